Source: an optimization exercise on an open RTL-to-GDS flow (aim: small area and a short achievable clock period). Production flows keep margins and buffers that such runs may drop.
Where RTL was checked, it was by simulation tests only, not by an equivalence proof against the original.
Order is by start time. A run may have started before the one above it ended, and the first run may already hold edits.
Not every run is shown, and edits may drop behaviour that the tests do not exercise.
The RTL of runs 2 to 4, 11, 13, 16, 17 and 23 was laid out without a check of its function.
Power and IR drop assume default switching activity.

--- flow/run.sh ---
#!/bin/bash
# synth_recipe.tcl (not shown) runs the flow's synth.tcl, then flattens the netlist and writes it again
# the make line also repeats each setting of config.mk as NAME=value (left out here)
make -C /OpenROAD-flow-scripts/flow DESIGN_CONFIG=/design/flow/config.mk WORK_HOME=/design/flow/orfs CLKGATE_MAP_FILE= SYNTH_SCRIPT=/design/flow/synth_recipe.tcl finish
--- flow/constraint.sdc ---
create_clock -name core_clock -period 6.5 [get_ports {clk}]
set_input_delay 1.3000 -clock core_clock [delete_from_list [all_inputs] [get_ports {clk}]]
set_output_delay 1.3000 -clock core_clock [all_outputs]
set_load 0.01 [all_outputs]
--- flow/config.mk ---
export PLATFORM = sky130hd
export DESIGN_NAME = branch_unit
export DESIGN_NICKNAME = branch_unit
export VERILOG_FILES = /design/flow/design.v
export SDC_FILE = /design/flow/constraint.sdc
export NUM_CORES = 4
export LEC_CHECK = 0
export CAP_MARGIN = 20
export CORE_MARGIN = 2
export CORE_UTILIZATION = 40
export SETUP_SLACK_MARGIN = 2.0
export SLEW_MARGIN = 20
--- flow/design.v ---
package rv32i_types;
    typedef logic [31:0] rv32i_word;
    typedef enum logic [6:0] {
        op_br  = 7'b1100011,
        op_jal = 7'b1101111
    } rv32i_opcode;
    typedef enum logic [2:0] {
        beq  = 3'b000,
        bne  = 3'b001,
        blt  = 3'b100,
        bge  = 3'b101,
        bltu = 3'b110,
        bgeu = 3'b111
    } branch_funct3_t;
    typedef logic [1:0] counter_t;
    localparam counter_t counter_init = 2'b01;  
    typedef union packed {
        struct packed {
            logic           imm12;
            logic [5:0]     imm10_5;
            logic [4:0]     rs2;
            logic [4:0]     rs1;
            branch_funct3_t funct3;
            logic [3:0]     imm4_1;
            logic           imm11;
            rv32i_opcode    opcode;
        } b_view;
        struct packed {
            logic        imm20;
            logic [9:0]  imm10_1;
            logic        imm11;
            logic [7:0]  imm19_12;
            logic [4:0]  rd;
            rv32i_opcode opcode;
        } j_view;
    } instr_u;
endpackage
module gbht #(
    parameter s_row_idx   = 5,
    parameter s_pc_offset = 2,
    parameter s_hist      = 4
) (
    input  logic                  clk,
    input  logic                  rst,
    input  logic                  stall_id,
    input  logic                  stall_ex,
    input  logic                  update,
    input  logic                  br_en,
    input  rv32i_types::rv32i_word addr,
    output logic                  br_take,
    output logic                  mispred
);
    localparam s_pht  = 2**s_hist;
    localparam s_pipe = s_hist + 3;
    rv32i_types::counter_t pht [s_pht];
    rv32i_types::counter_t ctr_if;
    rv32i_types::counter_t ctr_ex;
    rv32i_types::counter_t ctr_nxt;
    logic [s_hist-1:0]     ghr;
    logic [s_hist-1:0]     ghr_fwd;
    logic [s_row_idx-1:0]  row_if;
    logic [s_hist-1:0]     idx_if;
    logic [s_hist-1:0]     idx_ex;
    logic                  pred_ex;
    logic [s_pipe-1:0]     pipe_if;
    logic [s_pipe-1:0]     pipe_id;
    logic [s_pipe-1:0]     pipe_ex;
    always_comb begin
        if (br_en) begin
            ctr_nxt = (ctr_ex == 2'b11) ? ctr_ex : ctr_ex + 2'b01;
        end else begin
            ctr_nxt = (ctr_ex == 2'b00) ? ctr_ex : ctr_ex - 2'b01;
        end
    end
    assign ghr_fwd = update ? {ghr[s_hist-2:0], br_en} : ghr;
    assign row_if  = addr[s_row_idx+s_pc_offset-1:s_pc_offset];
    assign idx_if  = ghr_fwd ^ row_if[s_hist-1:0];
    assign ctr_if  = (update && idx_if == idx_ex) ? ctr_nxt : pht[idx_if];
    assign br_take = ctr_if[1];
    assign pipe_if = {idx_if, ctr_if, br_take};
    assign {idx_ex, ctr_ex, pred_ex} = pipe_ex;
    assign mispred = pred_ex ^ br_en;  
    always_ff @(posedge clk) begin
        if (rst) begin
            ghr <= '0;
            for (int i = 0; i < s_pht; i++) begin
                pht[i] <= rv32i_types::counter_init;
            end
        end else if (update) begin
            ghr         <= {ghr[s_hist-2:0], br_en};
            pht[idx_ex] <= ctr_nxt;
        end
    end
    always_ff @(posedge clk) begin
        if (rst) begin
            pipe_id <= '0;
            pipe_ex <= '0;
        end else begin
            if (!stall_id) pipe_id <= pipe_if;
            if (!stall_ex) pipe_ex <= pipe_id;
        end
    end
endmodule
module lbht #(
    parameter s_row_idx   = 5,
    parameter s_pc_offset = 2,
    parameter s_hist      = 4
) (
    input  logic                  clk,
    input  logic                  rst,
    input  logic                  stall_id,
    input  logic                  stall_ex,
    input  logic                  update,
    input  logic                  br_en,
    input  rv32i_types::rv32i_word addr,
    output logic                  br_take,
    output logic                  mispred
);
    localparam s_row  = 2**s_row_idx;
    localparam s_pht  = 2**s_hist;
    localparam s_pipe = s_row_idx + s_hist + 3;
    logic [s_hist-1:0]     lht [s_row];
    rv32i_types::counter_t pht [s_pht];
    rv32i_types::counter_t ctr_if;
    rv32i_types::counter_t ctr_ex;
    rv32i_types::counter_t ctr_nxt;
    logic [s_row_idx-1:0]  row_if;
    logic [s_row_idx-1:0]  row_ex;
    logic [s_hist-1:0]     hist_if;
    logic [s_hist-1:0]     hist_ex;
    logic [s_hist-1:0]     hist_nxt;
    logic                  pred_ex;
    logic [s_pipe-1:0]     pipe_if;
    logic [s_pipe-1:0]     pipe_id;
    logic [s_pipe-1:0]     pipe_ex;
    always_comb begin
        if (br_en) begin
            ctr_nxt = (ctr_ex == 2'b11) ? ctr_ex : ctr_ex + 2'b01;
        end else begin
            ctr_nxt = (ctr_ex == 2'b00) ? ctr_ex : ctr_ex - 2'b01;
        end
    end
    assign hist_nxt = {hist_ex[s_hist-2:0], br_en};
    assign row_if  = addr[s_row_idx+s_pc_offset-1:s_pc_offset];
    assign hist_if = (update && row_if == row_ex) ? hist_nxt : lht[row_if];
    assign ctr_if  = (update && hist_if == hist_ex) ? ctr_nxt : pht[hist_if];
    assign br_take = ctr_if[1];
    assign pipe_if = {row_if, hist_if, ctr_if, br_take};
    assign {row_ex, hist_ex, ctr_ex, pred_ex} = pipe_ex;
    assign mispred = pred_ex ^ br_en;
    always_ff @(posedge clk) begin
        if (rst) begin
            for (int i = 0; i < s_row; i++) begin
                lht[i] <= '0;
            end
            for (int j = 0; j < s_pht; j++) begin
                pht[j] <= rv32i_types::counter_init;
            end
        end else if (update) begin
            lht[row_ex]  <= hist_nxt;
            pht[hist_ex] <= ctr_nxt;
        end
    end
    always_ff @(posedge clk) begin
        if (rst) begin
            pipe_id <= '0;
            pipe_ex <= '0;
        end else begin
            if (!stall_id) pipe_id <= pipe_if;
            if (!stall_ex) pipe_ex <= pipe_id;
        end
    end
endmodule
module tournament_p #(
    parameter s_row_idx   = 5,
    parameter s_pc_offset = 2,
    parameter s_hist      = 4
) (
    input  logic                  clk,
    input  logic                  rst,
    input  logic                  stall_id,
    input  logic                  stall_ex,
    input  logic                  update,
    input  logic                  br_en,
    input  logic                  is_jal,
    input  rv32i_types::rv32i_word addr,
    output logic                  br_take,
    output logic                  mispred,
    output logic                  redirect
);
    localparam s_row  = 2**s_row_idx;
    localparam s_pipe = s_row_idx + 3;
    localparam logic [1:0] sl = 2'b00;
    localparam logic [1:0] wl = 2'b01;
    localparam logic [1:0] wg = 2'b10;
    localparam logic [1:0] sg = 2'b11;
    logic [1:0]           state_table [s_row];
    logic [s_row_idx-1:0] row_if;
    logic [s_row_idx-1:0] row_ex;
    logic [1:0]           state_if;
    logic [1:0]           state_ex;
    logic [1:0]           state_in;
    logic                 take_ex;
    logic                 g_br_take;
    logic                 l_br_take;
    logic                 g_mispred;
    logic                 l_mispred;
    logic [s_pipe-1:0]    pipe_if;
    logic [s_pipe-1:0]    pipe_id;
    logic [s_pipe-1:0]    pipe_ex;
    gbht #(.s_row_idx(s_row_idx), .s_pc_offset(s_pc_offset), .s_hist(s_hist)) u_gbht (
        .clk, .rst, .stall_id, .stall_ex, .update, .br_en, .addr,
        .br_take (g_br_take),
        .mispred (g_mispred)
    );
    lbht #(.s_row_idx(s_row_idx), .s_pc_offset(s_pc_offset), .s_hist(s_hist)) u_lbht (
        .clk, .rst, .stall_id, .stall_ex, .update, .br_en, .addr,
        .br_take (l_br_take),
        .mispred (l_mispred)
    );
    assign row_if   = addr[s_row_idx+s_pc_offset-1:s_pc_offset];
    assign state_if = (update && row_if == row_ex) ? state_in : state_table[row_if];
    assign br_take  = state_if[1] ? g_br_take : l_br_take;
    assign pipe_if = {row_if, state_if, br_take};
    assign {row_ex, state_ex, take_ex} = pipe_ex;
    assign mispred  = update & (take_ex ^ br_en);
    assign redirect = mispred | is_jal;  
    always_comb begin
        state_in = state_ex;
        if (update && (l_mispred ^ g_mispred)) begin
            case (state_ex)
                sl: state_in = l_mispred ? wl : sl;
                wl: state_in = l_mispred ? wg : sl;
                wg: state_in = g_mispred ? wl : sg;
                sg: state_in = g_mispred ? wg : sg;
            endcase
        end
    end
    always_ff @(posedge clk) begin
        if (rst) begin
            for (int i = 0; i < s_row; i++) begin
                state_table[i] <= wl;
            end
        end else if (update) begin
            state_table[row_ex] <= state_in;
        end
    end
    always_ff @(posedge clk) begin
        if (rst) begin
            pipe_id <= '0;
            pipe_ex <= '0;
        end else begin
            if (!stall_id) pipe_id <= pipe_if;
            if (!stall_ex) pipe_ex <= pipe_id;
        end
    end
endmodule
module branch_decode (
    input  logic                       clk,
    input  logic                       rst,
    input  logic                       stall_ex,
    input  rv32i_types::instr_u         instr_id,
    output logic                       is_branch,
    output logic                       is_jal,
    output rv32i_types::branch_funct3_t funct3,
    output rv32i_types::rv32i_word      imm
);
    logic                   dec_branch;
    logic                   dec_jal;
    rv32i_types::rv32i_word imm_b;
    rv32i_types::rv32i_word imm_j;
    rv32i_types::rv32i_word imm_id;
    assign dec_branch = (instr_id.b_view.opcode == rv32i_types::op_br);
    assign dec_jal    = (instr_id.j_view.opcode == rv32i_types::op_jal);
    assign imm_b = {{19{instr_id.b_view.imm12}},
                    instr_id.b_view.imm12,
                    instr_id.b_view.imm11,
                    instr_id.b_view.imm10_5,
                    instr_id.b_view.imm4_1,
                    1'b0};
    assign imm_j = {{11{instr_id.j_view.imm20}},
                    instr_id.j_view.imm20,
                    instr_id.j_view.imm19_12,
                    instr_id.j_view.imm11,
                    instr_id.j_view.imm10_1,
                    1'b0};
    assign imm_id = dec_jal ? imm_j : imm_b;
    always_ff @(posedge clk) begin
        if (rst) begin
            is_branch <= 1'b0;
            is_jal    <= 1'b0;
            funct3    <= rv32i_types::beq;
            imm       <= '0;
        end else if (!stall_ex) begin
            is_branch <= dec_branch;
            is_jal    <= dec_jal;
            funct3    <= instr_id.b_view.funct3;  
            imm       <= imm_id;
        end
    end
endmodule
module branch_resolve (
    input  logic                       clk,
    input  logic                       rst,
    input  logic                       stall_ex,
    input  rv32i_types::rv32i_word      pc_id,
    input  rv32i_types::rv32i_word      rs1_val,
    input  rv32i_types::rv32i_word      rs2_val,
    input  rv32i_types::rv32i_word      imm,
    input  logic                       is_branch,
    input  logic                       is_jal,
    input  rv32i_types::branch_funct3_t funct3,
    output logic                       br_en,
    output logic                       update,
    output rv32i_types::rv32i_word      target
);
    rv32i_types::rv32i_word pc_ex;
    logic                   eq;
    logic                   lt;
    logic                   ltu;
    logic                   cond;
    always_ff @(posedge clk) begin
        if (rst) begin
            pc_ex <= '0;
        end else if (!stall_ex) begin
            pc_ex <= pc_id;
        end
    end
    assign eq  = (rs1_val == rs2_val);
    assign lt  = ($signed(rs1_val) < $signed(rs2_val));
    assign ltu = (rs1_val < rs2_val);
    always_comb begin
        case (funct3)
            rv32i_types::beq:  cond = eq;
            rv32i_types::bne:  cond = !eq;
            rv32i_types::blt:  cond = lt;
            rv32i_types::bge:  cond = !lt;
            rv32i_types::bltu: cond = ltu;
            rv32i_types::bgeu: cond = !ltu;
            default:           cond = 1'b0;  
        endcase
    end
    always_comb begin
        if (is_jal) begin
            br_en = 1'b1;
        end else if (is_branch) begin
            br_en = cond;
        end else begin
            br_en = 1'b0;
        end
    end
    assign target = pc_ex + imm;
    assign update = is_branch & ~stall_ex;
endmodule
module branch_unit #(
    parameter s_row_idx   = 5,
    parameter s_pc_offset = 2,
    parameter s_hist      = 4
) (
    input  logic                  clk,
    input  logic                  rst,
    input  logic                  stall_id,
    input  logic                  stall_ex,
    input  rv32i_types::rv32i_word fetch_addr,
    input  rv32i_types::rv32i_word pc_id,
    input  rv32i_types::instr_u    instr_id,
    input  rv32i_types::rv32i_word rs1_val,
    input  rv32i_types::rv32i_word rs2_val,
    output logic                  br_take,
    output logic                  br_en,
    output logic                  mispred,
    output logic                  redirect,
    output rv32i_types::rv32i_word target
);
    logic                        is_branch;
    logic                        is_jal;
    logic                        update;
    rv32i_types::branch_funct3_t funct3;
    rv32i_types::rv32i_word      imm;
    branch_decode u_decode (
        .clk       (clk),
        .rst       (rst),
        .stall_ex  (stall_ex),
        .instr_id  (instr_id),
        .is_branch (is_branch),
        .is_jal    (is_jal),
        .funct3    (funct3),
        .imm       (imm)
    );
    branch_resolve u_resolve (
        .clk       (clk),
        .rst       (rst),
        .stall_ex  (stall_ex),
        .pc_id     (pc_id),
        .rs1_val   (rs1_val),
        .rs2_val   (rs2_val),
        .imm       (imm),
        .is_branch (is_branch),
        .is_jal    (is_jal),
        .funct3    (funct3),
        .br_en     (br_en),
        .update    (update),
        .target    (target)
    );
    tournament_p #(
        .s_row_idx   (s_row_idx),
        .s_pc_offset (s_pc_offset),
        .s_hist      (s_hist)
    ) u_predictor (
        .clk       (clk),
        .rst       (rst),
        .stall_id  (stall_id),
        .stall_ex  (stall_ex),
        .update    (update),
        .br_en     (br_en),
        .is_jal    (is_jal),
        .addr      (fetch_addr),
        .br_take   (br_take),
        .mispred   (mispred),
        .redirect  (redirect)
    );
endmodule
==> results of run 1 <==
kinds of logic after synthesis:
| group | share of synthesized area |
|---|---|
| buffers and inverters | 0.0384 |
| xor gates and xnor gates | 0.0199 |
| AOI/OAI and AO/OA | 0.0578 |
| and+or+nand+nor | 0.181 |
| DFF | 0.514 |
| adders and majority gates | 0.0437 |
| muxes | 0.145 |
cell usage in the layout (no fill, tap or decap), types with 26 or more instances in the layout:
master	n
clkdlybuf4s50_1	88
dfxtp_1	96
clkbuf_16	44
buf_4	92
nand3_1	36
inv_1	27
edfxtp_1	256
nand2_1	123
mux2i_1	118
nor2_1	261
mux4_2	66
ha_1	30
a21oi_1	58
ha_4	30
nor3_1	26
and3_1	101
buf_6	28
nand2b_1	64
per-layer routing:
layer	wire, um	share of wire
met5	0	0
met4	1290	0.026
met1	22000	0.44
met3	3050	0.061
met2	24000	0.48
how the worst max path moves through the flow:
stage	end	cells after the start	from	slack, ns
finish	br_take	15	rs1_val[7]	0.41
global route	br_take	15	rs2_val[27]	0.26
CTS	br_take	14	rs1_val[22]	0.36
detailed placement	br_take	15	rs2_val[19]	-0.36
global placement	br_take	15	rs2_val[19]	-0.35
floorplan	br_take	13	rs2_val[23]	1.03
registers in the layout (all words and copies together) (netlist names), 4 cells and up:
register and count:
u_predictor.u_lbht.lht 128, u_predictor.u_gbht.pht 32, u_predictor.u_gbht.ghr 4, u_decode.imm 20
u_predictor.pipe_id 4, u_resolve.pc_ex 32, u_predictor.u_lbht.pipe_id 10, u_predictor.u_lbht.pht 32
u_predictor.state_table 64, u_predictor.u_gbht.pipe_ex 6, u_predictor.u_lbht.pipe_ex 10, u_predictor.u_gbht.pipe_id 6
u_predictor.pipe_ex 4
power by group through the flow:
stage / combinational [W] / clock (W) / sequential [W]
final: 0.000736 / 0.00228 / 0.00255
after global routing: 0.000797 / 0.00242 / 0.00256
after CTS: 0.000718 / 0.00232 / 0.00255
after detailed placement: 0.000693 / 0 / 0.00260
after global placement: 0.000683 / 0 / 0.00259
after floorplan: 0.000414 / 0 / 0.00258
stage by stage:
step                      hold WS, ns  instances
final                           0.463       2560
after global routing            0.489       2560
after floorplan                 0.440       1714
after CTS                       0.467       2543
after global placement          0.449       2433
after detailed placement        0.458       2433
worst min-delay path, stage by stage, from the launching register on:
cell	delay (ns)
dfxtp_1	0.31
nand2_1	0.06
a21oi_1	0.05
area by class of cell:
type,instances,share of cell area
tap,607,0.0317
clock buffer,57,0.0470
sequential,357,0.405
timing repair buffer,292,0.112
inverter,54,0.00908
multi-input combinational,1174,0.388
clock inverter,19,0.00757
what timing repair did:
action	in CTS	in global routing
gates cloned	0	4
pin swaps	46	51
endpoints found under the setup margin	85	55
hold endpoints to repair	0	0
setup buffers	34	13
gates resized for setup	262	104
==> impl_metrics.toml, run 1 <==
[yosys]
synth.most_common_cell = "nor2_1"
synthTopCellsByArea = "edfxtp_1 (41%), dfxtp_1 (11%), mux4_2 (7.9%)"
avgSynthCellArea_um2 = 11.0
ys_warn_count = 5
synth_edf_count = 256
ys_ff_latch = 357
yosysSeqAreaShare = 0.514
syn_area_um2 = 18900
async_flop_share = 0
netlist.area_leader.share = 0.407
syn_inst = 1714
synth_common_cells = "nor2_1 (266), edfxtp_1 (256), nand2_1 (126)"
ys.flop_type = "edfxtp_1"
synth.largest_area_cell = "edfxtp_1"
synth_cell_types = 73
synth_fp_nets = 1941

[min_path]
holdCritPathClass = "reg2reg"
min_from = "u_predictor.u_gbht.pipe_id[5]"
whs_path_depth = 2
whs_endpoint = "u_predictor.u_gbht.pipe_id[5]"

[sta]
slew_violations = 0
setup_violations = 0
relSlewSlack = 0.301
fmax_mhz = 164
post-route-min-period_ns = 6.09
period_share = 0.936
finalHoldViolCount = 0
worst-slew-pin-transition_ns = 1.05
fin_tns_setup_ns = 0
fin_skew_ns = 0.0223
setup_ws_ns = 0.414
rsz0062_at_grt = "yes"

[floorplanning]
die_area_um2 = 49000
initial_core_util = 0.406
fp.dieW_um = 221
die_h_um = 221
core_area_um2 = 46600
io_pins = 200
row_count = 79

[status]
outcome = "complete, no violations"

[power]
peakVddDrop_mv = 0.168
total_power_w = 0.00556
swShare = 0.245
p_clk_frac = 0.409
p_per_area_nw_per_um2 = 232
intPower_w = 0.00420
seqPwrFrac = 0.459
pwr-share-comb = 0.132
p_leak_nw = 9.39
switchingPower_w = 0.00136

[global_route]
gr-total-overflow = 0
grt_use_met3 = 0.0401
grt_pass1_vias = 14149
grt-busiest-layer = "met2"
grt_pass1_wl_mm = 77.8
grt_use_met1 = 0.265
antenna_found_initial = 0
track_usage = 0.200
met2_usage = 0.332
grt_max_degree = 72

[cts]
path_clk_slew_ns = 0.06
cts_max_path_buffers = 3
cts.sinks = 357
cts_root_buffer = "clkbuf_16"
cts_tree = "built"
cts_buffers = 41
clock_latency_ns = 0.57
cts_hold_buf = 0
h-tree-depth = 2

[worst_setup_path]
crit_path_end_kind = "primary output"
r2r_end = "u_predictor.pipe_id[0]"
crit_chain = "dlygate4sd2_1 > ha_4 > nand2_4 > nor4_4 > buf_4 > nand4_1 > or3b_4 > nand2_4 > a221o_1 > a311oi_4 > mux4_2 > a211oi_4 > a21oi_2 > a22oi_2 > buf_4"
critPathMaxStageDelay_ns = 0.58
reg2reg_from = "u_predictor.u_lbht.pipe_ex[10]"
worst_r2r_path_depth = 11
critical_path_class = "in2out"
path_buf_inv = 3
critPathMaxFanout = 3
crit_path_start_kind = "input pin"
cp_data_required_time_ns = 5.20
r2r_setup_slack_ns = 2.94
cp_data_arrival_time_ns = 4.79
slowest_stage = "mux4_2"
crit_family = "compound AO/OA/AOI/OAI gates"

[place]
port_buffers = 172
place.gp.congestion = 0.845
dp_hpwl_mm = 32.2
dpl_cell_area_um2 = 21600
pre_cts_ws_ns = -0.358

[cells_and_area]
drive_above_1_share = 0.235
seq_area_um2 = 9720
multi_input_area_um2 = 9300
final_cell_area_um2 = 24000
fin_nets = 2147
antenna_cells = 0
area_growth_pct = 27.0
postLayoutCoreUtil = 0.515
fill_cells = 4130

[detailed_routing]
first_pass_iters = 9
vias_per_cell = 5.43
wl_per_cell_um = 19.7
antenna_left = 0
initialDrtViolationCount = 1125
vias = 13907
drc = 0
routed_wl_mm = 50.3

[flow_run]
maxCapViolations = 0
==> run 2: changes to the inputs <==
==> flow/design.v (replaced) <==
package rv32i_types;
    typedef logic [31:0] rv32i_word;
    typedef enum logic [6:0] {
        op_br  = 7'b1100011,
        op_jal = 7'b1101111
    } rv32i_opcode;
    typedef enum logic [2:0] {
        beq  = 3'b000,
        bne  = 3'b001,
        blt  = 3'b100,
        bge  = 3'b101,
        bltu = 3'b110,
        bgeu = 3'b111
    } branch_funct3_t;
    typedef logic [1:0] counter_t;
    localparam counter_t counter_init = 2'b01;  
    typedef union packed {
        struct packed {
            logic           imm12;
            logic [5:0]     imm10_5;
            logic [4:0]     rs2;
            logic [4:0]     rs1;
            branch_funct3_t funct3;
            logic [3:0]     imm4_1;
            logic           imm11;
            rv32i_opcode    opcode;
        } b_view;
        struct packed {
            logic        imm20;
            logic [9:0]  imm10_1;
            logic        imm11;
            logic [7:0]  imm19_12;
            logic [4:0]  rd;
            rv32i_opcode opcode;
        } j_view;
    } instr_u;
endpackage
module branch_unit (
    input  logic        clk,
    input  logic        rst,
    input  logic        stall_id,
    input  logic        stall_ex,
    input  logic [31:0] fetch_addr,
    input  logic [31:0] pc_id,
    input  logic [31:0] instr_id,
    input  logic [31:0] rs1_val,
    input  logic [31:0] rs2_val,
    output logic        br_take,
    output logic        br_en,
    output logic        mispred,
    output logic        redirect,
    output logic [31:0] target
);
    logic        dec_br;
    logic        dec_jal;
    logic [31:0] imm_b;
    logic [31:0] imm_j;
    logic [31:0] imm_id;
    assign dec_br  = (instr_id[6:0] == 7'b1100011);
    assign dec_jal = (instr_id[6:0] == 7'b1101111);
    assign imm_b   = {{20{instr_id[31]}}, instr_id[7], instr_id[30:25], instr_id[11:8], 1'b0};
    assign imm_j   = {{12{instr_id[31]}}, instr_id[19:12], instr_id[20], instr_id[30:21], 1'b0};
    assign imm_id  = dec_jal ? imm_j : imm_b;
    logic       is_branch;
    logic       is_jal;
    logic [2:0] funct3;
    always_ff @(posedge clk) begin
        if (rst) begin
            is_branch <= 1'b0;
            is_jal    <= 1'b0;
            funct3    <= 3'b000;
            target    <= 32'd0;
        end else if (!stall_ex) begin
            is_branch <= dec_br;
            is_jal    <= dec_jal;
            funct3    <= instr_id[14:12];
            target    <= pc_id + imm_id;
        end
    end
    logic eq, lt, ltu, cond, update;
    assign eq  = (rs1_val == rs2_val);
    assign lt  = ($signed(rs1_val) < $signed(rs2_val));
    assign ltu = (rs1_val < rs2_val);
    always_comb begin
        case (funct3)
            3'b000:  cond = eq;
            3'b001:  cond = !eq;
            3'b100:  cond = lt;
            3'b101:  cond = !lt;
            3'b110:  cond = ltu;
            3'b111:  cond = !ltu;
            default: cond = 1'b0;
        endcase
    end
    assign br_en  = is_jal | (is_branch & cond);
    assign update = is_branch & ~stall_ex;
    logic [3:0] ghr;
    logic [1:0] gpht [16];
    logic [3:0] lht  [32];
    logic [1:0] lpht [16];
    logic [1:0] cht  [32];
    logic [4:0] id_row,  ex_row;
    logic [3:0] id_gidx, ex_gidx;
    logic [1:0] id_gctr, ex_gctr;
    logic [3:0] id_hist, ex_hist;
    logic [1:0] id_lctr, ex_lctr;
    logic [1:0] id_ch,   ex_ch;
    function automatic logic [1:0] sat(input logic [1:0] c, input logic up);
        if (up) sat = (c == 2'b11) ? c : c + 2'b01;
        else    sat = (c == 2'b00) ? c : c - 2'b01;
    endfunction
    logic [1:0] gnxt, lnxt, chnxt;
    logic [3:0] hnxt, ghr_nxt;
    assign gnxt    = sat(ex_gctr, br_en);
    assign lnxt    = sat(ex_lctr, br_en);
    assign hnxt    = {ex_hist[2:0], br_en};
    assign ghr_nxt = {ghr[2:0], br_en};
    assign chnxt   = (ex_lctr[1] ^ ex_gctr[1]) ? sat(ex_ch, ex_lctr[1] ^ br_en) : ex_ch;
    always_ff @(posedge clk) begin
        if (rst) begin
            ghr <= 4'd0;
            for (int i = 0; i < 16; i++) begin
                gpht[i] <= 2'b01;
                lpht[i] <= 2'b01;
            end
            for (int i = 0; i < 32; i++) begin
                lht[i] <= 4'd0;
                cht[i] <= 2'b01;
            end
        end else if (update) begin
            ghr           <= ghr_nxt;
            gpht[ex_gidx] <= gnxt;
            lht[ex_row]   <= hnxt;
            lpht[ex_hist] <= lnxt;
            cht[ex_row]   <= chnxt;
        end
    end
    logic [4:0] row;
    logic       row_hit;
    logic [3:0] gidx_if, hist_if;
    logic [1:0] gctr_if, lctr_if, ch_if;
    assign row     = fetch_addr[6:2];
    assign row_hit = update && (row == ex_row);
    assign gidx_if = (update ? ghr_nxt : ghr) ^ row[3:0];
    assign gctr_if = (update && gidx_if == ex_gidx) ? gnxt : gpht[gidx_if];
    assign hist_if = row_hit ? hnxt : lht[row];
    assign lctr_if = (update && hist_if == ex_hist) ? lnxt : lpht[hist_if];
    assign ch_if   = row_hit ? chnxt : cht[row];
    always_ff @(posedge clk) begin
        if (rst) begin
            id_row <= '0; id_gidx <= '0; id_gctr <= '0; id_hist <= '0; id_lctr <= '0; id_ch <= '0;
            ex_row <= '0; ex_gidx <= '0; ex_gctr <= '0; ex_hist <= '0; ex_lctr <= '0; ex_ch <= '0;
        end else begin
            if (!stall_id) begin
                id_row  <= row;
                id_gidx <= gidx_if;
                id_gctr <= gctr_if;
                id_hist <= hist_if;
                id_lctr <= lctr_if;
                id_ch   <= ch_if;
            end
            if (!stall_ex) begin
                ex_row  <= id_row;
                ex_gidx <= id_gidx;
                ex_gctr <= id_gctr;
                ex_hist <= id_hist;
                ex_lctr <= id_lctr;
                ex_ch   <= id_ch;
            end
        end
    end
    logic       t_none;
    logic [1:0] t_upd;
    logic [3:0] lh_row;
    logic       l_row;
    logic       lh_row_hit;
    assign lh_row     = lht[row];
    assign l_row      = lpht[lh_row][1];
    assign lh_row_hit = (lh_row == ex_hist);
    assign t_none     = cht[row][1] ? gpht[ghr ^ row[3:0]][1] : l_row;
    for (genvar b = 0; b < 2; b++) begin : g_upd
        logic [3:0] gi;
        logic [3:0] hb;
        logic       g_nxt1, l_nxt1, ch_nxt1;
        logic       g_t, l_t, ch_t;
        assign g_nxt1  = b ? (ex_gctr[1] | ex_gctr[0]) : (ex_gctr[1] & ex_gctr[0]);
        assign l_nxt1  = b ? (ex_lctr[1] | ex_lctr[0]) : (ex_lctr[1] & ex_lctr[0]);
        assign ch_nxt1 = (ex_lctr[1] ^ ex_gctr[1])
                       ? (((ex_lctr[1] ^ b[0]) ? (ex_ch[1] | ex_ch[0]) : (ex_ch[1] & ex_ch[0])))
                       : ex_ch[1];
        assign gi      = {ghr[2:0], b[0]} ^ row[3:0];
        assign hb      = {ex_hist[2:0], b[0]};
        assign g_t     = (gi == ex_gidx) ? g_nxt1 : gpht[gi][1];
        assign l_t     = (row == ex_row)
                       ? ((hb == ex_hist) ? l_nxt1 : lpht[hb][1])
                       : (lh_row_hit ? l_nxt1 : l_row);
        assign ch_t    = (row == ex_row) ? ch_nxt1 : cht[row][1];
        assign t_upd[b] = ch_t ? g_t : l_t;
    end
    assign br_take = update ? t_upd[br_en] : t_none;
    logic take_ex;
    assign take_ex  = ex_ch[1] ? ex_gctr[1] : ex_lctr[1];
    assign mispred  = update & (take_ex ^ br_en);
    assign redirect = mispred | is_jal;
endmodule
--- a/flow/config.mk
+++ b/flow/config.mk
@@ -9,4 +9,4 @@
 export CORE_MARGIN = 2
 export CORE_UTILIZATION = 40
-export SETUP_SLACK_MARGIN = 2.0
+export SETUP_SLACK_MARGIN = 0.5
 export SLEW_MARGIN = 20
==> run 2 against run 1 <==
  * Still clean on timing, DRC and antenna
  * Register-to-register slack got worse by 0.34 ns
  * Synthesized cell count rose by 0.76%
  * Sequential power shrank 4%
  * Clock power fell by 4%
  * Via count is 2.0% higher
  * Global-route usage grew 0.16 points
  * Clock skew shrank 0.0054 ns
  * Area after synthesis rose by 2.1%
  * Cell count down 1.5%
  * Non-clock buffer count is 55 lower
  * Count of clock-buffer cells in the layout fell by 11
  * Critical path type unchanged
==> impl_metrics.toml, run 2 <==
[status]
outcome = "complete, no violations"

[sta]
setup_ws_ns = 0.561
slew_violations = 0
fin_tns_setup_ns = 0
finalHoldViolCount = 0
fmax_mhz = 168
post-route-min-period_ns = 5.94
period_share = 0.914
setup_violations = 0
worst-slew-pin-transition_ns = 0.939
rsz0062_at_grt = "yes"
fin_skew_ns = 0.0169
relSlewSlack = 0.374

[floorplanning]
die_h_um = 224
row_count = 80
core_area_um2 = 47600
fp.dieW_um = 224
initial_core_util = 0.405
die_area_um2 = 50000
io_pins = 200

[cells_and_area]
largest_register = "lht"
fill_cells = 4302
postLayoutCoreUtil = 0.486
area_growth_pct = 20.1
reg.largest.list = "lht (128), cht (64)"
fin_nets = 2110
multi_input_area_um2 = 9360
largest_reg_flops = 128
seq_area_um2 = 9330
final_common_cell = "nor2_1"
fin_cells = 2521
antenna_cells = 0
drive_above_1_share = 0.154
final_cell_mix = "nor2_1 (269), edfxtp_1 (256), clkdlybuf4s50_1 (164)"

[yosys]
ys_ff_latch = 338
synth.largest_area_cell = "edfxtp_1"
netlist.area_leader.share = 0.399
syn_area_um2 = 19300
synthTopCellsByArea = "edfxtp_1 (40%), mux4_2 (10%), dfxtp_1 (8.5%)"
synth_fp_nets = 1958
synth_common_cells = "nor2_1 (269), edfxtp_1 (256), nand2_1 (115)"
async_flop_share = 0
syn_inst = 1727
synth.most_common_cell = "nor2_1"
ys.flop_type = "edfxtp_1"
yosysSeqAreaShare = 0.484
avgSynthCellArea_um2 = 11.2
ys_warn_count = 1
synth_edf_count = 256
synth_cell_types = 82

[global_route]
antenna_found_initial = 0
grt_pass1_wl_mm = 79.0
gr-total-overflow = 0
track_usage = 0.202
grt_pass1_vias = 14019
grt_max_degree = 85

[detailed_routing]
vias = 14185
vias_per_cell = 5.63
routed_wl_mm = 50.4
wl_per_cell_um = 20.0
drc = 0
antenna_left = 0
initialDrtViolationCount = 981
first_pass_iters = 5

[cts]
h-tree-depth = 2
cts.sinks = 338
cts_buffers = 38
cts_tree = "built"
cts_root_buffer = "clkbuf_16"
cts_max_path_buffers = 3
path_clk_slew_ns = 0.05
cts_hold_buf = 0
clock_latency_ns = 0.57
post_cts_buffers = 0

[worst_setup_path]
crit_path_end_kind = "primary output"
crit_path_start_kind = "input pin"
r2r_setup_slack_ns = 2.60
cp_data_required_time_ns = 5.20
critPathMaxFanout = 10
cp_data_arrival_time_ns = 4.64
critical_path_class = "in2out"

[power]
p_leak_nw = 8.57
peakVddDrop_mv = 0.187
p_per_area_nw_per_um2 = 235
total_power_w = 0.00545

[place]
pre_cts_ws_ns = -0.0853
dp_hpwl_mm = 35.1
place.gp.congestion = 0.865
port_buffers = 172
place_inst = 2454

[flow_run]
maxCapViolations = 0

[min_path]
holdCritPathClass = "reg2reg"
[run 2: cell count changes in the layout (fill, tap and decap cells not counted), moves of 19 or more]
cell	before	now
inv_2	22	0
a21o_1	10	29
buf_6	28	2
ha_1	30	65
ha_4	30	1
mux2i_1	118	62
clkdlybuf4s50_1	88	164
buf_4	92	61
and3_1	101	71
inv_1	27	50
mux4_2	66	89
[run 2: through the flow]
step / hold slack, ns / instance area [um^2]
finish: 0.473 / 23200
global route: 0.488 / 23200
global placement: 0.457 / 21800
CTS: 0.474 / 23100
detailed placement: 0.462 / 21800
floorplan: 0.454 / 19300
[run 2: cell families (layout without fill, tap and decap cells)]
kind of cell               after synthesis  count (layout)  synth area share
xor gates and xnor gates                59              59            0.0311
adders and majority gates               71              71            0.0460
buffers and inverters                  176             355            0.0367
and+or+nand+nor                        683             683             0.172
DFF                                    338             338             0.484
muxes                                  168             168             0.150
AOI/OAI and AO/OA                      232             232            0.0812
[run 2: path summary, 6_finish.rpt]
| kind | startpoint | to | cells after the start |
|---|---|---|---|
| worst min register to register | target[31] | target[31] | 1 |
| worst min-delay path | target[31] | target[31] | 1 |
| worst max-delay path | fetch_addr[2] | br_take | 11 |
| worst max register to register | ex_row[3] | id_lctr[1] | 8 |
[run 2: layout make-up]
cell class / count / share of cell area
multi-input cells: 1213 / 0.404
flip-flops and latches: 338 / 0.403
repair buffers: 237 / 0.0977
clock buffers: 46 / 0.0424
well taps: 615 / 0.0332
clock inverters: 21 / 0.0116
inverters: 51 / 0.00827
[run 2: critical path, cell delays in order]
cell	delay (ns)
buf_6	0.18
buf_4	0.19
mux4_2	0.56
mux4_2	0.54
mux2i_2	0.29
buf_4	0.22
mux4_2	0.49
mux4_2	0.50
a21oi_1	0.13
a211oi_1	0.06
buf_2	0.16
[run 2: layer usage]
metal,wire length (um),global-route usage,vias up
met2,23800,0.331,514
met4,1370,0.0630,0
li1,-,-,6704
met1,21800,0.275,6884
met3,3410,0.0334,83
met5,0,0,-
[run 2: repair_timing]
action / CTS / global route
resized for setup: 26 / 10
endpoints found under the setup margin: 4 / 4
pin swaps: 3 / 7
[run 2: power breakdown]
group	leakage [nW]	switching [W]	internal (W)
clock network	0.612	0.000907	0.00129
logic	4.86	0.000409	0.000407
registers	3.10	0.0000487	0.00239
==> run 3: changes to the inputs <==
--- a/flow/config.mk
+++ b/flow/config.mk
@@ -9,4 +9,4 @@
 export CORE_MARGIN = 2
 export CORE_UTILIZATION = 40
-export SETUP_SLACK_MARGIN = 0.5
+export SETUP_SLACK_MARGIN = 2.0
 export SLEW_MARGIN = 20
==> run 3 against run 2 <==
  * Hold slack improved by 0.0076 ns
  * Combinational power rose by 12%
  * Count of clock-buffer cells in the layout rose by 7
  * Core utilization rose by 2.2 points
  * First-iteration DRC count rose by 4.4%
==> impl_metrics.toml, run 3 <==
[global_route]
grt_max_degree = 88
grt_pass1_wl_mm = 82.1
antenna_found_initial = 0
grt_pass1_vias = 14536
track_usage = 0.211
gr-total-overflow = 0

[floorplanning]
die_area_um2 = 50000
io_pins = 200
fp.dieW_um = 224
initial_core_util = 0.405
row_count = 80
die_h_um = 224
core_area_um2 = 47600

[detailed_routing]
vias_per_cell = 5.67
wl_per_cell_um = 20.8
antenna_left = 0
first_pass_iters = 5
routed_wl_mm = 53.4
drc = 0
initialDrtViolationCount = 1024
vias = 14548

[power]
p_clk_frac = 0.381
pwr-share-comb = 0.169
intPower_w = 0.00400
seqPwrFrac = 0.450
p_leak_nw = 8.97
peakVddDrop_mv = 0.176
p_per_area_nw_per_um2 = 224
swShare = 0.262
switchingPower_w = 0.00142
total_power_w = 0.00542

[place]
port_buffers = 172
dp_hpwl_mm = 35.1
dpl_cell_area_um2 = 21900
place.gp.congestion = 0.904
place_inst = 2435
pre_cts_ws_ns = 0.0109

[cells_and_area]
reg.largest.list = "lht (128), cht (64)"
antenna_cells = 0
final_cell_mix = "nor2_1 (267), edfxtp_1 (256), nand2_1 (114)"
drive_above_1_share = 0.248
largest_reg_flops = 128
final_cell_area_um2 = 24200
area_growth_pct = 25.5
fin_nets = 2153
final_common_cell = "nor2_1"
fill_cells = 4255
fin_cells = 2566
largest_register = "lht"

[status]
outcome = "complete, no violations"

[sta]
relSlewSlack = 0.333
setup_violations = 0
post-route-min-period_ns = 5.72
worst-slew-pin-transition_ns = 1.00
fin_tns_setup_ns = 0
period_share = 0.880
setup_ws_ns = 0.778
fin_skew_ns = 0.0197
finalHoldViolCount = 0
rsz0062_at_grt = "yes"
slew_violations = 0
fmax_mhz = 175

[worst_setup_path]
critPathMaxFanout = 7
crit_path_start_kind = "input pin"
crit_path_end_kind = "primary output"
cp_data_required_time_ns = 5.20
cp_data_arrival_time_ns = 4.42
critical_path_class = "in2out"

[cts]
h-tree-depth = 2
cts.sinks = 338
path_clk_slew_ns = 0.06
cts_root_buffer = "clkbuf_16"
clock_latency_ns = 0.58
cts_tree = "built"
cts_hold_buf = 0
cts_buffers = 39
cts_max_path_buffers = 3

[yosys]
syn_area_um2 = 19300
synth_common_cells = "nor2_1 (269), edfxtp_1 (256), nand2_1 (115)"
ys.flop_type = "edfxtp_1"
ys_warn_count = 1
synth_edf_count = 256
yosysSeqAreaShare = 0.484
syn_inst = 1727
async_flop_share = 0
ys_ff_latch = 338
netlist.area_leader.share = 0.399
synth_cell_types = 82
synth.largest_area_cell = "edfxtp_1"
synth.most_common_cell = "nor2_1"
avgSynthCellArea_um2 = 11.2
synthTopCellsByArea = "edfxtp_1 (40%), mux4_2 (10%), dfxtp_1 (8.5%)"
synth_fp_nets = 1958

[min_path]
holdCritPathClass = "reg2reg"

[flow_run]
maxCapViolations = 0
## run 3: changes by cell type in the layout (fill, tap and decap cells not counted), moves of 14 or more
cell             delta
buf_2              +26
clkdlybuf4s50_1    -64
buf_4              +14
buf_6              +21
inv_2              +22
inv_1              -26
dlygate4sd2_1      +14
ha_1               -28
ha_4               +26
## run 3: metal layers
layer	routed length [um]	track usage
met5	0	0
met2	26100	0.358
met4	1490	0.0673
met3	3230	0.0321
met1	22600	0.277
## run 3: path summary, 6_finish.rpt
kind | from | endpoint | slack, ns | depth (start not counted)
setup / recovery | fetch_addr[2] | br_take | 0.78 | 11
hold / removal | id_ch[1] | id_ch[1] | 0.48 | 2
setup reg to reg | is_branch | id_gctr[1] | 2.78 | 11
hold reg to reg | id_ch[1] | id_ch[1] | 0.48 | 2
## run 3: layout make-up
cell class              instances  area (um^2)  area share
multi-input cells            1213        10000       0.415
flip-flops and latches        338         9330       0.385
repair buffers                279         2680       0.111
clock buffers                  53         1060      0.0437
well taps                     615          769      0.0318
inverters                      51          214     0.00884
clock inverters                17          119     0.00491
## run 3: repair_timing
item	4_1_cts	5_1_grt
resized for setup	265	76
endpoints found under the setup margin	191	119
pin swaps	72	32
gates cloned	3	3
setup buffers	36	19
## run 3: logic make-up after synthesis
family          count (synthesis)  share of synthesized area
simple gates                  683                      0.172
mux                           168                      0.150
compound gates                232                     0.0812
fa+ha+maj                      71                     0.0460
xor+xnor                       59                     0.0311
flops                         338                      0.484
buf+inv                       176                     0.0367
## run 3: through the flow
stage | hold slack [ns] | util
after floorplan | 0.454 | -
after global placement | 0.463 | 0.459
after detailed placement | 0.470 | 0.459
after CTS | 0.481 | 0.499
after global routing | 0.501 | 0.508
final | 0.480 | 0.508
## run 3: worst max-delay path, stage by stage
cell,delay [ns]
buf_16,0.13
buf_12,0.15
mux4_2,0.55
mux4_2,0.54
mux2i_2,0.20
buf_6,0.17
mux4_2,0.50
mux4_2,0.51
a21oi_2,0.13
a211oi_2,0.05
buf_2,0.16
## run 3: power groups by stage
stage               combinational [W]  sequential [W]  clock (W)
finish                       0.000917         0.00244    0.00207
global route                 0.000991         0.00245    0.00219
CTS                          0.000880         0.00244    0.00211
detailed placement           0.000818         0.00248          0
global placement             0.000809         0.00248          0
floorplan                    0.000524         0.00247          0
==> run 4: changes to the inputs <==
--- a/flow/config.mk
+++ b/flow/config.mk
@@ -6,7 +6,8 @@
 export NUM_CORES = 4
 export LEC_CHECK = 0
+export ABC_CLOCK_PERIOD_IN_PS = 2000
 export CAP_MARGIN = 20
 export CORE_MARGIN = 2
-export CORE_UTILIZATION = 40
+export CORE_UTILIZATION = 60
 export SETUP_SLACK_MARGIN = 2.0
 export SLEW_MARGIN = 20
==> run 4 against run 3 <==
  * Still clean on timing, DRC and antenna
  * Flip-flop and latch count unchanged
  * Final area rose by 0.69%
  * First-iteration DRC count up 39%
  * Sequential power about the same
  * Highest routed layer unchanged
==> impl_metrics.toml, run 4 <==
[status]
outcome = "complete, no violations"

[yosys]
synthTopCellsByArea = "edfxtp_1 (40%), mux4_2 (10%), dfxtp_1 (8.5%)"
ys.flop_type = "edfxtp_1"
synth_common_cells = "nor2_1 (269), edfxtp_1 (256), nand2_1 (115)"
async_flop_share = 0
netlist.area_leader.share = 0.399
yosysSeqAreaShare = 0.484
ys_ff_latch = 338
avgSynthCellArea_um2 = 11.2
synth_fp_nets = 1958
synth_edf_count = 256
synth_cell_types = 82
synth.largest_area_cell = "edfxtp_1"
ys_warn_count = 1
syn_area_um2 = 19300
synth.most_common_cell = "nor2_1"
syn_inst = 1727

[cts]
h-tree-depth = 2
cts.sinks = 338
cts_buffers = 37
path_clk_slew_ns = 0.05
cts_tree = "built"
cts_root_buffer = "clkbuf_16"
clock_latency_ns = 0.53
cts_max_path_buffers = 3

[cells_and_area]
antenna_cells = 0
final_common_cell = "nor2_1"
largest_reg_flops = 128
fin_nets = 2180
final_cell_mix = "nor2_1 (267), edfxtp_1 (256), nand2_1 (113)"
reg.largest.list = "lht (128), cht (64)"
drive_above_1_share = 0.255
largest_register = "lht"
area_growth_pct = 26.4
fill_cells = 2029

[worst_setup_path]
cp_data_required_time_ns = 5.20
critical_path_class = "in2out"
critPathMaxFanout = 6
cp_data_arrival_time_ns = 4.44
crit_path_start_kind = "input pin"
crit_path_end_kind = "primary output"

[place]
pre_cts_ws_ns = 0.0684
place.gp.congestion = 0.872
port_buffers = 172
dp_hpwl_mm = 34.2

[sta]
fin_skew_ns = 0.0149
fmax_mhz = 174
slew_violations = 0
hold_ws_ns = 0.462
worst-slew-pin-transition_ns = 0.934
rsz0062_at_grt = "yes"
finalHoldViolCount = 0
setup_violations = 0
fin_tns_setup_ns = 0
setup_ws_ns = 0.761
post-route-min-period_ns = 5.74
period_share = 0.883
relSlewSlack = 0.378

[detailed_routing]
first_pass_iters = 7
initialDrtViolationCount = 1420
vias = 15125
routed_wl_mm = 55.1
drc = 0
antenna_left = 0
vias_per_cell = 6.36
wl_per_cell_um = 23.2

[power]
p_per_area_nw_per_um2 = 224
peakVddDrop_mv = 0.250
total_power_w = 0.00546
p_leak_nw = 9.21

[global_route]
grt_max_degree = 83
antenna_found_initial = 0
track_usage = 0.316
gr-total-overflow = 0
grt_pass1_vias = 14626
grt_pass1_wl_mm = 81.6

[floorplanning]
die_h_um = 183
fp.dieW_um = 183
io_pins = 200
initial_core_util = 0.609
row_count = 65
core_area_um2 = 31600
die_area_um2 = 33600

[flow_run]
maxCapViolations = 0

[min_path]
holdCritPathClass = "reg2reg"
run 4: cell counts after synthesis:
No cell type changed its count.
run 4: cell type report:
class / instances / area (um^2) / area share
multi-input combinational: 1213 / 10100 / 0.413
timing repair buffer: 308 / 3110 / 0.127
sequential: 338 / 9330 / 0.383
tap: 402 / 503 / 0.0206
clock buffer: 50 / 1030 / 0.0421
clock inverter: 15 / 133 / 0.00544
inverter: 51 / 216 / 0.00888
run 4: through the flow:
step | util | cells | cell area (um^2)
detailed placement | 0.684 | 2223 | 21600
global route | 0.770 | 2377 | 24400
global placement | 0.684 | 2223 | 21600
CTS | 0.750 | 2340 | 23700
finish | 0.770 | 2377 | 24400
floorplan | - | 1727 | 19600
run 4: metal layers:
layer	vias to the layer above	part of all wire	global-route usage
li1	6828	-	-
met1	7464	0.38	0.417
met2	699	0.50	0.539
met3	134	0.087	0.0447
met4	0	0.034	0.108
met5	-	0	0
run 4: final timing paths:
| check | startpoint | endpoint | slack, ns | depth (start not counted) |
|---|---|---|---|---|
| min | target[12] | target[12] | 0.46 | 2 |
| max reg2reg | is_branch | id_gctr[1] | 2.72 | 11 |
| min reg2reg | target[12] | target[12] | 0.46 | 2 |
| max | fetch_addr[2] | br_take | 0.76 | 11 |
run 4: power by group:
part / switching (W) / internal [W] / leakage, nW / total, W
clock: 0.000857 / 0.00119 / 0.574 / 0.00204
combinational: 0.000483 / 0.000493 / 5.54 / 0.000976
sequential: 0.0000504 / 0.00239 / 3.10 / 0.00244
run 4: critical path: stages:
cell      delay, ns
buf_12         0.11
buf_12         0.14
mux4_2         0.55
mux4_2         0.56
mux2i_2        0.19
buf_6          0.17
mux4_2         0.51
mux4_2         0.53
a21oi_2        0.14
a211oi_2       0.05
buf_2          0.16
run 4: what timing repair did:
action	CTS	global route
gates cloned	3	6
setup buffers	49	31
pin swaps	73	40
resized for setup	266	96
hold buffers	0	0
endpoints found under the setup margin	188	113
run 4: cells by family after synthesis:
logic type | synth area share
AO/OA/AOI/OAI | 0.0812
XOR/XNOR | 0.0311
adder cells (fa/ha/maj) | 0.0460
buffers and inverters | 0.0367
flip-flops | 0.484
multiplexers | 0.150
AND/OR/NAND/NOR | 0.172
==> run 5: changes to the inputs <==
==> flow/design.v (replaced) <==
package rv32i_types;
    typedef logic [31:0] rv32i_word;
    typedef enum logic [6:0] {
        op_br  = 7'b1100011,
        op_jal = 7'b1101111
    } rv32i_opcode;
    typedef enum logic [2:0] {
        beq  = 3'b000,
        bne  = 3'b001,
        blt  = 3'b100,
        bge  = 3'b101,
        bltu = 3'b110,
        bgeu = 3'b111
    } branch_funct3_t;
    typedef logic [1:0] counter_t;
    localparam counter_t counter_init = 2'b01;  
    typedef union packed {
        struct packed {
            logic           imm12;
            logic [5:0]     imm10_5;
            logic [4:0]     rs2;
            logic [4:0]     rs1;
            branch_funct3_t funct3;
            logic [3:0]     imm4_1;
            logic           imm11;
            rv32i_opcode    opcode;
        } b_view;
        struct packed {
            logic        imm20;
            logic [9:0]  imm10_1;
            logic        imm11;
            logic [7:0]  imm19_12;
            logic [4:0]  rd;
            rv32i_opcode opcode;
        } j_view;
    } instr_u;
endpackage
module branch_unit (
    input  logic        clk,
    input  logic        rst,
    input  logic        stall_id,
    input  logic        stall_ex,
    input  logic [31:0] fetch_addr,
    input  logic [31:0] pc_id,
    input  logic [31:0] instr_id,
    input  logic [31:0] rs1_val,
    input  logic [31:0] rs2_val,
    output logic        br_take,
    output logic        br_en,
    output logic        mispred,
    output logic        redirect,
    output logic [31:0] target
);
    logic        dec_br;
    logic        dec_jal;
    logic [31:0] imm_b;
    logic [31:0] imm_j;
    logic [31:0] imm_id;
    logic        ex_we;
    assign dec_br  = (instr_id[6:0] == 7'b1100011);
    assign dec_jal = (instr_id[6:0] == 7'b1101111);
    assign imm_b   = {{20{instr_id[31]}}, instr_id[7], instr_id[30:25], instr_id[11:8], 1'b0};
    assign imm_j   = {{12{instr_id[31]}}, instr_id[19:12], instr_id[20], instr_id[30:21], 1'b0};
    assign imm_id  = dec_jal ? imm_j : imm_b;
    assign ex_we   = !stall_ex || rst;
    logic       is_branch;
    logic       is_jal;
    logic [2:0] funct3;
    always_ff @(posedge clk) begin
        if (ex_we) begin
            is_branch <= dec_br & ~rst;
            is_jal    <= dec_jal & ~rst;
            funct3    <= instr_id[14:12] & {3{~rst}};
            target    <= (pc_id + imm_id) & {32{~rst}};
        end
    end
    logic [31:0] cmp_lt [6];
    logic [31:0] cmp_eq [6];
    assign cmp_lt[0] = {1'b0, ~rs1_val[30:0] & rs2_val[30:0]};
    assign cmp_eq[0] = {1'b1, ~(rs1_val[30:0] ^ rs2_val[30:0])};
    for (genvar l = 1; l < 6; l++) begin : g_cmp
        for (genvar j = 0; j < (32 >> l); j++) begin : g_node
            assign cmp_lt[l][j] = cmp_lt[l-1][2*j+1] | (cmp_eq[l-1][2*j+1] & cmp_lt[l-1][2*j]);
            assign cmp_eq[l][j] = cmp_eq[l-1][2*j+1] & cmp_eq[l-1][2*j];
        end
        assign cmp_lt[l][31:(32 >> l)] = '0;
        assign cmp_eq[l][31:(32 >> l)] = '0;
    end
    logic eq31, eq, lt, ltu, cond, update;
    assign eq31 = ~(rs1_val[31] ^ rs2_val[31]);
    assign eq   = eq31 & cmp_eq[5][0];
    assign ltu  = (~rs1_val[31] & rs2_val[31]) | (eq31 & cmp_lt[5][0]);
    assign lt   = (rs1_val[31] & ~rs2_val[31]) | (eq31 & cmp_lt[5][0]);
    always_comb begin
        case (funct3)
            3'b000:  cond = eq;
            3'b001:  cond = !eq;
            3'b100:  cond = lt;
            3'b101:  cond = !lt;
            3'b110:  cond = ltu;
            3'b111:  cond = !ltu;
            default: cond = 1'b0;
        endcase
    end
    assign br_en  = is_jal | (is_branch & cond);
    assign update = is_branch & ~stall_ex;
    logic [3:0] ghr;
    logic [1:0] gpht [16];
    logic [3:0] lht  [32];
    logic [1:0] lpht [16];
    logic [1:0] cht  [32];
    logic [4:0] id_row,  ex_row;
    logic [3:0] id_gidx, ex_gidx;
    logic [1:0] id_gctr, ex_gctr;
    logic [3:0] id_hist, ex_hist;
    logic [1:0] id_lctr, ex_lctr;
    logic [1:0] id_ch,   ex_ch;
    function automatic logic [1:0] sat(input logic [1:0] c, input logic up);
        if (up) sat = (c == 2'b11) ? c : c + 2'b01;
        else    sat = (c == 2'b00) ? c : c - 2'b01;
    endfunction
    logic [1:0] gnxt, lnxt, chnxt;
    logic [3:0] hnxt, ghr_nxt;
    assign gnxt    = sat(ex_gctr, cond);
    assign lnxt    = sat(ex_lctr, cond);
    assign hnxt    = {ex_hist[2:0], cond};
    assign ghr_nxt = {ghr[2:0], cond};
    assign chnxt   = (ex_lctr[1] ^ ex_gctr[1]) ? sat(ex_ch, ex_lctr[1] ^ cond) : ex_ch;
    logic [1:0] gpht_wd, lpht_wd, cht_wd;
    logic [3:0] lht_wd, ghr_wd;
    assign gpht_wd = {gnxt[1] & ~rst, gnxt[0] | rst};
    assign lpht_wd = {lnxt[1] & ~rst, lnxt[0] | rst};
    assign cht_wd  = {chnxt[1] & ~rst, chnxt[0] | rst};
    assign lht_wd  = hnxt & {4{~rst}};
    assign ghr_wd  = ghr_nxt & {4{~rst}};
    always_ff @(posedge clk) begin
        if (update || rst) ghr <= ghr_wd;
    end
    for (genvar i = 0; i < 16; i++) begin : g_pht
        always_ff @(posedge clk) begin
            if ((update && ex_gidx == i) || rst) gpht[i] <= gpht_wd;
            if ((update && ex_hist == i) || rst) lpht[i] <= lpht_wd;
        end
    end
    for (genvar i = 0; i < 32; i++) begin : g_row
        always_ff @(posedge clk) begin
            if ((update && ex_row == i) || rst) begin
                lht[i] <= lht_wd;
                cht[i] <= cht_wd;
            end
        end
    end
    logic [4:0]  row;
    logic [31:0] row_oh;
    logic [31:0] lht_col [4];
    logic [31:0] cht_col [2];
    logic [15:0] gp1, lp1;
    logic [3:0]  lh_row;
    logic [1:0]  ch_row;
    assign row = fetch_addr[6:2];
    for (genvar i = 0; i < 32; i++) begin : g_oh
        assign row_oh[i] = (row == i);
        for (genvar k = 0; k < 4; k++) begin : g_l
            assign lht_col[k][i] = lht[i][k];
        end
        assign cht_col[0][i] = cht[i][0];
        assign cht_col[1][i] = cht[i][1];
    end
    for (genvar i = 0; i < 16; i++) begin : g_p1
        assign gp1[i] = gpht[i][1];
        assign lp1[i] = lpht[i][1];
    end
    for (genvar k = 0; k < 4; k++) begin : g_lh
        assign lh_row[k] = |(row_oh & lht_col[k]);
    end
    assign ch_row[0] = |(row_oh & cht_col[0]);
    assign ch_row[1] = |(row_oh & cht_col[1]);
    function automatic logic [15:0] dec16(input logic [3:0] x);
        dec16 = 16'd1 << x;
    endfunction
    logic       row_match;
    logic       row_hit;
    logic [3:0] gidx_if, hist_if;
    logic [1:0] gctr_if, lctr_if, ch_if;
    assign row_match = (row == ex_row);
    assign row_hit   = update && row_match;
    assign gidx_if   = (update ? ghr_nxt : ghr) ^ row[3:0];
    assign gctr_if   = (update && gidx_if == ex_gidx) ? gnxt : gpht[gidx_if];
    assign hist_if   = row_hit ? hnxt : lh_row;
    assign lctr_if   = (update && hist_if == ex_hist) ? lnxt : lpht[hist_if];
    assign ch_if     = row_hit ? chnxt : ch_row;
    always_ff @(posedge clk) begin
        if (!stall_id || rst) begin
            id_row  <= row     & {5{~rst}};
            id_gidx <= gidx_if & {4{~rst}};
            id_gctr <= gctr_if & {2{~rst}};
            id_hist <= hist_if & {4{~rst}};
            id_lctr <= lctr_if & {2{~rst}};
            id_ch   <= ch_if   & {2{~rst}};
        end
        if (ex_we) begin
            ex_row  <= id_row  & {5{~rst}};
            ex_gidx <= id_gidx & {4{~rst}};
            ex_gctr <= id_gctr & {2{~rst}};
            ex_hist <= id_hist & {4{~rst}};
            ex_lctr <= id_lctr & {2{~rst}};
            ex_ch   <= id_ch   & {2{~rst}};
        end
    end
    logic       t_none;
    logic [1:0] t_upd;
    logic       l_row;
    logic       lh_row_hit;
    assign l_row      = |(dec16(lh_row) & lp1);
    assign lh_row_hit = (lh_row == ex_hist);
    assign t_none     = ch_row[1] ? |(dec16(ghr ^ row[3:0]) & gp1) : l_row;
    for (genvar b = 0; b < 2; b++) begin : g_upd
        logic [3:0] gi;
        logic [3:0] hb;
        logic       g_nxt1, l_nxt1, ch_nxt1;
        logic       g_t, l_t, ch_t;
        assign g_nxt1  = b ? (ex_gctr[1] | ex_gctr[0]) : (ex_gctr[1] & ex_gctr[0]);
        assign l_nxt1  = b ? (ex_lctr[1] | ex_lctr[0]) : (ex_lctr[1] & ex_lctr[0]);
        assign ch_nxt1 = (ex_lctr[1] ^ ex_gctr[1])
                       ? (((ex_lctr[1] ^ b[0]) ? (ex_ch[1] | ex_ch[0]) : (ex_ch[1] & ex_ch[0])))
                       : ex_ch[1];
        assign gi      = {ghr[2:0], b[0]} ^ row[3:0];
        assign hb      = {ex_hist[2:0], b[0]};
        assign g_t     = (gi == ex_gidx) ? g_nxt1 : |(dec16(gi) & gp1);
        assign l_t     = row_match
                       ? ((hb == ex_hist) ? l_nxt1 : lp1[hb])
                       : (lh_row_hit ? l_nxt1 : l_row);
        assign ch_t    = row_match ? ch_nxt1 : ch_row[1];
        assign t_upd[b] = ch_t ? g_t : l_t;
    end
    assign br_take = update ? t_upd[cond] : t_none;
    logic take_ex;
    assign take_ex  = ex_ch[1] ? ex_gctr[1] : ex_lctr[1];
    assign mispred  = update & (take_ex ^ cond);
    assign redirect = mispred | is_jal;
endmodule
--- a/flow/config.mk
+++ b/flow/config.mk
@@ -6,8 +6,7 @@
 export NUM_CORES = 4
 export LEC_CHECK = 0
-export ABC_CLOCK_PERIOD_IN_PS = 2000
 export CAP_MARGIN = 20
 export CORE_MARGIN = 2
-export CORE_UTILIZATION = 60
+export CORE_UTILIZATION = 40
 export SETUP_SLACK_MARGIN = 2.0
 export SLEW_MARGIN = 20
==> run 5 against run 4 <==
  * Cell count is 4.3% higher
  * Die area is 43% higher
  * Highest routed layer unchanged
  * Clock power increased by 3%
==> impl_metrics.toml, run 5 <==
[sta]
worst-slew-pin-transition_ns = 1.17
setup_violations = 0
fin_tns_setup_ns = 0
slew_violations = 0
period_share = 0.856
post-route-min-period_ns = 5.56
relSlewSlack = 0.217
finalHoldViolCount = 0
fin_skew_ns = 0.0287
fmax_mhz = 180
rsz0062_at_grt = "yes"

[floorplanning]
initial_core_util = 0.406
io_pins = 200
die_area_um2 = 47900
fp.dieW_um = 219
core_area_um2 = 45500
row_count = 78
die_h_um = 219

[worst_setup_path]
crit_path_end_kind = "primary output"
reg2reg_from = "ex_row[0]"
cp_data_arrival_time_ns = 4.26
cp_data_required_time_ns = 5.20
worst_r2r_path_depth = 12
critPathCapture = "br_take"
critical_path_class = "in2out"
critPathMaxFanout = 13
crit_start = "fetch_addr[2]"
r2r_end = "id_lctr[0]"
r2r_setup_slack_ns = 3.03
crit_path_start_kind = "input pin"

[yosys]
ys.flop_type = "edfxtp_1"
synthAdderAreaFrac = 0.0476
synth_cell_types = 102
synth-simple-area-share = 0.156
synth_edf_count = 335
netlist.area_leader.share = 0.545
synth_compound_area_frac = 0.133
ys_warn_count = 9
synth.most_common_cell = "edfxtp_1"
yosysSeqAreaShare = 0.545
synth_xor_xnor_area_share = 0.0298
synthTopCellsByArea = "edfxtp_1 (55%), ha_1 (4.5%), nand2_1 (2.7%)"
avgSynthCellArea_um2 = 11.7
synthMuxAreaShare = 0.0492
synth_comb_area_leader = "simple AND/OR/NAND/NOR gates"
synth_common_cells = "edfxtp_1 (335), nand2_1 (134), nor2_1 (110)"
ys_ff_latch = 335
syn_area_um2 = 18500
synth_fp_nets = 1804
async_flop_share = 0
synth.largest_area_cell = "edfxtp_1"
syn_inst = 1572

[detailed_routing]
drc = 0
antenna_left = 0
first_pass_iters = 8
initialDrtViolationCount = 1560
vias_per_cell = 5.83
routed_wl_mm = 58.1
wl_per_cell_um = 23.4
vias = 14466

[cells_and_area]
postLayoutCoreUtil = 0.527
final_cell_mix = "edfxtp_1 (335), buf_4 (131), nand2_1 (126)"
largest_reg_flops = 128
final_common_cell = "edfxtp_1"
largest_register = "lht"
area_growth_pct = 29.9
fill_cells = 3955
fin_nets = 2080
drive_above_1_share = 0.256
reg.largest.list = "lht (128), cht (64)"
seq_area_um2 = 10100
multi_input_area_um2 = 8720

[cts]
clock_latency_ns = 0.55
cts_hold_buf = 0
cts_max_path_buffers = 3
cts_buffers = 38
h-tree-depth = 2
cts_tree = "built"
cts.sinks = 335
path_clk_slew_ns = 0.05
cts_root_buffer = "clkbuf_16"

[place]
dp_hpwl_mm = 39.2
place.gp.congestion = 0.899
port_buffers = 172

[power]
p_per_area_nw_per_um2 = 258
peakVddDrop_mv = 0.159
p_leak_nw = 9.03

[status]
outcome = "complete, no violations"

[global_route]
track_usage = 0.236
antenna_found_initial = 1
grt_max_degree = 74
gr-total-overflow = 0
grt_pass1_wl_mm = 85.1
grt_pass1_vias = 14063

[flow_run]
maxCapViolations = 0

[min_path]
holdCritPathClass = "reg2reg"
run 5: cell count changes after synthesis, moves of 30 or more:
cell	before	now
o21ai_0	34	64
mux4_2	89	11
nand2b_1	52	13
clkbuf_1	94	47
and3_1	71	30
nor2b_1	12	55
nor2_1	269	110
dfxtp_1	82	0
edfxtp_1	256	335
run 5: metal layers:
metal,GRT usage,vias up,routed length (um)
li1,-,6555,-
met1,0.329,7086,23800
met2,0.377,698,27600
met3,0.0380,127,4950
met4,0.0725,0,1700
met5,0,-,0
run 5: through the flow:
step / area [um^2] / setup slack (ns) / instances / total power [W] / hold slack, ns
after floorplan: 18700 / 1.36 / 1572 / 0.00348 / 0.509
after global placement: 21300 / 0.0132 / 2343 / 0.00395 / 0.511
after detailed placement: 21300 / 0.0368 / 2344 / 0.00396 / 0.518
after CTS: 23600 / 0.983 / 2456 / 0.00614 / 0.536
after global routing: 24000 / 0.882 / 2477 / 0.00641 / 0.554
final: 24000 / 0.938 / 2480 / 0.00619 / 0.531
run 5: cell families after synthesis:
| family | Yosys count |
|---|---|
| compound gates | 343 |
| xor+xnor | 62 |
| buf+inv | 143 |
| flops | 335 |
| simple gates | 547 |
| fa+ha+maj | 70 |
| mux | 72 |
run 5: what timing repair did:
action	in CTS	in global routing
gates resized for setup	316	67
setup buffers	40	20
cloned	4	0
setup endpoints to repair	53	16
pin swaps	89	50
run 5: cell type report:
type,count,share of cell area
Clock buffer,47,0.0420
Clock inverter,21,0.00856
Timing Repair Buffer,324,0.125
Tap cell,600,0.0313
Multi-Input combinational cell,1094,0.364
Antenna cell,4,0.000418
Sequential cell,335,0.420
Inverter,55,0.00945
run 5: worst min path at each step:
stage / from / end / cells past startpoint
CTS: id_hist[0] / ex_hist[0] / 1
global route: id_gctr[1] / ex_gctr[1] / 1
finish: id_lctr[1] / ex_lctr[1] / 1
floorplan: id_ch[0] / ex_ch[0] / 1
global placement: id_lctr[1] / ex_lctr[1] / 1
detailed placement: id_row[0] / ex_row[0] / 1
run 5: critical path: stages:
cell and delay [ns]:
buf_6 0.15, clkinv_4 0.09, buf_6 0.15, nor3_2 0.07, a221o_1 0.42, a2111oi_4 0.53
nor3b_4 0.30, buf_6 0.14, mux2_4 0.30, nand2_2 0.06, o21ai_1 0.06, mux2_4 0.27
o211ai_1 0.16, buf_4 0.16, buf_6 0.10
run 5: where the power goes:
| group | internal, W | switching [W] |
|---|---|---|
| Sequential | 0.00264 | 0.000104 |
| Combinational | 0.000605 | 0.000733 |
| Clock | 0.00123 | 0.000878 |
| Total | 0.00447 | 0.00171 |
==> run 6: changes to the inputs <==
--- a/flow/config.mk
+++ b/flow/config.mk
@@ -11,2 +11,3 @@
 export SETUP_SLACK_MARGIN = 2.0
 export SLEW_MARGIN = 20
+export TNS_END_PERCENT = 0
==> run 6 against run 5 <==
  * Count of clock-buffer cells in the layout grew 3
  * Critical path depth grew 2
  * Area after synthesis is the same
  * Still clean
  * Clock power is essentially flat
  * Clock skew grew 0.0033 ns
  * Flip-flop and latch count is the same
  * Synthesized cell count is the same
  * Highest routed layer unchanged
  * Register-to-register slack lost 0.39 ns
==> impl_metrics.toml, run 6 <==
[floorplanning]
die_area_um2 = 47900
initial_core_util = 0.406
die_h_um = 219
io_pins = 200
fp.dieW_um = 219
core_area_um2 = 45500
row_count = 78

[detailed_routing]
antenna_left = 0
wl_per_cell_um = 23.1
routed_wl_mm = 56.6
first_pass_iters = 5
drc = 0
vias_per_cell = 5.80
vias = 14216
initialDrtViolationCount = 1407

[global_route]
antenna_found_initial = 0
grt_pass1_wl_mm = 84.6
grt_pass1_vias = 13964
track_usage = 0.233
grt_max_degree = 53
gr-total-overflow = 0

[sta]
fmax_mhz = 182
period_share = 0.846
finalHoldViolCount = 0
fin_skew_ns = 0.0321
worst-slew-pin-transition_ns = 1.16
relSlewSlack = 0.218
slew_violations = 0
fin_tns_setup_ns = 0
post-route-min-period_ns = 5.50
setup_violations = 0
rsz0062_at_grt = "yes"

[yosys]
ys_ff_latch = 335
synth_common_cells = "edfxtp_1 (335), nand2_1 (134), nor2_1 (110)"
synth_fp_nets = 1804
syn_inst = 1572
avgSynthCellArea_um2 = 11.7
ys.flop_type = "edfxtp_1"
syn_area_um2 = 18500
ys_warn_count = 9
yosysSeqAreaShare = 0.545
async_flop_share = 0
synth_edf_count = 335
synthTopCellsByArea = "edfxtp_1 (55%), ha_1 (4.5%), nand2_1 (2.7%)"
synth.largest_area_cell = "edfxtp_1"
netlist.area_leader.share = 0.545
synth.most_common_cell = "edfxtp_1"
synth_cell_types = 102

[cells_and_area]
fin_nets = 2055
final_common_cell = "edfxtp_1"
largest_register = "lht"
reg.largest.list = "lht (128), cht (64)"
multi_input_area_um2 = 8240
drive_above_1_share = 0.194
postLayoutCoreUtil = 0.512
area_growth_pct = 26.3
fill_cells = 4019
final_cell_mix = "edfxtp_1 (335), nand2_1 (129), clkdlybuf4s50_1 (128)"
largest_reg_flops = 128
seq_area_um2 = 10100

[min_path]
whs_endpoint = "ex_hist[2]"
holdCritPathClass = "reg2reg"
min_from = "id_hist[2]"
whs_path_depth = 1

[worst_setup_path]
r2r_end = "id_lctr[0]"
critical_path_class = "in2out"
crit_path_end_kind = "primary output"
critPathMaxStageDelay_ns = 0.31
slowest_stage = "o2111ai_1"
cp_data_required_time_ns = 5.20
crit_chain = "buf_12 > buf_12 > nand3b_1 > buf_4 > nor2_1 > a32oi_1 > buf_4 > o2111ai_1 > nor4_4 > buf_4 > mux2i_1 > mux2_4 > nand2_1 > o21ai_1 > mux2_4 > o211ai_1 > buf_4"
path_buf_inv = 6
crit_path_start_kind = "input pin"
reg2reg_from = "ex_row[0]"
r2r_setup_slack_ns = 2.64
crit_family = "buffers and inverters"
crit_top_cell = "buf_4"
cp_data_arrival_time_ns = 4.20
critPathMaxFanout = 5
worst_r2r_path_depth = 11

[cts]
cts.sinks = 335
cts_buffers = 38
path_clk_slew_ns = 0.06
cts_max_path_buffers = 3
cts_hold_buf = 0
h-tree-depth = 2
cts_root_buffer = "clkbuf_16"
clock_latency_ns = 0.56
cts_tree = "built"

[place]
port_buffers = 172
place.gp.congestion = 0.909
dp_hpwl_mm = 38.7

[power]
p_leak_nw = 8.83
p_per_area_nw_per_um2 = 262
peakVddDrop_mv = 0.184

[status]
outcome = "complete, no violations"

[flow_run]
maxCapViolations = 0
run 6: power by group:
group | switching [W] | internal, W | leakage (nW)
clock network | 0.000877 | 0.00122 | 0.575
registers | 0.000100 | 0.00264 | 3.41
logic | 0.000693 | 0.000561 | 4.85
run 6: kinds of logic (layout without fill, tap and decap cells):
logic type,after synthesis,after routing,share of synthesized area
buffers and inverters,143,419,0.0387
AND/OR/NAND/NOR,547,547,0.156
AO/OA/AOI/OAI,343,343,0.133
multiplexers,72,72,0.0492
flip-flops,335,335,0.545
other,0,1,0
XOR/XNOR,62,62,0.0298
adder cells (fa/ha/maj),70,70,0.0476
run 6: stage by stage:
| step | power [W] | worst slack, ns | instance area, um^2 | instances | hold WS (ns) |
|---|---|---|---|---|---|
| 2_1_floorplan | 0.00346 | 1.36 | 18500 | 1572 | 0.509 |
| 3_3_place_gp | 0.00393 | 0.170 | 21100 | 2345 | 0.512 |
| 3_5_place_dp | 0.00394 | 0.171 | 21100 | 2345 | 0.518 |
| 4_1_cts | 0.00610 | 1.07 | 23100 | 2446 | 0.530 |
| 5_1_grt | 0.00633 | 0.905 | 23300 | 2448 | 0.550 |
| 6_report | 0.00609 | 0.999 | 23300 | 2449 | 0.526 |
run 6: final cells by class:
type,count,area share
antenna,1,0.000107
clock buffer,50,0.0437
clock inverter,15,0.00709
inverter,55,0.00891
multi-input combinational,1094,0.354
sequential,335,0.432
tap,600,0.0322
timing repair buffer,299,0.123
run 6: how the worst max path moves through the flow:
stage,startpoint,to,slack (ns),cells past startpoint
2_1_floorplan,fetch_addr[5],br_take,1.36,14
3_3_place_gp,fetch_addr[3],br_take,0.17,15
3_5_place_dp,fetch_addr[6],br_take,0.17,15
4_1_cts,fetch_addr[5],br_take,1.07,13
5_1_grt,fetch_addr[4],br_take,0.90,17
6_report,fetch_addr[5],br_take,1.0,17
run 6: metal layers:
metal,track usage,up-vias,part of all wire,wire length (um)
met5,0,-,0,0
met4,0.0788,0,0.031,1740
met3,0.0559,117,0.084,4760
met2,0.370,602,0.47,26500
met1,0.315,7005,0.42,23600
li1,-,6492,-,-
run 6: repair_timing:
action,4_1_cts,5_1_grt
setup buffers,33,2
setup endpoints to repair,52,24
gates resized for setup,148,35
gates cloned,3,0
pin swaps,52,24
==> run 7: changes to the inputs <==
--- a/flow/config.mk
+++ b/flow/config.mk
@@ -9,4 +9,5 @@
 export CORE_MARGIN = 2
 export CORE_UTILIZATION = 40
+export CTS_BUF_LIST = sky130_fd_sc_hd__clkbuf_4
 export SETUP_SLACK_MARGIN = 2.0
 export SLEW_MARGIN = 20
==> run 7 against run 6 <==
  * Still clean on timing, DRC and antenna
  * Via count increased by 1.6%
  * Hold slack about the same
  * Non-clock buffer count grew 1
  * Combinational power is essentially flat
  * Clock skew up 0.041 ns
  * Core utilization hardly changed
  * Register-to-register slack better by 0.02 ns
  * Sequential share of layout area is essentially flat
  * Area after synthesis unchanged
  * Clock power fell by 12%
  * Count of clock-buffer cells in the layout rose by 78
  * Critical path type unchanged
  * Highest routed layer is now met5
==> impl_metrics.toml, run 7 <==
[worst_setup_path]
crit_path_end_kind = "primary output"
critPathMaxFanout = 11
worst_r2r_path_depth = 12
r2r_setup_slack_ns = 2.66
reg2reg_from = "is_branch"
critPathMaxStageDelay_ns = 0.34
cp_data_arrival_time_ns = 4.16
cp_data_required_time_ns = 5.20
r2r_end = "id_gctr[1]"
slowest_stage = "a211oi_2"
critical_path_class = "in2out"
crit_path_start_kind = "input pin"
crit_chain = "buf_6 > buf_8 > nor2b_4 > a22o_1 > a211oi_2 > o2111ai_4 > nor4_4 > buf_4 > mux2i_1 > mux2_4 > nand2_1 > o21ai_1 > mux2_4 > o211ai_1 > buf_4"

[floorplanning]
die_h_um = 219
row_count = 78
initial_core_util = 0.406
die_area_um2 = 47900
core_area_um2 = 45500
fp.dieW_um = 219
io_pins = 200

[yosys]
synth_fp_nets = 1804
netlist.area_leader.share = 0.545
ys_ff_latch = 335
async_flop_share = 0
yosysSeqAreaShare = 0.545
synth.most_common_cell = "edfxtp_1"
synth.largest_area_cell = "edfxtp_1"
syn_area_um2 = 18500
synth_common_cells = "edfxtp_1 (335), nand2_1 (134), nor2_1 (110)"
ys_warn_count = 9
synthTopCellsByArea = "edfxtp_1 (55%), ha_1 (4.5%), nand2_1 (2.7%)"
synth_cell_types = 102
ys.flop_type = "edfxtp_1"
synth_edf_count = 335
avgSynthCellArea_um2 = 11.7
syn_inst = 1572

[cts]
cts_tree = "built"
h-tree-depth = 3
cts.sinks = 335
path_clk_slew_ns = 0.06
cts_hold_buf = 0
cts_buffers = 91
cts_root_buffer = "clkbuf_4"
clock_latency_ns = 0.83
cts_max_path_buffers = 3

[min_path]
holdCritPathClass = "reg2reg"
whs_path_depth = 1
min_from = "id_gidx[3]"
whs_endpoint = "ex_gidx[3]"

[place]
dp_hpwl_mm = 38.7
port_buffers = 172
place.gp.congestion = 0.909

[sta]
fin_skew_ns = 0.0732
post-route-min-period_ns = 5.46
worst-slew-pin-transition_ns = 1.13
relSlewSlack = 0.241
slew_violations = 0
period_share = 0.840
fmax_mhz = 183
finalHoldViolCount = 0
fin_tns_setup_ns = 0
setup_violations = 0
rsz0062_at_grt = "yes"

[cells_and_area]
drive_above_1_share = 0.234
fin_nets = 2109
reg.largest.list = "lht (128), cht (64)"
area_growth_pct = 26.4
largest_reg_flops = 128
fill_cells = 4099
largest_register = "lht"
final_common_cell = "edfxtp_1"
final_cell_mix = "edfxtp_1 (335), nand2_1 (129), clkbuf_4 (128)"

[detailed_routing]
dr.max_layer_used = "met5"
met3_length_mm = 4.98
drc = 0
antenna_left = 0
initialDrtViolationCount = 1355
wl_met2_mm = 26.7
wl_met1_mm = 23.2
wl_per_cell_um = 22.3
vias = 14438
vias_per_cell = 5.68
routed_wl_mm = 56.6
first_pass_iters = 8

[power]
p_leak_nw = 8.97
peakVddDrop_mv = 0.115
p_per_area_nw_per_um2 = 251
total_power_w = 0.00585

[global_route]
antenna_found_initial = 2
gr-total-overflow = 0
grt_pass1_vias = 14379
grt_pass1_wl_mm = 84.9
track_usage = 0.235
grt_max_degree = 53

[status]
outcome = "complete, no violations"

[flow_run]
maxCapViolations = 0
[run 7: cell counts after synthesis]
No cell type changed its count.
[run 7: area by class of cell]
| class | instances | area [um^2] | share of cell area |
|---|---|---|---|
| multi-input cells | 1094 | 8270 | 0.354 |
| clock buffers | 128 | 961 | 0.0412 |
| diodes | 3 | 7.51 | 0.000322 |
| inverters | 55 | 210 | 0.00901 |
| clock inverters | 28 | 155 | 0.00665 |
| repair buffers | 300 | 2910 | 0.125 |
| flip-flops and latches | 335 | 10100 | 0.431 |
| well taps | 600 | 751 | 0.0322 |
[run 7: worst max-delay path by stage]
stage                   from  cells past startpoint      end  slack, ns
2_1_floorplan  fetch_addr[5]                     14  br_take       1.36
3_3_place_gp   fetch_addr[3]                     15  br_take       0.17
3_5_place_dp   fetch_addr[6]                     15  br_take       0.17
4_1_cts        fetch_addr[6]                     14  br_take       1.06
5_1_grt        fetch_addr[5]                     16  br_take       0.92
6_report       fetch_addr[2]                     15  br_take       1.04
[run 7: kinds of logic after synthesis]
kind of cell | Yosys count | share of synthesized area
AND/OR/NAND/NOR | 547 | 0.156
AO/OA/AOI/OAI | 343 | 0.133
flip-flops | 335 | 0.545
buffers and inverters | 143 | 0.0387
multiplexers | 72 | 0.0492
adder cells (fa/ha/maj) | 70 | 0.0476
XOR/XNOR | 62 | 0.0298
[run 7: metal layers]
| metal | up-vias | GRT usage |
|---|---|---|
| met5 | - | 0 |
| met4 | 2 | 0.0923 |
| met3 | 114 | 0.0633 |
| met2 | 617 | 0.371 |
| met1 | 7039 | 0.309 |
| li1 | 6666 | - |
[run 7: per-stage QoR]
step,area (um^2),cells,utilization,hold WS [ns],worst slack (ns)
after floorplan,18500,1572,-,0.509,1.36
after global placement,21100,2345,0.465,0.512,0.170
after detailed placement,21100,2345,0.465,0.518,0.171
after CTS,23100,2538,0.508,0.526,1.06
after global routing,23300,2541,0.513,0.551,0.921
final,23300,2543,0.513,0.526,1.04
[run 7: where the power goes]
group	switching, W	internal, W	leakage [nW]
Sequential	0.000101	0.00264	3.41
Clock	0.000899	0.000949	0.668
Combinational	0.000691	0.000564	4.90
[run 7: what timing repair did]
action | 4_1_cts | 5_1_grt
setup buffers | 34 | 2
gates resized for setup | 145 | 47
setup endpoints to repair | 13 | 19
hold endpoints to repair | 0 | 0
pin swaps | 52 | 33
cloned | 3 | 0
[run 7: worst max-delay path, delay by kind of cell]
kind            cells  cell delay, ns
buf+inv             4            0.64
compound gates      5            1.12
mux                 3            0.63
simple gates        3            0.46
==> run 8: changes to the inputs <==
--- a/flow/config.mk
+++ b/flow/config.mk
@@ -9,6 +9,5 @@
 export CORE_MARGIN = 2
 export CORE_UTILIZATION = 40
-export CTS_BUF_LIST = sky130_fd_sc_hd__clkbuf_4
-export SETUP_SLACK_MARGIN = 2.0
+export SETUP_SLACK_MARGIN = 1.0
 export SLEW_MARGIN = 20
 export TNS_END_PERCENT = 0
==> run 8 against run 7 <==
  * Still clean
  * Synthesized cell count stayed put
  * Clock skew is 0.048 ns lower
  * Area after synthesis stayed put
  * Cell count is 4.2% lower
  * Via count is 2.1% lower
  * Power is 1.2% higher
  * Hold slack better by 0.0016 ns
  * Final area is 0.88% lower
  * Die area stayed put
  * Global-route usage is 1.0 points lower
  * Clock power is 4% higher
  * Largest cell class unchanged
  * Largest power group unchanged
  * Highest routed layer is now met4
==> impl_metrics.toml, run 8 <==
[status]
outcome = "complete, no violations"

[yosys]
avgSynthCellArea_um2 = 11.7
synth_fp_nets = 1804
synth.most_common_cell = "edfxtp_1"
synth_common_cells = "edfxtp_1 (335), nand2_1 (134), nor2_1 (110)"
yosysSeqAreaShare = 0.545
syn_inst = 1572
ys.flop_type = "edfxtp_1"
ys_warn_count = 9
synthTopCellsByArea = "edfxtp_1 (55%), ha_1 (4.5%), nand2_1 (2.7%)"
async_flop_share = 0
netlist.area_leader.share = 0.545
syn_area_um2 = 18500
synth.largest_area_cell = "edfxtp_1"
synth_edf_count = 335
synth_cell_types = 102
ys_ff_latch = 335

[global_route]
gr-total-overflow = 0
grt_max_degree = 51
antenna_found_initial = 1
grt_pass1_wl_mm = 81.6
grt_pass1_vias = 13586
track_usage = 0.225

[cts]
cts.sinks = 335
cts_hold_buf = 0
h-tree-depth = 2
clock_latency_ns = 0.56
cts_max_path_buffers = 3
path_clk_slew_ns = 0.06
cts_buffers = 37
cts_tree = "built"
cts_root_buffer = "clkbuf_16"

[cells_and_area]
seq_area_um2 = 10100
fin_nets = 2045
final_cell_mix = "edfxtp_1 (335), clkdlybuf4s50_1 (145), nand2_1 (129)"
reg.largest.list = "lht (128), cht (64)"
largest_register = "lht"
multi_input_area_um2 = 8130
fin_cells = 2437
fill_cells = 4075
final_common_cell = "edfxtp_1"
largest_reg_flops = 128
drive_above_1_share = 0.179
area_growth_pct = 25.3

[sta]
finalHoldViolCount = 0
setup_ws_ns = 0.884
fin_skew_ns = 0.0253
period_share = 0.864
fin_tns_setup_ns = 0
post-route-min-period_ns = 5.62
relSlewSlack = 0.136
setup_violations = 0
fmax_mhz = 178
rsz0062_at_grt = "yes"
slew_violations = 0
hold_ws_ns = 0.528
worst-slew-pin-transition_ns = 1.28

[floorplanning]
fp.dieW_um = 219
die_h_um = 219
row_count = 78
core_area_um2 = 45500
initial_core_util = 0.406
die_area_um2 = 47900
io_pins = 200

[power]
switchingPower_w = 0.00166
intPower_w = 0.00425
pwr-share-comb = 0.212
seqPwrFrac = 0.464
p_per_area_nw_per_um2 = 256
swShare = 0.281
peakVddDrop_mv = 0.160
p_leak_nw = 8.76
p_clk_frac = 0.324

[detailed_routing]
routed_wl_mm = 56.3
initialDrtViolationCount = 1269
first_pass_iters = 5
vias_per_cell = 5.80
wl_per_cell_um = 23.1
drc = 0
antenna_left = 0
vias = 14135

[place]
place.gp.congestion = 0.883
port_buffers = 172
dp_hpwl_mm = 39.4
place_inst = 2353
pre_cts_ws_ns = 0.123

[flow_run]
maxCapViolations = 0

[worst_setup_path]
cp_data_required_time_ns = 5.20
cp_data_arrival_time_ns = 4.32
crit_path_end_kind = "primary output"
critPathMaxFanout = 15
crit_path_start_kind = "input pin"
critical_path_class = "in2out"

[min_path]
holdCritPathClass = "reg2reg"
## run 8: cell count changes in the layout (fill, tap and decap cells not counted), sizes merged
cell	change
buf	-12
bufbuf	-2
bufinv	-1
clkbuf	-81
clkdlybuf4s50	+18
clkinv	-6
diode	-2
dlygate4sd2	-20
dlymetal6s2s	+3
inv	-3
## run 8: critical path: stages
cell       delay [ns]
buf_8            0.14
nor2b_4          0.16
buf_4            0.15
and3_1           0.17
a311o_1          0.42
a2111oi_4        0.43
nor3b_4          0.35
buf_4            0.17
nor2_2           0.04
a311oi_2         0.18
a21oi_1          0.07
mux2_4           0.27
o211ai_1         0.20
buf_4            0.17
buf_6            0.10
## run 8: power by group through the flow
stage / registers [W] / logic, W / clock network [W]
6_report: 0.00275 / 0.00125 / 0.00192
2_1_floorplan: 0.00276 / 0.000701 / 0
5_1_grt: 0.00276 / 0.00135 / 0.00203
3_3_place_gp: 0.00278 / 0.00115 / 0
3_5_place_dp: 0.00279 / 0.00117 / 0
4_1_cts: 0.00274 / 0.00119 / 0.00194
## run 8: final timing paths
check	start	end	slack, ns	cells past startpoint
setup / recovery	fetch_addr[3]	br_take	0.88	15
hold reg to reg	id_lctr[0]	ex_lctr[0]	0.53	1
hold / removal	id_lctr[0]	ex_lctr[0]	0.53	1
setup reg to reg	is_branch	id_gctr[1]	2.58	11
## run 8: per-layer routing
layer  vias up  track usage  share of wire
li1       6479            -              -
met1      7053        0.308           0.42
met2       512        0.362           0.48
met3        91       0.0478          0.077
met4         0       0.0624          0.022
met5         -            0              0
## run 8: through the flow
stage,util,area (um^2),power (W)
2_1_floorplan,-,18500,0.00346
3_3_place_gp,0.467,21200,0.00393
3_5_place_dp,0.467,21200,0.00395
4_1_cts,0.495,22500,0.00588
5_1_grt,0.508,23100,0.00614
6_report,0.508,23100,0.00592
## run 8: kinds of logic after synthesis
logic type | count (synthesis) | synth area share
flops | 335 | 0.545
buf+inv | 143 | 0.0387
mux | 72 | 0.0492
fa+ha+maj | 70 | 0.0476
simple gates | 547 | 0.156
xor+xnor | 62 | 0.0298
compound gates | 343 | 0.133
## run 8: what timing repair did
| action | 4_1_cts | 5_1_grt |
|---|---|---|
| pin swaps | 11 | 41 |
| endpoints found under the setup margin | 4 | 7 |
| gates resized for setup | 45 | 97 |
| gates cloned | 0 | 3 |
| setup buffers | 4 | 14 |
| hold endpoints to repair | 0 | 0 |
## run 8: area by class of cell
type | count | area share
repair buffers | 290 | 0.125
clock buffers | 44 | 0.0412
diodes | 1 | 0.000108
clock inverters | 18 | 0.00487
flip-flops and latches | 335 | 0.435
multi-input cells | 1094 | 0.352
well taps | 600 | 0.0325
inverters | 55 | 0.00931
==> run 9: changes to the inputs <==
==> flow/flow/run.sh (new file) <==
#!/bin/bash
# The standard layout, with plain buf_1 cells as the port buffers instead of the
# delay cells buffer_ports picks by default (the resizer sizes them up where the
# timing needs it). Every tool's output goes to a log file in this folder.
set -euo pipefail
export BUFFER_PORTS_ARGS="-buffer_cell sky130_fd_sc_hd__buf_1"
bash standard.sh finish > standard_make.log 2>&1
==> flow/standard.sh (new file) <==
#!/bin/bash
# synth_recipe.tcl (not shown) runs the flow's synth.tcl, then flattens the netlist and writes it again
# the make line also repeats each setting of config.mk as NAME=value (left out here)
make -C /OpenROAD-flow-scripts/flow DESIGN_CONFIG=/design/flow/config.mk WORK_HOME=/design/flow/orfs CLKGATE_MAP_FILE= SYNTH_SCRIPT=/design/flow/synth_recipe.tcl "${@:-finish}"
--- a/flow/config.mk
+++ b/flow/config.mk
@@ -9,5 +9,5 @@
 export CORE_MARGIN = 2
 export CORE_UTILIZATION = 40
-export SETUP_SLACK_MARGIN = 1.0
+export SETUP_SLACK_MARGIN = 2.0
 export SLEW_MARGIN = 20
 export TNS_END_PERCENT = 0
removed: flow/run.sh
==> run 9 against run 8 <==
  * Power hardly changed
  * Core utilization is 2.8 points lower
  * Flip-flop and latch count unchanged
  * Sequential power hardly changed
  * Routed wire length fell by 3.2%
  * Critical path depth shrank 2
  * Area after synthesis unchanged
  * Cell count about the same
  * Final area decreased by 5.6%
  * Worst setup slack better by 0.045 ns
  * Via count shrank 0.76%
  * First-iteration DRC count increased by 2.4%
  * Critical endpoint unchanged
  * Largest cell class unchanged
==> impl_metrics.toml, run 9 <==
[detailed_routing]
antenna_left = 0
vias_per_cell = 5.75
drc = 0
vias = 14028
routed_wl_mm = 54.5
initialDrtViolationCount = 1300
first_pass_iters = 5
wl_per_cell_um = 22.3

[sta]
rsz0062_at_grt = "yes"
fin_tns_setup_ns = 0
slew_violations = 0
period_share = 0.857
fmax_mhz = 179
setup_violations = 0
finalHoldViolCount = 0
worst-slew-pin-transition_ns = 1.12
fin_skew_ns = 0.0270
post-route-min-period_ns = 5.57
relSlewSlack = 0.249

[yosys]
ys.flop_type = "edfxtp_1"
synth.most_common_cell = "edfxtp_1"
ys_warn_count = 9
synthTopCellsByArea = "edfxtp_1 (55%), ha_1 (4.5%), nand2_1 (2.7%)"
syn_area_um2 = 18500
synth_cell_types = 102
ys_ff_latch = 335
yosysSeqAreaShare = 0.545
avgSynthCellArea_um2 = 11.7
netlist.area_leader.share = 0.545
synth_common_cells = "edfxtp_1 (335), nand2_1 (134), nor2_1 (110)"
async_flop_share = 0
synth_fp_nets = 1804
synth_edf_count = 335
synth.largest_area_cell = "edfxtp_1"
syn_inst = 1572

[floorplanning]
fp.dieW_um = 219
initial_core_util = 0.406
io_pins = 200
die_h_um = 219
row_count = 78
die_area_um2 = 47900
core_area_um2 = 45500

[cts]
cts_max_path_buffers = 3
h-tree-depth = 2
path_clk_slew_ns = 0.06
clock_latency_ns = 0.57
cts_buffers = 39
cts_root_buffer = "clkbuf_16"
cts_hold_buf = 0
cts_tree = "built"
cts.sinks = 335

[global_route]
grt_max_degree = 55
track_usage = 0.224
grt_pass1_wl_mm = 81.0
gr-total-overflow = 0
grt_pass1_vias = 13226
antenna_found_initial = 0

[min_path]
min_from = "id_hist[0]"
whs_endpoint = "ex_hist[0]"
whs_path_depth = 1
holdCritPathClass = "reg2reg"

[worst_setup_path]
critical_path_class = "in2out"
reg2reg_from = "is_branch"
crit_path_start_kind = "input pin"
r2r_end = "id_gctr[1]"
crit_path_end_kind = "primary output"
cp_data_arrival_time_ns = 4.27
r2r_setup_slack_ns = 2.56
critPathMaxFanout = 6
worst_r2r_path_depth = 11
cp_data_required_time_ns = 5.20

[power]
pwr-share-comb = 0.189
switchingPower_w = 0.00166
seqPwrFrac = 0.464
peakVddDrop_mv = 0.164
p_clk_frac = 0.347
total_power_w = 0.00592
intPower_w = 0.00426
p_per_area_nw_per_um2 = 271
swShare = 0.281
p_leak_nw = 8.17

[place]
place_inst = 2332
port_buffers = 172
place.gp.congestion = 0.921
dp_hpwl_mm = 37.1

[cells_and_area]
fin_cells = 2438
final_cell_mix = "edfxtp_1 (335), buf_1 (165), nand2_1 (133)"
area_growth_pct = 18.3
fin_nets = 2041
largest_reg_flops = 128
reg.largest.list = "lht (128), cht (64)"
final_common_cell = "edfxtp_1"
largest_register = "lht"
drive_above_1_share = 0.158

[flow_run]
maxCapViolations = 0

[status]
outcome = "complete, no violations"
==> run 9: final cells by class <==
cell class | instances | area, um^2
diodes | 1 | 2.50
clock buffers | 43 | 1010
repair buffers | 284 | 1720
clock inverters | 26 | 170
inverters | 55 | 211
well taps | 600 | 751
multi-input cells | 1094 | 7900
flip-flops and latches | 335 | 10100
fillers | 4131 | 23700
==> run 9: logic make-up (layout without fill, tap and decap cells) <==
kind of cell | Yosys count | count (layout) | synth area share
other | 0 | 1 | 0
muxes | 72 | 72 | 0.0492
xor gates and xnor gates | 62 | 62 | 0.0298
AOI/OAI and AO/OA | 343 | 343 | 0.133
DFF | 335 | 335 | 0.545
buffers and inverters | 143 | 408 | 0.0387
adders and majority gates | 70 | 70 | 0.0476
and+or+nand+nor | 547 | 547 | 0.156
==> run 9: how the worst max path moves through the flow <==
stage	startpoint	to	slack (ns)	cells past startpoint
floorplan	fetch_addr[5]	br_take	1.36	14
global placement	fetch_addr[5]	br_take	0.48	14
detailed placement	fetch_addr[5]	br_take	0.45	14
CTS	fetch_addr[3]	br_take	0.98	14
global route	fetch_addr[4]	br_take	0.90	13
finish	fetch_addr[4]	br_take	0.93	13
==> run 9: stage by stage <==
step | setup slack [ns] | utilization | instance area, um^2 | hold WS [ns]
floorplan | 1.36 | - | 18500 | 0.509
global placement | 0.484 | 0.440 | 20000 | 0.511
detailed placement | 0.448 | 0.440 | 20000 | 0.524
CTS | 0.984 | 0.476 | 21700 | 0.534
global route | 0.903 | 0.480 | 21800 | 0.542
finish | 0.928 | 0.480 | 21800 | 0.527
==> run 9: power groups by stage <==
| stage | sequential [W] | combinational, W | clock [W] |
|---|---|---|---|
| global route | 0.00277 | 0.00121 | 0.00217 |
| detailed placement | 0.00279 | 0.00105 | 0 |
| global placement | 0.00278 | 0.00103 | 0 |
| CTS | 0.00274 | 0.00109 | 0.00210 |
| finish | 0.00275 | 0.00112 | 0.00205 |
| floorplan | 0.00276 | 0.000707 | 0 |
==> run 9: worst max-delay path, cell delays in order <==
cell and delay [ns]:
clkbuf_16 0.16, buf_16 0.14, and4b_1 0.17, o211ai_1 0.31
nand4_1 0.31, a2111oi_4 0.41, nor3b_4 0.36, mux2_4 0.33
nand2_1 0.05, o21ai_1 0.06, mux2_4 0.27, o211ai_1 0.22
buf_4 0.18
==> run 9: metal layers <==
metal | wire [um] | part of all wire | GRT usage | vias to the layer above
met5 | 0 | 0 | 0 | -
met4 | 1680 | 0.031 | 0.0743 | 0
met3 | 4260 | 0.078 | 0.0392 | 110
met2 | 25300 | 0.46 | 0.348 | 567
met1 | 23300 | 0.43 | 0.317 | 6884
li1 | - | - | - | 6467
==> run 9: repair_timing <==
| action | in CTS | in global routing |
|---|---|---|
| gates resized for setup | 47 | 19 |
| endpoints found under the setup margin | 17 | 21 |
| pin swaps | 10 | 10 |
| setup buffers | 24 | 10 |
| gates cloned | 2 | 0 |
==> run 10: changes to the inputs <==
==> flow/run.sh (new file) <==
#!/bin/bash
# synth_recipe.tcl (not shown) runs the flow's synth.tcl, then flattens the netlist and writes it again
# the make line also repeats each setting of config.mk as NAME=value (left out here)
make -C /OpenROAD-flow-scripts/flow DESIGN_CONFIG=/design/flow/config.mk WORK_HOME=/design/flow/orfs CLKGATE_MAP_FILE= SYNTH_SCRIPT=/design/flow/synth_recipe.tcl finish
--- a/flow/config.mk
+++ b/flow/config.mk
@@ -6,4 +6,5 @@
 export NUM_CORES = 4
 export LEC_CHECK = 0
+export ABC_AREA = 1
 export CAP_MARGIN = 20
 export CORE_MARGIN = 2
removed: flow/flow/run.sh
removed: flow/standard.sh
==> run 10 against run 9 <==
  * Via count up 5.6%
  * Synthesized cell count up 19%
  * First-iteration DRC count down 7.8%
  * Core utilization up 3.7 points
  * Flip-flop and latch count unchanged
  * Area after synthesis down 3.3%
  * Cell count up 12%
  * Final area up 4.5%
  * Clock skew up 0.00059 ns
  * Critical path type unchanged
  * Critical path depth up 13
  * Routed wire length down 0.93%
  * Hold slack better by 0.0077 ns
  * Largest cell class unchanged
==> impl_metrics.toml, run 10 <==
[status]
outcome = "complete, no violations"

[floorplanning]
fp.dieW_um = 215
row_count = 77
die_area_um2 = 46300
initial_core_util = 0.404
die_h_um = 215
io_pins = 200
core_area_um2 = 44100

[yosys]
async_flop_share = 0
netlist.area_leader.share = 0.564
yosysSeqAreaShare = 0.564
syn_area_um2 = 17800
syn_inst = 1866
synth.most_common_cell = "nand2_1"
synth.largest_area_cell = "edfxtp_1"
synth_cell_types = 58
ys_warn_count = 9
synthTopCellsByArea = "edfxtp_1 (56%), nand2_1 (7.8%), inv_1 (5.1%)"
synth_edf_count = 335
ys_ff_latch = 335
ys.flop_type = "edfxtp_1"
synth_fp_nets = 2098
avgSynthCellArea_um2 = 9.56
synth_common_cells = "nand2_1 (371), edfxtp_1 (335), inv_1 (244)"

[cells_and_area]
fill_cells = 4056
drive_above_1_share = 0.154
reg.largest.list = "lht (128), cht (64)"
antenna_cells = 0
fin_cells = 2742
fin_nets = 2355
final_cell_mix = "nand2_1 (347), edfxtp_1 (335), inv_1 (208)"
final_common_cell = "nand2_1"
largest_reg_flops = 128
area_growth_pct = 27.8
largest_register = "lht"
postLayoutCoreUtil = 0.517

[sta]
post-route-min-period_ns = 5.13
fmax_mhz = 195
relSlewSlack = 0.240
period_share = 0.789
worst-slew-pin-transition_ns = 1.13
hold_ws_ns = 0.535
finalHoldViolCount = 0
fin_tns_setup_ns = 0
slew_violations = 0
fin_skew_ns = 0.0276
setup_violations = 0
rsz0062_at_grt = "yes"

[detailed_routing]
wl_met1_mm = 23.2
vias_per_cell = 5.40
initialDrtViolationCount = 1199
routed_wl_mm = 54.0
antenna_left = 0
met3_length_mm = 4.31
wl_met2_mm = 25.3
drc = 0
first_pass_iters = 6
dr.max_layer_used = "met4"
wl_per_cell_um = 19.7
vias = 14817

[min_path]
whs_endpoint = "ex_gidx[1]"
min_from = "id_gidx[1]"
holdCritPathClass = "reg2reg"
whs_path_depth = 2

[cts]
h-tree-depth = 2
cts.sinks = 335
path_clk_slew_ns = 0.06
cts_max_path_buffers = 3
cts_buffers = 37
cts_hold_buf = 0
cts_root_buffer = "clkbuf_16"
cts_tree = "built"
clock_latency_ns = 0.56

[power]
intPower_w = 0.00431
total_power_w = 0.00601
seqPwrFrac = 0.461
p_leak_nw = 9.32
swShare = 0.284
switchingPower_w = 0.00171
p_clk_frac = 0.350
pwr-share-comb = 0.190
p_per_area_nw_per_um2 = 264
peakVddDrop_mv = 0.154

[place]
place.gp.congestion = 0.900
place_inst = 2638
dp_hpwl_mm = 38.5
port_buffers = 172

[worst_setup_path]
worst_r2r_path_depth = 14
crit_path_end_kind = "primary output"
r2r_end = "id_lctr[0]"
cp_data_required_time_ns = 5.20
reg2reg_from = "ex_row[1]"
critical_path_class = "in2out"
r2r_setup_slack_ns = 3.07
cp_data_arrival_time_ns = 3.83
critPathMaxFanout = 6
crit_path_start_kind = "input pin"

[global_route]
grt_max_degree = 61
grt_pass1_wl_mm = 84.1
grt_pass1_vias = 14713
track_usage = 0.233
antenna_found_initial = 0
gr-total-overflow = 0

[flow_run]
maxCapViolations = 0
[run 10: changes by cell type after synthesis, sizes merged, moves of 19 or more]
cell	delta
clkbuf	-20
nor2b	-56
mux2i	-34
nand4	+70
inv	+200
mux2	-23
nand2	+242
a21oi	+19
buf	-22
o21ai	+62
nor2	+83
xnor2	-35
and3	-29
nand3	+59
[run 10: how the worst max path moves through the flow]
stage	depth (start not counted)	from	end	slack (ns)
after global routing	25	fetch_addr[5]	br_take	1.18
after global placement	20	fetch_addr[5]	br_take	0.08
after floorplan	22	fetch_addr[3]	br_take	2.01
final	26	fetch_addr[5]	br_take	1.37
after detailed placement	20	fetch_addr[5]	br_take	0.11
after CTS	25	fetch_addr[5]	br_take	1.43
[run 10: cells by family (layout without fill, tap and decap cells)]
logic type / Yosys count / after routing / share of synthesized area
simple gates: 813 / 813 / 0.199
flops: 335 / 335 / 0.564
compound gates: 314 / 314 / 0.105
buf+inv: 302 / 586 / 0.0665
fa+ha+maj: 69 / 69 / 0.0487
xor+xnor: 29 / 29 / 0.0142
mux: 4 / 4 / 0.00253
[run 10: worst max-delay path, cell delays in order]
cell	delay (ns)
buf_12	0.13
inv_8	0.06
nor2_2	0.03
buf_6	0.13
nand2_4	0.08
buf_6	0.10
nor2_4	0.04
nand2_1	0.06
nand2_2	0.08
nor4_4	0.30
nand2_2	0.13
nor2_4	0.21
inv_2	0.09
nand2_2	0.08
nor2_1	0.05
nand2_1	0.06
nand2_1	0.06
nor2_2	0.12
nand3_2	0.11
nand3_2	0.09
nand2_1	0.06
nand2_1	0.07
nand2_1	0.05
nand2_1	0.07
nand3_2	0.10
buf_6	0.14
[run 10: timing repair]
item,4_1_cts,5_1_grt
gates resized for setup,286,7
setup endpoints to repair,27,43
pin swaps,101,7
setup buffers,36,0
gates cloned,1,0
[run 10: cell type report]
class | count | area, um^2 | share of cell area
tap | 592 | 741 | 0.0325
clock buffer | 47 | 963 | 0.0423
clock inverter | 19 | 225 | 0.00988
sequential | 335 | 10100 | 0.441
timing repair buffer | 264 | 2520 | 0.110
inverter | 256 | 992 | 0.0435
multi-input combinational | 1229 | 7300 | 0.320
[run 10: stage by stage]
| step | instance area (um^2) | worst slack [ns] |
|---|---|---|
| finish | 22800 | 1.37 |
| global route | 22800 | 1.18 |
| CTS | 22800 | 1.43 |
| detailed placement | 20600 | 0.106 |
| global placement | 20500 | 0.0776 |
| floorplan | 17900 | 2.01 |
[run 10: power groups by stage]
stage,combinational [W],clock [W],sequential (W)
6_report,0.00114,0.00210,0.00277
3_3_place_gp,0.00104,0,0.00281
3_5_place_dp,0.00105,0,0.00281
4_1_cts,0.00113,0.00213,0.00277
5_1_grt,0.00126,0.00221,0.00279
2_1_floorplan,0.000603,0,0.00279
[run 10: routing by layer]
metal  track usage  vias up
met5             0        -
met4        0.0639        0
met3        0.0422       78
met2         0.386      657
met1         0.314     7022
li1              -     7060
==> run 11: changes to the inputs <==
--- a/flow/design.v
+++ b/flow/design.v
@@ -208,16 +208,17 @@
         end
     end
-    logic       t_none;
-    logic [1:0] t_upd;
     logic       l_row;
     logic       lh_row_hit;
+    logic       g_none;
+    logic [1:0] bt;
     assign l_row      = |(dec16(lh_row) & lp1);
     assign lh_row_hit = (lh_row == ex_hist);
-    assign t_none     = ch_row[1] ? |(dec16(ghr ^ row[3:0]) & gp1) : l_row;
+    assign g_none     = |(dec16(ghr ^ row[3:0]) & gp1);
+    logic [1:0] t_upd [2];
     for (genvar b = 0; b < 2; b++) begin : g_upd
         logic [3:0] gi;
         logic [3:0] hb;
         logic       g_nxt1, l_nxt1, ch_nxt1;
-        logic       g_t, l_t, ch_t;
+        logic       g_t, l_hit, ch_t;
         assign g_nxt1  = b ? (ex_gctr[1] | ex_gctr[0]) : (ex_gctr[1] & ex_gctr[0]);
         assign l_nxt1  = b ? (ex_lctr[1] | ex_lctr[0]) : (ex_lctr[1] & ex_lctr[0]);
@@ -228,11 +229,15 @@
         assign hb      = {ex_hist[2:0], b[0]};
         assign g_t     = (gi == ex_gidx) ? g_nxt1 : |(dec16(gi) & gp1);
-        assign l_t     = row_match
-                       ? ((hb == ex_hist) ? l_nxt1 : lp1[hb])
-                       : (lh_row_hit ? l_nxt1 : l_row);
+        assign l_hit   = row_match ? ((hb == ex_hist) ? l_nxt1 : lp1[hb]) : l_nxt1;
         assign ch_t    = row_match ? ch_nxt1 : ch_row[1];
-        assign t_upd[b] = ch_t ? g_t : l_t;
-    end
-    assign br_take = update ? t_upd[cond] : t_none;
+        for (genvar x = 0; x < 2; x++) begin : g_x
+            assign t_upd[b][x] = ch_t ? g_t : ((row_match || lh_row_hit) ? l_hit : x[0]);
+        end
+    end
+    for (genvar x = 0; x < 2; x++) begin : g_bt
+        assign bt[x] = update ? (cond ? t_upd[1][x] : t_upd[0][x])
+                              : (ch_row[1] ? g_none : x[0]);
+    end
+    assign br_take = l_row ? bt[1] : bt[0];
     logic take_ex;
     assign take_ex  = ex_ch[1] ? ex_gctr[1] : ex_lctr[1];
==> run 11 against run 10 <==
  * First-iteration DRC count decreased by 3.0%
  * Hold slack got worse by 0.0081 ns
  * Cell count increased by 0.69%
  * Clock power about the same
  * Synthesized cell count decreased by 0.27%
  * Combinational power about the same
==> impl_metrics.toml, run 11 <==
[min_path]
holdCritPathClass = "reg2reg"
whs_endpoint = "ex_hist[1]"
whs_path_depth = 2
min_from = "id_hist[1]"

[flow_run]
maxCapViolations = 0

[global_route]
gr-total-overflow = 0
grt_pass1_vias = 14632
antenna_found_initial = 0
track_usage = 0.230
grt_pass1_wl_mm = 82.6
grt_max_degree = 46

[cts]
cts_root_buffer = "clkbuf_16"
cts_buffers = 38
h-tree-depth = 2
cts_max_path_buffers = 3
cts.sinks = 335
cts_tree = "built"
path_clk_slew_ns = 0.06
clock_latency_ns = 0.57

[yosys]
ys.flop_type = "edfxtp_1"
syn_area_um2 = 17900
synth.largest_area_cell = "edfxtp_1"
avgSynthCellArea_um2 = 9.64
synthTopCellsByArea = "edfxtp_1 (56%), nand2_1 (7.7%), inv_1 (4.9%)"
synth.most_common_cell = "nand2_1"
netlist.area_leader.share = 0.560
ys_warn_count = 10
async_flop_share = 0
synth_cell_types = 65
synth_common_cells = "nand2_1 (370), edfxtp_1 (335), inv_1 (235)"
synth_fp_nets = 2093
syn_inst = 1861
synth_edf_count = 335
yosysSeqAreaShare = 0.560
ys_ff_latch = 335

[sta]
fin_skew_ns = 0.0341
slew_violations = 0
setup_violations = 0
fmax_mhz = 187
relSlewSlack = 0.231
period_share = 0.822
finalHoldViolCount = 0
fin_tns_setup_ns = 0
post-route-min-period_ns = 5.34
worst-slew-pin-transition_ns = 1.14
rsz0062_at_grt = "yes"

[cells_and_area]
largest_reg_flops = 128
multi_input_area_um2 = 7120
seq_area_um2 = 10100
drive_above_1_share = 0.156
area_growth_pct = 26.9
final_cell_mix = "nand2_1 (349), edfxtp_1 (335), inv_1 (220)"
final_common_cell = "nand2_1"
antenna_cells = 0
reg.largest.list = "lht (128), cht (64)"
fin_nets = 2373
largest_register = "lht"
fill_cells = 3970

[detailed_routing]
wl_per_cell_um = 19.5
routed_wl_mm = 53.8
vias = 14664
drc = 0
initialDrtViolationCount = 1163
first_pass_iters = 5
vias_per_cell = 5.31
antenna_left = 0

[place]
dp_hpwl_mm = 39.5
place.gp.congestion = 0.922
port_buffers = 172

[status]
outcome = "complete, no violations"

[floorplanning]
io_pins = 200
die_h_um = 216
initial_core_util = 0.406
core_area_um2 = 44200
fp.dieW_um = 216
row_count = 77
die_area_um2 = 46600

[power]
p_per_area_nw_per_um2 = 265
p_leak_nw = 9.40
peakVddDrop_mv = 0.191
total_power_w = 0.00603

[worst_setup_path]
cp_data_required_time_ns = 5.20
crit_path_start_kind = "input pin"
crit_path_end_kind = "primary output"
r2r_end = "id_gctr[0]"
reg2reg_from = "is_branch"
r2r_setup_slack_ns = 3.06
cp_data_arrival_time_ns = 4.04
worst_r2r_path_depth = 12
critical_path_class = "in2out"
critPathMaxFanout = 7
## run 11: cell type report
cell class                      instances  area share
Inverter                              269      0.0458
Timing Repair Buffer                  279       0.114
Tap cell                              592      0.0325
Sequential cell                       335       0.442
Clock inverter                         22     0.00934
Multi-Input combinational cell       1218       0.313
Clock buffer                           46      0.0440
## run 11: worst max-delay path by stage
stage                     slack [ns]  depth (start not counted)  endpoint     startpoint
final                           1.16                         25   br_take  fetch_addr[4]
after global routing            0.99                         25   br_take  fetch_addr[4]
after CTS                       1.20                         22   br_take  fetch_addr[4]
after detailed placement        0.07                         22   br_take  fetch_addr[2]
after global placement          0.11                         22   br_take  fetch_addr[2]
after floorplan                 2.01                         19   br_take  fetch_addr[6]
## run 11: where the power goes
group	leakage, nW	internal, W	switching (W)	total, W
sequential	3.39	0.00267	0.000102	0.00277
clock	0.587	0.00122	0.000876	0.00210
combinational	5.42	0.000433	0.000721	0.00115
## run 11: worst max-delay path: stages
cell	delay [ns]
buf_6	0.10
buf_12	0.14
buf_12	0.13
nand2_8	0.10
inv_2	0.06
nand3_2	0.09
inv_2	0.04
buf_4	0.15
a22o_1	0.18
nor2_2	0.14
nand4_1	0.14
nor2_2	0.18
nand2_4	0.12
buf_6	0.14
nand2_2	0.05
inv_2	0.05
nand3_1	0.06
o21ai_0	0.07
nor2_1	0.14
nand3_1	0.12
nand2_2	0.11
or2_0	0.11
nor2_1	0.05
nor2_2	0.13
buf_6	0.14
## run 11: per-layer routing
layer,vias to the layer above,part of all wire,track usage
met5,-,0,0
met4,0,0.032,0.0823
met3,102,0.065,0.0399
met2,501,0.49,0.398
met1,6999,0.41,0.288
li1,7062,-,-
## run 11: timing repair
item                                    CTS  global route
setup buffers                            17            14
gates resized for setup                 130            48
endpoints found under the hold margin     0             0
hold buffers                              0             0
cloned                                    1             0
pin swaps                                53            61
endpoints found under the setup margin   21            93
## run 11: metrics by stage
stage                     cell area, um^2  hold WS (ns)  setup slack (ns)  instances   util
after floorplan                     17900         0.505              2.01       1861      -
final                               22800         0.527              1.16       2761  0.515
after global placement              20800         0.509             0.108       2657  0.470
after global routing                22800         0.559             0.994       2761  0.515
after CTS                           22500         0.525              1.20       2744  0.508
after detailed placement            20800         0.523            0.0735       2658  0.470
## run 11: cell families after synthesis
family                     count (synthesis)  synth area share
AOI/OAI and AO/OA                        314             0.107
xor gates and xnor gates                  30            0.0146
adders and majority gates                 69            0.0484
buffers and inverters                    309            0.0685
DFF                                      335             0.560
muxes                                      5           0.00307
and+or+nand+nor                          799             0.198
==> run 12: changes to the inputs <==
--- a/flow/design.v
+++ b/flow/design.v
@@ -208,17 +208,16 @@
         end
     end
+    logic       t_none;
+    logic [1:0] t_upd;
     logic       l_row;
     logic       lh_row_hit;
-    logic       g_none;
-    logic [1:0] bt;
     assign l_row      = |(dec16(lh_row) & lp1);
     assign lh_row_hit = (lh_row == ex_hist);
-    assign g_none     = |(dec16(ghr ^ row[3:0]) & gp1);
-    logic [1:0] t_upd [2];
+    assign t_none     = ch_row[1] ? |(dec16(ghr ^ row[3:0]) & gp1) : l_row;
     for (genvar b = 0; b < 2; b++) begin : g_upd
         logic [3:0] gi;
         logic [3:0] hb;
         logic       g_nxt1, l_nxt1, ch_nxt1;
-        logic       g_t, l_hit, ch_t;
+        logic       g_t, l_t, ch_t;
         assign g_nxt1  = b ? (ex_gctr[1] | ex_gctr[0]) : (ex_gctr[1] & ex_gctr[0]);
         assign l_nxt1  = b ? (ex_lctr[1] | ex_lctr[0]) : (ex_lctr[1] & ex_lctr[0]);
@@ -229,15 +228,11 @@
         assign hb      = {ex_hist[2:0], b[0]};
         assign g_t     = (gi == ex_gidx) ? g_nxt1 : |(dec16(gi) & gp1);
-        assign l_hit   = row_match ? ((hb == ex_hist) ? l_nxt1 : lp1[hb]) : l_nxt1;
+        assign l_t     = row_match
+                       ? ((hb == ex_hist) ? l_nxt1 : lp1[hb])
+                       : (lh_row_hit ? l_nxt1 : l_row);
         assign ch_t    = row_match ? ch_nxt1 : ch_row[1];
-        for (genvar x = 0; x < 2; x++) begin : g_x
-            assign t_upd[b][x] = ch_t ? g_t : ((row_match || lh_row_hit) ? l_hit : x[0]);
-        end
-    end
-    for (genvar x = 0; x < 2; x++) begin : g_bt
-        assign bt[x] = update ? (cond ? t_upd[1][x] : t_upd[0][x])
-                              : (ch_row[1] ? g_none : x[0]);
-    end
-    assign br_take = l_row ? bt[1] : bt[0];
+        assign t_upd[b] = ch_t ? g_t : l_t;
+    end
+    assign br_take = update ? t_upd[cond] : t_none;
     logic take_ex;
     assign take_ex  = ex_ch[1] ? ex_gctr[1] : ex_lctr[1];
==> flow/flow/run.sh (new file) <==
#!/bin/bash
# The standard layout, with plain buf_1 cells as the port buffers instead of the
# delay cells buffer_ports picks by default (the resizer sizes them up where the
# timing needs it). Every tool's output goes to a log file in this folder.
set -euo pipefail
export BUFFER_PORTS_ARGS="-buffer_cell sky130_fd_sc_hd__buf_1"
bash standard.sh finish > standard_make.log 2>&1
==> flow/standard.sh (new file) <==
#!/bin/bash
# synth_recipe.tcl (not shown) runs the flow's synth.tcl, then flattens the netlist and writes it again
# the make line also repeats each setting of config.mk as NAME=value (left out here)
make -C /OpenROAD-flow-scripts/flow DESIGN_CONFIG=/design/flow/config.mk WORK_HOME=/design/flow/orfs CLKGATE_MAP_FILE= SYNTH_SCRIPT=/design/flow/synth_recipe.tcl "${@:-finish}"
removed: flow/run.sh
==> run 12 against run 11 <==
  * Sequential power is essentially flat
  * Critical path depth shrank 1
  * Flip-flop and latch count is the same
  * Fmax grew 3.4%
  * Synthesized cell count grew 0.27%
  * Via count shrank 0.13%
  * Largest power group unchanged
==> impl_metrics.toml, run 12 <==
[status]
outcome = "complete, no violations"

[cts]
path_clk_slew_ns = 0.06
cts_hold_buf = 0
cts_tree = "built"
clock_latency_ns = 0.54
cts_max_path_buffers = 3
h-tree-depth = 2
cts.sinks = 335
cts_root_buffer = "clkbuf_16"
cts_buffers = 37

[power]
pwr-share-comb = 0.174
p_per_area_nw_per_um2 = 272
intPower_w = 0.00413
p_leak_nw = 8.58
seqPwrFrac = 0.480
p_clk_frac = 0.346
switchingPower_w = 0.00165
peakVddDrop_mv = 0.175
swShare = 0.285

[place]
place.gp.congestion = 0.949
dpl_cell_area_um2 = 19200
dp_hpwl_mm = 36.6
port_buffers = 172

[sta]
worst-slew-pin-transition_ns = 1.11
post-route-min-period_ns = 5.17
setup_violations = 0
fin_tns_setup_ns = 0
slew_violations = 0
period_share = 0.795
relSlewSlack = 0.253
fmax_mhz = 194
fin_skew_ns = 0.0240
hold_ws_ns = 0.523
finalHoldViolCount = 0
rsz0062_at_grt = "yes"

[global_route]
grt_pass1_wl_mm = 80.0
gr-total-overflow = 0
grt_max_degree = 57
antenna_found_initial = 1
grt_pass1_vias = 14311
track_usage = 0.220

[worst_setup_path]
critPathMaxFanout = 6
r2r_setup_slack_ns = 3.10
crit_path_end_kind = "primary output"
reg2reg_from = "ex_row[3]"
cp_data_required_time_ns = 5.20
critical_path_class = "in2out"
critPathMaxStageDelay_ns = 0.21
slowest_stage = "a211oi_2"
cp_data_arrival_time_ns = 3.87
crit_path_start_kind = "input pin"
crit_top_cell = "nand2_1"
crit_chain = "buf_8 > buf_8 > inv_8 > nor2_4 > nand3_4 > inv_4 > buf_4 > nand2_1 > nand2_1 > a211oi_2 > nand2_1 > nor2_2 > nand2_2 > xor2_1 > nor3_1 > nand3_1 > o21ai_0 > inv_1 > nand2_1 > nand2_1 > nand2_1 > nand2_1 > nand3_2 > buf_6"
crit_family = "simple AND/OR/NAND/NOR gates"
crit_start = "fetch_addr[5]"
path_buf_inv = 7

[cells_and_area]
fin_nets = 2316
final_common_cell = "nand2_1"
largest_reg_flops = 128
reg.largest.list = "lht (128), cht (64)"
area_growth_pct = 19.0
drive_above_1_share = 0.114
postLayoutCoreUtil = 0.481
fill_cells = 4153
final_cell_mix = "nand2_1 (353), edfxtp_1 (335), inv_1 (225)"
final_cell_area_um2 = 21200
antenna_cells = 0
largest_register = "lht"

[detailed_routing]
wl_per_cell_um = 19.0
initialDrtViolationCount = 1189
vias = 14645
routed_wl_mm = 51.5
vias_per_cell = 5.42
drc = 0
antenna_left = 0
first_pass_iters = 5

[floorplanning]
io_pins = 200
die_area_um2 = 46300
die_h_um = 215
initial_core_util = 0.404
fp.dieW_um = 215
core_area_um2 = 44100
row_count = 77

[yosys]
synth_fp_nets = 2098
synth-simple-area-share = 0.199
ys.flop_type = "edfxtp_1"
ys_warn_count = 9
synthAdderAreaFrac = 0.0487
synth_compound_area_frac = 0.105
synth_comb_area_leader = "simple AND/OR/NAND/NOR gates"
syn_area_um2 = 17800
synth_cell_types = 58
ys_ff_latch = 335
synth.most_common_cell = "nand2_1"
netlist.area_leader.share = 0.564
async_flop_share = 0
yosysSeqAreaShare = 0.564
synthMuxAreaShare = 0.00253
synth.largest_area_cell = "edfxtp_1"
avgSynthCellArea_um2 = 9.56
syn_inst = 1866
synth_common_cells = "nand2_1 (371), edfxtp_1 (335), inv_1 (244)"
synth_xor_xnor_area_share = 0.0142
synth_edf_count = 335
synthTopCellsByArea = "edfxtp_1 (56%), nand2_1 (7.8%), inv_1 (5.1%)"

[flow_run]
maxCapViolations = 0

[min_path]
min_from = "id_row[4]"
holdCritPathClass = "reg2reg"
[run 12: timing repair]
item,CTS,global route
setup endpoints to repair,10,20
cloned,2,0
setup buffers,23,3
pin swaps,33,22
resized for setup,135,27
[run 12: per-layer routing]
metal	up-vias	routed length [um]	global-route usage
met2	641	23900	0.365
li1	6965	-	-
met3	84	4020	0.0323
met4	0	1080	0.0607
met5	-	0	0
met1	6955	22500	0.300
[run 12: power by group through the flow]
stage	logic (W)	clock network, W	registers [W]
floorplan	0.000603	0	0.00279
global placement	0.000910	0	0.00281
detailed placement	0.000921	0	0.00281
CTS	0.000988	0.00202	0.00277
global route	0.00113	0.00210	0.00279
finish	0.00101	0.00200	0.00277
[run 12: metrics by stage]
stage,instances,power (W),worst slack [ns]
4_1_cts,2697,0.00578,1.36
3_3_place_gp,2607,0.00372,0.536
2_1_floorplan,1866,0.00339,2.01
6_report,2702,0.00578,1.33
3_5_place_dp,2607,0.00374,0.465
5_1_grt,2702,0.00602,1.11
[run 12: layout make-up]
| cell class | count | area (um^2) | area share |
|---|---|---|---|
| Clock inverter | 16 | 138 | 0.00648 |
| Tap cell | 592 | 741 | 0.0349 |
| Clock buffer | 49 | 992 | 0.0467 |
| Multi-Input combinational cell | 1229 | 7100 | 0.334 |
| Timing Repair Buffer | 225 | 1200 | 0.0566 |
| Sequential cell | 335 | 10100 | 0.474 |
| Inverter | 256 | 996 | 0.0469 |
[run 12: cells by family (layout without fill, tap and decap cells)]
logic type / Yosys count / after routing
muxes: 4 / 4
xor gates and xnor gates: 29 / 29
DFF: 335 / 335
adders and majority gates: 69 / 69
buffers and inverters: 302 / 546
and+or+nand+nor: 813 / 813
AOI/OAI and AO/OA: 314 / 314
[run 12: worst register-to-register path: cells and delay by family, from the launching register on]
kind	cells	cell delay (ns)
AO/OA/AOI/OAI	3	0.88
buffers and inverters	3	0.55
flip-flops	1	0.47
AND/OR/NAND/NOR	8	1.23
[run 12: path summary, 6_finish.rpt]
kind                      to  depth (start not counted)
setup / recovery     br_take                         24
hold / removal     ex_row[4]                          2
setup reg to reg  id_lctr[1]                         14
hold reg to reg    ex_row[4]                          2
==> run 13: changes to the inputs <==
--- a/flow/design.v
+++ b/flow/design.v
@@ -76,20 +76,23 @@
     end
     logic [31:0] cmp_lt [6];
-    logic [31:0] cmp_eq [6];
+    logic [31:0] cmp_gt [6];
     assign cmp_lt[0] = {1'b0, ~rs1_val[30:0] & rs2_val[30:0]};
-    assign cmp_eq[0] = {1'b1, ~(rs1_val[30:0] ^ rs2_val[30:0])};
+    assign cmp_gt[0] = {1'b0, rs1_val[30:0] & ~rs2_val[30:0]};
     for (genvar l = 1; l < 6; l++) begin : g_cmp
         for (genvar j = 0; j < (32 >> l); j++) begin : g_node
-            assign cmp_lt[l][j] = cmp_lt[l-1][2*j+1] | (cmp_eq[l-1][2*j+1] & cmp_lt[l-1][2*j]);
-            assign cmp_eq[l][j] = cmp_eq[l-1][2*j+1] & cmp_eq[l-1][2*j];
+            assign cmp_lt[l][j] = cmp_lt[l-1][2*j+1] | (~cmp_gt[l-1][2*j+1] & cmp_lt[l-1][2*j]);
+            assign cmp_gt[l][j] = cmp_gt[l-1][2*j+1] | (~cmp_lt[l-1][2*j+1] & cmp_gt[l-1][2*j]);
         end
         assign cmp_lt[l][31:(32 >> l)] = '0;
-        assign cmp_eq[l][31:(32 >> l)] = '0;
-    end
-    logic eq31, eq, lt, ltu, cond, update;
-    assign eq31 = ~(rs1_val[31] ^ rs2_val[31]);
-    assign eq   = eq31 & cmp_eq[5][0];
-    assign ltu  = (~rs1_val[31] & rs2_val[31]) | (eq31 & cmp_lt[5][0]);
-    assign lt   = (rs1_val[31] & ~rs2_val[31]) | (eq31 & cmp_lt[5][0]);
+        assign cmp_gt[l][31:(32 >> l)] = '0;
+    end
+    logic lo_lt, lo_gt, hi_lt, hi_gt, eq, lt, ltu, cond, update;
+    assign lo_lt = cmp_lt[5][0];
+    assign lo_gt = cmp_gt[5][0];
+    assign hi_lt = ~rs1_val[31] & rs2_val[31];
+    assign hi_gt = rs1_val[31] & ~rs2_val[31];
+    assign eq    = ~(hi_lt | hi_gt | lo_lt | lo_gt);
+    assign ltu   = hi_lt | (~hi_gt & lo_lt);
+    assign lt    = hi_gt | (~hi_lt & lo_lt);
     always_comb begin
         case (funct3)
@@ -155,5 +158,5 @@
     logic [31:0] lht_col [4];
     logic [31:0] cht_col [2];
-    logic [15:0] gp1, lp1;
+    logic [15:0] lp0, lp1;
     logic [3:0]  lh_row;
     logic [1:0]  ch_row;
@@ -168,5 +171,5 @@
     end
     for (genvar i = 0; i < 16; i++) begin : g_p1
-        assign gp1[i] = gpht[i][1];
+        assign lp0[i] = lpht[i][0];
         assign lp1[i] = lpht[i][1];
     end
@@ -179,15 +182,27 @@
         dec16 = 16'd1 << x;
     endfunction
-    logic       row_match;
     logic       row_hit;
-    logic [3:0] gidx_if, hist_if;
+    logic [2:0] gi_hi;
+    logic [3:0] gidx_if, hist_if, lhb;
     logic [1:0] gctr_if, lctr_if, ch_if;
-    assign row_match = (row == ex_row);
-    assign row_hit   = update && row_match;
-    assign gidx_if   = (update ? ghr_nxt : ghr) ^ row[3:0];
-    assign gctr_if   = (update && gidx_if == ex_gidx) ? gnxt : gpht[gidx_if];
-    assign hist_if   = row_hit ? hnxt : lh_row;
-    assign lctr_if   = (update && hist_if == ex_hist) ? lnxt : lpht[hist_if];
-    assign ch_if     = row_hit ? chnxt : ch_row;
+    logic [1:0] g_lo, g_hi, g_raw, l_row, l_hb, l_raw;
+    logic       g_fwd, l_fwd;
+    assign row_hit = update && (row == ex_row);
+    assign gi_hi   = (update ? ghr[2:0] : ghr[3:1]) ^ row[3:1];
+    assign gidx_if = {gi_hi, (update ? cond : ghr[0]) ^ row[0]};
+    assign g_lo    = gpht[{gi_hi, 1'b0}];
+    assign g_hi    = gpht[{gi_hi, 1'b1}];
+    assign g_raw   = gidx_if[0] ? g_hi : g_lo;
+    assign g_fwd   = update && (gidx_if == ex_gidx);
+    assign gctr_if = g_fwd ? gnxt : g_raw;
+    assign lhb     = {ex_hist[2:0], cond};
+    assign l_row[0] = |(dec16(lh_row) & lp0);
+    assign l_row[1] = |(dec16(lh_row) & lp1);
+    assign l_hb    = cond ? lpht[{ex_hist[2:0], 1'b1}] : lpht[{ex_hist[2:0], 1'b0}];
+    assign hist_if = row_hit ? lhb : lh_row;
+    assign l_raw   = row_hit ? l_hb : l_row;
+    assign l_fwd   = update && (row_hit ? (lhb == ex_hist) : (lh_row == ex_hist));
+    assign lctr_if = l_fwd ? lnxt : l_raw;
+    assign ch_if   = row_hit ? chnxt : ch_row;
     always_ff @(posedge clk) begin
         if (!stall_id || rst) begin
@@ -208,31 +223,5 @@
         end
     end
-    logic       t_none;
-    logic [1:0] t_upd;
-    logic       l_row;
-    logic       lh_row_hit;
-    assign l_row      = |(dec16(lh_row) & lp1);
-    assign lh_row_hit = (lh_row == ex_hist);
-    assign t_none     = ch_row[1] ? |(dec16(ghr ^ row[3:0]) & gp1) : l_row;
-    for (genvar b = 0; b < 2; b++) begin : g_upd
-        logic [3:0] gi;
-        logic [3:0] hb;
-        logic       g_nxt1, l_nxt1, ch_nxt1;
-        logic       g_t, l_t, ch_t;
-        assign g_nxt1  = b ? (ex_gctr[1] | ex_gctr[0]) : (ex_gctr[1] & ex_gctr[0]);
-        assign l_nxt1  = b ? (ex_lctr[1] | ex_lctr[0]) : (ex_lctr[1] & ex_lctr[0]);
-        assign ch_nxt1 = (ex_lctr[1] ^ ex_gctr[1])
-                       ? (((ex_lctr[1] ^ b[0]) ? (ex_ch[1] | ex_ch[0]) : (ex_ch[1] & ex_ch[0])))
-                       : ex_ch[1];
-        assign gi      = {ghr[2:0], b[0]} ^ row[3:0];
-        assign hb      = {ex_hist[2:0], b[0]};
-        assign g_t     = (gi == ex_gidx) ? g_nxt1 : |(dec16(gi) & gp1);
-        assign l_t     = row_match
-                       ? ((hb == ex_hist) ? l_nxt1 : lp1[hb])
-                       : (lh_row_hit ? l_nxt1 : l_row);
-        assign ch_t    = row_match ? ch_nxt1 : ch_row[1];
-        assign t_upd[b] = ch_t ? g_t : l_t;
-    end
-    assign br_take = update ? t_upd[cond] : t_none;
+    assign br_take = ch_if[1] ? gctr_if[1] : lctr_if[1];
     logic take_ex;
     assign take_ex  = ex_ch[1] ? ex_gctr[1] : ex_lctr[1];
==> run 13 against run 12 <==
  * Still clean on timing, DRC and antenna
  * Combinational power fell by 5%
  * Worst setup slack worse by 0.028 ns
  * Non-clock buffer count rose by 25
  * Global-route usage is 0.66 points higher
  * Highest routed layer unchanged
==> impl_metrics.toml, run 13 <==
[status]
outcome = "complete, no violations"

[global_route]
grt_pass1_vias = 13585
grt_max_degree = 92
grt_pass1_wl_mm = 77.0
gr-total-overflow = 0
track_usage = 0.226
antenna_found_initial = 0

[detailed_routing]
antenna_left = 0
initialDrtViolationCount = 1125
vias = 13901
vias_per_cell = 5.34
drc = 0
routed_wl_mm = 50.5
first_pass_iters = 7
wl_per_cell_um = 19.4

[sta]
period_share = 0.799
fmax_mhz = 192
post-route-min-period_ns = 5.20
fin_tns_setup_ns = 0
relSlewSlack = 0.251
hold_ws_ns = 0.524
fin_skew_ns = 0.0274
worst-slew-pin-transition_ns = 1.11
finalHoldViolCount = 0
rsz0062_at_grt = "yes"
slew_violations = 0
setup_violations = 0

[cells_and_area]
final_cell_area_um2 = 20700
fill_cells = 3870
postLayoutCoreUtil = 0.491
largest_reg_flops = 128
drive_above_1_share = 0.130
area_growth_pct = 20.8
largest_register = "lht"
final_common_cell = "nand2_1"
final_cell_mix = "nand2_1 (400), edfxtp_1 (335), inv_1 (229)"
antenna_cells = 0
reg.largest.list = "lht (128), cht (64)"
fin_nets = 2237
fin_cells = 2602

[yosys]
netlist.area_leader.share = 0.587
synth.largest_area_cell = "edfxtp_1"
avgSynthCellArea_um2 = 9.56
ys.flop_type = "edfxtp_1"
syn_inst = 1792
yosysSeqAreaShare = 0.587
synth_cell_types = 62
synth_edf_count = 335
synth_fp_nets = 1989
synth_common_cells = "nand2_1 (417), edfxtp_1 (335), inv_1 (236)"
ys_ff_latch = 335
synth.most_common_cell = "nand2_1"
ys_warn_count = 9
syn_area_um2 = 17100
synthTopCellsByArea = "edfxtp_1 (59%), nand2_1 (9.1%), inv_1 (5.2%)"
async_flop_share = 0

[worst_setup_path]
cp_data_required_time_ns = 5.20
slowest_stage = "nor3_4"
critPathMaxStageDelay_ns = 0.39
crit_path_start_kind = "input pin"
path_buf_inv = 6
cp_data_arrival_time_ns = 3.90
crit_chain = "clkbuf_8 > bufbuf_16 > nand3_2 > inv_4 > nand2_1 > nand4_1 > nor3_4 > nand2_4 > nor2_4 > buf_6 > nand4_1 > nand2_1 > nor2_1 > nand2_1 > nor2_1 > nand2_1 > nand2_1 > inv_1 > nand2_1 > nand2_1 > nand2_1 > nand2_2 > buf_6"
crit_path_end_kind = "primary output"
crit_family = "simple AND/OR/NAND/NOR gates"
critPathMaxFanout = 7
crit_top_cell = "nand2_1"
critical_path_class = "in2out"

[power]
peakVddDrop_mv = 0.165
p_per_area_nw_per_um2 = 279
p_leak_nw = 8.44

[floorplanning]
die_h_um = 211
row_count = 75
fp.dieW_um = 211
die_area_um2 = 44500
core_area_um2 = 42100
initial_core_util = 0.406
io_pins = 200

[cts]
path_clk_slew_ns = 0.06
cts_tree = "built"
cts_hold_buf = 0
cts.sinks = 335
cts_root_buffer = "clkbuf_16"
cts_buffers = 37
clock_latency_ns = 0.55
h-tree-depth = 2
cts_max_path_buffers = 3

[min_path]
holdCritPathClass = "reg2reg"

[place]
place.gp.congestion = 0.942
dpl_cell_area_um2 = 18600
place_inst = 2494
port_buffers = 172
dp_hpwl_mm = 35.2

[flow_run]
maxCapViolations = 0
[run 13: cell count changes after synthesis, sizes merged, moves of 6 or more]
| cell | delta |
|---|---|
| nor2 | -6 |
| ha | -35 |
| xor2 | -10 |
| nand3 | +6 |
| a21oi | -7 |
| nand4 | -50 |
| nor3 | -14 |
| nand2 | +49 |
[run 13: power by group]
group | total [W] | switching, W | leakage [nW] | internal, W
clock network | 0.00206 | 0.000846 | 0.566 | 0.00121
logic | 0.000964 | 0.000654 | 4.48 | 0.000310
registers | 0.00276 | 0.0000836 | 3.39 | 0.00267
[run 13: stage by stage]
| stage | worst slack (ns) | total power, W |
|---|---|---|
| final | 1.30 | 0.00578 |
| after detailed placement | 0.499 | 0.00365 |
| after CTS | 1.36 | 0.00578 |
| after global placement | 0.519 | 0.00364 |
| after floorplan | 2.00 | 0.00333 |
| after global routing | 1.08 | 0.00601 |
[run 13: final timing paths]
path / from / to / slack, ns / cells after the start
max: fetch_addr[6] / br_take / 1.30 / 23
min: id_row[3] / ex_row[3] / 0.52 / 2
max reg2reg: is_branch / cht[4][1] / 3.31 / 7
min reg2reg: id_row[3] / ex_row[3] / 0.52 / 2
[run 13: what timing repair did]
action,CTS,global route
setup buffers,38,5
endpoints found under the setup margin,4,14
pin swaps,37,12
resized for setup,111,21
cloned,2,0
[run 13: routing by layer]
| metal | track usage | part of all wire | up-vias |
|---|---|---|---|
| met3 | 0.0419 | 0.084 | 97 |
| met4 | 0.0746 | 0.030 | 0 |
| met5 | 0 | 0 | - |
| met2 | 0.374 | 0.47 | 627 |
| met1 | 0.302 | 0.42 | 6502 |
| li1 | - | - | 6675 |
[run 13: tightest hold or removal path, cell delays in order, from the launching register on]
cell and delay [ns]:
edfxtp_1 0.32, inv_1 0.04, nor2_1 0.08
[run 13: cell type report]
cell class                      instances  area [um^2]  share of cell area
Timing Repair Buffer                  250         1440              0.0698
Tap cell                              539          674              0.0326
Sequential cell                       335        10100               0.486
Clock buffer                           48         1010              0.0488
Inverter                              250          970              0.0469
Multi-Input combinational cell       1166         6380               0.308
Clock inverter                         14          155             0.00750
[run 13: cell families after synthesis]
family	count (synthesis)	synth area share
simple gates	807	0.203
flops	335	0.587
compound gates	306	0.107
buf+inv	291	0.0677
fa+ha+maj	34	0.0251
xor+xnor	15	0.00767
mux	4	0.00263
==> run 14: changes to the inputs <==
--- a/flow/design.v
+++ b/flow/design.v
@@ -71,7 +71,9 @@
             is_branch <= dec_br & ~rst;
             is_jal    <= dec_jal & ~rst;
-            funct3    <= instr_id[14:12] & {3{~rst}};
             target    <= (pc_id + imm_id) & {32{~rst}};
         end
+    end
+    always_ff @(posedge clk) begin
+        if (!stall_ex) funct3 <= instr_id[14:12];
     end
     logic [31:0] cmp_lt [6];
@@ -214,11 +216,13 @@
             id_ch   <= ch_if   & {2{~rst}};
         end
-        if (ex_we) begin
-            ex_row  <= id_row  & {5{~rst}};
-            ex_gidx <= id_gidx & {4{~rst}};
-            ex_gctr <= id_gctr & {2{~rst}};
-            ex_hist <= id_hist & {4{~rst}};
-            ex_lctr <= id_lctr & {2{~rst}};
-            ex_ch   <= id_ch   & {2{~rst}};
+    end
+    always_ff @(posedge clk) begin
+        if (!stall_ex) begin
+            ex_row  <= id_row;
+            ex_gidx <= id_gidx;
+            ex_gctr <= id_gctr;
+            ex_hist <= id_hist;
+            ex_lctr <= id_lctr;
+            ex_ch   <= id_ch;
         end
     end
==> run 14 against run 13 <==
  * Sequential share of layout area decreased by 0.42 points
  * Global-route usage decreased by 1.4 points
  * Largest power group unchanged
  * Flip-flop and latch count unchanged
  * First-iteration DRC count increased by 13%
  * Hold slack got worse by 0.11 ns
  * Critical path depth increased by 3
  * Synthesized cell count decreased by 2.5%
  * Clock skew decreased by 0.013 ns
  * Combinational power increased by 2%
  * Worst setup slack improved by 0.14 ns
  * Fmax increased by 2.8%
  * Count of clock-buffer cells in the layout decreased by 2
  * Highest routed layer unchanged
==> impl_metrics.toml, run 14 <==
[sta]
worst-slew-pin-transition_ns = 1.09
fin_tns_setup_ns = 0
fin_skew_ns = 0.0139
relSlewSlack = 0.267
rsz0062_at_grt = "yes"
setup_violations = 0
slew_violations = 0
post-route-min-period_ns = 5.05
finalHoldViolCount = 0
period_share = 0.778
fmax_mhz = 198

[cells_and_area]
fill_cells = 3931
area_growth_pct = 21.3
reg.largest.list = "lht (128), cht (64)"
multi_input_area_um2 = 6560
final_cell_mix = "nand2_1 (373), edfxtp_1 (335), inv_1 (199)"
final_cell_area_um2 = 20900
drive_above_1_share = 0.162
fin_nets = 2200
antenna_cells = 0
final_common_cell = "nand2_1"
largest_register = "lht"
seq_area_um2 = 10100
largest_reg_flops = 128

[floorplanning]
io_pins = 200
die_area_um2 = 44700
die_h_um = 211
initial_core_util = 0.407
core_area_um2 = 42200
row_count = 75
fp.dieW_um = 211

[yosys]
async_flop_share = 0
synth_edf_count = 335
netlist.area_leader.share = 0.585
synth.largest_area_cell = "edfxtp_1"
avgSynthCellArea_um2 = 9.84
ys_ff_latch = 335
syn_inst = 1748
synthTopCellsByArea = "edfxtp_1 (58%), nand2_1 (8.7%), inv_1 (4.4%)"
ys_warn_count = 9
synth_cell_types = 66
synth.most_common_cell = "nand2_1"
yosysSeqAreaShare = 0.585
synth_common_cells = "nand2_1 (400), edfxtp_1 (335), inv_1 (203)"
synth_fp_nets = 1945
syn_area_um2 = 17200
ys.flop_type = "edfxtp_1"

[place]
port_buffers = 172
place.gp.congestion = 0.921
dp_hpwl_mm = 32.8
dpl_cell_area_um2 = 18500

[cts]
h-tree-depth = 2
cts_buffers = 38
cts_root_buffer = "clkbuf_16"
cts_tree = "built"
cts.sinks = 335
cts_hold_buf = 0
cts_max_path_buffers = 3
path_clk_slew_ns = 0.06
clock_latency_ns = 0.56

[power]
pwr-share-comb = 0.168
seqPwrFrac = 0.473
p_clk_frac = 0.359
p_per_area_nw_per_um2 = 280
swShare = 0.278
switchingPower_w = 0.00162
p_leak_nw = 8.46
intPower_w = 0.00422
peakVddDrop_mv = 0.188

[min_path]
holdCritPathClass = "reg2reg"

[detailed_routing]
routed_wl_mm = 47.4
vias = 13743
antenna_left = 0
wl_per_cell_um = 18.4
first_pass_iters = 6
vias_per_cell = 5.35
drc = 0
initialDrtViolationCount = 1270

[global_route]
grt_max_degree = 43
antenna_found_initial = 0
grt_pass1_wl_mm = 73.0
grt_pass1_vias = 13165
track_usage = 0.212
gr-total-overflow = 0

[worst_setup_path]
crit_path_start_kind = "input pin"
cp_data_arrival_time_ns = 3.75
cp_data_required_time_ns = 5.20
critical_path_class = "in2out"
r2r_setup_slack_ns = 3.66
crit_path_end_kind = "primary output"
critPathMaxFanout = 5

[status]
outcome = "complete, no violations"

[flow_run]
maxCapViolations = 0
## run 14: changes by cell type in the layout (fill, tap and decap cells not counted), sizes merged, moves of 6 or more
| cell | delta |
|---|---|
| clkinv | +6 |
| nand2 | -11 |
| nor2 | -26 |
| nand4 | +15 |
| inv | -10 |
| o2111ai | -7 |
## run 14: kinds of logic after synthesis
| group | after synthesis | share of synthesized area |
|---|---|---|
| AO/OA/AOI/OAI | 299 | 0.104 |
| buffers and inverters | 273 | 0.0656 |
| adder cells (fa/ha/maj) | 33 | 0.0244 |
| AND/OR/NAND/NOR | 789 | 0.211 |
| multiplexers | 4 | 0.00262 |
| XOR/XNOR | 15 | 0.00807 |
| flip-flops | 335 | 0.585 |
## run 14: repair_timing
item / CTS / global route
hold endpoints to repair: 0 / 0
pin swaps: 44 / 50
gates resized for setup: 126 / 54
gates cloned: 4 / 0
setup buffers: 32 / 25
setup endpoints to repair: 6 / 13
## run 14: area by class of cell
type	count	area share
sequential	335	0.482
multi-input combinational	1141	0.314
timing repair buffer	249	0.0673
clock buffer	46	0.0480
inverter	236	0.0461
tap	539	0.0323
clock inverter	22	0.00959
timing repair inverter	2	0.000719
## run 14: worst paths after layout
| path | startpoint | endpoint | cells past startpoint |
|---|---|---|---|
| max reg2reg | cht[11][0] | id_ch[0] | 8 |
| min | id_hist[1] | ex_hist[1] | 0 |
| max | fetch_addr[4] | br_take | 26 |
| min reg2reg | id_hist[1] | ex_hist[1] | 0 |
## run 14: routing by layer
metal,part of all wire,global-route usage
met5,0,0
met3,0.066,0.0362
met2,0.47,0.350
met4,0.025,0.0653
met1,0.44,0.287
## run 14: metrics by stage
| step | setup slack (ns) | instances | total power [W] | util | hold slack (ns) |
|---|---|---|---|---|---|
| 2_1_floorplan | 2.01 | 1748 | 0.00335 | - | 0.400 |
| 4_1_cts | 1.48 | 2544 | 0.00584 | 0.485 | 0.414 |
| 3_3_place_gp | 0.595 | 2439 | 0.00363 | 0.437 | 0.401 |
| 6_report | 1.45 | 2570 | 0.00584 | 0.494 | 0.410 |
| 3_5_place_dp | 0.585 | 2440 | 0.00365 | 0.438 | 0.405 |
| 5_1_grt | 1.29 | 2570 | 0.00608 | 0.494 | 0.423 |
## run 14: power groups by stage
stage / sequential [W] / clock, W / combinational [W]
finish: 0.00277 / 0.00210 / 0.000980
global route: 0.00279 / 0.00221 / 0.00108
CTS: 0.00276 / 0.00213 / 0.000942
detailed placement: 0.00281 / 0 / 0.000841
global placement: 0.00280 / 0 / 0.000829
floorplan: 0.00279 / 0 / 0.000553
## run 14: worst max-delay path, stage by stage
cell,delay [ns]
buf_12,0.10
buf_8,0.13
nand2_8,0.09
inv_8,0.08
nand2_4,0.07
nor2_4,0.18
inv_2,0.08
nor2_4,0.14
nor2_1,0.06
nand4_1,0.16
nor2_4,0.08
buf_4,0.14
a21oi_4,0.19
nand2_2,0.09
nor2_2,0.10
nand2_1,0.06
nand3_1,0.06
nor2_1,0.05
nand3_1,0.10
nand2_1,0.06
inv_1,0.06
nand2_2,0.05
nand2_1,0.05
nand2_1,0.05
nand2_1,0.07
buf_6,0.11
==> run 15: changes to the inputs <==
--- a/flow/config.mk
+++ b/flow/config.mk
@@ -10,4 +10,7 @@
 export CORE_MARGIN = 2
 export CORE_UTILIZATION = 40
+export CTS_BUF_LIST = sky130_fd_sc_hd__clkbuf_8
+export CTS_CLUSTER_DIAMETER = 60
+export CTS_CLUSTER_SIZE = 16
 export SETUP_SLACK_MARGIN = 2.0
 export SLEW_MARGIN = 20
==> run 15 against run 14 <==
  * Synthesized cell count stayed put
  * Clock skew is 0.034 ns higher
  * Sequential power about the same
  * Still clean on timing, DRC and antenna
==> impl_metrics.toml, run 15 <==
[status]
outcome = "complete, no violations"

[detailed_routing]
initialDrtViolationCount = 1162
routed_wl_mm = 47.4
vias = 13635
antenna_left = 0
dr.max_layer_used = "met4"
drc = 0
wl_met2_mm = 22.3
first_pass_iters = 6
met3_length_mm = 3.23
wl_met1_mm = 20.6
wl_per_cell_um = 18.6
vias_per_cell = 5.35

[worst_setup_path]
slowest_stage = "nor2_4"
crit_path_end_kind = "primary output"
cp_data_arrival_time_ns = 3.81
r2r_setup_slack_ns = 3.45
critical_path_class = "in2out"
cp_data_required_time_ns = 5.20
path_buf_inv = 6
critPathCapture = "br_take"
crit_start = "fetch_addr[4]"
crit_path_start_kind = "input pin"
worst_r2r_path_depth = 8
critPathMaxStageDelay_ns = 0.24
critPathMaxFanout = 6
crit_family = "simple AND/OR/NAND/NOR gates"
r2r_end = "id_ch[0]"
reg2reg_from = "cht[11][0]"
cp.depth = 25
crit_top_cell = "nand2_1"

[yosys]
ys_ff_latch = 335
synth.largest_area_cell = "edfxtp_1"
synth_fp_nets = 1945
ys_warn_count = 9
synth_edf_count = 335
yosysSeqAreaShare = 0.585
async_flop_share = 0
netlist.area_leader.share = 0.585
synth_cell_types = 66
avgSynthCellArea_um2 = 9.84
synthTopCellsByArea = "edfxtp_1 (58%), nand2_1 (8.7%), inv_1 (4.4%)"
syn_inst = 1748
synth.most_common_cell = "nand2_1"
synth_common_cells = "nand2_1 (400), edfxtp_1 (335), inv_1 (203)"
syn_area_um2 = 17200
ys.flop_type = "edfxtp_1"

[cells_and_area]
reg.largest.list = "lht (128), cht (64)"
fin_nets = 2187
final_common_cell = "nand2_1"
final_cell_mix = "nand2_1 (368), edfxtp_1 (335), inv_1 (199)"
fill_cells = 3985
largest_reg_flops = 128
area_growth_pct = 18.3
largest_register = "lht"
drive_above_1_share = 0.161

[min_path]
holdCritPathClass = "reg2reg"

[flow_run]
maxCapViolations = 0

[sta]
worst-slew-pin-transition_ns = 1.10
finalHoldViolCount = 0
fmax_mhz = 196
period_share = 0.787
hold_ws_ns = 0.426
fin_tns_setup_ns = 0
post-route-min-period_ns = 5.11
fin_skew_ns = 0.0481
rsz0062_at_grt = "yes"
slew_violations = 0
relSlewSlack = 0.262
setup_violations = 0

[cts]
h-tree-depth = 1
path_clk_slew_ns = 0.10
cts_max_path_buffers = 3
cts_tree = "built"
cts_root_buffer = "clkbuf_8"
cts_buffers = 30
clock_latency_ns = 0.65
cts.sinks = 335

[floorplanning]
row_count = 75
die_area_um2 = 44700
die_h_um = 211
initial_core_util = 0.407
core_area_um2 = 42200
io_pins = 200
fp.dieW_um = 211

[place]
port_buffers = 172
dp_hpwl_mm = 32.8
place.gp.congestion = 0.921

[global_route]
antenna_found_initial = 2
grt_pass1_vias = 13091
gr-total-overflow = 0
grt_max_degree = 43
grt_pass1_wl_mm = 72.3
track_usage = 0.209

[power]
p_leak_nw = 8.20
p_per_area_nw_per_um2 = 252
peakVddDrop_mv = 0.146
run 15: cell families (layout without fill, tap and decap cells):
group | after synthesis | count (layout) | synth area share
AND/OR/NAND/NOR | 789 | 790 | 0.211
XOR/XNOR | 15 | 15 | 0.00807
AO/OA/AOI/OAI | 299 | 299 | 0.104
adder cells (fa/ha/maj) | 33 | 33 | 0.0244
buffers and inverters | 273 | 531 | 0.0656
other | 0 | 2 | 0
flip-flops | 335 | 335 | 0.585
multiplexers | 4 | 4 | 0.00262
run 15: what timing repair did:
| action | CTS | global route |
|---|---|---|
| setup buffers | 32 | 19 |
| endpoints found under the setup margin | 5 | 12 |
| gates cloned | 4 | 1 |
| pin swaps | 44 | 56 |
| resized for setup | 133 | 62 |
| hold buffers | 0 | 0 |
| hold endpoints to repair | 0 | 0 |
run 15: power by group:
group | internal [W] | total (W) | switching, W
Clock | 0.000614 | 0.00138 | 0.000769
Sequential | 0.00267 | 0.00276 | 0.0000853
Combinational | 0.000325 | 0.000996 | 0.000671
Total | 0.00361 | 0.00514 | 0.00153
run 15: worst reg2reg max path, stage by stage (launching register included):
cell       delay (ns)
edfxtp_1         0.38
nand3_1          0.09
nand4_1          0.11
a2111oi_1        0.86
nand2_1          0.11
nor4_1           0.81
nand3_1          0.21
nand3_1          0.16
inv_1            0.05
run 15: metrics by stage:
step / util / power (W) / area, um^2 / worst slack (ns) / cells
after global routing: 0.482 / 0.00536 / 20400 / 1.25 / 2547
final: 0.482 / 0.00514 / 20400 / 1.39 / 2548
after detailed placement: 0.438 / 0.00365 / 18500 / 0.585 / 2440
after floorplan: - / 0.00335 / 17200 / 2.01 / 1748
after global placement: 0.437 / 0.00363 / 18500 / 0.595 / 2439
after CTS: 0.473 / 0.00512 / 20000 / 1.49 / 2525
run 15: how the worst min path moves through the flow:
stage                     from          to  slack, ns  cells after the start
floorplan             id_ch[0]    ex_ch[0]       0.40                      0
global placement    id_hist[3]  ex_hist[3]       0.40                      0
detailed placement  id_lctr[0]  ex_lctr[0]       0.40                      0
CTS                 id_gidx[0]  ex_gidx[0]       0.42                      0
global route         id_row[4]   ex_row[4]       0.43                      0
finish               id_row[2]   ex_row[2]       0.43                      0
run 15: per-layer routing:
metal  global-route usage  up-vias
li1                     -     6554
met3               0.0359       76
met2                0.346      455
met4               0.0607        0
met1                0.282     6550
met5                    0        -
run 15: final cells by class:
cell class | count | area, um^2 | area share
Clock inverter | 19 | 243 | 0.0119
Tap cell | 539 | 674 | 0.0331
Inverter | 236 | 971 | 0.0477
Multi-Input combinational cell | 1141 | 6590 | 0.324
Timing Repair inverter | 3 | 20.0 | 0.000983
Sequential cell | 335 | 10100 | 0.494
Clock buffer | 30 | 413 | 0.0203
Antenna cell | 2 | 5.00 | 0.000246
Timing Repair Buffer | 243 | 1380 | 0.0680
==> run 16: changes to the inputs <==
--- a/flow/design.v
+++ b/flow/design.v
@@ -77,35 +77,11 @@
         if (!stall_ex) funct3 <= instr_id[14:12];
     end
-    logic [31:0] cmp_lt [6];
-    logic [31:0] cmp_gt [6];
-    assign cmp_lt[0] = {1'b0, ~rs1_val[30:0] & rs2_val[30:0]};
-    assign cmp_gt[0] = {1'b0, rs1_val[30:0] & ~rs2_val[30:0]};
-    for (genvar l = 1; l < 6; l++) begin : g_cmp
-        for (genvar j = 0; j < (32 >> l); j++) begin : g_node
-            assign cmp_lt[l][j] = cmp_lt[l-1][2*j+1] | (~cmp_gt[l-1][2*j+1] & cmp_lt[l-1][2*j]);
-            assign cmp_gt[l][j] = cmp_gt[l-1][2*j+1] | (~cmp_lt[l-1][2*j+1] & cmp_gt[l-1][2*j]);
-        end
-        assign cmp_lt[l][31:(32 >> l)] = '0;
-        assign cmp_gt[l][31:(32 >> l)] = '0;
-    end
-    logic lo_lt, lo_gt, hi_lt, hi_gt, eq, lt, ltu, cond, update;
-    assign lo_lt = cmp_lt[5][0];
-    assign lo_gt = cmp_gt[5][0];
-    assign hi_lt = ~rs1_val[31] & rs2_val[31];
-    assign hi_gt = rs1_val[31] & ~rs2_val[31];
-    assign eq    = ~(hi_lt | hi_gt | lo_lt | lo_gt);
-    assign ltu   = hi_lt | (~hi_gt & lo_lt);
-    assign lt    = hi_gt | (~hi_lt & lo_lt);
-    always_comb begin
-        case (funct3)
-            3'b000:  cond = eq;
-            3'b001:  cond = !eq;
-            3'b100:  cond = lt;
-            3'b101:  cond = !lt;
-            3'b110:  cond = ltu;
-            3'b111:  cond = !ltu;
-            default: cond = 1'b0;
-        endcase
-    end
+    logic cond, update;
+    bu_cmp u_cmp (
+        .rs1_val (rs1_val),
+        .rs2_val (rs2_val),
+        .funct3  (funct3),
+        .cond    (cond)
+    );
     assign br_en  = is_jal | (is_branch & cond);
     assign update = is_branch & ~stall_ex;
@@ -156,53 +132,53 @@
         end
     end
-    logic [4:0]  row;
-    logic [31:0] row_oh;
-    logic [31:0] lht_col [4];
-    logic [31:0] cht_col [2];
-    logic [15:0] lp0, lp1;
-    logic [3:0]  lh_row;
-    logic [1:0]  ch_row;
+    logic [4:0]       row;
+    logic [31:0][3:0] lht_v;
+    logic [31:0][1:0] cht_v;
+    logic [15:0][1:0] lpht_v, gpht_v;
+    logic [3:0]       lh_row;
+    logic [1:0]       ch_row, l_row, g_lo, g_hi;
+    logic [2:0]       gi_hi;
+    logic             lh_hit;
     assign row = fetch_addr[6:2];
-    for (genvar i = 0; i < 32; i++) begin : g_oh
-        assign row_oh[i] = (row == i);
-        for (genvar k = 0; k < 4; k++) begin : g_l
-            assign lht_col[k][i] = lht[i][k];
-        end
-        assign cht_col[0][i] = cht[i][0];
-        assign cht_col[1][i] = cht[i][1];
-    end
-    for (genvar i = 0; i < 16; i++) begin : g_p1
-        assign lp0[i] = lpht[i][0];
-        assign lp1[i] = lpht[i][1];
-    end
-    for (genvar k = 0; k < 4; k++) begin : g_lh
-        assign lh_row[k] = |(row_oh & lht_col[k]);
-    end
-    assign ch_row[0] = |(row_oh & cht_col[0]);
-    assign ch_row[1] = |(row_oh & cht_col[1]);
-    function automatic logic [15:0] dec16(input logic [3:0] x);
-        dec16 = 16'd1 << x;
-    endfunction
+    for (genvar i = 0; i < 32; i++) begin : g_rv
+        assign lht_v[i] = lht[i];
+        assign cht_v[i] = cht[i];
+    end
+    for (genvar i = 0; i < 16; i++) begin : g_pv
+        assign lpht_v[i] = lpht[i];
+        assign gpht_v[i] = gpht[i];
+    end
+    bu_read u_read (
+        .row     (row),
+        .update  (update),
+        .ghr     (ghr),
+        .ex_hist (ex_hist),
+        .lht     (lht_v),
+        .cht     (cht_v),
+        .lpht    (lpht_v),
+        .gpht    (gpht_v),
+        .lh_row  (lh_row),
+        .ch_row  (ch_row),
+        .l_row   (l_row),
+        .lh_hit  (lh_hit),
+        .gi_hi   (gi_hi),
+        .g_lo    (g_lo),
+        .g_hi    (g_hi)
+    );
     logic       row_hit;
-    logic [2:0] gi_hi;
     logic [3:0] gidx_if, hist_if, lhb;
     logic [1:0] gctr_if, lctr_if, ch_if;
-    logic [1:0] g_lo, g_hi, g_raw, l_row, l_hb, l_raw;
+    logic [1:0] g_raw, l_hb, l_raw;
     logic       g_fwd, l_fwd;
     assign row_hit = update && (row == ex_row);
-    assign gi_hi   = (update ? ghr[2:0] : ghr[3:1]) ^ row[3:1];
     assign gidx_if = {gi_hi, (update ? cond : ghr[0]) ^ row[0]};
-    assign g_lo    = gpht[{gi_hi, 1'b0}];
-    assign g_hi    = gpht[{gi_hi, 1'b1}];
     assign g_raw   = gidx_if[0] ? g_hi : g_lo;
     assign g_fwd   = update && (gidx_if == ex_gidx);
     assign gctr_if = g_fwd ? gnxt : g_raw;
     assign lhb     = {ex_hist[2:0], cond};
-    assign l_row[0] = |(dec16(lh_row) & lp0);
-    assign l_row[1] = |(dec16(lh_row) & lp1);
     assign l_hb    = cond ? lpht[{ex_hist[2:0], 1'b1}] : lpht[{ex_hist[2:0], 1'b0}];
     assign hist_if = row_hit ? lhb : lh_row;
     assign l_raw   = row_hit ? l_hb : l_row;
-    assign l_fwd   = update && (row_hit ? (lhb == ex_hist) : (lh_row == ex_hist));
+    assign l_fwd   = update && (row_hit ? (lhb == ex_hist) : lh_hit);
     assign lctr_if = l_fwd ? lnxt : l_raw;
     assign ch_if   = row_hit ? chnxt : ch_row;
@@ -233,2 +209,84 @@
     assign redirect = mispred | is_jal;
 endmodule
+module bu_cmp (
+    input  logic [31:0] rs1_val,
+    input  logic [31:0] rs2_val,
+    input  logic [2:0]  funct3,
+    output logic        cond
+);
+    logic [31:0] cmp_lt [6];
+    logic [31:0] cmp_gt [6];
+    assign cmp_lt[0] = {1'b0, ~rs1_val[30:0] & rs2_val[30:0]};
+    assign cmp_gt[0] = {1'b0, rs1_val[30:0] & ~rs2_val[30:0]};
+    for (genvar l = 1; l < 6; l++) begin : g_cmp
+        for (genvar j = 0; j < (32 >> l); j++) begin : g_node
+            assign cmp_lt[l][j] = cmp_lt[l-1][2*j+1] | (~cmp_gt[l-1][2*j+1] & cmp_lt[l-1][2*j]);
+            assign cmp_gt[l][j] = cmp_gt[l-1][2*j+1] | (~cmp_lt[l-1][2*j+1] & cmp_gt[l-1][2*j]);
+        end
+        assign cmp_lt[l][31:(32 >> l)] = '0;
+        assign cmp_gt[l][31:(32 >> l)] = '0;
+    end
+    logic lo_lt, lo_gt, hi_lt, hi_gt, eq, lt, ltu;
+    assign lo_lt = cmp_lt[5][0];
+    assign lo_gt = cmp_gt[5][0];
+    assign hi_lt = ~rs1_val[31] & rs2_val[31];
+    assign hi_gt = rs1_val[31] & ~rs2_val[31];
+    assign eq    = ~(hi_lt | hi_gt | lo_lt | lo_gt);
+    assign ltu   = hi_lt | (~hi_gt & lo_lt);
+    assign lt    = hi_gt | (~hi_lt & lo_lt);
+    always_comb begin
+        case (funct3)
+            3'b000:  cond = eq;
+            3'b001:  cond = !eq;
+            3'b100:  cond = lt;
+            3'b101:  cond = !lt;
+            3'b110:  cond = ltu;
+            3'b111:  cond = !ltu;
+            default: cond = 1'b0;
+        endcase
+    end
+endmodule
+module bu_read (
+    input  logic [4:0]       row,
+    input  logic             update,
+    input  logic [3:0]       ghr,
+    input  logic [3:0]       ex_hist,
+    input  logic [31:0][3:0] lht,
+    input  logic [31:0][1:0] cht,
+    input  logic [15:0][1:0] lpht,
+    input  logic [15:0][1:0] gpht,
+    output logic [3:0]       lh_row,    
+    output logic [1:0]       ch_row,    
+    output logic [1:0]       l_row,     
+    output logic             lh_hit,    
+    output logic [2:0]       gi_hi,     
+    output logic [1:0]       g_lo,      
+    output logic [1:0]       g_hi
+);
+    logic [31:0] row_oh;
+    logic [15:0] h_oh;
+    for (genvar i = 0; i < 32; i++) begin : g_oh
+        assign row_oh[i] = (row == i);
+    end
+    always_comb begin
+        lh_row = '0;
+        ch_row = '0;
+        for (int i = 0; i < 32; i++) begin
+            lh_row = lh_row | (lht[i] & {4{row_oh[i]}});
+            ch_row = ch_row | (cht[i] & {2{row_oh[i]}});
+        end
+    end
+    for (genvar i = 0; i < 16; i++) begin : g_hoh
+        assign h_oh[i] = (lh_row == i);
+    end
+    always_comb begin
+        l_row = '0;
+        for (int i = 0; i < 16; i++) begin
+            l_row = l_row | (lpht[i] & {2{h_oh[i]}});
+        end
+    end
+    assign lh_hit = (lh_row == ex_hist);
+    assign gi_hi  = (update ? ghr[2:0] : ghr[3:1]) ^ row[3:1];
+    assign g_lo   = gpht[{gi_hi, 1'b0}];
+    assign g_hi   = gpht[{gi_hi, 1'b1}];
+endmodule
--- a/flow/config.mk
+++ b/flow/config.mk
@@ -10,8 +10,9 @@
 export CORE_MARGIN = 2
 export CORE_UTILIZATION = 40
-export CTS_BUF_LIST = sky130_fd_sc_hd__clkbuf_8
-export CTS_CLUSTER_DIAMETER = 60
-export CTS_CLUSTER_SIZE = 16
+export CTS_BUF_LIST = sky130_fd_sc_hd__clkbuf_16
+export CTS_CLUSTER_DIAMETER = 80
+export CTS_CLUSTER_SIZE = 24
 export SETUP_SLACK_MARGIN = 2.0
 export SLEW_MARGIN = 20
+export SYNTH_HIERARCHICAL = 1
 export TNS_END_PERCENT = 0
==> run 16 against run 15 <==
  * Count of clock-buffer cells in the layout fell by 10
  * Synthesized cell count rose by 16%
  * Clock skew fell by 0.0075 ns
  * Sequential power barely moved
  * Flip-flop and latch count did not move
  * Still clean on timing, DRC and antenna
  * Routed wire length rose by 7.7%
  * Worst setup slack improved by 0.027 ns
  * Area after synthesis rose by 7.2%
  * Highest routed layer unchanged
  * First-iteration DRC count fell by 1.7%
  * Cell count rose by 11%
  * Power rose by 3.2%
==> impl_metrics.toml, run 16 <==
[floorplanning]
io_pins = 200
fp.dieW_um = 219
initial_core_util = 0.406
row_count = 78
die_area_um2 = 47900
die_h_um = 219
core_area_um2 = 45500

[yosys]
ys_warn_count = 15
synth.largest_area_cell = "edfxtp_1"
avgSynthCellArea_um2 = 9.09
synth_xor_xnor_area_share = 0.00712
yosysSeqAreaShare = 0.545
synth_compound_area_frac = 0.0817
synth_fp_nets = 2238
netlist.area_leader.share = 0.545
syn_inst = 2030
syn_area_um2 = 18400
synth-simple-area-share = 0.264
synth_edf_count = 335
synth_cell_types = 61
synthAdderAreaFrac = 0.0302
ys.flop_type = "edfxtp_1"
synth_comb_area_leader = "simple AND/OR/NAND/NOR gates"
synthTopCellsByArea = "edfxtp_1 (55%), nand2_1 (10%), nand3_1 (5.0%)"
synthMuxAreaShare = 0.00244
ys_ff_latch = 335
async_flop_share = 0
synth_common_cells = "nand2_1 (505), edfxtp_1 (335), nor2_1 (210)"
synth.most_common_cell = "nand2_1"

[global_route]
grt_pass1_wl_mm = 77.8
grt_max_degree = 56
antenna_found_initial = 1
track_usage = 0.209
grt_pass1_vias = 14396
gr-total-overflow = 0

[worst_setup_path]
slowest_stage = "buf_2"
critPathMaxFanout = 7
crit_top_cell = "nand2_1"
cp_data_arrival_time_ns = 3.79
r2r_setup_slack_ns = 3.72
critPathCapture = "br_take"
crit_chain = "buf_4 > buf_8 > nand2_8 > nor2_4 > buf_2 > nand3_1 > nand2_1 > nor2_1 > nand2_1 > nor2_2 > nand2_2 > buf_4 > nor2_4 > nand3_1 > nand2_1 > nor2_1 > nand2_1 > inv_1 > nand2_1 > nand2_1 > nand3_2 > nand3_2 > nand2_2 > buf_6"
crit_path_end_kind = "primary output"
cp.depth = 24
cp_data_required_time_ns = 5.20
crit_start = "fetch_addr[5]"
crit_family = "simple AND/OR/NAND/NOR gates"
critical_path_class = "in2out"
critPathMaxStageDelay_ns = 0.21
worst_r2r_path_depth = 13
r2r_end = "cht[22][0]"
crit_path_start_kind = "input pin"
path_buf_inv = 6
reg2reg_from = "funct3[0]"

[detailed_routing]
met3_length_mm = 3.47
initialDrtViolationCount = 1142
dr.max_layer_used = "met4"
drc = 0
wl_met1_mm = 22.3
wl_per_cell_um = 18.0
antenna_left = 0
first_pass_iters = 6
vias_per_cell = 5.28
routed_wl_mm = 51.1
vias = 14962
wl_met2_mm = 24.0

[place]
port_buffers = 172
pre_cts_ws_ns = 0.664
place.gp.congestion = 0.930
place_inst = 2758
dp_hpwl_mm = 35.1

[sta]
slew_violations = 0
rsz0062_at_grt = "yes"
setup_violations = 0
finalHoldViolCount = 0
fin_tns_setup_ns = 0
fmax_mhz = 197
relSlewSlack = 0.274
post-route-min-period_ns = 5.09
hold_ws_ns = 0.398
worst-slew-pin-transition_ns = 1.08
period_share = 0.783
setup_ws_ns = 1.41
fin_skew_ns = 0.0406

[cts]
clock_latency_ns = 0.58
cts_tree = "built"
cts.sinks = 335
cts_hold_buf = 0
cts_root_buffer = "clkbuf_16"
cts_max_path_buffers = 3
path_clk_slew_ns = 0.09
h-tree-depth = 1
cts_buffers = 20

[power]
p_leak_nw = 8.78
total_power_w = 0.00530
p_per_area_nw_per_um2 = 252
peakVddDrop_mv = 0.351

[min_path]
holdCritPathClass = "reg2reg"

[status]
outcome = "complete, no violations"

[flow_run]
maxCapViolations = 0

[cells_and_area]
largest_reg_flops = 128
area_growth_pct = 14.3
largest_register = "lht"
fin_cells = 2833
final_cell_mix = "nand2_1 (486), edfxtp_1 (335), nor2_1 (197)"
final_common_cell = "nand2_1"
fin_nets = 2430
drive_above_1_share = 0.125
reg.largest.list = "lht (128), cht (64)"
run 16: cell types whose count changed after synthesis, moves of 11 or more:
cell,delta
nand4_1,+16
nand2_2,+13
buf_2,+11
nor2_2,+17
nand2_1,+105
a221oi_1,-11
nand3_1,+78
o31ai_1,+14
ha_1,+11
o21bai_1,+14
nor2_1,+65
run 16: logic make-up (layout without fill, tap and decap cells):
| family | after synthesis | after routing |
|---|---|---|
| adders and majority gates | 44 | 44 |
| buffers and inverters | 291 | 486 |
| AOI/OAI and AO/OA | 260 | 260 |
| DFF | 335 | 335 |
| and+or+nand+nor | 1081 | 1088 |
| muxes | 4 | 4 |
| xor gates and xnor gates | 15 | 15 |
| other | 0 | 1 |
run 16: area by class of cell:
class | instances | area (um^2)
antenna | 1 | 2.50
clock buffer | 20 | 500
clock inverter | 12 | 206
fill | 4427 | 24400
inverter | 225 | 863
multi-input combinational | 1411 | 7520
sequential | 335 | 10100
tap | 600 | 751
timing repair buffer | 229 | 1180
run 16: how the worst min path moves through the flow:
| stage | from | endpoint | slack [ns] | depth (start not counted) |
|---|---|---|---|---|
| 4_1_cts | id_gctr[1] | ex_gctr[1] | 0.41 | 0 |
| 6_report | id_gctr[1] | ex_gctr[1] | 0.40 | 0 |
| 5_1_grt | id_gctr[1] | ex_gctr[1] | 0.42 | 0 |
| 3_3_place_gp | id_lctr[1] | ex_lctr[1] | 0.40 | 0 |
| 3_5_place_dp | id_ch[1] | ex_ch[1] | 0.40 | 0 |
| 2_1_floorplan | id_ch[0] | ex_ch[0] | 0.40 | 0 |
run 16: worst reg2reg max path, stage by stage (launching register included):
cell and delay [ns]:
edfxtp_1 0.45, nor2_1 0.18, inv_1 0.06, nand4_1 0.10, nand3_2 0.10, nand3_4 0.20, nand2_2 0.09, inv_2 0.09
nor2_4 0.04, o21ai_2 0.17, buf_4 0.13, a21oi_1 0.03, a21oi_1 0.22, nand2_2 0.46
run 16: where the power goes:
group | switching (W) | internal, W
Clock | 0.000784 | 0.000709
Combinational | 0.000728 | 0.000331
Sequential | 0.0000843 | 0.00267
run 16: stage by stage:
step	util	area, um^2
final	0.464	21100
after global routing	0.464	21100
after CTS	0.460	20900
after detailed placement	0.432	19700
after global placement	0.432	19700
after floorplan	-	18500
run 16: per-layer routing:
layer | track usage | up-vias
li1 | - | 7306
met1 | 0.283 | 7119
met2 | 0.344 | 463
met3 | 0.0362 | 74
met4 | 0.0588 | 0
met5 | 0 | -
run 16: modules after synthesis, one instance, submodules excluded:
module | cell area, um^2 | cells inside | times used | flops+latches
branch_unit | 14400 | 1222 | 1 | 335
bu_cmp | 1030 | 239 | 1 | 0
bu_read | 2980 | 569 | 1 | 0
run 16: what timing repair did:
| item | CTS | global route |
|---|---|---|
| cloned | 6 | 1 |
| gates resized for setup | 70 | 41 |
| pin swaps | 40 | 32 |
| setup buffers | 32 | 3 |
| setup endpoints to repair | 4 | 6 |
==> run 17: changes to the inputs <==
--- a/flow/design.v
+++ b/flow/design.v
@@ -203,5 +203,26 @@
         end
     end
-    assign br_take = ch_if[1] ? gctr_if[1] : lctr_if[1];
+    logic [3:0] take4;
+    bu_take u_take (
+        .is_branch (is_branch),
+        .stall_ex  (stall_ex),
+        .row       (row),
+        .ex_row    (ex_row),
+        .ghr0      (ghr[0]),
+        .gi_hi     (gi_hi),
+        .ex_gidx   (ex_gidx),
+        .g_lo1     (g_lo[1]),
+        .g_hi1     (g_hi[1]),
+        .ex_gctr   (ex_gctr),
+        .ex_lctr   (ex_lctr),
+        .ex_ch     (ex_ch),
+        .ex_hist   (ex_hist),
+        .lh_hit    (lh_hit),
+        .ch_row1   (ch_row[1]),
+        .l_hb0_1   (lpht[{ex_hist[2:0], 1'b0}][1]),
+        .l_hb1_1   (lpht[{ex_hist[2:0], 1'b1}][1]),
+        .take      (take4)
+    );
+    assign br_take = take4[{cond, l_row[1]}];
     logic take_ex;
     assign take_ex  = ex_ch[1] ? ex_gctr[1] : ex_lctr[1];
@@ -291,2 +312,46 @@
     assign g_hi   = gpht[{gi_hi, 1'b1}];
 endmodule
+module bu_take (
+    input  logic       is_branch,
+    input  logic       stall_ex,
+    input  logic [4:0] row,
+    input  logic [4:0] ex_row,
+    input  logic       ghr0,
+    input  logic [2:0] gi_hi,
+    input  logic [3:0] ex_gidx,
+    input  logic       g_lo1,
+    input  logic       g_hi1,
+    input  logic [1:0] ex_gctr,
+    input  logic [1:0] ex_lctr,
+    input  logic [1:0] ex_ch,
+    input  logic [3:0] ex_hist,
+    input  logic       lh_hit,
+    input  logic       ch_row1,
+    input  logic       l_hb0_1,
+    input  logic       l_hb1_1,
+    output logic [3:0] take
+);
+    logic update, row_hit;
+    assign update  = is_branch & ~stall_ex;
+    assign row_hit = update & (row == ex_row);
+    for (genvar c = 0; c < 2; c++) begin : g_c
+        logic       gidx0, g_fwd, g1, l_fwd, lnxt1, l_hb1, ch1;
+        logic [3:0] lhb;
+        assign gidx0 = (update ? c[0] : ghr0) ^ row[0];
+        assign g_fwd = update & ({gi_hi, gidx0} == ex_gidx);
+        assign g1    = g_fwd ? (c ? (ex_gctr[1] | ex_gctr[0]) : (ex_gctr[1] & ex_gctr[0]))
+                             : (gidx0 ? g_hi1 : g_lo1);
+        assign lhb   = {ex_hist[2:0], c[0]};
+        assign l_fwd = update & (row_hit ? (lhb == ex_hist) : lh_hit);
+        assign lnxt1 = c ? (ex_lctr[1] | ex_lctr[0]) : (ex_lctr[1] & ex_lctr[0]);
+        assign l_hb1 = c ? l_hb1_1 : l_hb0_1;
+        assign ch1   = row_hit
+                     ? ((ex_lctr[1] ^ ex_gctr[1])
+                        ? (((ex_lctr[1] ^ c[0]) ? (ex_ch[1] | ex_ch[0]) : (ex_ch[1] & ex_ch[0])))
+                        : ex_ch[1])
+                     : ch_row1;
+        for (genvar l = 0; l < 2; l++) begin : g_l
+            assign take[2*c+l] = ch1 ? g1 : (l_fwd ? lnxt1 : (row_hit ? l_hb1 : l[0]));
+        end
+    end
+endmodule
==> run 17 against run 16 <==
  * Largest cell class unchanged
  * Power up 2.4%
  * Critical path type unchanged
  * Flip-flop and latch count unchanged
  * Via count up 7.8%
==> impl_metrics.toml, run 17 <==
[global_route]
grt_pass1_wl_mm = 83.1
grt_use_met1 = 0.277
met2_usage = 0.364
track_usage = 0.211
grt-busiest-layer = "met2"
grt_max_degree = 92
antenna_found_initial = 0
grt_use_met3 = 0.0290
grt_pass1_vias = 15567
gr-total-overflow = 0

[cells_and_area]
fill_cells = 4546
reg.largest.list = "lht (128), cht (64)"
final_cell_mix = "nand2_1 (604), edfxtp_1 (335), inv_1 (260)"
antenna_cells = 0
fin_nets = 2641
largest_reg_flops = 128
area_growth_pct = 15.4
drive_above_1_share = 0.111
largest_register = "lht"
final_common_cell = "nand2_1"
fin_cells = 3064

[worst_setup_path]
slowest_stage = "a311oi_2"
worst_r2r_path_depth = 10
path_buf_inv = 9
r2r_end = "id_lctr[1]"
crit_chain = "buf_12 > buf_12 > inv_6 > nand2_4 > buf_6 > buf_4 > buf_12 > nor2_4 > and3_1 > a311oi_2 > nand3_1 > nor3_1 > nand4_1 > buf_4 > nand2_1 > o21ai_1 > inv_1 > nand2_1 > nand2_1 > o21ai_2 > o22ai_2 > buf_2"
crit_path_end_kind = "primary output"
crit_path_start_kind = "input pin"
cp_data_arrival_time_ns = 4.03
crit_start = "fetch_addr[2]"
r2r_setup_slack_ns = 3.51
crit_family = "buffers and inverters"
critical_path_class = "in2out"
critPathMaxFanout = 5
reg2reg_from = "ex_hist[2]"
cp_data_required_time_ns = 5.20
critPathMaxStageDelay_ns = 0.34

[floorplanning]
die_area_um2 = 49800
initial_core_util = 0.404
core_area_um2 = 47500
fp.dieW_um = 223
row_count = 80
io_pins = 200
die_h_um = 223

[sta]
worst-slew-pin-transition_ns = 1.12
rsz0062_at_grt = "yes"
slew_violations = 0
setup_violations = 0
fmax_mhz = 188
finalHoldViolCount = 0
period_share = 0.820
post-route-min-period_ns = 5.33
fin_skew_ns = 0.0301
relSlewSlack = 0.246
fin_tns_setup_ns = 0

[cts]
cts_hold_buf = 0
cts_tree = "built"
h-tree-depth = 1
cts_max_path_buffers = 3
cts.sinks = 335
path_clk_slew_ns = 0.09
clock_latency_ns = 0.57
cts_buffers = 23
cts_root_buffer = "clkbuf_16"

[place]
place.gp.congestion = 0.936
place_inst = 2975
dp_hpwl_mm = 36.4
port_buffers = 172

[yosys]
ys.flop_type = "edfxtp_1"
synth_edf_count = 335
netlist.area_leader.share = 0.524
synth_cell_types = 57
synth.largest_area_cell = "edfxtp_1"
synth_common_cells = "nand2_1 (615), edfxtp_1 (335), inv_1 (264)"
ys_warn_count = 19
yosysSeqAreaShare = 0.524
synthTopCellsByArea = "edfxtp_1 (52%), nand2_1 (12%), nand3_1 (5.9%)"
syn_inst = 2230
syn_area_um2 = 19200
avgSynthCellArea_um2 = 8.61
synth_fp_nets = 2438
synth.most_common_cell = "nand2_1"
ys_ff_latch = 335
async_flop_share = 0

[power]
p_leak_nw = 9.60
p_per_area_nw_per_um2 = 245
peakVddDrop_mv = 0.194

[detailed_routing]
antenna_left = 0
vias = 16127
vias_per_cell = 5.26
drc = 0
wl_per_cell_um = 17.7
first_pass_iters = 6
routed_wl_mm = 54.2
initialDrtViolationCount = 1232

[min_path]
holdCritPathClass = "reg2reg"
whs_path_depth = 0
whs_endpoint = "ex_gidx[0]"
min_from = "id_gidx[0]"

[flow_run]
maxCapViolations = 0

[status]
outcome = "complete, no violations"
==> run 17: how the worst max path moves through the flow <==
stage                     endpoint  slack [ns]  depth (start not counted)
after floorplan            br_take        1.83                         20
after global placement     br_take        0.40                         21
after detailed placement   br_take        0.48                         22
after CTS                  br_take        1.17                         25
after global routing       br_take        1.04                         25
final                      br_take        1.17                         22
==> run 17: stage by stage <==
step	total power, W	hold slack, ns	setup slack (ns)	util	area [um^2]
2_1_floorplan	0.00351	0.400	1.83	-	19300
3_3_place_gp	0.00383	0.401	0.399	0.430	20400
3_5_place_dp	0.00385	0.406	0.477	0.430	20400
4_1_cts	0.00542	0.412	1.17	0.459	21800
5_1_grt	0.00568	0.422	1.04	0.466	22200
6_report	0.00543	0.400	1.17	0.466	22200
==> run 17: per-module statistics from Yosys (local to each module, per instance) <==
module / cell area (um^2) / flip-flops and latches / cells inside / copies in the design
branch_unit: 14600 / 335 / 1287 / 1
bu_cmp: 1030 / 0 / 239 / 1
bu_read: 2980 / 0 / 569 / 1
bu_take: 616 / 0 / 135 / 1
==> run 17: where the power goes <==
| part | internal [W] | switching (W) |
|---|---|---|
| clock network | 0.000697 | 0.000828 |
| logic | 0.000355 | 0.000786 |
| registers | 0.00267 | 0.0000920 |
==> run 17: metal layers <==
metal / vias up / share of wire
li1: 7896 / -
met5: - / 0
met3: 84 / 0.061
met1: 7610 / 0.43
met2: 537 / 0.48
met4: 0 / 0.028
==> run 17: worst reg2reg max path: cells and delay by family (launching register included) <==
family,cells,cell delay (ns)
AO/OA/AOI/OAI,1,0.05
flip-flops,1,0.96
AND/OR/NAND/NOR,7,0.67
buffers and inverters,1,0.55
adder cells (fa/ha/maj),1,0.49
==> run 17: kinds of logic after synthesis <==
kind of cell | Yosys count | synth area share
buffers and inverters | 351 | 0.0780
AOI/OAI and AO/OA | 224 | 0.0678
muxes | 4 | 0.00234
and+or+nand+nor | 1249 | 0.289
DFF | 335 | 0.524
adders and majority gates | 44 | 0.0291
xor gates and xnor gates | 23 | 0.0105
==> run 17: timing repair <==
item | 4_1_cts | 5_1_grt
pin swaps | 29 | 37
cloned | 6 | 4
gates resized for setup | 67 | 47
setup endpoints to repair | 4 | 4
setup buffers | 29 | 8
==> run 17: final cells by class <==
type | instances | area (um^2) | area share
timing repair buffer | 240 | 1410 | 0.0636
sequential | 335 | 10100 | 0.454
clock inverter | 18 | 203 | 0.00915
tap | 615 | 769 | 0.0347
clock buffer | 23 | 576 | 0.0260
inverter | 282 | 1100 | 0.0495
multi-input combinational | 1551 | 8050 | 0.363
==> run 18: changes to the inputs <==
==> flow/design.v: back to that of run 14 <==
--- a/flow/config.mk
+++ b/flow/config.mk
@@ -15,4 +15,3 @@
 export SETUP_SLACK_MARGIN = 2.0
 export SLEW_MARGIN = 20
-export SYNTH_HIERARCHICAL = 1
 export TNS_END_PERCENT = 0
==> run 18 against run 17 <==
  * Still clean on timing, DRC and antenna
  * Non-clock buffer count rose by 10
  * Core utilization up 2.1 points
  * Flip-flop and latch count stayed put
  * Count of clock-buffer cells in the layout did not move
  * Clock skew fell by 0.0037 ns
  * Sequential power hardly changed
  * First-iteration DRC count increased by 1.4%
  * Area after synthesis shrank 10%
  * Worst setup slack improved by 0.25 ns
  * Critical path type unchanged
  * Largest cell class unchanged
  * Highest routed layer unchanged
==> impl_metrics.toml, run 18 <==
[sta]
fin_skew_ns = 0.0264
hold_ws_ns = 0.402
worst-slew-pin-transition_ns = 1.07
rsz0062_at_grt = "yes"
slew_violations = 0
setup_violations = 0
relSlewSlack = 0.276
fmax_mhz = 197
fin_tns_setup_ns = 0
post-route-min-period_ns = 5.07
setup_ws_ns = 1.43
finalHoldViolCount = 0
period_share = 0.781

[cells_and_area]
final_common_cell = "nand2_1"
area_growth_pct = 19.5
largest_reg_flops = 128
multi_input_area_um2 = 6600
reg.largest.list = "lht (128), cht (64)"
largest_register = "lht"
antenna_cells = 0
fill_cells = 3936
final_cell_mix = "nand2_1 (367), edfxtp_1 (335), inv_1 (200)"
drive_above_1_share = 0.162
seq_area_um2 = 10100
fin_nets = 2186

[worst_setup_path]
crit_family = "simple AND/OR/NAND/NOR gates"
crit_path_end_kind = "primary output"
critPathMaxFanout = 5
slowest_stage = "a211oi_2"
cp_data_arrival_time_ns = 3.77
crit_top_cell = "nand2_1"
path_buf_inv = 7
crit_chain = "buf_12 > buf_8 > nand2_8 > inv_8 > nand3_4 > buf_4 > o22ai_1 > a211oi_2 > nand3_4 > nor2_8 > buf_12 > nor2_4 > nand2_1 > nand3_1 > nor2_1 > nand3_1 > nand2_1 > inv_1 > nand2_2 > nand2_1 > nand2_1 > nand2_1 > buf_6"
crit_path_start_kind = "input pin"
critPathMaxStageDelay_ns = 0.32
critical_path_class = "in2out"
cp_data_required_time_ns = 5.20

[detailed_routing]
vias = 13652
wl_per_cell_um = 18.5
dr.max_layer_used = "met4"
met3_length_mm = 3.34
routed_wl_mm = 47.1
first_pass_iters = 6
wl_met1_mm = 20.4
vias_per_cell = 5.37
wl_met2_mm = 22.3
initialDrtViolationCount = 1249
antenna_left = 0
drc = 0

[yosys]
synthTopCellsByArea = "edfxtp_1 (58%), nand2_1 (8.7%), inv_1 (4.4%)"
syn_inst = 1748
synth.largest_area_cell = "edfxtp_1"
syn_area_um2 = 17200
ys_ff_latch = 335
avgSynthCellArea_um2 = 9.84
async_flop_share = 0
synth.most_common_cell = "nand2_1"
synth_fp_nets = 1945
ys_warn_count = 9
ys.flop_type = "edfxtp_1"
yosysSeqAreaShare = 0.585
synth_cell_types = 66
synth_edf_count = 335
synth_common_cells = "nand2_1 (400), edfxtp_1 (335), inv_1 (203)"
netlist.area_leader.share = 0.585

[cts]
path_clk_slew_ns = 0.10
cts_hold_buf = 0
cts_max_path_buffers = 3
cts_root_buffer = "clkbuf_16"
clock_latency_ns = 0.56
cts_tree = "built"
cts.sinks = 335
h-tree-depth = 1
cts_buffers = 23

[status]
outcome = "complete, no violations"

[place]
place.gp.congestion = 0.921
port_buffers = 172
pre_cts_ws_ns = 0.585
dp_hpwl_mm = 32.8

[floorplanning]
core_area_um2 = 42200
io_pins = 200
die_h_um = 211
fp.dieW_um = 211
row_count = 75
initial_core_util = 0.407
die_area_um2 = 44700

[global_route]
grt_pass1_vias = 13004
track_usage = 0.209
gr-total-overflow = 0
antenna_found_initial = 0
grt_max_degree = 43
grt_pass1_wl_mm = 72.4

[power]
peakVddDrop_mv = 0.158
p_leak_nw = 8.28
p_per_area_nw_per_um2 = 259

[flow_run]
maxCapViolations = 0

[min_path]
holdCritPathClass = "reg2reg"
==> run 18: layout make-up <==
cell class / count / share of cell area
Sequential cell: 335 / 0.489
Inverter: 236 / 0.0471
Clock buffer: 23 / 0.0280
Timing Repair Buffer: 250 / 0.0702
Clock inverter: 17 / 0.0103
Tap cell: 539 / 0.0328
Timing Repair inverter: 2 / 0.000731
Multi-Input combinational cell: 1141 / 0.321
==> run 18: layer usage <==
metal,vias to the layer above,GRT usage
li1,6563,-
met1,6501,0.287
met2,515,0.350
met3,73,0.0326
met4,0,0.0483
met5,-,0
==> run 18: where the power goes <==
group          total [W]  leakage [nW]  switching, W  internal [W]
logic           0.000988          4.54      0.000668      0.000320
registers        0.00276          3.36     0.0000850       0.00267
clock network    0.00157         0.384      0.000828      0.000738
==> run 18: path summary, 6_finish.rpt <==
check | cells past startpoint | slack [ns] | startpoint | end
setup / recovery | 23 | 1.43 | fetch_addr[4] | br_take
hold / removal | 0 | 0.40 | id_hist[1] | ex_hist[1]
hold reg to reg | 0 | 0.40 | id_hist[1] | ex_hist[1]
setup reg to reg | 8 | 3.61 | cht[11][0] | id_ch[0]
==> run 18: cells by family after synthesis <==
family                     count (synthesis)  share of synthesized area
DFF                                      335                      0.585
buffers and inverters                    273                     0.0656
AOI/OAI and AO/OA                        299                      0.104
and+or+nand+nor                          789                      0.211
muxes                                      4                    0.00262
xor gates and xnor gates                  15                    0.00807
adders and majority gates                 33                     0.0244
==> run 18: through the flow <==
step                cell area [um^2]  total power, W  cells   util
floorplan                      17200         0.00335   1748      -
global placement               18500         0.00363   2439  0.437
detailed placement             18500         0.00365   2440  0.438
CTS                            20000         0.00530   2514  0.475
global route                   20600         0.00554   2543  0.487
finish                         20600         0.00531   2543  0.487
==> run 18: repair_timing <==
action                     in CTS  in global routing
resized for setup             123                 76
pin swaps                      42                 57
setup endpoints to repair       6                 13
cloned                          4                  0
setup buffers                  30                 29
==> run 19: changes to the inputs <==
--- a/flow/config.mk
+++ b/flow/config.mk
@@ -13,5 +13,5 @@
 export CTS_CLUSTER_DIAMETER = 80
 export CTS_CLUSTER_SIZE = 24
-export SETUP_SLACK_MARGIN = 2.0
+export SETUP_SLACK_MARGIN = 4.0
 export SLEW_MARGIN = 20
 export TNS_END_PERCENT = 0
==> run 19 against run 18 <==
  * Routed wire length is 1.9% lower
  * Area after synthesis did not move
  * Sequential power hardly changed
  * Non-clock buffer count is 5 lower
  * Flip-flop and latch count unchanged
  * Combinational power is essentially flat
  * Still clean on timing, DRC and antenna
  * Critical endpoint unchanged
  * First-iteration DRC count rose by 1.2%
  * Die area unchanged
==> impl_metrics.toml, run 19 <==
[min_path]
holdCritPathClass = "reg2reg"
whs_endpoint = "ex_row[3]"
whs_path_depth = 0
min_from = "id_row[3]"

[sta]
hold_ws_ns = 0.404
slew_violations = 0
relSlewSlack = 0.245
fin_skew_ns = 0.0249
fmax_mhz = 197
fin_tns_setup_ns = 0
worst-slew-pin-transition_ns = 1.12
post-route-min-period_ns = 5.07
period_share = 0.780
setup_violations = 0
rsz0062_at_grt = "yes"
finalHoldViolCount = 0
setup_ws_ns = 1.43

[worst_setup_path]
crit_chain = "buf_12 > buf_8 > nand2_8 > nor2_2 > nand2_1 > o22ai_1 > nor2_1 > nand4_1 > nor2_4 > nand2_4 > nor2_4 > nand4_1 > nand3_1 > nor2_1 > nand3_1 > nand2_1 > inv_1 > nand2_2 > nand2_1 > nand2_1 > nand2_2 > buf_6"
cp.depth = 22
critPathMaxFanout = 8
crit_family = "simple AND/OR/NAND/NOR gates"
path_buf_inv = 4
cp_data_required_time_ns = 5.20
r2r_end = "id_ch[0]"
r2r_setup_slack_ns = 3.58
critPathMaxStageDelay_ns = 0.24
cp_data_arrival_time_ns = 3.77
critical_path_class = "in2out"
slowest_stage = "nor2_1"
worst_r2r_path_depth = 8
reg2reg_from = "cht[11][0]"
crit_path_start_kind = "input pin"
crit_path_end_kind = "primary output"
crit_top_cell = "nand2_1"

[global_route]
gr-total-overflow = 0
track_usage = 0.207
grt_pass1_wl_mm = 71.9
grt_max_degree = 52
antenna_found_initial = 1
grt_pass1_vias = 13006

[cells_and_area]
drive_above_1_share = 0.152
largest_reg_flops = 128
reg.largest.list = "lht (128), cht (64)"
multi_input_area_um2 = 6540
seq_area_um2 = 10100
area_growth_pct = 18.1
final_cell_mix = "nand2_1 (374), edfxtp_1 (335), inv_1 (199)"
final_common_cell = "nand2_1"
largest_register = "lht"
fill_cells = 3908
fin_nets = 2181
antenna_cells = 0

[yosys]
yosysSeqAreaShare = 0.585
synth_edf_count = 335
synth_cell_types = 66
async_flop_share = 0
syn_inst = 1748
ys.flop_type = "edfxtp_1"
synth_fp_nets = 1945
netlist.area_leader.share = 0.585
synth.largest_area_cell = "edfxtp_1"
ys_ff_latch = 335
avgSynthCellArea_um2 = 9.84
synthTopCellsByArea = "edfxtp_1 (58%), nand2_1 (8.7%), inv_1 (4.4%)"
synth_common_cells = "nand2_1 (400), edfxtp_1 (335), inv_1 (203)"
synth.most_common_cell = "nand2_1"
ys_warn_count = 9
syn_area_um2 = 17200

[floorplanning]
fp.dieW_um = 211
die_area_um2 = 44700
die_h_um = 211
core_area_um2 = 42200
io_pins = 200
initial_core_util = 0.407
row_count = 75

[place]
dp_hpwl_mm = 32.3
port_buffers = 172
pre_cts_ws_ns = 0.727
place.gp.congestion = 0.929

[power]
peakVddDrop_mv = 0.236
p_leak_nw = 8.18
p_per_area_nw_per_um2 = 258

[cts]
cts_buffers = 22
cts_hold_buf = 0
cts_max_path_buffers = 3
cts.sinks = 335
clock_latency_ns = 0.57
cts_tree = "built"
cts_root_buffer = "clkbuf_16"
path_clk_slew_ns = 0.10
h-tree-depth = 1

[flow_run]
maxCapViolations = 0

[status]
outcome = "complete, no violations"

[detailed_routing]
initialDrtViolationCount = 1264
antenna_left = 0
routed_wl_mm = 46.2
first_pass_iters = 5
drc = 0
wl_per_cell_um = 18.2
vias = 13455
vias_per_cell = 5.31
## run 19: final cells by class
class | count | share of cell area
Clock buffer | 23 | 0.0283
Timing Repair inverter | 2 | 0.000739
Clock inverter | 12 | 0.00727
Tap cell | 539 | 0.0332
Timing Repair Buffer | 245 | 0.0669
Inverter | 236 | 0.0466
Sequential cell | 335 | 0.495
Multi-Input combinational cell | 1142 | 0.322
## run 19: timing repair
| item | CTS | global route |
|---|---|---|
| gates resized for setup | 117 | 45 |
| pin swaps | 51 | 48 |
| setup buffers | 39 | 16 |
| cloned | 4 | 1 |
| setup endpoints to repair | 521 | 497 |
## run 19: how the worst max path moves through the flow
stage / from / endpoint
global route: rs2_val[27] / br_take
floorplan: fetch_addr[6] / br_take
CTS: fetch_addr[3] / br_take
global placement: fetch_addr[5] / br_take
detailed placement: fetch_addr[5] / br_take
finish: fetch_addr[3] / br_take
## run 19: routing by layer
layer,up-vias,share of wire,global-route usage
li1,6536,-,-
met1,6424,0.45,0.286
met2,434,0.47,0.348
met3,61,0.054,0.0237
met4,0,0.022,0.0517
met5,-,0,0
## run 19: logic make-up (layout without fill, tap and decap cells)
family / Yosys count / count (layout) / share of synthesized area
compound gates: 299 / 299 / 0.104
fa+ha+maj: 33 / 33 / 0.0244
flops: 335 / 335 / 0.585
buf+inv: 273 / 518 / 0.0656
simple gates: 789 / 791 / 0.211
mux: 4 / 4 / 0.00262
xor+xnor: 15 / 15 / 0.00807
## run 19: where the power goes
part | switching [W] | internal, W | leakage, nW
Sequential | 0.0000840 | 0.00267 | 3.36
Clock | 0.000808 | 0.000685 | 0.349
Combinational | 0.000659 | 0.000327 | 4.47
Total | 0.00155 | 0.00369 | 8.18
## run 19: stage by stage
stage                     std cells  total power [W]  utilization  instance area, um^2
after global placement         2438          0.00363        0.437                18500
after global routing           2534          0.00546        0.481                20300
final                          2534          0.00524        0.481                20300
after detailed placement       2438          0.00364        0.437                18500
after CTS                      2516          0.00521        0.473                20000
after floorplan                1748          0.00335            -                17300
==> run 20: changes to the inputs <==
--- a/flow/config.mk
+++ b/flow/config.mk
@@ -10,7 +10,8 @@
 export CORE_MARGIN = 2
 export CORE_UTILIZATION = 40
-export CTS_BUF_LIST = sky130_fd_sc_hd__clkbuf_16
-export CTS_CLUSTER_DIAMETER = 80
-export CTS_CLUSTER_SIZE = 24
+export CTS_BUF_LIST = sky130_fd_sc_hd__clkbuf_8
+export CTS_CLUSTER_DIAMETER = 60
+export CTS_CLUSTER_SIZE = 16
+export PLACE_DENSITY = 0.8
 export SETUP_SLACK_MARGIN = 4.0
 export SLEW_MARGIN = 20
==> run 20 against run 19 <==
  * Still clean on timing, DRC and antenna
  * Register-to-register slack worse by 0.20 ns
  * Count of clock-buffer cells in the layout up 6
  * First-iteration DRC count up 7.2%
  * Hold slack better by 0.0053 ns
  * Clock skew up 0.021 ns
  * Critical path depth down 1
  * Sequential share of layout area up 0.63 points
  * Non-clock buffer count down 3
  * Fmax down 1.3%
  * Cell count about the same
  * Synthesized cell count unchanged
  * Critical endpoint unchanged
==> impl_metrics.toml, run 20 <==
[status]
outcome = "complete, no violations"

[flow_run]
maxCapViolations = 0

[global_route]
track_usage = 0.204
gr-total-overflow = 0
grt_use_met1 = 0.263
grt_pass1_wl_mm = 71.9
met2_usage = 0.352
grt-busiest-layer = "met2"
grt_max_degree = 56
grt_pass1_vias = 13606
antenna_found_initial = 0
grt_use_met3 = 0.0331

[sta]
setup_ws_ns = 1.36
fin_tns_setup_ns = 0
setup_violations = 0
fmax_mhz = 195
finalHoldViolCount = 0
rsz0062_at_grt = "yes"
slew_violations = 0
post-route-min-period_ns = 5.14
fin_skew_ns = 0.0457
period_share = 0.791
worst-slew-pin-transition_ns = 1.18
relSlewSlack = 0.190

[place]
dp_hpwl_mm = 32.3
port_buffers = 172
pre_cts_ws_ns = 0.720
place_inst = 2439
place.gp.congestion = 0.944
dpl_cell_area_um2 = 18500

[cells_and_area]
final_common_cell = "nand2_1"
largest_reg_flops = 128
final_cell_area_um2 = 20100
postLayoutCoreUtil = 0.475
largest_register = "lht"
fin_nets = 2184
reg.largest.list = "lht (128), cht (64)"
final_cell_mix = "nand2_1 (380), edfxtp_1 (335), inv_1 (201)"
drive_above_1_share = 0.147
area_growth_pct = 16.6
fin_cells = 2536

[power]
peakVddDrop_mv = 0.168
p_per_area_nw_per_um2 = 248
pwr-share-comb = 0.198
switchingPower_w = 0.00151
p_leak_nw = 8.09
seqPwrFrac = 0.554
swShare = 0.303
p_clk_frac = 0.248
intPower_w = 0.00348

[yosys]
netlist.area_leader.share = 0.585
async_flop_share = 0
synth_compound_area_frac = 0.104
synth.largest_area_cell = "edfxtp_1"
synthMuxAreaShare = 0.00262
ys_ff_latch = 335
ys.flop_type = "edfxtp_1"
syn_area_um2 = 17200
synth_xor_xnor_area_share = 0.00807
synth_common_cells = "nand2_1 (400), edfxtp_1 (335), inv_1 (203)"
synth.most_common_cell = "nand2_1"
synth_edf_count = 335
avgSynthCellArea_um2 = 9.84
ys_warn_count = 9
synth-simple-area-share = 0.211
synthAdderAreaFrac = 0.0244
syn_inst = 1748
synth_fp_nets = 1945
yosysSeqAreaShare = 0.585
synth_cell_types = 66
synth_comb_area_leader = "simple AND/OR/NAND/NOR gates"
synthTopCellsByArea = "edfxtp_1 (58%), nand2_1 (8.7%), inv_1 (4.4%)"

[detailed_routing]
antenna_left = 0
first_pass_iters = 5
vias = 13996
drc = 0
initialDrtViolationCount = 1355
vias_per_cell = 5.52
routed_wl_mm = 46.1
wl_per_cell_um = 18.2

[floorplanning]
core_area_um2 = 42200
io_pins = 200
die_h_um = 211
initial_core_util = 0.407
die_area_um2 = 44700
fp.dieW_um = 211
row_count = 75

[cts]
cts_hold_buf = 0
cts_tree = "built"
clock_latency_ns = 0.66
cts.sinks = 335
cts_buffers = 29
h-tree-depth = 1
path_clk_slew_ns = 0.11
cts_root_buffer = "clkbuf_8"
cts_max_path_buffers = 3

[worst_setup_path]
crit_path_start_kind = "input pin"
r2r_setup_slack_ns = 3.38
critPathMaxFanout = 24
critical_path_class = "in2out"
cp_data_required_time_ns = 5.20
cp_data_arrival_time_ns = 3.84
crit_path_end_kind = "primary output"

[min_path]
holdCritPathClass = "reg2reg"
-- run 20: critical path: stages --
cell	delay (ns)
buf_4	0.15
buf_6	0.28
nand3_2	0.26
o22ai_1	0.29
a211oi_2	0.08
and2_4	0.17
nand2_2	0.11
nor2_8	0.07
buf_4	0.13
buf_6	0.12
nand4_1	0.07
nand3_1	0.07
nor2_1	0.14
nand3_1	0.12
nand2_1	0.08
inv_1	0.05
nand2_2	0.06
nand2_2	0.05
nand2_2	0.06
nand2_2	0.05
buf_6	0.12
-- run 20: worst paths after layout --
| check | depth (start not counted) | from | end |
|---|---|---|---|
| worst max-delay path | 21 | fetch_addr[6] | br_take |
| worst min-delay path | 0 | id_row[4] | ex_row[4] |
| worst max register to register | 8 | cht[11][0] | id_ch[0] |
| worst min register to register | 0 | id_row[4] | ex_row[4] |
-- run 20: cell type report --
| class | instances | area (um^2) |
|---|---|---|
| Antenna cell | 1 | 2.50 |
| Timing Repair Buffer | 242 | 1330 |
| Inverter | 236 | 975 |
| Clock inverter | 11 | 135 |
| Timing Repair inverter | 2 | 15.0 |
| Clock buffer | 29 | 399 |
| Multi-Input combinational cell | 1141 | 6470 |
| Tap cell | 539 | 674 |
| Sequential cell | 335 | 10100 |
| Fill cell | 3747 | 22200 |
-- run 20: routing by layer --
layer	vias up	routed length, um
met1	6594	18200
met4	0	1540
met3	119	3910
met2	734	22500
li1	6549	-
met5	-	0
-- run 20: stage by stage --
step	hold slack [ns]	power, W
after global routing	0.412	0.00518
after floorplan	0.400	0.00335
after global placement	0.401	0.00361
after detailed placement	0.405	0.00364
after CTS	0.389	0.00492
final	0.409	0.00498
-- run 20: cell families after synthesis --
group | count (synthesis)
compound gates | 299
xor+xnor | 15
fa+ha+maj | 33
buf+inv | 273
flops | 335
mux | 4
simple gates | 789
-- run 20: power groups by stage --
stage / registers [W] / logic [W] / clock network (W)
6_report: 0.00276 / 0.000987 / 0.00124
5_1_grt: 0.00278 / 0.00108 / 0.00131
4_1_cts: 0.00276 / 0.000913 / 0.00124
3_5_place_dp: 0.00281 / 0.000837 / 0
3_3_place_gp: 0.00280 / 0.000816 / 0
2_1_floorplan: 0.00279 / 0.000557 / 0
-- run 20: repair_timing --
action,CTS,global route
setup buffers,28,22
gates cloned,3,1
setup endpoints to repair,495,496
pin swaps,38,36
resized for setup,92,67
==> run 21: changes to the inputs <==
--- a/flow/config.mk
+++ b/flow/config.mk
@@ -13,6 +13,6 @@
 export CTS_CLUSTER_DIAMETER = 60
 export CTS_CLUSTER_SIZE = 16
-export PLACE_DENSITY = 0.8
-export SETUP_SLACK_MARGIN = 4.0
+export PLACE_DENSITY = 0.9
+export SETUP_SLACK_MARGIN = 2.0
 export SLEW_MARGIN = 20
 export TNS_END_PERCENT = 0
==> run 21 against run 20 <==
  * Cell count down 0.55%
  * Synthesized cell count unchanged
  * Flip-flop and latch count unchanged
  * Fmax down 0.81%
  * Count of clock-buffer cells in the layout down 3
  * Hold slack worse by 0.0057 ns
  * Combinational power about the same
  * Core utilization down 0.17 points
  * Via count up 2.6%
  * Die area unchanged
  * Critical path depth up 4
  * Critical path type unchanged
  * Largest power group unchanged
==> impl_metrics.toml, run 21 <==
[power]
pwr-share-comb = 0.209
switchingPower_w = 0.00147
swShare = 0.303
p_per_area_nw_per_um2 = 242
p_leak_nw = 8.03
p_clk_frac = 0.221
seqPwrFrac = 0.571
peakVddDrop_mv = 0.148
intPower_w = 0.00338

[place]
place.gp.congestion = 0.960
pre_cts_ws_ns = 0.593
dp_hpwl_mm = 32.5
port_buffers = 172

[global_route]
antenna_found_initial = 0
grt_pass1_vias = 13895
gr-total-overflow = 0
track_usage = 0.208
grt_max_degree = 56
grt_pass1_wl_mm = 73.5

[sta]
rsz0062_at_grt = "yes"
post-route-min-period_ns = 5.18
relSlewSlack = 0.227
slew_violations = 0
setup_violations = 0
fin_tns_setup_ns = 0
fmax_mhz = 193
worst-slew-pin-transition_ns = 1.15
setup_ws_ns = 1.32
fin_skew_ns = 0.0415
period_share = 0.797
finalHoldViolCount = 0

[yosys]
ys_ff_latch = 335
synth.most_common_cell = "nand2_1"
synth_cell_types = 66
yosysSeqAreaShare = 0.585
syn_area_um2 = 17200
synthTopCellsByArea = "edfxtp_1 (58%), nand2_1 (8.7%), inv_1 (4.4%)"
synth_fp_nets = 1945
synth_edf_count = 335
netlist.area_leader.share = 0.585
syn_inst = 1748
async_flop_share = 0
avgSynthCellArea_um2 = 9.84
ys_warn_count = 9
synth.largest_area_cell = "edfxtp_1"
ys.flop_type = "edfxtp_1"
synth_common_cells = "nand2_1 (400), edfxtp_1 (335), inv_1 (203)"

[worst_setup_path]
slowest_stage = "nor2_4"
critPathMaxFanout = 6
critical_path_class = "in2out"
crit_top_cell = "nand2_2"
critPathMaxStageDelay_ns = 0.29
cp_data_arrival_time_ns = 3.88
crit_path_end_kind = "primary output"
cp_data_required_time_ns = 5.20
crit_path_start_kind = "input pin"

[detailed_routing]
drc = 0
first_pass_iters = 6
vias = 14353
routed_wl_mm = 47.6
vias_per_cell = 5.69
wl_per_cell_um = 18.9
antenna_left = 0
initialDrtViolationCount = 1721

[floorplanning]
die_h_um = 211
io_pins = 200
core_area_um2 = 42200
initial_core_util = 0.407
fp.dieW_um = 211
row_count = 75
die_area_um2 = 44700

[cells_and_area]
area_growth_pct = 16.2
largest_reg_flops = 128
final_common_cell = "nand2_1"
reg.largest.list = "lht (128), cht (64)"
fill_cells = 3668
fin_nets = 2176
antenna_cells = 0
drive_above_1_share = 0.152
final_cell_mix = "nand2_1 (373), edfxtp_1 (335), inv_1 (196)"
largest_register = "lht"

[cts]
cts_tree = "built"
cts_buffers = 26
h-tree-depth = 1
path_clk_slew_ns = 0.10
clock_latency_ns = 0.63
cts_root_buffer = "clkbuf_8"
cts_max_path_buffers = 3
cts.sinks = 335

[min_path]
holdCritPathClass = "reg2reg"

[status]
outcome = "complete, no violations"

[flow_run]
maxCapViolations = 0
[run 21: metal layers]
metal / track usage / up-vias / wire (um)
met4: 0.0707 / 0 / 1770
li1: - / 6518 / -
met3: 0.0426 / 168 / 5030
met5: 0 / - / 0
met1: 0.264 / 6755 / 17800
met2: 0.356 / 912 / 23000
[run 21: cells by family after synthesis]
kind of cell / synth area share
AND/OR/NAND/NOR: 0.211
flip-flops: 0.585
XOR/XNOR: 0.00807
multiplexers: 0.00262
buffers and inverters: 0.0656
AO/OA/AOI/OAI: 0.104
adder cells (fa/ha/maj): 0.0244
[run 21: worst max-delay path: cells and delay by family]
family                 cells  cell delay, ns
AND/OR/NAND/NOR           19            1.89
buffers and inverters      6            0.67
[run 21: layout make-up]
type,instances,area (um^2),area share
well taps,539,674,0.0337
flip-flops and latches,335,10100,0.503
repair inverters,3,22.5,0.00113
clock buffers,26,358,0.0179
multi-input cells,1140,6560,0.328
repair buffers,237,1300,0.0650
inverters,236,968,0.0484
clock inverters,6,52.6,0.00263
[run 21: worst paths after layout]
check,endpoint,cells past startpoint,slack [ns],start
max,br_take,25,1.32,fetch_addr[2]
min,ex_gidx[2],0,0.40,id_gidx[2]
max reg2reg,id_ch[0],7,3.50,cht[23][0]
min reg2reg,ex_gidx[2],0,0.40,id_gidx[2]
[run 21: through the flow]
stage	utilization	cells	hold WS, ns	instance area (um^2)	total power, W
2_1_floorplan	-	1748	0.400	17200	0.00335
3_3_place_gp	0.437	2435	0.401	18400	0.00360
3_5_place_dp	0.437	2435	0.405	18400	0.00364
4_1_cts	0.464	2505	0.413	19600	0.00476
5_1_grt	0.473	2522	0.417	20000	0.00504
6_report	0.473	2522	0.403	20000	0.00484
[run 21: what timing repair did]
action,CTS,global route
setup endpoints to repair,13,19
setup buffers,33,17
resized for setup,104,79
pin swaps,48,61
cloned,5,0
hold buffers,0,0
[run 21: power by group through the flow]
stage               Sequential, W  Combinational [W]  Clock [W]
CTS                       0.00276           0.000921    0.00108
finish                    0.00276            0.00101    0.00107
global placement          0.00279           0.000805          0
detailed placement        0.00281           0.000831          0
floorplan                 0.00279           0.000553          0
global route              0.00278            0.00110    0.00115
==> run 22: changes to the inputs <==
--- a/flow/config.mk
+++ b/flow/config.mk
@@ -13,5 +13,5 @@
 export CTS_CLUSTER_DIAMETER = 60
 export CTS_CLUSTER_SIZE = 16
-export PLACE_DENSITY = 0.9
+export PLACE_DENSITY = 0.8
 export SETUP_SLACK_MARGIN = 2.0
 export SLEW_MARGIN = 20
==> run 22 against run 21 <==
  * Still clean on timing, DRC and antenna
  * Register-to-register slack got worse by 0.08 ns
  * Worst setup slack improved by 0.095 ns
  * Global-route usage decreased by 0.28 points
  * First-iteration DRC count decreased by 17%
  * Routed wire length decreased by 2.5%
  * Combinational power decreased by 5%
  * Cell count increased by 0.40%
  * Sequential power about the same
  * Largest cell class unchanged
  * Largest power group unchanged
==> impl_metrics.toml, run 22 <==
[yosys]
synthTopCellsByArea = "edfxtp_1 (58%), nand2_1 (8.7%), inv_1 (4.4%)"
ys_ff_latch = 335
yosysSeqAreaShare = 0.585
synth.most_common_cell = "nand2_1"
avgSynthCellArea_um2 = 9.84
syn_area_um2 = 17200
syn_inst = 1748
async_flop_share = 0
synth_edf_count = 335
synth_fp_nets = 1945
ys.flop_type = "edfxtp_1"
synth.largest_area_cell = "edfxtp_1"
synth_cell_types = 66
ys_warn_count = 9
synth_common_cells = "nand2_1 (400), edfxtp_1 (335), inv_1 (203)"
netlist.area_leader.share = 0.585

[power]
swShare = 0.304
seqPwrFrac = 0.553
p_leak_nw = 8.03
total_power_w = 0.00500
p_clk_frac = 0.255
p_per_area_nw_per_um2 = 250
pwr-share-comb = 0.192
switchingPower_w = 0.00152
peakVddDrop_mv = 0.151
intPower_w = 0.00348

[place]
place_inst = 2436
port_buffers = 172
dp_hpwl_mm = 32.6
place.gp.congestion = 0.918

[flow_run]
maxCapViolations = 0

[cts]
path_clk_slew_ns = 0.10
cts_buffers = 30
h-tree-depth = 1
cts_max_path_buffers = 3
cts_tree = "built"
cts_hold_buf = 0
cts_root_buffer = "clkbuf_8"
cts.sinks = 335
clock_latency_ns = 0.66

[worst_setup_path]
slowest_stage = "nor2_4"
crit_path_start_kind = "input pin"
crit_chain = "buf_8 > buf_8 > nand2_8 > inv_6 > nand3_4 > inv_4 > nand2_2 > o21ai_2 > nor2_1 > nand4_1 > nor2_4 > nand2_4 > o21ai_4 > xor2_1 > o21bai_4 > nor2_2 > nand3_2 > nand2_2 > nand2_1 > nand2_1 > nand2_1 > buf_6"
crit_family = "simple AND/OR/NAND/NOR gates"
cp_data_required_time_ns = 5.20
r2r_setup_slack_ns = 3.42
r2r_end = "id_ch[0]"
crit_top_cell = "nand2_1"
critPathMaxStageDelay_ns = 0.26
worst_r2r_path_depth = 8
path_buf_inv = 5
reg2reg_from = "cht[11][0]"
cp_data_arrival_time_ns = 3.79
crit_path_end_kind = "primary output"
critical_path_class = "in2out"
critPathMaxFanout = 5

[floorplanning]
initial_core_util = 0.407
fp.dieW_um = 211
row_count = 75
io_pins = 200
core_area_um2 = 42200
die_area_um2 = 44700
die_h_um = 211

[sta]
slew_violations = 0
relSlewSlack = 0.198
fin_skew_ns = 0.0522
setup_violations = 0
fmax_mhz = 197
worst-slew-pin-transition_ns = 1.17
period_share = 0.783
rsz0062_at_grt = "yes"
finalHoldViolCount = 0
post-route-min-period_ns = 5.09
fin_tns_setup_ns = 0
hold_ws_ns = 0.390

[global_route]
track_usage = 0.206
gr-total-overflow = 0
met2_usage = 0.353
grt_pass1_vias = 13671
grt_use_met1 = 0.266
grt_use_met3 = 0.0392
grt-busiest-layer = "met2"
grt_pass1_wl_mm = 72.3
grt_max_degree = 53
antenna_found_initial = 0

[cells_and_area]
final_common_cell = "nand2_1"
largest_reg_flops = 128
postLayoutCoreUtil = 0.473
largest_register = "lht"
reg.largest.list = "lht (128), cht (64)"
final_cell_mix = "nand2_1 (380), edfxtp_1 (335), inv_1 (200)"
fin_nets = 2175
fin_cells = 2532
drive_above_1_share = 0.145
area_growth_pct = 16.1

[min_path]
whs_path_depth = 0
holdCritPathClass = "reg2reg"
min_from = "id_row[1]"
whs_endpoint = "ex_row[1]"

[detailed_routing]
routed_wl_mm = 46.4
initialDrtViolationCount = 1421
drc = 0
first_pass_iters = 6
vias = 14024
vias_per_cell = 5.54
wl_per_cell_um = 18.3
antenna_left = 0

[status]
outcome = "complete, no violations"
[run 22: changes by cell type in the layout (fill, tap and decap cells not counted), sizes merged]
cell | previous run | this run
clkinvlp | 2 | 1
clkbuf | 28 | 31
inv | 238 | 246
clkinv | 4 | 6
buf | 234 | 231
diode | 0 | 1
[run 22: per-layer routing]
metal / wire, um / part of all wire
met1: 17900 / 0.39
met2: 22500 / 0.48
met3: 4410 / 0.095
met4: 1520 / 0.033
met5: 53 / 0.0011
[run 22: worst max path at each step]
stage,from,endpoint,depth (start not counted)
6_report,fetch_addr[4],br_take,22
5_1_grt,rs2_val[14],br_take,26
4_1_cts,fetch_addr[5],br_take,22
3_3_place_gp,fetch_addr[3],br_take,24
3_5_place_dp,fetch_addr[3],br_take,24
2_1_floorplan,fetch_addr[5],br_take,21
[run 22: final cells by class]
cell class | instances | area (um^2)
Fill cell | 3832 | 22200
Sequential cell | 335 | 10100
Multi-Input combinational cell | 1140 | 6450
Timing Repair Buffer | 233 | 1250
Inverter | 236 | 953
Tap cell | 539 | 674
Clock buffer | 30 | 413
Clock inverter | 16 | 165
Timing Repair inverter | 2 | 15.0
Antenna cell | 1 | 2.50
[run 22: metrics by stage]
stage,area [um^2],setup slack (ns)
floorplan,17200,2.01
global placement,18500,0.690
detailed placement,18500,0.637
CTS,19700,1.44
global route,20000,1.27
finish,20000,1.41
[run 22: power groups by stage]
| stage | Clock [W] | Sequential [W] | Combinational [W] |
|---|---|---|---|
| 6_report | 0.00128 | 0.00276 | 0.000961 |
| 5_1_grt | 0.00136 | 0.00278 | 0.00106 |
| 4_1_cts | 0.00128 | 0.00276 | 0.000911 |
| 3_5_place_dp | 0 | 0.00281 | 0.000836 |
| 3_3_place_gp | 0 | 0.00280 | 0.000812 |
| 2_1_floorplan | 0 | 0.00279 | 0.000553 |
[run 22: logic make-up after synthesis]
family,Yosys count,share of synthesized area
AND/OR/NAND/NOR,789,0.211
flip-flops,335,0.585
AO/OA/AOI/OAI,299,0.104
buffers and inverters,273,0.0656
adder cells (fa/ha/maj),33,0.0244
XOR/XNOR,15,0.00807
multiplexers,4,0.00262
[run 22: timing repair]
| action | 4_1_cts | 5_1_grt |
|---|---|---|
| setup endpoints to repair | 12 | 21 |
| gates resized for setup | 83 | 65 |
| setup buffers | 35 | 10 |
| pin swaps | 27 | 36 |
| cloned | 3 | 0 |
[run 22: worst register-to-register path: stages (launching register included)]
cell and delay [ns]:
edfxtp_1 0.37, nand3_1 0.09, nand4_1 0.11, a2111oi_0 0.99, nand2_1 0.14, nor4_1 0.64, nand3_1 0.27, nand3_1 0.16
inv_1 0.05
==> run 23: changes to the inputs <==
--- a/flow/design.v
+++ b/flow/design.v
@@ -227,5 +227,9 @@
         end
     end
-    assign br_take = ch_if[1] ? gctr_if[1] : lctr_if[1];
+    logic [1:0] bt;
+    for (genvar x = 0; x < 2; x++) begin : g_bt
+        assign bt[x] = ch_if[1] ? gctr_if[1] : (l_fwd ? lnxt[1] : (row_hit ? l_hb[1] : x[0]));
+    end
+    assign br_take = l_row[1] ? bt[1] : bt[0];
     logic take_ex;
     assign take_ex  = ex_ch[1] ? ex_gctr[1] : ex_lctr[1];
==> run 23 against run 22 <==
  * Critical path type unchanged
  * Sequential power hardly changed
  * Via count rose by 0.56%
  * Final area is 0.63% higher
  * Hold slack better by 0.033 ns
  * Fmax fell by 3.7%
  * Area after synthesis is 2.8% lower
  * Combinational power is 12% higher
  * Still clean on timing, DRC and antenna
  * Routed wire length rose by 2.2%
  * Global-route usage decreased by 0.17 points
  * Critical path depth down 2
  * Power decreased by 2.0%
  * Clock skew shrank 0.027 ns
==> impl_metrics.toml, run 23 <==
[power]
seqPwrFrac = 0.563
intPower_w = 0.00345
p_leak_nw = 8.07
swShare = 0.296
pwr-share-comb = 0.220
p_clk_frac = 0.217
peakVddDrop_mv = 0.163
p_per_area_nw_per_um2 = 243
switchingPower_w = 0.00145

[cts]
cts_max_path_buffers = 3
h-tree-depth = 1
cts_buffers = 26
cts.sinks = 335
clock_latency_ns = 0.60
cts_root_buffer = "clkbuf_8"
path_clk_slew_ns = 0.10
cts_tree = "built"
cts_hold_buf = 0

[worst_setup_path]
critPathCapture = "br_take"
worst_r2r_path_depth = 32
path_buf_inv = 8
crit_path_start_kind = "input pin"
cp_data_required_time_ns = 5.20
reg2reg_from = "is_branch"
slowest_stage = "a22o_1"
crit_top_cell = "buf_6"
crit_chain = "buf_6 > buf_8 > nand3_1 > inv_1 > a22o_1 > inv_1 > nand4_1 > nor2_2 > nand2_1 > buf_6 > o21ai_4 > o21ai_2 > nor3_4 > buf_4 > nand4_1 > nand2_4 > nand2_2 > nand2_2 > inv_2 > buf_6"
critical_path_class = "in2out"
crit_start = "fetch_addr[6]"
critPathMaxStageDelay_ns = 0.23
critPathMaxFanout = 31
cp.depth = 20
crit_family = "simple AND/OR/NAND/NOR gates"
crit_path_end_kind = "primary output"
r2r_end = "id_lctr[1]"
cp_data_arrival_time_ns = 3.99
r2r_setup_slack_ns = 1.82

[floorplanning]
io_pins = 200
core_area_um2 = 41000
fp.dieW_um = 208
row_count = 74
initial_core_util = 0.408
die_area_um2 = 43500
die_h_um = 208

[min_path]
holdCritPathClass = "reg2reg"

[place]
place.gp.congestion = 0.949
dpl_cell_area_um2 = 18100
dp_hpwl_mm = 32.1
pre_cts_ws_ns = 0.708
place_inst = 2384
port_buffers = 172

[yosys]
synth.most_common_cell = "nand2_1"
syn_area_um2 = 16700
async_flop_share = 0
netlist.area_leader.share = 0.602
synth_fp_nets = 1896
syn_inst = 1699
avgSynthCellArea_um2 = 9.84
ys.flop_type = "edfxtp_1"
ys_warn_count = 9
synthTopCellsByArea = "edfxtp_1 (60%), nand2_1 (8.9%), inv_1 (4.2%)"
synth_common_cells = "nand2_1 (397), edfxtp_1 (335), inv_1 (189)"
ys_ff_latch = 335
yosysSeqAreaShare = 0.602
synth_cell_types = 57
synth_edf_count = 335
synth.largest_area_cell = "edfxtp_1"

[cells_and_area]
largest_register = "lht"
area_growth_pct = 20.3
final_common_cell = "nand2_1"
fin_cells = 2514
final_cell_mix = "nand2_1 (352), edfxtp_1 (335), inv_1 (177)"
fin_nets = 2171
final_cell_area_um2 = 20100
largest_reg_flops = 128
drive_above_1_share = 0.172
reg.largest.list = "lht (128), cht (64)"

[global_route]
grt_max_degree = 44
gr-total-overflow = 0
grt_pass1_wl_mm = 70.1
grt_pass1_vias = 13359
track_usage = 0.204
antenna_found_initial = 0

[sta]
slew_violations = 0
rsz0062_at_grt = "yes"
fmax_mhz = 189
period_share = 0.813
setup_ws_ns = 1.21
setup_violations = 0
worst-slew-pin-transition_ns = 1.13
finalHoldViolCount = 0
relSlewSlack = 0.240
fin_skew_ns = 0.0250
post-route-min-period_ns = 5.29
fin_tns_setup_ns = 0

[flow_run]
maxCapViolations = 0

[detailed_routing]
dr.max_layer_used = "met4"
initialDrtViolationCount = 1842
antenna_left = 0
first_pass_iters = 6
drc = 0
wl_met2_mm = 22.6
wl_met1_mm = 18.2
vias = 14102
vias_per_cell = 5.61
routed_wl_mm = 47.5
wl_per_cell_um = 18.9
met3_length_mm = 4.93

[status]
outcome = "complete, no violations"
-- run 23: worst register-to-register path, delay by kind of cell, from the launching register on --
family          cells  cell delay [ns]
flops               1             0.34
simple gates        8             1.04
xor+xnor            1             0.18
compound gates      3             0.43
buf+inv            20             2.56
-- run 23: kinds of logic after synthesis --
kind of cell	share of synthesized area
XOR/XNOR	0.00995
buffers and inverters	0.0557
AO/OA/AOI/OAI	0.105
flip-flops	0.602
multiplexers	0.00269
adder cells (fa/ha/maj)	0.0251
AND/OR/NAND/NOR	0.200
-- run 23: layout make-up --
class	instances	area (um^2)
fillers	3541	20900
flip-flops and latches	335	10100
multi-input cells	1124	6460
repair buffers	281	1680
inverters	205	810
well taps	532	666
clock buffers	27	372
clock inverters	7	48.8
repair inverters	1	8.76
diodes	2	5.00
-- run 23: stage by stage --
stage | util | hold WS, ns | power, W
after floorplan | - | 0.400 | 0.00330
after global placement | 0.441 | 0.401 | 0.00356
after detailed placement | 0.441 | 0.405 | 0.00359
after CTS | 0.468 | 0.419 | 0.00476
after global routing | 0.490 | 0.431 | 0.00509
final | 0.490 | 0.424 | 0.00490
-- run 23: routing by layer --
metal  global-route usage  vias to the layer above
met5                    0                        -
met1                0.259                     6605
li1                     -                     6478
met3               0.0376                      159
met2                0.352                      860
met4               0.0640                        0
-- run 23: how the worst min path moves through the flow --
stage / start / endpoint / slack (ns) / cells after the start
after floorplan: id_ch[0] / ex_ch[0] / 0.40 / 0
after global placement: id_row[4] / ex_row[4] / 0.40 / 0
after detailed placement: id_lctr[1] / ex_lctr[1] / 0.40 / 0
after CTS: id_ch[0] / ex_ch[0] / 0.42 / 0
after global routing: id_ch[0] / ex_ch[0] / 0.43 / 0
final: id_hist[1] / ex_hist[1] / 0.42 / 0
-- run 23: power groups by stage --
stage	registers, W	clock network, W	logic, W
detailed placement	0.00280	0	0.000790
floorplan	0.00278	0	0.000516
finish	0.00276	0.00106	0.00108
global route	0.00278	0.00114	0.00117
global placement	0.00279	0	0.000766
CTS	0.00275	0.00107	0.000936
-- run 23: what timing repair did --
item                                   4_1_cts  5_1_grt
gates cloned                                 0        2
gates resized for setup                     83      142
setup buffers                               44       46
pin swaps                                   35       73
setup endpoints to repair                   18       26
endpoints found under the hold margin        0        0
==> run 24: changes to the inputs <==
--- a/flow/design.v
+++ b/flow/design.v
@@ -227,9 +227,5 @@
         end
     end
-    logic [1:0] bt;
-    for (genvar x = 0; x < 2; x++) begin : g_bt
-        assign bt[x] = ch_if[1] ? gctr_if[1] : (l_fwd ? lnxt[1] : (row_hit ? l_hb[1] : x[0]));
-    end
-    assign br_take = l_row[1] ? bt[1] : bt[0];
+    assign br_take = ch_if[1] ? gctr_if[1] : lctr_if[1];
     logic take_ex;
     assign take_ex  = ex_ch[1] ? ex_gctr[1] : ex_lctr[1];
--- a/flow/config.mk
+++ b/flow/config.mk
@@ -13,4 +13,5 @@
 export CTS_CLUSTER_DIAMETER = 60
 export CTS_CLUSTER_SIZE = 16
+export GPL_ROUTABILITY_DRIVEN = 0
 export PLACE_DENSITY = 0.8
 export SETUP_SLACK_MARGIN = 2.0
==> run 24 against run 23 <==
  * Still clean
  * Worst setup slack gained 0.085 ns
  * Sequential power is essentially flat
  * Via count grew 1.0%
  * Flip-flop and latch count is the same
  * Synthesized cell count grew 2.9%
  * Clock skew grew 0.045 ns
  * Global-route usage is essentially flat
  * Cell count grew 0.68%
  * Combinational power shrank 8%
  * Critical endpoint unchanged
  * Largest cell class unchanged
  * Highest routed layer unchanged
==> impl_metrics.toml, run 24 <==
[place]
dpl_cell_area_um2 = 18500
port_buffers = 172
pre_cts_ws_ns = 0.647
dp_hpwl_mm = 31.6

[sta]
setup_violations = 0
fin_skew_ns = 0.0702
relSlewSlack = 0.232
fin_tns_setup_ns = 0
fmax_mhz = 192
post-route-min-period_ns = 5.20
setup_ws_ns = 1.30
rsz0062_at_grt = "yes"
period_share = 0.800
finalHoldViolCount = 0
slew_violations = 0
worst-slew-pin-transition_ns = 1.14

[yosys]
synthTopCellsByArea = "edfxtp_1 (58%), nand2_1 (8.7%), inv_1 (4.4%)"
synth_fp_nets = 1945
avgSynthCellArea_um2 = 9.84
syn_area_um2 = 17200
ys_ff_latch = 335
synth_common_cells = "nand2_1 (400), edfxtp_1 (335), inv_1 (203)"
yosysSeqAreaShare = 0.585
netlist.area_leader.share = 0.585
synth_edf_count = 335
async_flop_share = 0
synth.most_common_cell = "nand2_1"
synth_cell_types = 66
ys.flop_type = "edfxtp_1"
ys_warn_count = 9
synth.largest_area_cell = "edfxtp_1"
syn_inst = 1748

[detailed_routing]
first_pass_iters = 6
routed_wl_mm = 46.3
drc = 0
antenna_left = 0
vias = 14245
vias_per_cell = 5.63
wl_per_cell_um = 18.3
initialDrtViolationCount = 1751

[worst_setup_path]
crit_path_start_kind = "input pin"
cp_data_arrival_time_ns = 3.90
critPathMaxFanout = 8
critical_path_class = "in2out"
cp_data_required_time_ns = 5.20
r2r_setup_slack_ns = 3.49
crit_path_end_kind = "primary output"

[floorplanning]
die_h_um = 211
core_area_um2 = 42200
io_pins = 200
fp.dieW_um = 211
row_count = 75
die_area_um2 = 44700
initial_core_util = 0.407

[cells_and_area]
fill_cells = 3717
postLayoutCoreUtil = 0.473
final_common_cell = "nand2_1"
largest_reg_flops = 128
largest_register = "lht"
area_growth_pct = 16.2
drive_above_1_share = 0.138
final_cell_mix = "nand2_1 (386), edfxtp_1 (335), inv_1 (199)"
fin_nets = 2177
final_cell_area_um2 = 20000
reg.largest.list = "lht (128), cht (64)"

[global_route]
grt_pass1_vias = 13817
grt_max_degree = 59
track_usage = 0.204
gr-total-overflow = 0
grt_pass1_wl_mm = 71.9
antenna_found_initial = 1

[cts]
h-tree-depth = 1
clock_latency_ns = 0.65
cts_max_path_buffers = 3
path_clk_slew_ns = 0.10
cts_root_buffer = "clkbuf_8"
cts_tree = "built"
cts_buffers = 28
cts.sinks = 335

[power]
peakVddDrop_mv = 0.181
total_power_w = 0.00498
p_leak_nw = 8.05
p_per_area_nw_per_um2 = 249

[status]
outcome = "complete, no violations"

[flow_run]
maxCapViolations = 0

[min_path]
holdCritPathClass = "reg2reg"
-- run 24: metal layers --
layer  vias up  wire (um)  global-route usage
met1      6650      17500               0.259
met4         0       1680              0.0670
met2       893      22200               0.349
met3       175       4890              0.0392
met5         -          0                   0
li1       6527          -                   -
-- run 24: repair_timing --
item,CTS,global route
pin swaps,40,28
setup buffers,35,11
hold endpoints to repair,0,0
cloned,4,0
hold buffers,0,0
endpoints found under the setup margin,11,12
resized for setup,111,25
-- run 24: logic make-up after synthesis --
group                    Yosys count  synth area share
adder cells (fa/ha/maj)           33            0.0244
XOR/XNOR                          15           0.00807
multiplexers                       4           0.00262
AO/OA/AOI/OAI                    299             0.104
AND/OR/NAND/NOR                  789             0.211
flip-flops                       335             0.585
buffers and inverters            273            0.0656
-- run 24: worst max-delay path, stage by stage --
cell and delay [ns]:
buf_8 0.13, buf_6 0.13, nand2_8 0.07, inv_8 0.06, nand3_4 0.10, inv_4 0.04, nand2_2 0.05, o21ai_1 0.06
nor2_1 0.13, nand4_1 0.21, nor2_4 0.25, nand2_4 0.13, nor2_4 0.25, nand4_1 0.15, nand3_1 0.12, nor2_1 0.05
nand3_1 0.09, nand2_1 0.07, inv_2 0.07, nand2_2 0.06, nand2_1 0.08, nand2_1 0.07, nand2_1 0.08, buf_6 0.11
-- run 24: final cells by class --
type | instances | area [um^2] | share of cell area
inverters | 236 | 958 | 0.0479
repair inverters | 2 | 15.0 | 0.000751
multi-input cells | 1141 | 6430 | 0.321
clock inverters | 13 | 155 | 0.00776
flip-flops and latches | 335 | 10100 | 0.503
clock buffers | 28 | 385 | 0.0193
diodes | 1 | 2.50 | 0.000125
repair buffers | 236 | 1320 | 0.0659
well taps | 539 | 674 | 0.0337
-- run 24: path summary, 6_finish.rpt --
| check | from | endpoint | cells past startpoint |
|---|---|---|---|
| setup reg to reg | cht[11][0] | id_ch[0] | 8 |
| setup / recovery | fetch_addr[2] | br_take | 24 |
| hold reg to reg | id_row[3] | ex_row[3] | 0 |
| hold / removal | id_row[3] | ex_row[3] | 0 |
-- run 24: power breakdown --
part	total, W	switching, W	internal, W
registers	0.00276	0.0000874	0.00267
clock network	0.00122	0.000728	0.000497
logic	0.000994	0.000668	0.000326
-- run 24: through the flow --
| stage | hold slack, ns | instances |
|---|---|---|
| 3_5_place_dp | 0.405 | 2437 |
| 4_1_cts | 0.401 | 2517 |
| 2_1_floorplan | 0.400 | 1748 |
| 5_1_grt | 0.414 | 2531 |
| 3_3_place_gp | 0.402 | 2437 |
| 6_report | 0.387 | 2531 |
==> run 25: changes to the inputs <==
--- a/flow/config.mk
+++ b/flow/config.mk
@@ -9,9 +9,8 @@
 export CAP_MARGIN = 20
 export CORE_MARGIN = 2
-export CORE_UTILIZATION = 40
+export CORE_UTILIZATION = 55
 export CTS_BUF_LIST = sky130_fd_sc_hd__clkbuf_8
 export CTS_CLUSTER_DIAMETER = 60
 export CTS_CLUSTER_SIZE = 16
-export GPL_ROUTABILITY_DRIVEN = 0
 export PLACE_DENSITY = 0.8
 export SETUP_SLACK_MARGIN = 2.0
==> run 25 against run 24 <==
  * Largest power group unchanged
  * Highest routed layer unchanged
  * Cell count is 5.9% lower
  * Sequential share of layout area is 0.75 points higher
  * Critical endpoint unchanged
  * Worst setup slack worse by 0.017 ns
  * Fmax is 0.32% lower
  * Routed wire length is 4.1% lower
  * Final area is 1.5% lower
  * Register-to-register slack better by 0.04 ns
==> impl_metrics.toml, run 25 <==
[cells_and_area]
fill_cells = 2364
largest_register = "lht"
area_growth_pct = 14.5
drive_above_1_share = 0.134
antenna_cells = 0
final_common_cell = "nand2_1"
final_cell_mix = "nand2_1 (385), edfxtp_1 (335), inv_1 (206)"
reg.largest.list = "lht (128), cht (64)"
fin_nets = 2165
largest_reg_flops = 128

[sta]
setup_ws_ns = 1.28
fmax_mhz = 192
finalHoldViolCount = 0
rsz0062_at_grt = "yes"
hold_ws_ns = 0.420
period_share = 0.803
fin_skew_ns = 0.0304
setup_violations = 0
worst-slew-pin-transition_ns = 1.12
fin_tns_setup_ns = 0
slew_violations = 0
relSlewSlack = 0.233
post-route-min-period_ns = 5.22

[yosys]
syn_inst = 1748
ys.flop_type = "edfxtp_1"
avgSynthCellArea_um2 = 9.84
async_flop_share = 0
synthTopCellsByArea = "edfxtp_1 (58%), nand2_1 (8.7%), inv_1 (4.4%)"
synth_cell_types = 66
netlist.area_leader.share = 0.585
synth.most_common_cell = "nand2_1"
synth_fp_nets = 1945
synth_edf_count = 335
ys_warn_count = 9
synth_common_cells = "nand2_1 (400), edfxtp_1 (335), inv_1 (203)"
synth.largest_area_cell = "edfxtp_1"
yosysSeqAreaShare = 0.585
syn_area_um2 = 17200
ys_ff_latch = 335

[detailed_routing]
antenna_left = 0
routed_wl_mm = 44.4
wl_per_cell_um = 18.6
vias = 14001
initialDrtViolationCount = 1685
vias_per_cell = 5.88
drc = 0
first_pass_iters = 6

[power]
seqPwrFrac = 0.554
pwr-share-comb = 0.192
switchingPower_w = 0.00149
p_clk_frac = 0.254
swShare = 0.298
p_per_area_nw_per_um2 = 253
intPower_w = 0.00350
p_leak_nw = 8.02
peakVddDrop_mv = 0.166

[floorplanning]
row_count = 64
io_pins = 200
die_area_um2 = 32700
fp.dieW_um = 181
die_h_um = 181
core_area_um2 = 30700
initial_core_util = 0.561

[worst_setup_path]
cp_data_required_time_ns = 5.20
crit_path_end_kind = "primary output"
crit_path_start_kind = "input pin"
critPathMaxStageDelay_ns = 0.23
r2r_setup_slack_ns = 3.53
crit_chain = "buf_1 > buf_6 > nor2_4 > buf_12 > nand3_2 > nor2_1 > inv_1 > o21ai_1 > nor2_2 > nand4_1 > nor2_4 > nand2_4 > nor2_4 > nand4_1 > nand3_2 > nor2_2 > nand3_1 > nand2_1 > inv_1 > nand2_2 > nand2_1 > nand2_1 > nand2_2 > buf_6"
cp_data_arrival_time_ns = 3.92
critical_path_class = "in2out"
slowest_stage = "nor2_4"
critPathMaxFanout = 7

[place]
dp_hpwl_mm = 30.8
port_buffers = 172
place.gp.congestion = 0.920
pre_cts_ws_ns = 0.579

[cts]
path_clk_slew_ns = 0.10
cts.sinks = 335
cts_tree = "built"
h-tree-depth = 1
cts_root_buffer = "clkbuf_8"
cts_max_path_buffers = 3
clock_latency_ns = 0.63
cts_buffers = 29

[global_route]
grt_pass1_wl_mm = 70.3
grt_max_degree = 55
grt_pass1_vias = 13426
gr-total-overflow = 0
antenna_found_initial = 0
track_usage = 0.268

[min_path]
holdCritPathClass = "reg2reg"

[flow_run]
maxCapViolations = 0

[status]
outcome = "complete, no violations"
==> run 25: logic make-up after synthesis <==
family | after synthesis | share of synthesized area
AND/OR/NAND/NOR | 789 | 0.211
flip-flops | 335 | 0.585
AO/OA/AOI/OAI | 299 | 0.104
buffers and inverters | 273 | 0.0656
adder cells (fa/ha/maj) | 33 | 0.0244
XOR/XNOR | 15 | 0.00807
multiplexers | 4 | 0.00262
==> run 25: through the flow <==
step,utilization,std cells,cell area [um^2],power (W)
global placement,0.596,2294,18300,0.00360
finish,0.642,2381,19700,0.00499
floorplan,-,1748,17200,0.00335
CTS,0.641,2377,19700,0.00496
detailed placement,0.596,2294,18300,0.00363
global route,0.642,2381,19700,0.00518
==> run 25: routing by layer <==
metal / vias to the layer above / GRT usage / part of all wire
li1: 6516 / - / -
met1: 6533 / 0.361 / 0.39
met2: 815 / 0.449 / 0.47
met3: 137 / 0.0419 / 0.10
met4: 0 / 0.0832 / 0.034
met5: - / 0 / 0
==> run 25: critical path: cells and delay by family <==
kind	cells	cell delay, ns
buffers and inverters	6	0.65
AND/OR/NAND/NOR	17	1.86
AO/OA/AOI/OAI	1	0.09
==> run 25: power by group through the flow <==
| stage | logic [W] | registers [W] | clock network (W) |
|---|---|---|---|
| 6_report | 0.000958 | 0.00276 | 0.00126 |
| 2_1_floorplan | 0.000553 | 0.00279 | 0 |
| 4_1_cts | 0.000932 | 0.00276 | 0.00127 |
| 3_5_place_dp | 0.000827 | 0.00281 | 0 |
| 3_3_place_gp | 0.000803 | 0.00280 | 0 |
| 5_1_grt | 0.00105 | 0.00278 | 0.00134 |
==> run 25: area by class of cell <==
cell class	count	area, um^2	share of cell area
inverter	236	970	0.0492
multi-input combinational	1140	6460	0.328
timing repair inverter	2	15.0	0.000762
clock buffer	29	399	0.0203
sequential	335	10100	0.511
timing repair buffer	224	1120	0.0567
tap	396	495	0.0252
clock inverter	19	188	0.00953
==> run 25: path summary, 6_finish.rpt <==
check	startpoint	to	depth (start not counted)
setup / recovery	fetch_addr[3]	br_take	24
hold / removal	id_row[2]	ex_row[2]	0
setup reg to reg	cht[11][0]	id_ch[0]	8
hold reg to reg	id_row[2]	ex_row[2]	0
==> run 25: repair_timing <==
item                       CTS  global route
resized for setup          119             6
setup buffers               33             2
cloned                       2             0
pin swaps                   53             3
hold buffers                 0             0
setup endpoints to repair    6            15

-- separate check: timing with driven ports --
In the flow no input, the clock included, has a driving cell. The finished layouts below were timed again as built, in two steps.
Step 1 assumes that a clkbuf_16 drives the clock port and a buf_2 every other input.
Step 2 times the ports against the registers' clock, not the clock port: input delays grow and output delays shrink by t, the midpoint of the rising clock arrivals with the driver on.
a / b / c = ideal ports / drivers / drivers and shift; a / b = the first two.
| run | t, ns | slack for setup (ns) | worst register clock-pin slew, ns | worst slew at a driven data input, ns | pins driven straight from the clock port |
|---|---|---|---|---|---|
| run 1 | 0.618 | 0.414 / 0.373 / 0.373 | 0.06 / 0.06 | 0.08 | 1 |
| run 2 | 0.613 | 0.561 / 0.522 / 0.458 | 0.06 / 0.06 | 0.08 | 1 |
| run 3 | 0.621 | 0.778 / 0.693 / 0.693 | 0.06 / 0.06 | 0.08 | 1 |
| run 4 | 0.579 | 0.761 / 0.697 / 0.697 | 0.06 / 0.06 | 0.06 | 1 |
| run 5 | 0.588 | 0.938 / 0.768 / 0.768 | 0.07 / 0.07 | 0.19 | 1 |
| run 6 | 0.601 | 0.999 / 0.886 / 0.651 | 0.06 / 0.06 | 0.17 | 1 |
| run 7 | 0.847 | 1.039 / 0.934 / 0.643 | 0.08 / 0.08 | 0.19 | 1 |
| run 8 | 0.595 | 0.884 / 0.833 / 0.611 | 0.06 / 0.06 | 0.09 | 1 |
| run 9 | 0.607 | 0.928 / 0.879 / 0.722 | 0.06 / 0.06 | 0.07 | 1 |
| run 10 | 0.600 | 1.373 / 1.301 / 0.909 | 0.07 / 0.07 | 0.10 | 1 |
| run 11 | 0.613 | 1.157 / 1.109 / 0.895 | 0.06 / 0.06 | 0.07 | 1 |
| run 12 | 0.583 | 1.333 / 1.263 / 1.237 | 0.06 / 0.06 | 0.10 | 1 |
| run 13 | 0.583 | 1.305 / 1.214 / 1.214 | 0.06 / 0.06 | 0.09 | 1 |
| run 14 | 0.603 | 1.445 / 1.354 / 1.154 | 0.06 / 0.06 | 0.12 | 1 |
| run 15 | 0.680 | 1.385 / 1.336 / 1.142 | 0.11 / 0.11 | 0.10 | 1 |
| run 16 | 0.621 | 1.413 / 1.359 / 1.359 | 0.10 / 0.10 | 0.08 | 1 |
| run 17 | 0.605 | 1.173 / 1.067 / 1.067 | 0.09 / 0.09 | 0.12 | 1 |
| run 18 | 0.599 | 1.425 / 1.350 / 1.188 | 0.10 / 0.10 | 0.12 | 1 |
| run 19 | 0.607 | 1.428 / 1.314 / 1.314 | 0.10 / 0.10 | 0.14 | 1 |
| run 20 | 0.682 | 1.359 / 1.272 / 1.134 | 0.11 / 0.11 | 0.10 | 1 |
| run 21 | 0.651 | 1.317 / 1.239 / 1.134 | 0.12 / 0.12 | 0.11 | 1 |
| run 22 | 0.693 | 1.412 / 1.331 / 1.094 | 0.11 / 0.11 | 0.12 | 1 |
| run 23 | 0.639 | 1.214 / 1.150 / 0.635 | 0.10 / 0.10 | 0.11 | 1 |
| run 24 | 0.672 | 1.299 / 1.206 / 1.166 | 0.11 / 0.11 | 0.12 | 1 |
| run 25 | 0.659 | 1.283 / 1.224 / 1.137 | 0.10 / 0.10 | 0.06 | 1 |
After both steps every run listed still meets setup and hold. For run 23, which loses most, drivers alone change the setup slack by -0.064 ns; drivers and shift together by -0.579 ns.
